From an optimization exercise on the open Yosys and OpenROAD flow, aimed at small area, a short achievable clock period and few clock cycles per item; shortcuts taken in it are not production practice. At most, simulation tests tie the RTL to the original design; equivalence was not proved. Runs are listed by start time; runs that overlapped did not see each other's results, and the first one shown may already differ from the original design. Not every run is shown, and edits may drop behaviour that the tests do not exercise. For runs 2 to 4, 8, 11, 15 and 17, only the layout was checked, not whether the RTL still works. Power figures rest on the tool's default switching activity, not on a simulated workload.

$ cat design.v
package icl_pkg;
   localparam int DEFAULT_SLOTS = 16;
   localparam int KEY_W         = 16;
   localparam int STAMP_W       = 32;
   localparam int COUNT_W       = 17;
   localparam int OP_W          = 2;
   localparam int STATUS_W      = 2;
   localparam int SLOT_W        = 4;
   localparam logic [COUNT_W-1:0] INODE_COUNT_RESET = 17'h10000;
   typedef enum logic [OP_W-1:0] {
      OP_LOOKUP = 2'd0,
      OP_PUT    = 2'd1,
      OP_REMOVE = 2'd2
   } op_type;
   typedef enum logic [STATUS_W-1:0] {
      ST_OK     = 2'd0,
      ST_RANGE  = 2'd1,
      ST_ABSENT = 2'd2
   } status_type;
   typedef enum logic [1:0] {
      S_IDLE,
      S_SCAN,
      S_DONE
   } state_type;
   typedef struct packed {
      logic [KEY_W-1:0]   key;
      logic [STAMP_W-1:0] stamp;
   } entry_type;
endpackage
module inode_cache_lru #(
   parameter int SLOTS = icl_pkg::DEFAULT_SLOTS
) (
   input  logic                        clock,
   input  logic                        reset,
   input  logic                        req_valid,
   output logic                        req_ready,
   input  logic [icl_pkg::OP_W-1:0]    req_op,
   input  logic [icl_pkg::KEY_W-1:0]   req_key,
   output logic                        rsp_valid,
   input  logic                        rsp_ready,
   output logic [icl_pkg::STATUS_W-1:0] rsp_status,
   output logic                        rsp_hit,
   output logic [icl_pkg::SLOT_W-1:0]  rsp_slot,
   output logic                        rsp_evicted,
   output logic [icl_pkg::KEY_W-1:0]   rsp_evicted_key,
   input  logic                        csr_wr_en,
   input  logic [icl_pkg::COUNT_W-1:0] csr_wr_data
);
   localparam int KW = icl_pkg::KEY_W;
   localparam int SW = icl_pkg::SLOT_W;
   logic [KW-1:0]        key_ff [SLOTS];
   logic [SLOTS-1:0]     valid_ff;
   logic [SLOTS-1:0]     newer_ff [SLOTS];
   logic [icl_pkg::COUNT_W-1:0] inode_count_ff;
   logic                 r_valid_ff;
   logic [icl_pkg::OP_W-1:0] r_op_ff;
   logic [KW-1:0]        r_key_ff;
   logic                 rsp_valid_ff;
   logic [icl_pkg::STATUS_W-1:0] rsp_status_ff;
   logic                 rsp_hit_ff;
   logic [SW-1:0]        rsp_slot_ff;
   logic                 rsp_evicted_ff;
   logic [KW-1:0]        rsp_evicted_key_ff;
   logic                 fire;
   logic                 is_lookup, is_put, is_remove;
   logic [SLOTS-1:0]     match, first_inv, lru, alt, sel, wr;
   logic                 found, has_inv, in_range;
   logic [SW-1:0]        match_idx, alt_idx;
   logic [KW-1:0]        lru_key;
   logic [icl_pkg::STATUS_W-1:0] res_status;
   logic                 res_hit;
   logic [SW-1:0]        res_slot;
   logic                 res_evicted;
   logic [KW-1:0]        res_evicted_key;
   assign fire      = r_valid_ff && (!rsp_valid_ff || rsp_ready);
   assign req_ready = !r_valid_ff || !rsp_valid_ff || rsp_ready;
   assign is_lookup = (r_op_ff == icl_pkg::OP_LOOKUP);
   assign is_put    = (r_op_ff == icl_pkg::OP_PUT);
   assign is_remove = (r_op_ff == icl_pkg::OP_REMOVE);
   assign in_range  = ({1'b0, r_key_ff} < inode_count_ff);
   always_comb begin
      for (int i = 0; i < SLOTS; i++) begin
         match[i] = valid_ff[i] && (key_ff[i] == r_key_ff);
         first_inv[i] = !valid_ff[i];
         for (int k = 0; k < i; k++)
            if (!valid_ff[k]) first_inv[i] = 1'b0;
         lru[i] = 1'b1;
         for (int k = 0; k < SLOTS; k++) begin
            if (k < i && !newer_ff[k][i]) lru[i] = 1'b0;
            if (k > i && newer_ff[i][k])  lru[i] = 1'b0;
         end
      end
      found   = |match;
      has_inv = !(&valid_ff);
      alt     = has_inv ? first_inv : lru;
      match_idx = '0;
      alt_idx   = '0;
      lru_key   = '0;
      for (int i = 0; i < SLOTS; i++) begin
         if (match[i]) match_idx = match_idx | SW'(i);
         if (alt[i])   alt_idx   = alt_idx | SW'(i);
         if (lru[i])   lru_key   = lru_key | key_ff[i];
      end
   end
   assign sel = (fire && is_put) ? (found ? match : alt) : '0;
   assign wr  = (fire && is_put && !found) ? alt : '0;
   always_comb begin
      res_status      = icl_pkg::ST_OK;
      res_hit         = 1'b0;
      res_slot        = '0;
      res_evicted     = 1'b0;
      res_evicted_key = '0;
      if (is_lookup) begin
         if (!in_range) begin
            res_status = icl_pkg::ST_RANGE;
         end else if (found) begin
            res_hit  = 1'b1;
            res_slot = match_idx;
         end else begin
            res_status = icl_pkg::ST_ABSENT;
         end
      end else if (is_put) begin
         res_hit  = found;
         res_slot = found ? match_idx : alt_idx;
         if (!found && !has_inv) begin
            res_evicted     = 1'b1;
            res_evicted_key = lru_key;
         end
      end else if (is_remove) begin
         if (found) begin
            res_hit  = 1'b1;
            res_slot = match_idx;
         end else begin
            res_status = icl_pkg::ST_ABSENT;
         end
      end
   end
   always_ff @(posedge clock) begin
      for (int i = 0; i < SLOTS; i++) begin
         if (wr[i]) key_ff[i] <= r_key_ff;
         for (int j = i + 1; j < SLOTS; j++) begin
            if (sel[i])      newer_ff[i][j] <= 1'b1;
            else if (sel[j]) newer_ff[i][j] <= 1'b0;
         end
      end
   end
   always_ff @(posedge clock) begin
      if (reset) begin
         valid_ff       <= '0;
         inode_count_ff <= icl_pkg::INODE_COUNT_RESET;
         r_valid_ff     <= 1'b0;
         rsp_valid_ff   <= 1'b0;
      end else begin
         if (csr_wr_en) inode_count_ff <= csr_wr_data;
         for (int i = 0; i < SLOTS; i++) begin
            if (wr[i]) valid_ff[i] <= 1'b1;
            else if (fire && is_remove && match[i]) valid_ff[i] <= 1'b0;
         end
         if (req_ready) r_valid_ff <= req_valid;
         if (fire) rsp_valid_ff <= 1'b1;
         else if (rsp_ready) rsp_valid_ff <= 1'b0;
      end
   end
   always_ff @(posedge clock) begin
      if (req_ready) begin
         r_op_ff  <= req_op;
         r_key_ff <= req_key;
      end
   end
   always_ff @(posedge clock) begin
      if (fire) begin
         rsp_status_ff      <= res_status;
         rsp_hit_ff         <= res_hit;
         rsp_slot_ff        <= res_slot;
         rsp_evicted_ff     <= res_evicted;
         rsp_evicted_key_ff <= res_evicted_key;
      end
   end
   assign rsp_valid       = rsp_valid_ff;
   assign rsp_status      = rsp_status_ff;
   assign rsp_hit         = rsp_hit_ff;
   assign rsp_slot        = rsp_slot_ff;
   assign rsp_evicted     = rsp_evicted_ff;
   assign rsp_evicted_key = rsp_evicted_key_ff;
endmodule
$ cat run.sh
#!/bin/bash
# synth_recipe.tcl (not shown) runs the flow's synth.tcl, then flattens the netlist and writes it again
# the make line also repeats each setting of config.mk as NAME=value (left out here)
make -C /OpenROAD-flow-scripts/flow DESIGN_CONFIG=/design/flow/config.mk WORK_HOME=/design/flow/orfs CLKGATE_MAP_FILE= SYNTH_SCRIPT=/design/flow/synth_recipe.tcl finish
$ cat config.mk
export PLATFORM = sky130hd
export DESIGN_NAME = inode_cache_lru
export DESIGN_NICKNAME = inode_cache_lru
export VERILOG_FILES = /design/flow/design.v
export SDC_FILE = /design/flow/constraint.sdc
export NUM_CORES = 4
export LEC_CHECK = 0
export CAP_MARGIN = 20
export CORE_MARGIN = 2
export CORE_UTILIZATION = 40
export SLEW_MARGIN = 20
$ cat constraint.sdc
create_clock -name core_clock -period 5.0 [get_ports {clock}]
set_input_delay 1.0000 -clock core_clock [delete_from_list [all_inputs] [get_ports {clock}]]
set_output_delay 1.0000 -clock core_clock [all_outputs]
set_load 0.01 [all_outputs]
==> results of run 1 <==
## cells by family (layout without fill, tap and decap cells)
family | Yosys count | count (layout) | share of synthesized area, %
and+or+nand+nor | 515 | 515 | 14.5
DFF | 453 | 453 | 57.0
AOI/OAI and AO/OA | 361 | 361 | 12.9
xor gates and xnor gates | 256 | 256 | 10.6
buffers and inverters | 138 | 283 | 3.28
muxes | 17 | 17 | 0.805
adders and majority gates | 15 | 15 | 0.888
other | 0 | 2 | 0
## worst max-delay path, stage by stage, from the launching register on
cell	delay [ps]
edfxtp_1	1110
buf_4	300
xor2_1	250
nor4_1	130
nand4_1	300
o22ai_1	240
nor4_2	330
and2_4	350
and3_1	1010
o21a_1	300
## power by group through the flow
| stage | Combinational [mW] | Clock [mW] | Sequential, mW |
|---|---|---|---|
| floorplan | 0.273 | 0 | 4.17 |
| global placement | 0.472 | 0 | 4.18 |
| detailed placement | 0.475 | 0 | 4.18 |
| CTS | 0.477 | 3.77 | 4.10 |
| global route | 0.515 | 3.92 | 4.10 |
| finish | 0.484 | 3.74 | 4.10 |
## layer usage
| metal | up-vias | global-route usage, % |
|---|---|---|
| met5 | - | 0 |
| met4 | 2 | 14.8 |
| met3 | 234 | 6.19 |
| met2 | 999 | 46.2 |
| met1 | 8101 | 39.6 |
| li1 | 6898 | - |
## final cells by class
cell class                      instances  area [sq um]  share of cell area, %
Antenna cell                            2          5.00                 0.0204
Clock buffer                           61          1350                   5.48
Clock inverter                         29           288                   1.17
Inverter                               49           184                  0.749
Multi-Input combinational cell       1164          8490                   34.6
Sequential cell                       453         12100                   49.1
Tap cell                              688           861                   3.51
Timing Repair Buffer                  144          1330                   5.41
## sequential cells by signal (all words and copies together), names as in the netlist, 2 cells and up
name,flops
valid_ff,16
newer_ff,120
rsp_evicted_key_ff,16
rsp_status_ff,2
inode_count_ff,17
r_op_ff,2
key_ff,256
r_key_ff,16
rsp_slot_ff,4
## worst max-delay path by stage
| stage | start | endpoint | slack, ps | cells after the start |
|---|---|---|---|---|
| finish | r_key_ff[15] | rsp_evicted_key_ff[8] | 490 | 9 |
| global route | r_key_ff[15] | rsp_evicted_key_ff[8] | 380 | 9 |
| CTS | r_key_ff[15] | rsp_evicted_key_ff[8] | 590 | 9 |
| detailed placement | r_key_ff[15] | rsp_evicted_key_ff[8] | 630 | 9 |
| global placement | r_key_ff[15] | rsp_evicted_key_ff[8] | 680 | 9 |
| floorplan | rsp_ready | key_ff[6][0] | 800 | 6 |
## through the flow
stage / cell area (sq um) / setup WS [ps]
CTS: 24500 / 585
floorplan: 21100 / 803
global placement: 22900 / 681
detailed placement: 22900 / 635
finish: 24600 / 485
global route: 24500 / 376
## cells in the final DEF (no fill, tap or decap), drive strengths merged, types with 64 or more instances in the layout
master,instances
nand3,72
xor2,112
clkdlybuf4s50,65
dfxtp,155
xnor2,144
a22oi,66
nand4,72
edfxtp,298
a21o,82
buf,79
nor2,64
==> reports/metrics.cfg, run 1 <==
[die]
fp.dieW_um = 234
start_util_pct = 40.3
die_h_um = 234
rows = 84
core_area_sq_um = 52400
fp.dieArea_sq_um = 54700
floorplan.io_pins = 66

[power_and_ir_drop]
pwr_density_cell_nw_per_um2 = 339
p_sw_mw = 1.92
power_mw = 8.32
clockPowerShare_pct = 44.9
p_sw_share_pct = 23.0
vdd_ir_drop_max_v = 0.000340
intPower_mw = 6.41
power.share.sequential_pct = 49.3
p_leak_nw = 8.93
p_comb_share_pct = 5.8

[clock_tree]
ctsResizeCount = 0
cts_setup_buffers = 0
cts.path.max_buffers = 3
cts_tree = done
numCtsBuffers = 49
cts-root-buf = clkbuf_16
cts.sink_count = 453
htree_levels = 2
path_clk_slew_ps = 70
ctsHoldBuffers = 0
clk_latency_ps = 610

[timing]
finalMaxSlewViolations = 0
hold_viol = 0
holdWs_ps = 475
finalCritPeriodShare_pct = 90.3
fmax_ghz = 0.221
finalSetupViolCount = 0
period_needed_ps = 4510
fin_skew_ps = 28.3
fin_setup_tns_ps = 0
slew-limit-headroom_pct = 20.4
rsz0062_at_grt = no
worst_slew_pin_slew_ps = 1190

[drt]
dr_total_vias = 16200
via_per_inst = 6.27
drc = 0
wl_per_cell_um = 31.4
first_pass_iters = 6
drt_iter0_markers = 2003
routed_wl_um = 81400
ant_nets = 0
wl_met1_um = 32800
dr_wl_met3_um = 7730
highest_layer = met5
wl_met2_um = 36500

[critical_path]
r2r_cells = 9
startpoint_type = flip-flop
endpoint_kind = flip-flop
r2r-start = r_key_ff[15]
worst-setup-path-type = reg -> reg
arrival_ps = 4950
cp.required_ps = 5430
cp_max_fo = 21
ff2ff_setup_slack_ps = 490
r2r_end = rsp_evicted_key_ff[8]

[logic_synthesis]
yosysTopAreaCell = edfxtp_1
syn_avg_cell_area_sq_um = 12.0
ys_seq_area_share_pct = 57.0
syn-num-nets = 1810
synth.distinct_cells = 67
ys_top_cells_by_count = edfxtp_1 (298), dfxtp_1 (155), xnor2_1 (144)
yosysWarnings = 3
synth_edf_count = 298
synth_ff_type = edfxtp_1
yosys_register_bits = 453
netlist.area_leader.share_pct = 42.3
syn-cell-area_sq_um = 21100
synth_most_common_cell = edfxtp_1
async_flop_share_pct = 0
synth.area.top_cells = edfxtp_1 (42%), dfxtp_1 (15%), xnor2_1 (6.0%)
syn_inst = 1755

[global_routing]
grt_pass1_wl_um = 116000
grt_max_degree = 34
grt_antenna_before_repair = 2
grt_pass1_vias = 15900
grt_util_all_layers_pct = 29.8
gr-total-overflow = 0

[placed_design]
place_hpwl_um = 59200
io_buffers = 65
gp_congestion = 1.01
placed_cells = 2498

[finish]
drive_gt1_share_pct = 11.4
synthToLayoutAreaGrowth_pct = 16.2
utilization_pct = 46.8
final_cells = 2590
final_nets = 1916
fill_cells = 4756

[run_status]
status = no timing/DRC/antenna violations

[worst_hold_path]
hold_start = newer_ff[1][4]
hp-class = reg -> reg
min_path_cells = 2
hold_path_end = newer_ff[1][4]

[job]
maxCapViolations = 0

Testbench counts, summed over its fixed seeds: cycles 12,016, items 12,000.
==> inputs of run 2 (changes only) <==
--- a/design.v
+++ b/design.v
@@ -50,2 +50,3 @@
    localparam int SW = icl_pkg::SLOT_W;
+   localparam int RW = icl_pkg::STATUS_W + 1 + SW + 1 + KW;
    logic [KW-1:0]        key_ff [SLOTS];
@@ -57,12 +58,15 @@
    logic [KW-1:0]        r_key_ff;
-   logic                 rsp_valid_ff;
-   logic [icl_pkg::STATUS_W-1:0] rsp_status_ff;
-   logic                 rsp_hit_ff;
-   logic [SW-1:0]        rsp_slot_ff;
-   logic                 rsp_evicted_ff;
-   logic [KW-1:0]        rsp_evicted_key_ff;
-   logic                 fire;
+   logic                 e_valid_ff;
+   logic [icl_pkg::OP_W-1:0] e_op_ff;
+   logic [KW-1:0]        e_key_ff;
+   logic [SLOTS-1:0]     e_eq_ff;
+   logic                 e_range_ff;
+   logic                 o0_valid_ff, o1_valid_ff;
+   logic [RW-1:0]        o0_ff, o1_ff;
+   logic                 adv, exec;
    logic                 is_lookup, is_put, is_remove;
+   logic [SLOTS-1:0]     r_eq, d_eq;
+   logic                 r_same;
    logic [SLOTS-1:0]     match, first_inv, lru, alt, sel, wr;
-   logic                 found, has_inv, in_range;
+   logic                 found, has_inv;
    logic [SW-1:0]        match_idx, alt_idx;
@@ -73,12 +77,18 @@
    logic                 res_evicted;
-   logic [KW-1:0]        res_evicted_key;
-   assign fire      = r_valid_ff && (!rsp_valid_ff || rsp_ready);
-   assign req_ready = !r_valid_ff || !rsp_valid_ff || rsp_ready;
-   assign is_lookup = (r_op_ff == icl_pkg::OP_LOOKUP);
-   assign is_put    = (r_op_ff == icl_pkg::OP_PUT);
-   assign is_remove = (r_op_ff == icl_pkg::OP_REMOVE);
-   assign in_range  = ({1'b0, r_key_ff} < inode_count_ff);
+   assign adv       = !o1_valid_ff;
+   assign req_ready = adv;
+   assign exec      = adv && e_valid_ff;
    always_comb begin
       for (int i = 0; i < SLOTS; i++) begin
-         match[i] = valid_ff[i] && (key_ff[i] == r_key_ff);
+         r_eq[i] = (key_ff[i] == r_key_ff);
+         d_eq[i] = wr[i] ? r_same : r_eq[i];
+      end
+   end
+   assign r_same = (r_key_ff == e_key_ff);
+   assign is_lookup = (e_op_ff == icl_pkg::OP_LOOKUP);
+   assign is_put    = (e_op_ff == icl_pkg::OP_PUT);
+   assign is_remove = (e_op_ff == icl_pkg::OP_REMOVE);
+   always_comb begin
+      for (int i = 0; i < SLOTS; i++) begin
+         match[i] = valid_ff[i] && e_eq_ff[i];
          first_inv[i] = !valid_ff[i];
@@ -104,12 +114,11 @@
    end
-   assign sel = (fire && is_put) ? (found ? match : alt) : '0;
-   assign wr  = (fire && is_put && !found) ? alt : '0;
+   assign sel = (exec && is_put) ? (found ? match : alt) : '0;
+   assign wr  = (exec && is_put && !found) ? alt : '0;
    always_comb begin
-      res_status      = icl_pkg::ST_OK;
-      res_hit         = 1'b0;
-      res_slot        = '0;
-      res_evicted     = 1'b0;
-      res_evicted_key = '0;
+      res_status  = icl_pkg::ST_OK;
+      res_hit     = 1'b0;
+      res_slot    = '0;
+      res_evicted = 1'b0;
       if (is_lookup) begin
-         if (!in_range) begin
+         if (!e_range_ff) begin
             res_status = icl_pkg::ST_RANGE;
@@ -122,8 +131,5 @@
       end else if (is_put) begin
-         res_hit  = found;
-         res_slot = found ? match_idx : alt_idx;
-         if (!found && !has_inv) begin
-            res_evicted     = 1'b1;
-            res_evicted_key = lru_key;
-         end
+         res_hit     = found;
+         res_slot    = found ? match_idx : alt_idx;
+         res_evicted = !found && !has_inv;
       end else if (is_remove) begin
@@ -139,3 +145,3 @@
       for (int i = 0; i < SLOTS; i++) begin
-         if (wr[i]) key_ff[i] <= r_key_ff;
+         if (wr[i]) key_ff[i] <= e_key_ff;
          for (int j = i + 1; j < SLOTS; j++) begin
@@ -151,3 +157,5 @@
          r_valid_ff     <= 1'b0;
-         rsp_valid_ff   <= 1'b0;
+         e_valid_ff     <= 1'b0;
+         o0_valid_ff    <= 1'b0;
+         o1_valid_ff    <= 1'b0;
       end else begin
@@ -156,7 +164,14 @@
             if (wr[i]) valid_ff[i] <= 1'b1;
-            else if (fire && is_remove && match[i]) valid_ff[i] <= 1'b0;
+            else if (exec && is_remove && match[i]) valid_ff[i] <= 1'b0;
          end
-         if (req_ready) r_valid_ff <= req_valid;
-         if (fire) rsp_valid_ff <= 1'b1;
-         else if (rsp_ready) rsp_valid_ff <= 1'b0;
+         if (adv) begin
+            r_valid_ff <= req_valid;
+            e_valid_ff <= r_valid_ff;
+         end
+         if (!o0_valid_ff || rsp_ready) o0_valid_ff <= o1_valid_ff || exec;
+         if (o1_valid_ff) begin
+            if (rsp_ready) o1_valid_ff <= 1'b0;
+         end else begin
+            o1_valid_ff <= exec && o0_valid_ff && !rsp_ready;
+         end
       end
@@ -164,5 +179,9 @@
    always_ff @(posedge clock) begin
-      if (req_ready) begin
-         r_op_ff  <= req_op;
-         r_key_ff <= req_key;
+      if (adv) begin
+         r_op_ff    <= req_op;
+         r_key_ff   <= req_key;
+         e_op_ff    <= r_op_ff;
+         e_key_ff   <= r_key_ff;
+         e_eq_ff    <= d_eq;
+         e_range_ff <= ({1'b0, r_key_ff} < inode_count_ff);
       end
@@ -170,16 +189,9 @@
    always_ff @(posedge clock) begin
-      if (fire) begin
-         rsp_status_ff      <= res_status;
-         rsp_hit_ff         <= res_hit;
-         rsp_slot_ff        <= res_slot;
-         rsp_evicted_ff     <= res_evicted;
-         rsp_evicted_key_ff <= res_evicted_key;
-      end
+      if (!o1_valid_ff) o1_ff <= {res_status, res_hit, res_slot, res_evicted, lru_key};
+      if (!o0_valid_ff || rsp_ready)
+         o0_ff <= o1_valid_ff ? o1_ff : {res_status, res_hit, res_slot, res_evicted, lru_key};
    end
-   assign rsp_valid       = rsp_valid_ff;
-   assign rsp_status      = rsp_status_ff;
-   assign rsp_hit         = rsp_hit_ff;
-   assign rsp_slot        = rsp_slot_ff;
-   assign rsp_evicted     = rsp_evicted_ff;
-   assign rsp_evicted_key = rsp_evicted_key_ff;
+   assign rsp_valid = o0_valid_ff;
+   assign {rsp_status, rsp_hit, rsp_slot, rsp_evicted} = o0_ff[RW-1:KW];
+   assign rsp_evicted_key = rsp_evicted ? o0_ff[KW-1:0] : '0;
 endmodule
--- a/config.mk
+++ b/config.mk
@@ -7,2 +7,3 @@
 export LEC_CHECK = 0
+export ABC_CLOCK_PERIOD_IN_PS = 2000
 export CAP_MARGIN = 20
@@ -10,2 +11,3 @@
 export CORE_UTILIZATION = 40
+export SETUP_SLACK_MARGIN = 2.5
 export SLEW_MARGIN = 20
==> reports/metrics.cfg, run 2 <==
[critical_path]
endpoint_kind = output port
startpoint_type = flip-flop
r2r-start = newer_ff[8][13]
crit_end = rsp_evicted_key[13]
arrival_ps = 1610  ; -3340 ps
r2r_end = o0_ff[1]
crit_slowest_cell = edfxtp_1
cp.required_ps = 4000  ; -1430 ps
r2r_cells = 8  ; -1
cp_num_cells = 3  ; -6
crit_family = flip-flops
cp_max_fo = 8  ; -62%
worst_path_largest_cell_delay_ps = 520  ; -590 ps
path_buf_inv = 2  ; +1
path_cells = clkbuf_16 > and2_4 > buf_6
startpoint = o0_ff[16]
ff2ff_setup_slack_ps = 2410  ; +1920 ps
worst-setup-path-type = reg -> out

[finish]
fill_cells = 4789  ; +0.69%
final_nets = 1947  ; +1.6%
synthToLayoutAreaGrowth_pct = 23.1
top_regs = key_ff (256), newer_ff (120)
drive_gt1_share_pct = 21.8  ; +10 points
final_cell_mix = edfxtp_1 (333), dfxtp_1 (170), xnor2_1 (144), xor2_1 (128), a21o_1 (115)
antenna_cells = 0  ; -2
final_common_cell = edfxtp_1
top_register = key_ff
largest_register_ffs = 256  ; unchanged
final_cells = 2684  ; +3.6%

[die]
floorplan.io_pins = 66  ; unchanged
fp.dieArea_sq_um = 57900  ; +5.8%
rows = 86  ; +2.4%
start_util_pct = 40.6  ; +0.27 points
fp.dieW_um = 241  ; +2.9%
core_area_sq_um = 55200  ; +5.3%
die_h_um = 241  ; +2.9%

[timing]
fmax_ghz = 0.383  ; +73%
finalCritPeriodShare_pct = 52.2  ; -38 points
rsz0062_at_grt = yes
worst_slew_pin_slew_ps = 1030  ; -166 ps
finalMaxSlewViolations = 0  ; unchanged
hold_viol = 0  ; unchanged
slew-limit-headroom_pct = 31.3  ; +11 points
finalSetupViolCount = 0  ; unchanged
fin_setup_tns_ps = 0  ; unchanged
fin_skew_ps = 28.7  ; +0.469 ps
period_needed_ps = 2610  ; -1900 ps

[global_routing]
grt_antenna_before_repair = 3  ; +1
grt_max_degree = 63  ; +85%
grt_util_all_layers_pct = 27.3  ; -2.4 points
grt_pass1_wl_um = 113000  ; -2.7%
gr-total-overflow = 0  ; unchanged
grt_pass1_vias = 15900  ; -0.29%

[drt]
dr_total_vias = 16300  ; +0.14%
drt_iter0_markers = 1920  ; -4.1%
wl_per_cell_um = 29.8  ; -5.2%
via_per_inst = 6.06  ; -3.4%
drc = 0  ; unchanged
ant_nets = 0  ; unchanged
routed_wl_um = 79900  ; -1.8%
first_pass_iters = 5  ; -1

[logic_synthesis]
syn_inst = 1715  ; -2.3%
syn-num-nets = 1770  ; -2.2%
synth_edf_count = 333  ; +12%
synth_ff_type = edfxtp_1
syn-cell-area_sq_um = 22400  ; +5.9%
synth.distinct_cells = 78  ; +16%
synth_most_common_cell = edfxtp_1
syn_avg_cell_area_sq_um = 13.1  ; +8.4%
yosys_register_bits = 514  ; +13%
yosysWarnings = 3  ; unchanged
synth.area.top_cells = edfxtp_1 (45%), dfxtp_1 (16%), xnor2_1 (5.6%)
ys_seq_area_share_pct = 60.8  ; +3.8 points
async_flop_share_pct = 0  ; unchanged
ys_top_cells_by_count = edfxtp_1 (333), dfxtp_1 (181), xnor2_1 (144)
netlist.area_leader.share_pct = 44.7  ; +2.3 points
yosysTopAreaCell = edfxtp_1

[clock_tree]
cts.path.max_buffers = 3  ; unchanged
path_clk_slew_ps = 60  ; about the same
ctsHoldBuffers = 0  ; unchanged
htree_levels = 2  ; unchanged
cts-root-buf = clkbuf_16
cts.sink_count = 514  ; +13%
numCtsBuffers = 55  ; +12%
clk_latency_ps = 620  ; about the same
cts_tree = done

[worst_hold_path]
min_path_cells = 0  ; -2
hp-class = reg -> reg

[power_and_ir_drop]
p_leak_nw = 10.4  ; +16%
vdd_ir_drop_max_v = 0.000269  ; -21%
pwr_density_cell_nw_per_um2 = 331  ; -2.3%

[placed_design]
io_buffers = 65  ; unchanged
placed_cells = 2484  ; -0.56%
gp_congestion = 0.969  ; -4.0%
place_hpwl_um = 54500  ; -8.0%

[job]
maxCapViolations = 0  ; unchanged

[run_status]
status = no timing/DRC/antenna violations

## run 2: changes by cell type in the layout (fill, tap and decap cells not counted), moves of 33 or more
cell,before,now
a21o_1,82,115
a22o_1,33,67
a22oi_1,66,0
buf_4,71,107
edfxtp_1,298,333
nand3_1,72,15
o21ai_0,44,10
## run 2: cell families (layout without fill, tap and decap cells)
kind of cell | Yosys count | count (layout) | share of synthesized area [%]
flip-flops | 514 | 514 | 60.8
AND/OR/NAND/NOR | 384 | 384 | 10.8
AO/OA/AOI/OAI | 356 | 356 | 12.4
XOR/XNOR | 272 | 272 | 10.6
buffers and inverters | 132 | 353 | 2.54
multiplexers | 42 | 42 | 1.97
adder cells (fa/ha/maj) | 15 | 15 | 0.838
## run 2: worst min-delay path by stage
stage | slack, ps | startpoint | to
2_1_floorplan | 400 | r_op_ff[0] | e_op_ff[0]
3_3_place_gp | 410 | r_op_ff[1] | e_op_ff[1]
3_5_place_dp | 400 | r_op_ff[1] | e_op_ff[1]
4_1_cts | 420 | r_op_ff[1] | e_op_ff[1]
5_1_grt | 450 | r_op_ff[1] | e_op_ff[1]
6_report | 420 | r_op_ff[1] | e_op_ff[1]
## run 2: final cells by class
cell class | count | area, sq um | area share, %
Sequential cell | 514 | 13600 | 49.5
Multi-Input combinational cell | 1069 | 8780 | 31.9
Timing Repair Buffer | 216 | 2280 | 8.28
Clock buffer | 77 | 1540 | 5.59
Tap cell | 748 | 936 | 3.40
Clock inverter | 24 | 190 | 0.690
Inverter | 36 | 185 | 0.672
## run 2: layer usage
| metal | GRT usage [%] | routed length, um | vias up | part of all wire (%) |
|---|---|---|---|---|
| met2 | 43.9 | 36200 | 955 | 45 |
| li1 | - | - | 6888 | - |
| met4 | 13.2 | 4460 | 6 | 5.6 |
| met5 | 0 | 133 | - | 0.17 |
| met1 | 35.6 | 31600 | 8176 | 40 |
| met3 | 5.23 | 7530 | 232 | 9.4 |
## run 2: repair_timing
item	CTS	global route
setup buffers	68	28
gates cloned	0	3
endpoints found under the hold margin	0	0
setup endpoints to repair	445	358
pin swaps	12	12
resized for setup	129	138
## run 2: power by group
part	internal, mW	switching (mW)	total, mW	leakage (nW)
registers	4.59	0.0828	4.67	4.63
logic	0.214	0.264	0.478	4.91
clock network	2.25	1.73	3.98	0.845
total	7.05	2.07	9.13	10.4
## run 2: metrics by stage
stage	power [mW]	setup slack (ps)	util (%)	area, sq um	hold WS, ps
finish	9.13	2390	49.9	27600	419
global route	9.37	2340	49.9	27600	446
CTS	9.14	2310	48.7	26900	421
detailed placement	5.17	1790	43.5	24000	405
global placement	5.16	1810	43.5	24000	409
floorplan	4.97	2560	-	22400	400
==> inputs of run 3 (changes only) <==
--- a/design.v
+++ b/design.v
@@ -55,5 +55,2 @@
    logic [icl_pkg::COUNT_W-1:0] inode_count_ff;
-   logic                 r_valid_ff;
-   logic [icl_pkg::OP_W-1:0] r_op_ff;
-   logic [KW-1:0]        r_key_ff;
    logic                 e_valid_ff;
@@ -63,3 +60,3 @@
    logic                 e_range_ff;
-   logic                 o0_valid_ff, o1_valid_ff;
+   logic                 o0_valid_ff, o1_valid_ff, ready_ff;
    logic [RW-1:0]        o0_ff, o1_ff;
@@ -67,4 +64,4 @@
    logic                 is_lookup, is_put, is_remove;
-   logic [SLOTS-1:0]     r_eq, d_eq;
-   logic                 r_same;
+   logic [SLOTS-1:0]     d_eq;
+   logic                 d_same;
    logic [SLOTS-1:0]     match, first_inv, lru, alt, sel, wr;
@@ -73,2 +70,4 @@
    logic [KW-1:0]        lru_key;
+   logic                 o1_next;
+   logic [RW-1:0]        res;
    logic [icl_pkg::STATUS_W-1:0] res_status;
@@ -78,11 +77,9 @@
    assign adv       = !o1_valid_ff;
-   assign req_ready = adv;
+   assign req_ready = ready_ff;
    assign exec      = adv && e_valid_ff;
+   assign d_same = (req_key == e_key_ff);
    always_comb begin
-      for (int i = 0; i < SLOTS; i++) begin
-         r_eq[i] = (key_ff[i] == r_key_ff);
-         d_eq[i] = wr[i] ? r_same : r_eq[i];
-      end
+      for (int i = 0; i < SLOTS; i++)
+         d_eq[i] = wr[i] ? d_same : (key_ff[i] == req_key);
    end
-   assign r_same = (r_key_ff == e_key_ff);
    assign is_lookup = (e_op_ff == icl_pkg::OP_LOOKUP);
@@ -143,2 +140,3 @@
    end
+   assign res = {res_status, res_hit, res_slot, res_evicted, res_evicted ? lru_key : '0};
    always_ff @(posedge clock) begin
@@ -152,2 +150,3 @@
    end
+   assign o1_next = o1_valid_ff ? !rsp_ready : (exec && o0_valid_ff && !rsp_ready);
    always_ff @(posedge clock) begin
@@ -156,3 +155,2 @@
          inode_count_ff <= icl_pkg::INODE_COUNT_RESET;
-         r_valid_ff     <= 1'b0;
          e_valid_ff     <= 1'b0;
@@ -160,2 +158,3 @@
          o1_valid_ff    <= 1'b0;
+         ready_ff       <= 1'b1;
       end else begin
@@ -166,12 +165,6 @@
          end
-         if (adv) begin
-            r_valid_ff <= req_valid;
-            e_valid_ff <= r_valid_ff;
-         end
+         if (adv) e_valid_ff <= req_valid;
          if (!o0_valid_ff || rsp_ready) o0_valid_ff <= o1_valid_ff || exec;
-         if (o1_valid_ff) begin
-            if (rsp_ready) o1_valid_ff <= 1'b0;
-         end else begin
-            o1_valid_ff <= exec && o0_valid_ff && !rsp_ready;
-         end
+         o1_valid_ff <= o1_next;
+         ready_ff    <= !o1_next;
       end
@@ -180,8 +173,6 @@
       if (adv) begin
-         r_op_ff    <= req_op;
-         r_key_ff   <= req_key;
-         e_op_ff    <= r_op_ff;
-         e_key_ff   <= r_key_ff;
+         e_op_ff    <= req_op;
+         e_key_ff   <= req_key;
          e_eq_ff    <= d_eq;
-         e_range_ff <= ({1'b0, r_key_ff} < inode_count_ff);
+         e_range_ff <= ({1'b0, req_key} < inode_count_ff);
       end
@@ -189,9 +180,7 @@
    always_ff @(posedge clock) begin
-      if (!o1_valid_ff) o1_ff <= {res_status, res_hit, res_slot, res_evicted, lru_key};
-      if (!o0_valid_ff || rsp_ready)
-         o0_ff <= o1_valid_ff ? o1_ff : {res_status, res_hit, res_slot, res_evicted, lru_key};
+      if (!o1_valid_ff) o1_ff <= res;
+      if (!o0_valid_ff || rsp_ready) o0_ff <= o1_valid_ff ? o1_ff : res;
    end
    assign rsp_valid = o0_valid_ff;
-   assign {rsp_status, rsp_hit, rsp_slot, rsp_evicted} = o0_ff[RW-1:KW];
-   assign rsp_evicted_key = rsp_evicted ? o0_ff[KW-1:0] : '0;
+   assign {rsp_status, rsp_hit, rsp_slot, rsp_evicted, rsp_evicted_key} = o0_ff;
 endmodule
==> reports/metrics.cfg, run 3 <==
[critical_path]
crit_slowest_cell = edfxtp_1
arrival_ps = 2840  ; +1230 ps
worst_path_largest_cell_delay_ps = 530  ; about the same
worst-setup-path-type = reg -> reg
cp_max_fo = 5  ; -3
ff2ff_setup_slack_ps = 2480  ; +70 ps
r2r_end = key_ff[3][14]
cp.required_ps = 5320  ; +1320 ps
endpoint_kind = flip-flop
startpoint_type = flip-flop
r2r_cells = 8  ; unchanged
path_cells = a22oi_2 > nand4_1 > buf_6 > or4_4 > buf_12 > a21o_4 > clkinv_8 > clkbuf_16
r2r-start = e_eq_ff[12]

[power_and_ir_drop]
pwr_density_cell_nw_per_um2 = 343  ; +3.7%
clockPowerShare_pct = 45.3  ; +1.7 points
vdd_ir_drop_max_v = 0.000270  ; +0.43%
p_sw_mw = 2.03  ; -2.1%
p_sw_share_pct = 22.3  ; -0.42 points
p_leak_nw = 10.1  ; -2.7%
power.share.sequential_pct = 49.4  ; -1.8 points
intPower_mw = 7.08  ; +0.33%
p_comb_share_pct = 5.3  ; about the same

[timing]
rsz0062_at_grt = yes
hold_viol = 0  ; unchanged
finalCritPeriodShare_pct = 50.5  ; -1.8 points
worst_slew_pin_slew_ps = 1110  ; +83.0 ps
fmax_ghz = 0.396  ; +3.5%
finalMaxSlewViolations = 0  ; unchanged
finalSetupViolCount = 0  ; unchanged
slew-limit-headroom_pct = 25.7  ; -5.5 points
holdWs_ps = 445  ; +26.3 ps
fin_setup_tns_ps = 0  ; unchanged
fin_skew_ps = 29.4  ; +0.686 ps
period_needed_ps = 2520  ; -88.8 ps

[clock_tree]
cts.path.max_buffers = 3  ; unchanged
htree_levels = 2  ; unchanged
clk_latency_ps = 620  ; about the same
cts_tree = done
cts.sink_count = 496  ; -3.5%
path_clk_slew_ps = 60  ; about the same
numCtsBuffers = 50  ; -9.1%
ctsHoldBuffers = 0  ; unchanged
cts-root-buf = clkbuf_16

[die]
fp.dieArea_sq_um = 56700  ; -2.1%
die_h_um = 238  ; -1.0%
fp.dieW_um = 238  ; -1.0%
floorplan.io_pins = 66  ; unchanged
start_util_pct = 40.6  ; about the same
rows = 85  ; -1.2%
core_area_sq_um = 54000  ; -2.1%

[placed_design]
gp_congestion = 0.924  ; -4.6%
io_buffers = 65  ; unchanged
place_hpwl_um = 52200  ; -4.3%

[finish]
top_regs = key_ff (256), newer_ff (120)
largest_register_ffs = 256  ; unchanged
synthToLayoutAreaGrowth_pct = 20.9
drive_gt1_share_pct = 18.5  ; -3.3 points
fill_cells = 4677  ; -2.3%
final_nets = 1920  ; -1.4%
final_cell_mix = edfxtp_1 (315), xnor2_1 (176), dfxtp_1 (171), a21o_1 (127), xor2_1 (96)
final_common_cell = edfxtp_1
top_register = key_ff
antenna_cells = 0  ; unchanged

[job]
maxCapViolations = 0  ; unchanged

[logic_synthesis]
yosysWarnings = 3  ; unchanged
synth.distinct_cells = 78  ; unchanged
syn_avg_cell_area_sq_um = 12.7  ; -2.5%
ys_seq_area_share_pct = 59.7  ; -1.2 points
syn-cell-area_sq_um = 21900  ; -2.1%
async_flop_share_pct = 0  ; unchanged
ys_top_cells_by_count = edfxtp_1 (315), dfxtp_1 (181), xnor2_1 (176)
synth_most_common_cell = edfxtp_1
yosys_register_bits = 496  ; -3.5%
netlist.area_leader.share_pct = 43.1  ; -1.5 points
synth.area.top_cells = edfxtp_1 (43%), dfxtp_1 (17%), xnor2_1 (7.0%)
syn-num-nets = 1778  ; +0.45%
synth_ff_type = edfxtp_1
syn_inst = 1723  ; +0.47%
yosysTopAreaCell = edfxtp_1
synth_edf_count = 315  ; -5.4%

[drt]
drc = 0  ; unchanged
first_pass_iters = 8  ; +3
drt_iter0_markers = 2208  ; +15%
routed_wl_um = 74500  ; -6.8%
wl_per_cell_um = 28.6  ; -3.8%
ant_nets = 0  ; unchanged
via_per_inst = 6.16  ; +1.7%
dr_total_vias = 16000  ; -1.5%

[global_routing]
gr-total-overflow = 0  ; unchanged
grt_pass1_wl_um = 107000  ; -5.1%
grt_util_all_layers_pct = 25.8  ; -1.6 points
grt_pass1_vias = 15500  ; -2.0%
grt_antenna_before_repair = 0  ; -3
grt_max_degree = 37  ; -41%

[run_status]
status = no timing/DRC/antenna violations

[worst_hold_path]
hold_path_end = o1_ff[16]
min_path_cells = 2  ; +2
hp-class = reg -> reg
hold_start = o1_ff[16]

==> run 3: cell count changes after synthesis, sizes merged, moves of 12 or more <==
cell    delta
edfxtp    -18
mux2      -16
a222oi    +32
nor2      +12
a22oi     +52
a21o      +12
xor2      -32
and2      -15
o21ai     +23
xnor2     +32
a31oi     +19
nand2     +29
a22o      -51
a221oi    -48
==> run 3: layout make-up <==
class | count | area [sq um] | share of cell area [%]
Sequential cell | 496 | 13100 | 49.4
Clock buffer | 59 | 1310 | 4.92
Multi-Input combinational cell | 1096 | 8640 | 32.6
Clock inverter | 32 | 485 | 1.83
Timing Repair Buffer | 189 | 1950 | 7.37
Inverter | 32 | 164 | 0.618
Tap cell | 696 | 871 | 3.28
==> run 3: worst max-delay path by stage <==
stage | startpoint | to | slack [ps] | cells after the start
detailed placement | req_key[1] | e_eq_ff[4] | 1270 | 6
finish | e_eq_ff[12] | key_ff[3][14] | 2480 | 8
global placement | req_key[1] | e_eq_ff[4] | 1210 | 6
floorplan | e_op_ff[1] | key_ff[12][0] | 2240 | 6
global route | e_eq_ff[12] | key_ff[1][11] | 2470 | 8
CTS | newer_ff[11][14] | o0_ff[13] | 2490 | 8
==> run 3: timing repair <==
action / in CTS / in global routing
setup buffers: 40 / 18
setup endpoints to repair: 455 / 287
pin swaps: 15 / 7
gates resized for setup: 126 / 70
cloned: 2 / 4
==> run 3: critical path: cells and delay by family (launching register included) <==
kind	cells	cell delay (ps)
and+or+nand+nor	2	610
buffers and inverters	4	570
DFF	1	530
AOI/OAI and AO/OA	2	510
==> run 3: logic make-up after synthesis <==
| kind of cell | after synthesis | share of synthesized area [%] |
|---|---|---|
| xor+xnor | 272 | 10.9 |
| mux | 23 | 1.06 |
| compound gates | 373 | 13.1 |
| fa+ha+maj | 15 | 0.856 |
| simple gates | 413 | 11.7 |
| buf+inv | 131 | 2.74 |
| flops | 496 | 59.7 |
==> run 3: layer usage <==
| metal | share of wire, % | up-vias | wire, um | global-route usage (%) |
|---|---|---|---|---|
| met1 | 41 | 8094 | 30200 | 34.9 |
| met4 | 3.8 | 0 | 2860 | 9.66 |
| met2 | 46 | 933 | 34100 | 41.0 |
| met3 | 9.7 | 166 | 7260 | 5.17 |
| met5 | 0 | - | 0 | 0 |
| li1 | - | 6825 | - | - |
==> run 3: through the flow <==
step | util (%) | instance area, sq um | std cells | power, mW | setup WS (ps)
after CTS | 48.2 | 26000 | 2578 | 9.13 | 2490
after floorplan | - | 21900 | 1723 | 4.84 | 2240
final | 49.1 | 26500 | 2600 | 9.11 | 2480
after global placement | 43.4 | 23500 | 2445 | 5.04 | 1210
after detailed placement | 43.4 | 23500 | 2445 | 5.05 | 1270
after global routing | 49.1 | 26500 | 2600 | 9.34 | 2470
==> run 3: power by group through the flow <==
stage                     Sequential, mW  Clock [mW]  Combinational [mW]
after floorplan                     4.56           0               0.275
after global placement              4.58           0               0.457
after detailed placement            4.59           0               0.461
after CTS                           4.50        4.16               0.467
after global routing                4.51        4.32               0.509
final                               4.50        4.13               0.481
==> inputs of run 4 (changes only) <==
--- a/config.mk
+++ b/config.mk
@@ -10,3 +10,5 @@
 export CORE_MARGIN = 2
-export CORE_UTILIZATION = 40
+export CORE_UTILIZATION = 55
+export CTS_CLUSTER_DIAMETER = 80
+export CTS_CLUSTER_SIZE = 30
 export SETUP_SLACK_MARGIN = 2.5
==> reports/metrics.cfg, run 4 <==
[die]
core_area_sq_um = 39500  ; -27%
floorplan.io_pins = 66  ; unchanged
die_h_um = 204  ; -14%
start_util_pct = 55.4  ; +15 points
fp.dieW_um = 204  ; -14%
rows = 73  ; -14%
fp.dieArea_sq_um = 41500  ; -27%

[logic_synthesis]
syn_avg_cell_area_sq_um = 12.7  ; unchanged
syn-cell-area_sq_um = 21900  ; unchanged
synth-simple-area-share_pct = 11.7  ; unchanged
synth_compound_area_share_pct = 13.1  ; unchanged
synth_ff_type = edfxtp_1
synth.area.top_cells = edfxtp_1 (43%), dfxtp_1 (17%), xnor2_1 (7.0%)
yosys.area_share.adder_pct = 0.856  ; unchanged
synth-xor-area-share_pct = 10.9  ; unchanged
synth_comb_area_leader = compound AO/OA/AOI/OAI gates
ys_seq_area_share_pct = 59.7  ; unchanged
yosysWarnings = 3  ; unchanged
synth_edf_count = 315  ; unchanged
synth.distinct_cells = 78  ; unchanged
syn_inst = 1723  ; unchanged
yosys_register_bits = 496  ; unchanged
synthMuxAreaShare_pct = 1.06  ; unchanged
synth_most_common_cell = edfxtp_1
netlist.area_leader.share_pct = 43.1  ; unchanged
async_flop_share_pct = 0  ; unchanged
yosysTopAreaCell = edfxtp_1
syn-num-nets = 1778  ; unchanged
ys_top_cells_by_count = edfxtp_1 (315), dfxtp_1 (181), xnor2_1 (176)

[critical_path]
startpoint_type = input pin
r2r_cells = 7  ; -1
r2r-start = e_eq_ff[14]
arrival_ps = 2960  ; +120 ps
cp.required_ps = 5460  ; +140 ps
worst_path_largest_cell_delay_ps = 560  ; +30 ps
ff2ff_setup_slack_ps = 2510  ; +30 ps
cp_max_fo = 18  ; +13
crit_family = buffers and inverters
crit_slowest_cell = nor4_1
path_cells = clkdlybuf4s50_1 > buf_4 > xor2_1 > nor4_1 > nand4_1 > mux2i_1
endpoint_kind = flip-flop
worst-setup-path-type = in -> reg
r2r_end = newer_ff[13][14]
path_buf_inv = 2  ; -2

[global_routing]
grt_antenna_before_repair = 0  ; unchanged
grt_util_all_layers_pct = 34.6  ; +8.8 points
grt_pass1_vias = 15400  ; -0.91%
grt_pass1_wl_um = 104000  ; -2.8%
grt_max_degree = 36  ; -2.7%
gr-total-overflow = 0  ; unchanged

[clock_tree]
clk_latency_ps = 610  ; about the same
cts_tree = done
htree_levels = 1  ; -1
cts-root-buf = clkbuf_16
cts.path.max_buffers = 3  ; unchanged
path_clk_slew_ps = 120  ; +60 ps
numCtsBuffers = 27  ; -46%
cts.sink_count = 496  ; unchanged

[drt]
first_pass_iters = 9  ; +1
highest_layer = met4
drt_iter0_markers = 2128  ; -3.6%
wl_met2_um = 34500  ; +1.1%
routed_wl_um = 72600  ; -2.5%
drc = 0  ; unchanged
dr_wl_met3_um = 6020  ; -17%
wl_per_cell_um = 30.4  ; +6.0%
ant_nets = 0  ; unchanged
wl_met1_um = 28100  ; -6.9%
dr_total_vias = 15600  ; -2.4%
via_per_inst = 6.54  ; +6.1%

[finish]
final_nets = 1902  ; -0.94%
synthToLayoutAreaGrowth_pct = 16.3
top_register = key_ff
antenna_cells = 0  ; unchanged
largest_register_ffs = 256  ; unchanged
final_cells = 2392  ; -8.0%
utilization_pct = 64.5  ; +15 points
drive_gt1_share_pct = 16.7  ; -1.8 points
final_cell_mix = edfxtp_1 (315), xnor2_1 (176), dfxtp_1 (172), a21o_1 (128), xor2_1 (96)
final_common_cell = edfxtp_1
top_regs = key_ff (256), newer_ff (120)

[power_and_ir_drop]
p_leak_nw = 9.75  ; -3.6%
vdd_ir_drop_max_v = 0.000300  ; +11%
pwr_density_cell_nw_per_um2 = 301  ; -12%
power_mw = 7.67  ; -16%

[worst_hold_path]
hold_path_end = o1_ff[16]
min_path_cells = 2  ; unchanged
hold_start = o1_ff[16]
hp-class = reg -> reg

[timing]
finalSetupViolCount = 0  ; unchanged
holdWs_ps = 459  ; +13.6 ps
hold_viol = 0  ; unchanged
worst_slew_pin_slew_ps = 1060  ; -53.7 ps
slew-limit-headroom_pct = 29.3  ; +3.6 points
fin_setup_tns_ps = 0  ; unchanged
finalMaxSlewViolations = 0  ; unchanged
rsz0062_at_grt = yes
fmax_ghz = 0.401  ; +1.1%
fin_skew_ps = 27.6  ; -1.83 ps
period_needed_ps = 2490  ; -28.6 ps
finalCritPeriodShare_pct = 49.9  ; -0.57 points

[placed_design]
placed_cells = 2266  ; -7.3%
gp_congestion = 0.970  ; +5.0%
place_hpwl_um = 51500  ; -1.2%
io_buffers = 65  ; unchanged

[job]
maxCapViolations = 0  ; unchanged

[run_status]
status = no timing/DRC/antenna violations

-- run 4: cell count changes in the layout (fill, tap and decap cells not counted), sizes merged, moves of 3 or more --
cell	delta
clkbuf	-33
inv	+9
clkdlybuf4s15	-6
bufinv	-11
buf	+5
clkinvlp	-3
clkinv	-9
dlygate4sd2	+7
-- run 4: routing by layer --
layer / GRT usage [%] / up-vias
li1: - / 6782
met1: 45.6 / 7788
met2: 56.6 / 878
met3: 4.81 / 192
met4: 16.4 / 0
met5: 0 / -
-- run 4: kinds of logic after synthesis --
family	after synthesis
flops	496
buf+inv	131
xor+xnor	272
simple gates	413
fa+ha+maj	15
mux	23
compound gates	373
-- run 4: worst max path at each step --
stage / startpoint / endpoint / slack (ps) / depth (start not counted)
floorplan: e_op_ff[1] / key_ff[12][0] / 2240 / 6
global placement: req_key[4] / e_eq_ff[3] / 970 / 5
detailed placement: req_key[4] / e_eq_ff[3] / 980 / 5
CTS: newer_ff[11][14] / o0_ff[5] / 2450 / 7
global route: newer_ff[11][15] / o0_ff[18] / 2440 / 8
finish: req_key[14] / e_eq_ff[10] / 2510 / 6
-- run 4: report_power, final --
part | switching (mW) | internal (mW) | leakage [nW]
Combinational | 0.262 | 0.209 | 4.82
Clock | 1.55 | 1.14 | 0.469
Sequential | 0.0934 | 4.41 | 4.46
-- run 4: final cells by class --
type	count	area (sq um)
Fill cell	3068	14100
Sequential cell	496	13100
Multi-Input combinational cell	1097	8660
Timing Repair Buffer	193	1940
Clock buffer	31	712
Tap cell	525	657
Clock inverter	18	269
Inverter	32	156
-- run 4: through the flow --
| stage | cell area [sq um] | worst slack [ps] |
|---|---|---|
| 6_report | 25500 | 2510 |
| 4_1_cts | 25000 | 2450 |
| 3_5_place_dp | 23200 | 976 |
| 2_1_floorplan | 21900 | 2240 |
| 5_1_grt | 25500 | 2440 |
| 3_3_place_gp | 23200 | 974 |
-- run 4: timing repair --
| item | 4_1_cts | 5_1_grt |
|---|---|---|
| setup buffers | 49 | 25 |
| cloned | 0 | 3 |
| hold buffers | 0 | 0 |
| setup endpoints to repair | 463 | 292 |
| gates resized for setup | 98 | 67 |
| pin swaps | 16 | 8 |
-- run 4: worst reg2reg max path: stages, from the launching register on --
cell      delay [ps]
edfxtp_1         480
a22oi_1          250
nand4_1          130
buf_4            190
nor3_2           370
nand3_1          230
a21oi_1          560
o21ai_0          140
==> inputs of run 5 (changes only) <==
--- a/design.v
+++ b/design.v
@@ -51,5 +51,7 @@
    localparam int RW = icl_pkg::STATUS_W + 1 + SW + 1 + KW;
+   localparam int T  = SLOTS - 1;
    logic [KW-1:0]        key_ff [SLOTS];
-   logic [SLOTS-1:0]     valid_ff;
-   logic [SLOTS-1:0]     newer_ff [SLOTS];
+   logic [SW-1:0]        id_ff  [SLOTS];
+   logic [SLOTS-1:0]     ev_ff;
+   logic [SLOTS-1:0]     slot_valid_ff;
    logic [icl_pkg::COUNT_W-1:0] inode_count_ff;
@@ -62,3 +64,3 @@
    logic [RW-1:0]        o0_ff, o1_ff;
-   logic                 adv, exec;
+   logic                 adv, exec, put_exec;
    logic                 is_lookup, is_put, is_remove;
@@ -66,6 +68,5 @@
    logic                 d_same;
-   logic [SLOTS-1:0]     match, first_inv, lru, alt, sel, wr;
+   logic [SLOTS-1:0]     match, m_up, free_pos, a_up, move, rem, free_slot;
    logic                 found, has_inv;
-   logic [SW-1:0]        match_idx, alt_idx;
-   logic [KW-1:0]        lru_key;
+   logic [SW-1:0]        match_id, free_id, alt_id, put_id;
    logic                 o1_next;
@@ -79,7 +80,2 @@
    assign exec      = adv && e_valid_ff;
-   assign d_same = (req_key == e_key_ff);
-   always_comb begin
-      for (int i = 0; i < SLOTS; i++)
-         d_eq[i] = wr[i] ? d_same : (key_ff[i] == req_key);
-   end
    assign is_lookup = (e_op_ff == icl_pkg::OP_LOOKUP);
@@ -87,28 +83,39 @@
    assign is_remove = (e_op_ff == icl_pkg::OP_REMOVE);
+   assign put_exec  = exec && is_put;
    always_comb begin
-      for (int i = 0; i < SLOTS; i++) begin
-         match[i] = valid_ff[i] && e_eq_ff[i];
-         first_inv[i] = !valid_ff[i];
-         for (int k = 0; k < i; k++)
-            if (!valid_ff[k]) first_inv[i] = 1'b0;
-         lru[i] = 1'b1;
-         for (int k = 0; k < SLOTS; k++) begin
-            if (k < i && !newer_ff[k][i]) lru[i] = 1'b0;
-            if (k > i && newer_ff[i][k])  lru[i] = 1'b0;
-         end
-      end
-      found   = |match;
-      has_inv = !(&valid_ff);
-      alt     = has_inv ? first_inv : lru;
-      match_idx = '0;
-      alt_idx   = '0;
-      lru_key   = '0;
-      for (int i = 0; i < SLOTS; i++) begin
-         if (match[i]) match_idx = match_idx | SW'(i);
-         if (alt[i])   alt_idx   = alt_idx | SW'(i);
-         if (lru[i])   lru_key   = lru_key | key_ff[i];
-      end
-   end
-   assign sel = (exec && is_put) ? (found ? match : alt) : '0;
-   assign wr  = (exec && is_put && !found) ? alt : '0;
+      for (int k = 0; k < SLOTS; k++) begin
+         match[k]    = ev_ff[k] && e_eq_ff[k];
+         free_pos[k] = !ev_ff[k];
+         free_slot[k] = !slot_valid_ff[k];
+         for (int j = 0; j < k; j++) begin
+            if (!ev_ff[j])         free_pos[k]  = 1'b0;
+            if (!slot_valid_ff[j]) free_slot[k] = 1'b0;
+         end
+         m_up[k] = 1'b0;
+         a_up[k] = 1'b0;
+         for (int j = 0; j <= k; j++) begin
+            if (match[j])    m_up[k] = 1'b1;
+            if (free_pos[j]) a_up[k] = 1'b1;
+         end
+      end
+      has_inv = !(&ev_ff);
+      if (!has_inv) a_up = '1;
+      found = m_up[T];
+      match_id = '0;
+      free_id  = '0;
+      for (int k = 0; k < SLOTS; k++) begin
+         if (match[k])     match_id = match_id | id_ff[k];
+         if (free_slot[k]) free_id  = free_id | SW'(k);
+      end
+      alt_id = has_inv ? free_id : id_ff[0];
+      put_id = found ? match_id : alt_id;
+   end
+   assign move = put_exec ? (found ? m_up : a_up) : '0;
+   assign rem  = (exec && is_remove) ? match : '0;
+   assign d_same = (req_key == e_key_ff);
+   always_comb begin
+      for (int k = 0; k < T; k++)
+         d_eq[k] = move[k] ? (key_ff[k+1] == req_key) : (key_ff[k] == req_key);
+      d_eq[T] = put_exec ? d_same : (key_ff[T] == req_key);
+   end
    always_comb begin
@@ -123,3 +130,3 @@
             res_hit  = 1'b1;
-            res_slot = match_idx;
+            res_slot = match_id;
          end else begin
@@ -129,3 +136,3 @@
          res_hit     = found;
-         res_slot    = found ? match_idx : alt_idx;
+         res_slot    = put_id;
          res_evicted = !found && !has_inv;
@@ -134,3 +141,3 @@
             res_hit  = 1'b1;
-            res_slot = match_idx;
+            res_slot = match_id;
          end else begin
@@ -140,10 +147,13 @@
    end
-   assign res = {res_status, res_hit, res_slot, res_evicted, res_evicted ? lru_key : '0};
-   always_ff @(posedge clock) begin
-      for (int i = 0; i < SLOTS; i++) begin
-         if (wr[i]) key_ff[i] <= e_key_ff;
-         for (int j = i + 1; j < SLOTS; j++) begin
-            if (sel[i])      newer_ff[i][j] <= 1'b1;
-            else if (sel[j]) newer_ff[i][j] <= 1'b0;
-         end
+   assign res = {res_status, res_hit, res_slot, res_evicted, res_evicted ? key_ff[0] : '0};
+   always_ff @(posedge clock) begin
+      for (int k = 0; k < T; k++) begin
+         if (move[k]) begin
+            key_ff[k] <= key_ff[k+1];
+            id_ff[k]  <= id_ff[k+1];
+         end
+      end
+      if (put_exec) begin
+         key_ff[T] <= e_key_ff;
+         id_ff[T]  <= put_id;
       end
@@ -153,3 +163,4 @@
       if (reset) begin
-         valid_ff       <= '0;
+         ev_ff          <= '0;
+         slot_valid_ff  <= '0;
          inode_count_ff <= icl_pkg::INODE_COUNT_RESET;
@@ -161,5 +172,11 @@
          if (csr_wr_en) inode_count_ff <= csr_wr_data;
-         for (int i = 0; i < SLOTS; i++) begin
-            if (wr[i]) valid_ff[i] <= 1'b1;
-            else if (exec && is_remove && match[i]) valid_ff[i] <= 1'b0;
+         for (int k = 0; k < T; k++) begin
+            if (move[k])     ev_ff[k] <= ev_ff[k+1];
+            else if (rem[k]) ev_ff[k] <= 1'b0;
+         end
+         if (put_exec)    ev_ff[T] <= 1'b1;
+         else if (rem[T]) ev_ff[T] <= 1'b0;
+         for (int j = 0; j < SLOTS; j++) begin
+            if (put_exec && !found && free_slot[j]) slot_valid_ff[j] <= 1'b1;
+            else if (exec && is_remove && found && (match_id == SW'(j))) slot_valid_ff[j] <= 1'b0;
          end
--- a/config.mk
+++ b/config.mk
@@ -10,5 +10,3 @@
 export CORE_MARGIN = 2
-export CORE_UTILIZATION = 55
-export CTS_CLUSTER_DIAMETER = 80
-export CTS_CLUSTER_SIZE = 30
+export CORE_UTILIZATION = 40
 export SETUP_SLACK_MARGIN = 2.5
==> reports/metrics.cfg, run 5 <==
[critical_path]
arrival_ps = 2940  ; -20 ps
endpoint_kind = flip-flop
startpoint = req_key[10]
r2r_cells = 8  ; +1
ff2ff_setup_slack_ps = 2530  ; +20 ps
r2r_end = slot_valid_ff[0]
cp.required_ps = 5430  ; -30 ps
worst-setup-path-type = in -> reg
r2r-start = e_eq_ff[15]
cp_max_fo = 15  ; -3
crit_end = e_eq_ff[11]
startpoint_type = input pin

[placed_design]
pre_cts_slack_ps = 1370  ; +398 ps
place_hpwl_um = 32300  ; -37%
place_area_sq_um = 20700  ; -11%
gp_congestion = 0.851  ; -12%
io_buffers = 65  ; unchanged

[finish]
top_regs = key_ff (256), id_ff (64)
final_common_cell = edfxtp_1
final_nets = 1570  ; -17%
synthToLayoutAreaGrowth_pct = 20.0
antenna_cells = 0  ; unchanged
final_cell_mix = edfxtp_1 (379), xor2_1 (256), nand3_1 (76), nor4_1 (70), dfxtp_1 (68)
fin_area_sq_um = 23200  ; -9.1%
utilization_pct = 48.6  ; -16 points
drive_gt1_share_pct = 14.9  ; -1.8 points
top_register = key_ff
fill_cells = 4092  ; +33%
largest_register_ffs = 256  ; unchanged

[timing]
layout_setup_ws_ps = 2490  ; -12.2 ps
rsz0062_at_grt = yes
finalSetupViolCount = 0  ; unchanged
slew-limit-headroom_pct = 31.0  ; +1.7 points
finalMaxSlewViolations = 0  ; unchanged
worst_slew_pin_slew_ps = 1030  ; -25.0 ps
period_needed_ps = 2510  ; +12.2 ps
fin_skew_ps = 19.8  ; -7.84 ps
holdWs_ps = 445  ; -13.6 ps
hold_viol = 0  ; unchanged
fin_setup_tns_ps = 0  ; unchanged
fmax_ghz = 0.399  ; -0.49%
finalCritPeriodShare_pct = 50.1  ; +0.24 points

[clock_tree]
cts-root-buf = clkbuf_16
ctsHoldBuffers = 0  ; unchanged
clk_latency_ps = 580  ; -30 ps
cts.sink_count = 456  ; -8.1%
numCtsBuffers = 47  ; +74%
htree_levels = 2  ; +1
cts_tree = done
path_clk_slew_ps = 60  ; -60 ps
cts.path.max_buffers = 3  ; unchanged

[worst_hold_path]
min_path_cells = 0  ; -2
hold_start = id_ff[8][1]
hp-class = reg -> reg

[global_routing]
grt_util_all_layers_pct = 18.7  ; -16 points
grt_antenna_before_repair = 0  ; unchanged
grt_pass1_vias = 12100  ; -22%
gr-total-overflow = 0  ; unchanged
grt_pass1_wl_um = 70200  ; -33%
grt_max_degree = 54  ; +50%

[run_status]
status = no timing/DRC/antenna violations

[job]
maxCapViolations = 0  ; unchanged

[drt]
routed_wl_um = 47000  ; -35%
drc = 0  ; unchanged
ant_nets = 0  ; unchanged
via_per_inst = 5.43  ; -17%
wl_per_cell_um = 21.7  ; -29%
drt_iter0_markers = 947  ; -55%
dr_total_vias = 11800  ; -25%
first_pass_iters = 5  ; -4

[logic_synthesis]
ys_top_cells_by_count = edfxtp_1 (379), xor2_1 (256), nand3_1 (78)
synth.area.top_cells = edfxtp_1 (59%), xor2_1 (12%), dfxtp_1 (8.0%)
yosys_register_bits = 456  ; -8.1%
synth_edf_count = 379  ; +20%
syn_avg_cell_area_sq_um = 14.0  ; +10%
yosysTopAreaCell = edfxtp_1
async_flop_share_pct = 0  ; unchanged
syn-num-nets = 1434  ; -19%
netlist.area_leader.share_pct = 58.9  ; +16 points
synth_most_common_cell = edfxtp_1
ys_seq_area_share_pct = 66.9  ; +7.2 points
syn-cell-area_sq_um = 19300  ; -12%
synth_ff_type = edfxtp_1
yosysWarnings = 3  ; unchanged
synth.distinct_cells = 71  ; -9.0%
syn_inst = 1379  ; -20%

[die]
fp.dieW_um = 224  ; +9.9%
core_area_sq_um = 47600  ; +20%
rows = 80  ; +9.6%
fp.dieArea_sq_um = 50000  ; +21%
die_h_um = 224  ; +9.9%
start_util_pct = 40.5  ; -15 points
floorplan.io_pins = 66  ; unchanged

[power_and_ir_drop]
vdd_ir_drop_max_v = 0.000276  ; -8.0%
pwr_density_cell_nw_per_um2 = 353  ; +17%
p_leak_nw = 8.06  ; -17%

-- run 5: worst max-delay path, cell delays in order --
cell and delay, ps:
clkdlybuf4s50_1 500, buf_12 120, buf_4 280, xor2_1 120, nor4_1 430, nand4_1 280
mux2i_1 200
-- run 5: cell families after synthesis --
family | count (synthesis) | synth area share, %
xor gates and xnor gates | 272 | 12.3
DFF | 456 | 66.9
adders and majority gates | 15 | 0.972
and+or+nand+nor | 346 | 9.87
buffers and inverters | 102 | 2.55
AOI/OAI and AO/OA | 150 | 5.38
muxes | 38 | 1.97
-- run 5: area by class of cell --
type	instances	area, sq um	area share, %
clock inverters	23	254	1.10
flip-flops and latches	456	12900	55.8
multi-input cells	828	6310	27.2
clock buffers	63	1290	5.56
well taps	615	769	3.32
repair inverters	3	22.5	0.0972
inverters	30	149	0.642
repair buffers	149	1450	6.26
-- run 5: what timing repair did --
| item | 4_1_cts | 5_1_grt |
|---|---|---|
| pin swaps | 17 | 6 |
| gates cloned | 9 | 1 |
| endpoints found under the setup margin | 399 | 283 |
| hold endpoints to repair | 0 | 0 |
| resized for setup | 69 | 30 |
| setup buffers | 33 | 17 |
-- run 5: worst min-delay path by stage --
stage / to / slack (ps)
3_5_place_dp: id_ff[8][1] / 430
6_report: id_ff[7][1] / 450
5_1_grt: id_ff[3][1] / 450
3_3_place_gp: id_ff[8][2] / 430
2_1_floorplan: o1_ff[22] / 420
4_1_cts: id_ff[12][1] / 450
-- run 5: per-stage QoR --
stage	power, mW	instances
global placement	4.68	2021
finish	8.17	2167
CTS	8.25	2149
floorplan	4.53	1379
global route	8.44	2167
detailed placement	4.69	2021
-- run 5: metal layers --
layer / global-route usage [%] / up-vias / share of wire (%)
met5: 0 / - / 0
met4: 8.65 / 0 / 4.4
met3: 3.53 / 112 / 5.5
met2: 33.3 / 374 / 52
met1: 21.9 / 5828 / 38
li1: - / 5457 / -
-- run 5: report_power, final --
part           total [mW]  internal (mW)  switching [mW]
clock network        3.54           2.07            1.47
registers            4.22           4.17          0.0485
logic               0.420          0.175           0.245
total                8.17           6.41            1.76
Testbench counts for the RTL of run 5, summed over its fixed seeds: cycles 12,016, items 12,000.
==> inputs of run 6 (changes only) <==
==> flow/run.sh (new file) <==
#!/bin/bash
# The standard layout (standard.sh: standard synthesis, then ORFS to finish), with one
# change: the resizer may swap a cell for one of another footprint, so that the delay cells that
# buffer_ports puts on the ports, and other cells, can be resized to ordinary buffers and gates.
set -euo pipefail
bash standard.sh synth > synth.log 2>&1
MAKEFLAGS="MATCH_CELL_FOOTPRINT=0" bash standard.sh > layout.log 2>&1
==> standard.sh (new file) <==
#!/bin/bash
# synth_recipe.tcl (not shown) runs the flow's synth.tcl, then flattens the netlist and writes it again
# the make line also repeats each setting of config.mk as NAME=value (left out here)
make -C /OpenROAD-flow-scripts/flow DESIGN_CONFIG=/design/flow/config.mk WORK_HOME=/design/flow/orfs CLKGATE_MAP_FILE= SYNTH_SCRIPT=/design/flow/synth_recipe.tcl "${@:-finish}"
removed: run.sh
==> reports/metrics.cfg, run 6 <==
[run_status]
status = no timing/DRC/antenna violations

[timing]
period_needed_ps = 2480  ; -22.2 ps
slew-limit-headroom_pct = 30.5  ; -0.54 points
finalMaxSlewViolations = 0  ; unchanged
holdWs_ps = 444  ; -1.31 ps
finalSetupViolCount = 0  ; unchanged
worst_slew_pin_slew_ps = 1040  ; +8.05 ps
finalCritPeriodShare_pct = 49.7  ; -0.44 points
fin_setup_tns_ps = 0  ; unchanged
hold_viol = 0  ; unchanged
fmax_ghz = 0.402  ; +0.90%
fin_skew_ps = 23.2  ; +3.43 ps
rsz0062_at_grt = yes

[finish]
top_regs = key_ff (256), id_ff (64)
largest_register_ffs = 256  ; unchanged
utilization_pct = 49.8  ; +1.2 points
final_nets = 1612  ; +2.7%
synthToLayoutAreaGrowth_pct = 22.9
top_register = key_ff
final_cell_mix = edfxtp_1 (379), xor2_1 (256), buf_4 (87), nand3_1 (74), nor4_1 (67)
drive_gt1_share_pct = 18.0  ; +3.1 points
final_cells = 2212  ; +2.1%
antenna_cells = 0  ; unchanged
final_common_cell = edfxtp_1
fill_cells = 4072  ; -0.49%
fin_area_sq_um = 23700  ; +2.4%

[power_and_ir_drop]
vdd_ir_drop_max_v = 0.000217  ; -21%
pwr_density_cell_nw_per_um2 = 346  ; -2.0%
p_leak_nw = 8.35  ; +3.6%

[placed_design]
placed_cells = 2021  ; unchanged
gp_congestion = 0.859  ; +0.92%
place_area_sq_um = 20700  ; unchanged
place_hpwl_um = 32300  ; about the same
io_buffers = 65  ; unchanged

[die]
core_area_sq_um = 47600  ; unchanged
floorplan.io_pins = 66  ; unchanged
die_h_um = 224  ; unchanged
fp.dieW_um = 224  ; unchanged
fp.dieArea_sq_um = 50000  ; unchanged
start_util_pct = 40.5  ; unchanged
rows = 80  ; unchanged

[drt]
first_pass_iters = 5  ; unchanged
ant_nets = 0  ; unchanged
drc = 0  ; unchanged
highest_layer = met4
wl_met1_um = 18600  ; +3.0%
wl_per_cell_um = 21.9  ; +1.0%
drt_iter0_markers = 1062  ; +12%
routed_wl_um = 48500  ; +3.1%
via_per_inst = 5.44  ; +0.24%
dr_total_vias = 12000  ; +2.3%
wl_met2_um = 25700  ; +5.7%
dr_wl_met3_um = 2520  ; -2.9%

[global_routing]
grt_antenna_before_repair = 0  ; unchanged
gr-total-overflow = 0  ; unchanged
grt_pass1_vias = 11900  ; -1.6%
grt_util_all_layers_pct = 19.0  ; +0.33 points
grt_pass1_wl_um = 71700  ; +2.0%
grt_max_degree = 37  ; -31%

[clock_tree]
cts.path.max_buffers = 3  ; unchanged
cts-root-buf = clkbuf_16
clk_latency_ps = 570  ; about the same
numCtsBuffers = 48  ; +2.1%
cts_tree = done
path_clk_slew_ps = 60  ; about the same
cts.sink_count = 456  ; unchanged
ctsHoldBuffers = 0  ; unchanged
htree_levels = 2  ; unchanged

[logic_synthesis]
syn-num-nets = 1434  ; unchanged
yosys_register_bits = 456  ; unchanged
synth_ff_type = edfxtp_1
yosysWarnings = 3  ; unchanged
syn_inst = 1379  ; unchanged
synth.area.top_cells = edfxtp_1 (59%), xor2_1 (12%), dfxtp_1 (8.0%)
synth.distinct_cells = 71  ; unchanged
yosysTopAreaCell = edfxtp_1
syn-cell-area_sq_um = 19300  ; unchanged
async_flop_share_pct = 0  ; unchanged
synth_edf_count = 379  ; unchanged
ys_seq_area_share_pct = 66.9  ; unchanged
syn_avg_cell_area_sq_um = 14.0  ; unchanged
ys_top_cells_by_count = edfxtp_1 (379), xor2_1 (256), nand3_1 (78)
synth_most_common_cell = edfxtp_1
netlist.area_leader.share_pct = 58.9  ; unchanged

[critical_path]
arrival_ps = 2760  ; -180 ps
endpoint_kind = flip-flop
cp_max_fo = 12  ; -3
startpoint_type = flip-flop
cp.required_ps = 5280  ; -150 ps
worst-setup-path-type = reg -> reg

[job]
maxCapViolations = 0  ; unchanged

[worst_hold_path]
hp-class = reg -> reg

==> run 6: cell counts after synthesis <==
Identical to the previous run, type by type.
==> run 6: power breakdown <==
part | internal (mW) | total [mW] | switching (mW)
logic | 0.193 | 0.449 | 0.256
clock network | 2.08 | 3.54 | 1.46
registers | 4.17 | 4.22 | 0.0486
total | 6.45 | 8.21 | 1.76
==> run 6: cell families (layout without fill, tap and decap cells) <==
| group | Yosys count | count (layout) | synth area share [%] |
|---|---|---|---|
| AO/OA/AOI/OAI | 150 | 158 | 5.38 |
| XOR/XNOR | 272 | 272 | 12.3 |
| adder cells (fa/ha/maj) | 15 | 15 | 0.972 |
| buffers and inverters | 102 | 312 | 2.55 |
| flip-flops | 456 | 456 | 66.9 |
| multiplexers | 38 | 38 | 1.97 |
| AND/OR/NAND/NOR | 346 | 346 | 9.87 |
==> run 6: through the flow <==
stage | worst slack [ps] | total power, mW
2_1_floorplan | 2130 | 4.53
3_3_place_gp | 1290 | 4.69
3_5_place_dp | 1240 | 4.70
4_1_cts | 2470 | 8.24
5_1_grt | 2390 | 8.46
6_report | 2520 | 8.21
==> run 6: final timing paths <==
kind	startpoint	endpoint	slack (ps)	cells past startpoint
worst max-delay path	ev_ff[5]	id_ff[15][3]	2520	5
worst min-delay path	id_ff[8][2]	id_ff[7][2]	440	0
worst max register to register	ev_ff[5]	id_ff[15][3]	2520	5
worst min register to register	id_ff[8][2]	id_ff[7][2]	440	0
==> run 6: layer usage <==
| metal | global-route usage, % | vias to the layer above |
|---|---|---|
| met5 | 0 | - |
| met4 | 6.80 | 0 |
| met3 | 2.60 | 88 |
| met2 | 35.3 | 422 |
| met1 | 22.5 | 5971 |
| li1 | - | 5563 |
==> run 6: layout make-up <==
type / instances / area [sq um] / share of cell area [%]
Sequential cell: 456 / 12900 / 54.5
Inverter: 30 / 140 / 0.590
Timing Repair Buffer: 187 / 1860 / 7.83
Clock buffer: 73 / 1440 / 6.05
Tap cell: 615 / 769 / 3.24
Timing Repair inverter: 5 / 36.3 / 0.153
Multi-Input combinational cell: 829 / 6420 / 27.0
Clock inverter: 17 / 144 / 0.606
==> run 6: worst max-delay path, cell delays in order (launching register included) <==
cell	delay, ps
dfxtp_2	460
nand3_2	250
nor3_2	460
nand2_2	310
mux2i_1	220
o21ai_0	500
==> run 6: what timing repair did <==
item,in CTS,in global routing
gates cloned,11,3
setup endpoints to repair,397,363
pin swaps,19,25
gates resized for setup,83,44
setup buffers,30,57
==> inputs of run 7 (changes only) <==
--- a/config.mk
+++ b/config.mk
@@ -10,4 +10,6 @@
 export CORE_MARGIN = 2
-export CORE_UTILIZATION = 40
-export SETUP_SLACK_MARGIN = 2.5
+export CORE_UTILIZATION = 55
+export CTS_CLUSTER_DIAMETER = 80
+export CTS_CLUSTER_SIZE = 24
+export SETUP_SLACK_MARGIN = 3.0
 export SLEW_MARGIN = 20
==> reports/metrics.cfg, run 7 <==
[global_routing]
gr-total-overflow = 0  ; unchanged
grt_pass1_vias = 12400  ; +4.1%
grt_util_all_layers_pct = 29.2  ; +10 points
grt_pass1_wl_um = 78200  ; +9.1%
grt_antenna_before_repair = 0  ; unchanged
grt_max_degree = 37  ; unchanged

[die]
die_h_um = 191  ; -14%
rows = 68  ; -15%
floorplan.io_pins = 66  ; unchanged
core_area_sq_um = 34500  ; -28%
fp.dieArea_sq_um = 36600  ; -27%
fp.dieW_um = 191  ; -14%
start_util_pct = 55.9  ; +15 points

[finish]
final_nets = 1671  ; +3.7%
largest_register_ffs = 256  ; unchanged
utilization_pct = 70.4  ; +21 points
final_common_cell = edfxtp_1
fin_area_sq_um = 24300  ; +2.4%
top_register = key_ff
antenna_cells = 0  ; unchanged
drive_gt1_share_pct = 26.5  ; +8.5 points
final_cells = 2088  ; -5.6%
top_regs = key_ff (256), id_ff (64)
synthToLayoutAreaGrowth_pct = 25.9
final_cell_mix = edfxtp_1 (379), xor2_1 (256), buf_4 (112), nand3_1 (68), dfxtp_1 (59)

[placed_design]
placed_cells = 1859  ; -8.0%
place_area_sq_um = 20700  ; about the same
gp_congestion = 0.907  ; +5.6%
io_buffers = 65  ; unchanged
place_hpwl_um = 32100  ; -0.65%

[logic_synthesis]
yosysWarnings = 3  ; unchanged
synth_comb_area_leader = XOR/XNOR gates
ys_seq_area_share_pct = 66.9  ; unchanged
yosys.area_share.adder_pct = 0.972  ; unchanged
synth_edf_count = 379  ; unchanged
syn_inst = 1379  ; unchanged
yosysTopAreaCell = edfxtp_1
synth.distinct_cells = 71  ; unchanged
syn-num-nets = 1434  ; unchanged
yosys_register_bits = 456  ; unchanged
async_flop_share_pct = 0  ; unchanged
synth-xor-area-share_pct = 12.3  ; unchanged
synth-simple-area-share_pct = 9.87  ; unchanged
ys_top_cells_by_count = edfxtp_1 (379), xor2_1 (256), nand3_1 (78)
synth.area.top_cells = edfxtp_1 (59%), xor2_1 (12%), dfxtp_1 (8.0%)
syn-cell-area_sq_um = 19300  ; unchanged
syn_avg_cell_area_sq_um = 14.0  ; unchanged
synth_compound_area_share_pct = 5.38  ; unchanged
synth_ff_type = edfxtp_1
netlist.area_leader.share_pct = 58.9  ; unchanged
synth_most_common_cell = edfxtp_1
synthMuxAreaShare_pct = 1.97  ; unchanged

[clock_tree]
cts.sink_count = 456  ; unchanged
cts.path.max_buffers = 3  ; unchanged
path_clk_slew_ps = 100  ; +40 ps
htree_levels = 1  ; -1
cts-root-buf = clkbuf_16
clk_latency_ps = 580  ; about the same
cts_tree = done
numCtsBuffers = 23  ; -52%
ctsHoldBuffers = 0  ; unchanged

[timing]
finalSetupViolCount = 0  ; unchanged
rsz0062_at_grt = yes
fin_skew_ps = 14.7  ; -8.49 ps
finalMaxSlewViolations = 0  ; unchanged
finalCritPeriodShare_pct = 48.8  ; -0.89 points
slew-limit-headroom_pct = 32.1  ; +1.7 points
fmax_ghz = 0.410  ; +1.8%
hold_viol = 0  ; unchanged
worst_slew_pin_slew_ps = 1020  ; -23.4 ps
period_needed_ps = 2440  ; -44.6 ps
fin_setup_tns_ps = 0  ; unchanged

[drt]
dr_total_vias = 12700  ; +5.3%
wl_met2_um = 26900  ; +4.7%
drt_iter0_markers = 1120  ; +5.5%
routed_wl_um = 53900  ; +11%
dr_wl_met3_um = 3790  ; +50%
first_pass_iters = 5  ; unchanged
highest_layer = met4
drc = 0  ; unchanged
wl_met1_um = 21500  ; +15%
ant_nets = 0  ; unchanged
via_per_inst = 6.07  ; +12%
wl_per_cell_um = 25.8  ; +18%

[critical_path]
r2r_cells = 8  ; +3
crit_family = compound AO/OA/AOI/OAI gates
endpoint_kind = flip-flop
cp.required_ps = 5430  ; +150 ps
startpoint_type = flip-flop
worst-setup-path-type = reg -> reg
crit_top_cell = buf_12
worst_path_largest_cell_delay_ps = 510  ; about the same
path_cells = a222oi_1 > buf_4 > and4_4 > nand3_4 > buf_12 > o22ai_4 > buf_12 > mux2i_1
crit_slowest_cell = edfxtp_1
cp_num_cells = 8  ; +3
cp_max_fo = 11  ; -1
arrival_ps = 2870  ; +110 ps
path_buf_inv = 3  ; +3

[worst_hold_path]
hp-class = reg -> reg
min_path_cells = 0  ; unchanged

[power_and_ir_drop]
p_leak_nw = 8.81  ; +5.6%
vdd_ir_drop_max_v = 0.000259  ; +19%
power_mw = 6.86  ; -16%
pwr_density_cell_nw_per_um2 = 282  ; -18%

[job]
maxCapViolations = 0  ; unchanged

[run_status]
status = no timing/DRC/antenna violations

run 7: path summary, 6_finish.rpt:
path / start / slack, ps / endpoint
max: e_eq_ff[2] / 2560 / e_eq_ff[1]
min: id_ff[4][1] / 450 / id_ff[3][1]
max reg2reg: e_eq_ff[2] / 2560 / e_eq_ff[1]
min reg2reg: id_ff[4][1] / 450 / id_ff[3][1]
run 7: layout make-up:
class	instances	area [sq um]
Sequential cell	456	13000
Fill cell	2348	10200
Multi-Input combinational cell	829	6910
Timing Repair Buffer	270	2950
Clock buffer	37	638
Tap cell	455	569
Inverter	30	166
Timing Repair inverter	6	50.0
Clock inverter	5	48.8
run 7: cell families after synthesis:
kind of cell,count (synthesis)
AND/OR/NAND/NOR,346
XOR/XNOR,272
buffers and inverters,102
multiplexers,38
AO/OA/AOI/OAI,150
adder cells (fa/ha/maj),15
flip-flops,456
run 7: repair_timing:
action	in CTS	in global routing
gates cloned	22	3
setup buffers	124	38
pin swaps	57	43
gates resized for setup	263	89
setup endpoints to repair	478	425
run 7: report_power, final:
| part | switching [mW] | internal [mW] |
|---|---|---|
| Sequential | 0.0548 | 4.16 |
| Combinational | 0.296 | 0.252 |
| Clock | 1.20 | 0.902 |
run 7: per-layer routing:
layer  vias to the layer above  GRT usage (%)
met5                         -              0
met4                         0           8.46
met3                       101           4.75
met2                       528           49.9
met1                      6398           38.6
li1                       5656              -
run 7: metrics by stage:
stage / worst slack (ps) / hold WS (ps)
floorplan: 2140 / 417
global placement: 1470 / 432
detailed placement: 1360 / 435
finish: 2560 / 454
global route: 2520 / 467
CTS: 2650 / 453
==> inputs of run 8 (changes only) <==
--- a/design.v
+++ b/design.v
@@ -56,2 +56,4 @@
    logic [SLOTS-1:0]     slot_valid_ff;
+   logic                 clr_ff;
+   logic [SW-1:0]        clr_id_ff;
    logic [icl_pkg::COUNT_W-1:0] inode_count_ff;
@@ -68,3 +70,3 @@
    logic                 d_same;
-   logic [SLOTS-1:0]     match, m_up, free_pos, a_up, move, rem, free_slot;
+   logic [SLOTS-1:0]     match, m_up, free_pos, a_up, move, rem, free_slot, slot_valid;
    logic                 found, has_inv;
@@ -85,2 +87,6 @@
    always_comb begin
+      for (int j = 0; j < SLOTS; j++)
+         slot_valid[j] = slot_valid_ff[j] && !(clr_ff && (clr_id_ff == SW'(j)));
+   end
+   always_comb begin
       for (int k = 0; k < SLOTS; k++) begin
@@ -88,6 +94,6 @@
          free_pos[k] = !ev_ff[k];
-         free_slot[k] = !slot_valid_ff[k];
+         free_slot[k] = !slot_valid[k];
          for (int j = 0; j < k; j++) begin
             if (!ev_ff[j])         free_pos[k]  = 1'b0;
-            if (!slot_valid_ff[j]) free_slot[k] = 1'b0;
+            if (!slot_valid[j]) free_slot[k] = 1'b0;
          end
@@ -165,2 +171,3 @@
          slot_valid_ff  <= '0;
+         clr_ff         <= 1'b0;
          inode_count_ff <= icl_pkg::INODE_COUNT_RESET;
@@ -178,6 +185,4 @@
          else if (rem[T]) ev_ff[T] <= 1'b0;
-         for (int j = 0; j < SLOTS; j++) begin
-            if (put_exec && !found && free_slot[j]) slot_valid_ff[j] <= 1'b1;
-            else if (exec && is_remove && found && (match_id == SW'(j))) slot_valid_ff[j] <= 1'b0;
-         end
+         slot_valid_ff <= slot_valid | ((put_exec && !found) ? free_slot : '0);
+         clr_ff        <= exec && is_remove && found;
          if (adv) e_valid_ff <= req_valid;
@@ -189,2 +194,3 @@
    always_ff @(posedge clock) begin
+      clr_id_ff <= match_id;
       if (adv) begin
--- a/config.mk
+++ b/config.mk
@@ -13,3 +13,3 @@
 export CTS_CLUSTER_SIZE = 24
-export SETUP_SLACK_MARGIN = 3.0
+export SETUP_SLACK_MARGIN = 2.7
 export SLEW_MARGIN = 20
==> reports/metrics.cfg, run 8 <==
[logic_synthesis]
synth_edf_count = 379  ; unchanged
yosys_register_bits = 461  ; +1.1%
yosysWarnings = 3  ; unchanged
async_flop_share_pct = 0  ; unchanged
synth.area.top_cells = edfxtp_1 (58%), xor2_1 (11%), dfxtp_1 (8.4%)
synth_most_common_cell = edfxtp_1
synth_comb_area_leader = XOR/XNOR gates
syn_avg_cell_area_sq_um = 13.7  ; -2.4%
ys_seq_area_share_pct = 66.5  ; -0.45 points
synth_compound_area_share_pct = 6.15  ; +0.77 points
syn-cell-area_sq_um = 19600  ; +1.5%
synth-xor-area-share_pct = 12.2  ; -0.18 points
synthMuxAreaShare_pct = 1.99  ; +0.023 points
syn-num-nets = 1488  ; +3.8%
yosys.area_share.adder_pct = 0.958  ; -0.014 points
synth-simple-area-share_pct = 9.93  ; +0.063 points
syn_inst = 1433  ; +3.9%
synth.distinct_cells = 72  ; +1.4%
synth_ff_type = edfxtp_1
yosysTopAreaCell = edfxtp_1
netlist.area_leader.share_pct = 58.1  ; -0.85 points
ys_top_cells_by_count = edfxtp_1 (379), xor2_1 (256), nand3_1 (84)

[die]
fp.dieArea_sq_um = 37100  ; +1.4%
fp.dieW_um = 193  ; +0.71%
floorplan.io_pins = 66  ; unchanged
start_util_pct = 55.5  ; -0.42 points
core_area_sq_um = 35300  ; +2.2%
rows = 69  ; +1.5%
die_h_um = 193  ; +0.71%

[global_routing]
gr-total-overflow = 0  ; unchanged
grt_max_degree = 40  ; +8.1%
grt_util_all_layers_pct = 28.5  ; -0.70 points
grt_pass1_vias = 12700  ; +2.4%
grt_antenna_before_repair = 0  ; unchanged
grt_pass1_wl_um = 78000  ; -0.26%

[timing]
finalCritPeriodShare_pct = 50.5  ; +1.7 points
worst_slew_pin_slew_ps = 1010  ; -7.97 ps
fin_skew_ps = 21.4  ; +6.69 ps
slew-limit-headroom_pct = 32.6  ; +0.43 points
finalSetupViolCount = 0  ; unchanged
fmax_ghz = 0.396  ; -3.4%
finalMaxSlewViolations = 0  ; unchanged
fin_setup_tns_ps = 0  ; unchanged
period_needed_ps = 2530  ; +85.0 ps
rsz0062_at_grt = yes
layout_setup_ws_ps = 2470  ; -85.0 ps
hold_viol = 0  ; unchanged

[critical_path]
cp.required_ps = 5320  ; -110 ps
cp_max_fo = 7  ; -4
arrival_ps = 2850  ; -20 ps
r2r_cells = 10  ; +2
endpoint_kind = flip-flop
r2r_end = key_ff[7][5]
r2r-start = e_eq_ff[9]
startpoint_type = flip-flop
ff2ff_setup_slack_ps = 2470  ; -80 ps
worst-setup-path-type = reg -> reg

[finish]
final_common_cell = edfxtp_1
ff_latch_area_sq_um = 13100  ; +0.80%
final_nets = 1699  ; +1.7%
top_register = key_ff
drive_gt1_share_pct = 23.2  ; -3.3 points
antenna_cells = 0  ; unchanged
largest_register_ffs = 256  ; unchanged
top_regs = key_ff (256), id_ff (64)
fill_cells = 2399  ; +2.2%
synthToLayoutAreaGrowth_pct = 25.8  ; about the same
multi_input_area_sq_um = 7100  ; +2.8%
final_cell_mix = edfxtp_1 (379), xor2_1 (256), buf_4 (85), nand3_1 (80), dfxtp_1 (61)

[power_and_ir_drop]
pwr_density_cell_nw_per_um2 = 290  ; +2.7%
p_leak_nw = 9.05  ; +2.6%
power_mw = 7.14  ; +4.1%
vdd_ir_drop_max_v = 0.000386  ; +49%

[clock_tree]
numCtsBuffers = 27  ; +17%
clk_latency_ps = 590  ; about the same
cts.path.max_buffers = 3  ; unchanged
cts_tree = done
ctsHoldBuffers = 0  ; unchanged
htree_levels = 1  ; unchanged
cts-root-buf = clkbuf_16
cts.sink_count = 461  ; +1.1%
path_clk_slew_ps = 100  ; about the same

[worst_hold_path]
hold_start = id_ff[10][3]
hp-class = reg -> reg
min_path_cells = 0  ; unchanged
hold_path_end = id_ff[9][3]

[placed_design]
pre_cts_slack_ps = 1280  ; -72.4 ps
gp_congestion = 0.892  ; -1.7%
io_buffers = 65  ; unchanged
place_hpwl_um = 33400  ; +4.1%

[drt]
ant_nets = 0  ; unchanged
drt_iter0_markers = 1212  ; +8.2%
dr_total_vias = 12900  ; +1.9%
via_per_inst = 6.09  ; +0.28%
routed_wl_um = 54100  ; +0.33%
drc = 0  ; unchanged
first_pass_iters = 8  ; +3
wl_per_cell_um = 25.5  ; -1.3%

[run_status]
status = no timing/DRC/antenna violations

[job]
maxCapViolations = 0  ; unchanged

==> run 8: changes by cell type after synthesis, sizes merged, moves of 7 or more <==
cell / delta
nor2: -9
inv: +8
nand3b: -7
o21ai: +15
buf: -10
a31oi: -7
clkbuf: +18
nand2: +7
==> run 8: what timing repair did <==
item,in CTS,in global routing
gates resized for setup,208,102
cloned,22,7
setup buffers,91,47
setup endpoints to repair,435,360
pin swaps,43,47
==> run 8: worst max-delay path by stage <==
stage | endpoint | depth (start not counted) | start | slack [ps]
after floorplan | id_ff[5][0] | 7 | e_eq_ff[2] | 1620
after global placement | e_eq_ff[7] | 6 | e_eq_ff[9] | 1310
after detailed placement | e_eq_ff[7] | 6 | e_eq_ff[9] | 1280
after CTS | key_ff[5][6] | 8 | e_eq_ff[9] | 2510
after global routing | e_eq_ff[1] | 10 | e_eq_ff[9] | 2410
final | key_ff[7][5] | 10 | e_eq_ff[9] | 2470
==> run 8: critical path, cell delays in order (launching register included) <==
cell and delay [ps]:
edfxtp_1 500, a222oi_1 350, buf_4 220, buf_6 110
nand3_4 90, nor2_4 300, buf_6 150, o21ai_4 90
a31oi_4 180, buf_12 150, buf_12 120
==> run 8: kinds of logic after synthesis <==
kind of cell | after synthesis
buffers and inverters | 118
xor gates and xnor gates | 272
DFF | 461
and+or+nand+nor | 354
adders and majority gates | 15
AOI/OAI and AO/OA | 174
muxes | 39
==> run 8: layer usage <==
| metal | part of all wire [%] | wire, um | global-route usage (%) |
|---|---|---|---|
| met4 | 4.4 | 2360 | 10.5 |
| met2 | 51 | 27300 | 50.2 |
| met5 | 0 | 0 | 0 |
| met3 | 5.5 | 2980 | 3.46 |
| met1 | 40 | 21400 | 36.1 |
==> run 8: final cells by class <==
class,count,share of cell area [%]
Clock inverter,16,0.736
Tap cell,461,2.34
Sequential cell,461,53.1
Timing Repair Buffer,243,11.2
Timing Repair inverter,11,0.325
Clock buffer,30,2.79
Multi-Input combinational cell,862,28.8
Inverter,38,0.736
==> run 8: stage by stage <==
step           hold slack [ps]  instances  util [%]  instance area, sq um
2_1_floorplan              417       1433         -                 19800
3_3_place_gp               430       1909      59.2                 20900
6_report                   449       2122      69.8                 24600
3_5_place_dp               432       1909      59.2                 20900
4_1_cts                    448       2068      66.8                 23600
5_1_grt                    467       2122      69.8                 24600
==> run 8: report_power, final <==
| part | total [mW] | switching, mW | internal, mW |
|---|---|---|---|
| clock network | 2.43 | 1.34 | 1.09 |
| registers | 4.25 | 0.0525 | 4.19 |
| logic | 0.464 | 0.264 | 0.201 |
| total | 7.14 | 1.66 | 5.49 |
==> inputs of run 9 (changes only) <==
--- a/design.v
+++ b/design.v
@@ -56,4 +56,2 @@
    logic [SLOTS-1:0]     slot_valid_ff;
-   logic                 clr_ff;
-   logic [SW-1:0]        clr_id_ff;
    logic [icl_pkg::COUNT_W-1:0] inode_count_ff;
@@ -70,3 +68,3 @@
    logic                 d_same;
-   logic [SLOTS-1:0]     match, m_up, free_pos, a_up, move, rem, free_slot, slot_valid;
+   logic [SLOTS-1:0]     match, m_up, free_pos, a_up, move, rem, free_slot;
    logic                 found, has_inv;
@@ -87,6 +85,2 @@
    always_comb begin
-      for (int j = 0; j < SLOTS; j++)
-         slot_valid[j] = slot_valid_ff[j] && !(clr_ff && (clr_id_ff == SW'(j)));
-   end
-   always_comb begin
       for (int k = 0; k < SLOTS; k++) begin
@@ -94,6 +88,6 @@
          free_pos[k] = !ev_ff[k];
-         free_slot[k] = !slot_valid[k];
+         free_slot[k] = !slot_valid_ff[k];
          for (int j = 0; j < k; j++) begin
             if (!ev_ff[j])         free_pos[k]  = 1'b0;
-            if (!slot_valid[j]) free_slot[k] = 1'b0;
+            if (!slot_valid_ff[j]) free_slot[k] = 1'b0;
          end
@@ -171,3 +165,2 @@
          slot_valid_ff  <= '0;
-         clr_ff         <= 1'b0;
          inode_count_ff <= icl_pkg::INODE_COUNT_RESET;
@@ -185,4 +178,6 @@
          else if (rem[T]) ev_ff[T] <= 1'b0;
-         slot_valid_ff <= slot_valid | ((put_exec && !found) ? free_slot : '0);
-         clr_ff        <= exec && is_remove && found;
+         for (int j = 0; j < SLOTS; j++) begin
+            if (put_exec && !found && free_slot[j]) slot_valid_ff[j] <= 1'b1;
+            else if (exec && is_remove && found && (match_id == SW'(j))) slot_valid_ff[j] <= 1'b0;
+         end
          if (adv) e_valid_ff <= req_valid;
@@ -194,3 +189,2 @@
    always_ff @(posedge clock) begin
-      clr_id_ff <= match_id;
       if (adv) begin
==> flow/run.sh (replaced) <==
#!/bin/bash
# The standard layout (standard.sh: standard synthesis, then ORFS to finish), with one
# change: buffer_ports buffers every input and output port with buf_4 instead of its default
# cell (a slow delay buffer that the footprint-matched resizer cannot replace).
set -euo pipefail
bash standard.sh synth > synth.log 2>&1
export BUFFER_PORTS_ARGS="-buffer_cell sky130_fd_sc_hd__buf_4"
bash standard.sh > layout.log 2>&1
--- a/config.mk
+++ b/config.mk
@@ -10,6 +10,6 @@
 export CORE_MARGIN = 2
-export CORE_UTILIZATION = 55
+export CORE_UTILIZATION = 50
 export CTS_CLUSTER_DIAMETER = 80
 export CTS_CLUSTER_SIZE = 24
-export SETUP_SLACK_MARGIN = 2.7
+export SETUP_SLACK_MARGIN = 2.5
 export SLEW_MARGIN = 20
==> reports/metrics.cfg, run 9 <==
[logic_synthesis]
ys_seq_area_share_pct = 66.9  ; +0.45 points
synth.area.top_cells = edfxtp_1 (59%), xor2_1 (12%), dfxtp_1 (8.0%)
syn-cell-area_sq_um = 19300  ; -1.4%
syn_avg_cell_area_sq_um = 14.0  ; +2.4%
yosysWarnings = 3  ; unchanged
yosys_register_bits = 456  ; -1.1%
yosysTopAreaCell = edfxtp_1
async_flop_share_pct = 0  ; unchanged
synth.distinct_cells = 71  ; -1.4%
synth_edf_count = 379  ; unchanged
ys_top_cells_by_count = edfxtp_1 (379), xor2_1 (256), nand3_1 (78)
synth_most_common_cell = edfxtp_1
syn-num-nets = 1434  ; -3.6%
syn_inst = 1379  ; -3.8%
netlist.area_leader.share_pct = 58.9  ; +0.85 points
synth_ff_type = edfxtp_1

[finish]
fill_cells = 3042  ; +27%
multi_input_area_sq_um = 6340  ; -11%
ff_latch_area_sq_um = 12900  ; -1.1%
final_common_cell = edfxtp_1
largest_register_ffs = 256  ; unchanged
top_regs = key_ff (256), id_ff (64)
final_cell_mix = edfxtp_1 (379), xor2_1 (256), buf_4 (112), nand3_1 (74), nor4_1 (69)
synthToLayoutAreaGrowth_pct = 14.4
drive_gt1_share_pct = 16.4  ; -6.8 points
antenna_cells = 0  ; unchanged
top_register = key_ff
final_nets = 1529  ; -10%

[drt]
ant_nets = 0  ; unchanged
dr_total_vias = 11500  ; -11%
wl_per_cell_um = 23.1  ; -9.2%
via_per_inst = 5.71  ; -6.2%
routed_wl_um = 46400  ; -14%
drt_iter0_markers = 825  ; -32%
first_pass_iters = 6  ; -2
drc = 0  ; unchanged

[power_and_ir_drop]
vdd_ir_drop_max_v = 0.000258  ; -33%
pwr_density_cell_nw_per_um2 = 318  ; +9.6%
p_leak_nw = 7.70  ; -15%

[global_routing]
grt_util_all_layers_pct = 22.7  ; -5.8 points
gr-total-overflow = 0  ; unchanged
grt_max_degree = 54  ; +35%
grt_pass1_vias = 11400  ; -10%
grt_pass1_wl_um = 69100  ; -11%
grt_antenna_before_repair = 1  ; +1

[die]
die_h_um = 201  ; +4.0%
rows = 71  ; +2.9%
floorplan.io_pins = 66  ; unchanged
fp.dieW_um = 201  ; +4.0%
start_util_pct = 51.0  ; -4.5 points
fp.dieArea_sq_um = 40200  ; +8.2%
core_area_sq_um = 37800  ; +7.2%

[run_status]
status = no timing/DRC/antenna violations

[clock_tree]
cts.sink_count = 456  ; -1.1%
htree_levels = 1  ; unchanged
cts_tree = done
clk_latency_ps = 570  ; -20 ps
ctsHoldBuffers = 0  ; unchanged
path_clk_slew_ps = 90  ; about the same
numCtsBuffers = 27  ; unchanged
cts-root-buf = clkbuf_16
cts.path.max_buffers = 3  ; unchanged

[timing]
finalMaxSlewViolations = 0  ; unchanged
layout_setup_ws_ps = 2530  ; +53.6 ps
worst_slew_pin_slew_ps = 785  ; -223 ps
fin_skew_ps = 21.9  ; +0.529 ps
fin_setup_tns_ps = 0  ; unchanged
finalCritPeriodShare_pct = 49.4  ; -1.1 points
rsz0062_at_grt = yes
slew-limit-headroom_pct = 47.7  ; +15 points
fmax_ghz = 0.405  ; +2.2%
period_needed_ps = 2470  ; -53.6 ps
hold_viol = 0  ; unchanged
finalSetupViolCount = 0  ; unchanged

[placed_design]
pre_cts_slack_ps = 1520  ; +232 ps
gp_congestion = 0.905  ; +1.5%
place_hpwl_um = 31300  ; -6.4%
io_buffers = 65  ; unchanged

[critical_path]
endpoint_kind = flip-flop
cp.required_ps = 5320  ; about the same
arrival_ps = 2800  ; -50 ps
worst-setup-path-type = reg -> reg
cp_max_fo = 10  ; +3
r2r_cells = 7  ; -3
startpoint_type = flip-flop

[job]
maxCapViolations = 0  ; unchanged

[worst_hold_path]
min_path_cells = 0  ; unchanged
hp-class = reg -> reg

run 9: path summary, 6_finish.rpt:
kind / to / slack, ps / from
hold reg to reg: id_ff[13][2] / 460 / id_ff[14][2]
setup / recovery: key_ff[7][11] / 2530 / e_eq_ff[7]
setup reg to reg: key_ff[7][11] / 2530 / e_eq_ff[7]
hold / removal: id_ff[13][2] / 460 / id_ff[14][2]
run 9: layer usage:
layer | part of all wire (%) | vias to the layer above | global-route usage [%] | routed length (um)
li1 | - | 5370 | - | -
met1 | 40 | 5703 | 27.8 | 18700
met2 | 51 | 305 | 41.2 | 23800
met3 | 4.6 | 82 | 3.15 | 2140
met4 | 3.7 | 2 | 7.46 | 1720
met5 | 0.026 | - | 0 | 12
run 9: cell type report:
| cell class | count | area share (%) |
|---|---|---|
| sequential | 456 | 58.6 |
| multi-input combinational | 829 | 28.7 |
| timing repair buffer | 126 | 5.05 |
| clock buffer | 33 | 3.16 |
| tap | 511 | 2.89 |
| clock inverter | 17 | 0.850 |
| inverter | 30 | 0.617 |
| timing repair inverter | 4 | 0.136 |
run 9: stage by stage:
step / cells / util [%] / cell area (sq um) / total power [mW] / hold WS (ps)
2_1_floorplan: 1379 / - / 19500 / 4.53 / 417
3_3_place_gp: 1894 / 53.6 / 20300 / 4.65 / 430
3_5_place_dp: 1895 / 53.6 / 20300 / 4.66 / 442
4_1_cts: 1986 / 57.6 / 21800 / 7.07 / 464
5_1_grt: 2006 / 58.4 / 22100 / 7.24 / 471
6_report: 2006 / 58.4 / 22100 / 7.01 / 462
run 9: cell families (layout without fill, tap and decap cells):
kind of cell / count (synthesis) / count (layout) / share of synthesized area [%]
flip-flops: 456 / 456 / 66.9
AND/OR/NAND/NOR: 346 / 346 / 9.87
XOR/XNOR: 272 / 272 / 12.3
AO/OA/AOI/OAI: 150 / 158 / 5.38
buffers and inverters: 102 / 210 / 2.55
multiplexers: 38 / 38 / 1.97
adder cells (fa/ha/maj): 15 / 15 / 0.972
run 9: repair_timing:
item / CTS / global route
resized for setup: 43 / 28
pin swaps: 16 / 8
cloned: 11 / 2
setup buffers: 30 / 18
endpoints found under the setup margin: 394 / 293
run 9: critical path, cell delays in order (launching register included):
cell and delay [ps]:
edfxtp_1 490, a222oi_1 350, buf_4 180, and4_2 360, and2_4 230, a41o_2 330, clkinvlp_4 110, buf_4 190
run 9: power breakdown:
| part | switching, mW | internal (mW) |
|---|---|---|
| Combinational | 0.233 | 0.154 |
| Sequential | 0.0510 | 4.16 |
| Clock | 1.31 | 1.11 |
Testbench counts for the RTL of run 9, summed over its fixed seeds: cycles 12,016, items 12,000.
==> inputs of run 10 (changes only) <==
==> run.sh (new file) <==
#!/bin/bash
# synth_recipe.tcl (not shown) runs the flow's synth.tcl, then flattens the netlist and writes it again
# the make line also repeats each setting of config.mk as NAME=value (left out here)
make -C /OpenROAD-flow-scripts/flow DESIGN_CONFIG=/design/flow/config.mk WORK_HOME=/design/flow/orfs CLKGATE_MAP_FILE= SYNTH_SCRIPT=/design/flow/synth_recipe.tcl finish
removed: flow/run.sh
removed: standard.sh
==> reports/metrics.cfg, run 10 <==
[placed_design]
place_area_sq_um = 20600  ; +1.7%
place_hpwl_um = 32300  ; +3.5%
gp_congestion = 0.919  ; +1.6%
placed_cells = 1918  ; +1.2%
pre_cts_slack_ps = 1470  ; -47.1 ps
io_buffers = 65  ; unchanged

[finish]
synthToLayoutAreaGrowth_pct = 15.5
top_regs = key_ff (256), id_ff (64)
fin_area_sq_um = 22300  ; +1.0%
final_cell_mix = edfxtp_1 (379), xor2_1 (256), nand3_1 (74), dfxtp_1 (63), buf_4 (63)
largest_register_ffs = 256  ; unchanged
antenna_cells = 0  ; unchanged
final_common_cell = edfxtp_1
final_cells = 2021  ; +0.75%
fill_cells = 3109  ; +2.2%
utilization_pct = 59.0  ; +0.59 points
top_register = key_ff
drive_gt1_share_pct = 14.0  ; -2.4 points
final_nets = 1547  ; +1.2%

[logic_synthesis]
yosysTopAreaCell = edfxtp_1
synth_edf_count = 379  ; unchanged
yosys_register_bits = 456  ; unchanged
synth_most_common_cell = edfxtp_1
ys_top_cells_by_count = edfxtp_1 (379), xor2_1 (256), nand3_1 (78)
synth.area.top_cells = edfxtp_1 (59%), xor2_1 (12%), dfxtp_1 (8.0%)
syn-num-nets = 1434  ; unchanged
ys_seq_area_share_pct = 66.9  ; unchanged
yosysWarnings = 3  ; unchanged
synth_ff_type = edfxtp_1
syn-cell-area_sq_um = 19300  ; unchanged
synth.distinct_cells = 71  ; unchanged
netlist.area_leader.share_pct = 58.9  ; unchanged
syn_inst = 1379  ; unchanged
syn_avg_cell_area_sq_um = 14.0  ; unchanged
async_flop_share_pct = 0  ; unchanged

[critical_path]
startpoint_type = flip-flop
crit_end = id_ff[6][1]
r2r_end = id_ff[6][1]
endpoint_kind = flip-flop
cp_max_fo = 11  ; +1
worst_path_largest_cell_delay_ps = 540  ; +50 ps
r2r-start = e_eq_ff[13]
cp.required_ps = 5200  ; -120 ps
path_cells = a222oi_1 > buf_4 > and4_4 > o311ai_4 > a31oi_4
worst-setup-path-type = reg -> reg
startpoint = e_eq_ff[13]
ff2ff_setup_slack_ps = 2540  ; about the same
arrival_ps = 2660  ; -140 ps
crit_slowest_cell = edfxtp_1
r2r_cells = 5  ; -2

[timing]
fin_skew_ps = 17.4  ; -4.49 ps
fmax_ghz = 0.406  ; +0.41%
period_needed_ps = 2460  ; -10.0 ps
finalMaxSlewViolations = 0  ; unchanged
hold_viol = 0  ; unchanged
layout_setup_ws_ps = 2540  ; +10.0 ps
holdWs_ps = 455  ; -6.51 ps
rsz0062_at_grt = yes
worst_slew_pin_slew_ps = 1050  ; +263 ps
fin_setup_tns_ps = 0  ; unchanged
slew-limit-headroom_pct = 29.9  ; -18 points
finalSetupViolCount = 0  ; unchanged
finalCritPeriodShare_pct = 49.2  ; -0.20 points

[power_and_ir_drop]
vdd_ir_drop_max_v = 0.000230  ; -11%
p_leak_nw = 7.67  ; -0.34%
power_mw = 6.83  ; -2.7%
pwr_density_cell_nw_per_um2 = 306  ; -3.6%

[global_routing]
grtUsageMet3_pct = 2.34  ; -0.81 points
grt_antenna_before_repair = 0  ; -1
use_met1_pct = 29.8  ; +2.0 points
grt_busiest_layer = met2
grt_pass1_wl_um = 71800  ; +3.9%
grt_util_all_layers_pct = 23.3  ; +0.68 points
grt_pass1_vias = 11800  ; +3.8%
gr-total-overflow = 0  ; unchanged
met2_usage_pct = 42.6  ; +1.4 points
grt_max_degree = 38  ; -30%

[drt]
first_pass_iters = 7  ; +1
drc = 0  ; unchanged
routed_wl_um = 47400  ; +2.2%
dr_total_vias = 11700  ; +1.8%
via_per_inst = 5.78  ; +1.1%
ant_nets = 0  ; unchanged
drt_iter0_markers = 1088  ; +32%
wl_per_cell_um = 23.5  ; +1.5%

[run_status]
status = no timing/DRC/antenna violations

[die]
core_area_sq_um = 37800  ; unchanged
fp.dieW_um = 201  ; unchanged
fp.dieArea_sq_um = 40200  ; unchanged
floorplan.io_pins = 66  ; unchanged
die_h_um = 201  ; unchanged
rows = 71  ; unchanged
start_util_pct = 51.0  ; unchanged

[worst_hold_path]
hp-class = reg -> reg

[clock_tree]
htree_levels = 1  ; unchanged
cts.path.max_buffers = 3  ; unchanged
cts_tree = done
path_clk_slew_ps = 90  ; about the same
cts-root-buf = clkbuf_16
clk_latency_ps = 560  ; about the same
numCtsBuffers = 25  ; -7.4%
cts.sink_count = 456  ; unchanged

[job]
maxCapViolations = 0  ; unchanged

==> run 10: layout make-up <==
class	count	area, sq um	area share [%]
Sequential cell	456	12900	58.0
Multi-Input combinational cell	827	6350	28.5
Timing Repair Buffer	148	1460	6.56
Clock buffer	35	663	2.97
Tap cell	511	639	2.87
Inverter	30	138	0.617
Clock inverter	10	86.3	0.387
Timing Repair inverter	4	30.0	0.135
==> run 10: worst min-delay path by stage <==
stage	from	slack [ps]	cells past startpoint	endpoint
CTS	id_ff[9][2]	460	0	id_ff[8][2]
finish	id_ff[9][2]	460	0	id_ff[8][2]
floorplan	o1_ff[22]	420	2	o1_ff[22]
global placement	o1_ff[16]	430	1	o1_ff[16]
detailed placement	id_ff[4][1]	430	0	id_ff[3][1]
global route	id_ff[8][0]	470	0	id_ff[7][0]
==> run 10: worst max-delay path: cells and delay by family (launching register included) <==
kind | cells | cell delay, ps
buf+inv | 1 | 220
flops | 1 | 540
compound gates | 3 | 1050
simple gates | 1 | 280
==> run 10: cells by family after synthesis <==
family,synth area share (%)
XOR/XNOR,12.3
AO/OA/AOI/OAI,5.38
flip-flops,66.9
adder cells (fa/ha/maj),0.972
AND/OR/NAND/NOR,9.87
buffers and inverters,2.55
multiplexers,1.97
==> run 10: routing by layer <==
| metal | routed length [um] | vias up |
|---|---|---|
| li1 | - | 5397 |
| met1 | 19300 | 5861 |
| met2 | 24700 | 347 |
| met3 | 2180 | 69 |
| met4 | 1190 | 0 |
| met5 | 0 | - |
==> run 10: repair_timing <==
item | CTS | global route
resized for setup | 71 | 31
setup buffers | 32 | 15
endpoints found under the setup margin | 397 | 325
hold buffers | 0 | 0
pin swaps | 15 | 7
gates cloned | 10 | 1
==> run 10: power breakdown <==
group          switching (mW)  internal (mW)  total, mW  leakage [nW]
Clock                    1.23          0.963       2.19         0.365
Combinational           0.245          0.180      0.424          3.09
Sequential             0.0519           4.16       4.21          4.22
==> inputs of run 11 (changes only) <==
--- a/design.v
+++ b/design.v
@@ -56,2 +56,4 @@
    logic [SLOTS-1:0]     slot_valid_ff;
+   logic                 clr_ff;
+   logic [SW-1:0]        clr_id_ff;
    logic [icl_pkg::COUNT_W-1:0] inode_count_ff;
@@ -68,3 +70,3 @@
    logic                 d_same;
-   logic [SLOTS-1:0]     match, m_up, free_pos, a_up, move, rem, free_slot;
+   logic [SLOTS-1:0]     match, m_up, free_pos, a_up, move, rem, free_slot, slot_valid;
    logic                 found, has_inv;
@@ -85,2 +87,6 @@
    always_comb begin
+      for (int j = 0; j < SLOTS; j++)
+         slot_valid[j] = slot_valid_ff[j] && !(clr_ff && (clr_id_ff == SW'(j)));
+   end
+   always_comb begin
       for (int k = 0; k < SLOTS; k++) begin
@@ -88,6 +94,6 @@
          free_pos[k] = !ev_ff[k];
-         free_slot[k] = !slot_valid_ff[k];
+         free_slot[k] = !slot_valid[k];
          for (int j = 0; j < k; j++) begin
             if (!ev_ff[j])         free_pos[k]  = 1'b0;
-            if (!slot_valid_ff[j]) free_slot[k] = 1'b0;
+            if (!slot_valid[j]) free_slot[k] = 1'b0;
          end
@@ -165,2 +171,3 @@
          slot_valid_ff  <= '0;
+         clr_ff         <= 1'b0;
          inode_count_ff <= icl_pkg::INODE_COUNT_RESET;
@@ -178,6 +185,4 @@
          else if (rem[T]) ev_ff[T] <= 1'b0;
-         for (int j = 0; j < SLOTS; j++) begin
-            if (put_exec && !found && free_slot[j]) slot_valid_ff[j] <= 1'b1;
-            else if (exec && is_remove && found && (match_id == SW'(j))) slot_valid_ff[j] <= 1'b0;
-         end
+         slot_valid_ff <= slot_valid | ((put_exec && !found) ? free_slot : '0);
+         clr_ff        <= exec && is_remove && found;
          if (adv) e_valid_ff <= req_valid;
@@ -189,2 +194,3 @@
    always_ff @(posedge clock) begin
+      clr_id_ff <= match_id;
       if (adv) begin
==> reports/metrics.cfg, run 11 <==
[die]
fp.dieArea_sq_um = 40800  ; +1.4%
die_h_um = 202  ; +0.71%
core_area_sq_um = 38600  ; +2.1%
floorplan.io_pins = 66  ; unchanged
fp.dieW_um = 202  ; +0.71%
rows = 72  ; +1.4%
start_util_pct = 50.7  ; -0.33 points

[drt]
dr_total_vias = 12300  ; +5.0%
wl_met1_um = 18800  ; -3.0%
routed_wl_um = 49400  ; +4.1%
wl_met2_um = 26100  ; +5.5%
drt_iter0_markers = 978  ; -10%
wl_per_cell_um = 23.2  ; -1.0%
dr_wl_met3_um = 2760  ; +27%
drc = 0  ; unchanged
via_per_inst = 5.76  ; -0.22%
ant_nets = 0  ; unchanged
first_pass_iters = 5  ; -2
highest_layer = met4

[logic_synthesis]
syn_inst = 1433  ; +3.9%
synth_ff_type = edfxtp_1
ys_seq_area_share_pct = 66.5  ; -0.45 points
async_flop_share_pct = 0  ; unchanged
yosys_register_bits = 461  ; +1.1%
ys_top_cells_by_count = edfxtp_1 (379), xor2_1 (256), nand3_1 (84)
synth.distinct_cells = 72  ; +1.4%
netlist.area_leader.share_pct = 58.1  ; -0.85 points
syn_avg_cell_area_sq_um = 13.7  ; -2.4%
synth_edf_count = 379  ; unchanged
synth.area.top_cells = edfxtp_1 (58%), xor2_1 (11%), dfxtp_1 (8.4%)
syn-cell-area_sq_um = 19600  ; +1.5%
syn-num-nets = 1488  ; +3.8%
synth_most_common_cell = edfxtp_1
yosysWarnings = 3  ; unchanged
yosysTopAreaCell = edfxtp_1

[critical_path]
r2r-start = e_eq_ff[2]
arrival_ps = 3090  ; +430 ps
cp_num_cells = 10  ; +5
crit_slowest_cell = edfxtp_1
startpoint_type = flip-flop
worst_path_largest_cell_delay_ps = 480  ; -60 ps
path_cells = a222oi_1 > buf_4 > buf_4 > and4_4 > nand2_8 > buf_8 > buf_12 > a311oi_4 > buf_12 > mux2i_1
crit_end = e_eq_ff[3]
endpoint_kind = flip-flop
ff2ff_setup_slack_ps = 2330  ; -200 ps
r2r_end = e_eq_ff[3]
cp.required_ps = 5420  ; +220 ps
worst-setup-path-type = reg -> reg
r2r_cells = 10  ; +5
cp_max_fo = 10  ; -1
crit_family = buffers and inverters
startpoint = e_eq_ff[2]
path_buf_inv = 5  ; +4

[placed_design]
place_hpwl_um = 32700  ; +1.0%
pre_cts_slack_ps = 1370  ; -100 ps
gp_congestion = 0.866  ; -5.8%
io_buffers = 65  ; unchanged

[finish]
fill_cells = 2955  ; -5.0%
final_common_cell = edfxtp_1
largest_register_ffs = 256  ; unchanged
ff_latch_area_sq_um = 13100  ; +0.87%
drive_gt1_share_pct = 17.5  ; +3.6 points
top_register = key_ff
top_regs = key_ff (256), id_ff (64)
final_nets = 1647  ; +6.5%
synthToLayoutAreaGrowth_pct = 21.2
final_cell_mix = edfxtp_1 (379), xor2_1 (256), nand3_1 (81), buf_4 (69)
antenna_cells = 0  ; unchanged
multi_input_area_sq_um = 6810  ; +7.2%
utilization_pct = 61.4  ; +2.5 points

[timing]
period_needed_ps = 2670  ; +204 ps
layout_setup_ws_ps = 2330  ; -204 ps
finalCritPeriodShare_pct = 53.3  ; +4.1 points
rsz0062_at_grt = yes
fin_skew_ps = 38.4  ; +21.0 ps
fmax_ghz = 0.375  ; -7.6%
slew-limit-headroom_pct = 32.2  ; +2.3 points
fin_setup_tns_ps = 0  ; unchanged
finalSetupViolCount = 0  ; unchanged
worst_slew_pin_slew_ps = 1020  ; -30.6 ps
hold_viol = 0  ; unchanged
finalMaxSlewViolations = 0  ; unchanged

[clock_tree]
numCtsBuffers = 25  ; unchanged
clk_latency_ps = 590  ; +30 ps
cts_tree = done
htree_levels = 1  ; unchanged
ctsHoldBuffers = 0  ; unchanged
path_clk_slew_ps = 90  ; about the same
cts-root-buf = clkbuf_16
cts.path.max_buffers = 3  ; unchanged
cts.sink_count = 461  ; +1.1%

[power_and_ir_drop]
p_leak_nw = 8.32  ; +8.4%
vdd_ir_drop_max_v = 0.000242  ; +5.1%
pwr_density_cell_nw_per_um2 = 294  ; -4.1%

[global_routing]
grt_pass1_wl_um = 72500  ; +0.93%
grt_util_all_layers_pct = 23.6  ; +0.24 points
gr-total-overflow = 0  ; unchanged
grt_antenna_before_repair = 0  ; unchanged
grt_max_degree = 47  ; +24%
grt_pass1_vias = 12300  ; +4.1%

[worst_hold_path]
hp-class = reg -> reg

[run_status]
status = no timing/DRC/antenna violations

[job]
maxCapViolations = 0  ; unchanged

==> run 11: cell types whose count changed in the layout (fill, tap and decap cells not counted), moves of 7 or more <==
cell / delta
buf_12: +19
nand3_1: +7
nand3b_1: -7
dlymetal6s2s_1: +8
nor2_1: -12
inv_1: +10
buf_6: +11
a21oi_4: +7
clkdlybuf4s50_1: -11
o21ai_0: +9
nand2_1: +8
==> run 11: worst reg2reg max path, delay by kind of cell, from the launching register on <==
family,cells,cell delay (ps)
mux,1,180
compound gates,2,670
simple gates,2,370
buf+inv,5,820
flops,1,480
==> run 11: cell families (layout without fill, tap and decap cells) <==
kind of cell             count (synthesis)  in the layout  share of synthesized area (%)
AO/OA/AOI/OAI                          174            182                           6.15
XOR/XNOR                               272            272                           12.2
adder cells (fa/ha/maj)                 15             15                          0.958
buffers and inverters                  118            283                           2.34
flip-flops                             461            461                           66.5
multiplexers                            39             39                           1.99
AND/OR/NAND/NOR                        354            356                           9.93
==> run 11: per-stage QoR <==
stage          std cells  instance area [sq um]  total power [mW]  hold WS, ps
3_5_place_dp        1966                  21000              4.73          435
4_1_cts             2097                  23200              7.01          457
5_1_grt             2126                  23700              7.18          464
6_report            2126                  23700              6.97          457
3_3_place_gp        1966                  21000              4.72          429
2_1_floorplan       1433                  19800              4.56          417
==> run 11: how the worst min path moves through the flow <==
stage | from | endpoint | depth (start not counted)
2_1_floorplan | o1_ff[22] | o1_ff[22] | 2
3_3_place_gp | o1_ff[16] | o1_ff[16] | 1
3_5_place_dp | id_ff[5][1] | id_ff[4][1] | 0
4_1_cts | id_ff[5][1] | id_ff[4][1] | 0
5_1_grt | id_ff[12][3] | id_ff[11][3] | 0
6_report | o1_ff[16] | o1_ff[16] | 1
==> run 11: layout make-up <==
class / instances / area share, %
repair buffers: 195 / 9.46
repair inverters: 7 / 0.221
well taps: 518 / 2.73
clock buffers: 32 / 2.75
clock inverters: 11 / 0.495
multi-input cells: 864 / 28.7
inverters: 38 / 0.680
flip-flops and latches: 461 / 55.0
==> run 11: routing by layer <==
layer | vias to the layer above | track usage (%)
li1 | 5689 | -
met4 | 0 | 9.24
met1 | 6123 | 28.2
met3 | 70 | 4.19
met2 | 372 | 42.3
met5 | - | 0
==> run 11: power by group <==
part / internal [mW] / switching [mW] / leakage (nW) / total (mW)
sequential: 4.20 / 0.0468 / 4.26 / 4.24
clock: 1.01 / 1.26 / 0.373 / 2.27
combinational: 0.201 / 0.255 / 3.68 / 0.456
==> run 11: timing repair <==
action | CTS | global route
setup buffers | 69 | 23
gates cloned | 19 | 5
gates resized for setup | 139 | 58
endpoints found under the setup margin | 400 | 323
pin swaps | 30 | 20
==> inputs of run 12 (changes only) <==
--- a/design.v
+++ b/design.v
@@ -56,4 +56,2 @@
    logic [SLOTS-1:0]     slot_valid_ff;
-   logic                 clr_ff;
-   logic [SW-1:0]        clr_id_ff;
    logic [icl_pkg::COUNT_W-1:0] inode_count_ff;
@@ -70,3 +68,3 @@
    logic                 d_same;
-   logic [SLOTS-1:0]     match, m_up, free_pos, a_up, move, rem, free_slot, slot_valid;
+   logic [SLOTS-1:0]     match, m_up, free_pos, a_up, move, rem, free_slot;
    logic                 found, has_inv;
@@ -87,6 +85,2 @@
    always_comb begin
-      for (int j = 0; j < SLOTS; j++)
-         slot_valid[j] = slot_valid_ff[j] && !(clr_ff && (clr_id_ff == SW'(j)));
-   end
-   always_comb begin
       for (int k = 0; k < SLOTS; k++) begin
@@ -94,6 +88,6 @@
          free_pos[k] = !ev_ff[k];
-         free_slot[k] = !slot_valid[k];
+         free_slot[k] = !slot_valid_ff[k];
          for (int j = 0; j < k; j++) begin
             if (!ev_ff[j])         free_pos[k]  = 1'b0;
-            if (!slot_valid[j]) free_slot[k] = 1'b0;
+            if (!slot_valid_ff[j]) free_slot[k] = 1'b0;
          end
@@ -171,3 +165,2 @@
          slot_valid_ff  <= '0;
-         clr_ff         <= 1'b0;
          inode_count_ff <= icl_pkg::INODE_COUNT_RESET;
@@ -185,4 +178,6 @@
          else if (rem[T]) ev_ff[T] <= 1'b0;
-         slot_valid_ff <= slot_valid | ((put_exec && !found) ? free_slot : '0);
-         clr_ff        <= exec && is_remove && found;
+         for (int j = 0; j < SLOTS; j++) begin
+            if (put_exec && !found && free_slot[j]) slot_valid_ff[j] <= 1'b1;
+            else if (exec && is_remove && found && (match_id == SW'(j))) slot_valid_ff[j] <= 1'b0;
+         end
          if (adv) e_valid_ff <= req_valid;
@@ -194,3 +189,2 @@
    always_ff @(posedge clock) begin
-      clr_id_ff <= match_id;
       if (adv) begin
==> flow/run.sh (new file) <==
#!/bin/bash
# The standard layout (standard.sh: standard synthesis, then ORFS to finish), with one
# change: buffer_ports buffers every input and output port with buf_4 instead of its default
# cell (a slow delay buffer that the footprint-matched resizer cannot replace).
set -euo pipefail
bash standard.sh synth > synth.log 2>&1
export BUFFER_PORTS_ARGS="-buffer_cell sky130_fd_sc_hd__buf_4"
bash standard.sh > layout.log 2>&1
==> standard.sh (new file) <==
#!/bin/bash
# synth_recipe.tcl (not shown) runs the flow's synth.tcl, then flattens the netlist and writes it again
# the make line also repeats each setting of config.mk as NAME=value (left out here)
make -C /OpenROAD-flow-scripts/flow DESIGN_CONFIG=/design/flow/config.mk WORK_HOME=/design/flow/orfs CLKGATE_MAP_FILE= SYNTH_SCRIPT=/design/flow/synth_recipe.tcl "${@:-finish}"
--- a/config.mk
+++ b/config.mk
@@ -13,3 +13,3 @@
 export CTS_CLUSTER_SIZE = 24
-export SETUP_SLACK_MARGIN = 2.5
+export SETUP_SLACK_MARGIN = 2.65
 export SLEW_MARGIN = 20
removed: run.sh
==> reports/metrics.cfg, run 12 <==
[job]
maxCapViolations = 0  ; unchanged

[logic_synthesis]
async_flop_share_pct = 0  ; unchanged
syn_avg_cell_area_sq_um = 14.0  ; +2.4%
yosys_register_bits = 456  ; -1.1%
synth.area.top_cells = edfxtp_1 (59%), xor2_1 (12%), dfxtp_1 (8.0%)
ys_top_cells_by_count = edfxtp_1 (379), xor2_1 (256), nand3_1 (78)
syn-num-nets = 1434  ; -3.6%
yosysWarnings = 3  ; unchanged
synth.distinct_cells = 71  ; -1.4%
syn-cell-area_sq_um = 19300  ; -1.4%
synth_edf_count = 379  ; unchanged
syn_inst = 1379  ; -3.8%
synth_most_common_cell = edfxtp_1
ys_seq_area_share_pct = 66.9  ; +0.45 points
synth_ff_type = edfxtp_1
yosysTopAreaCell = edfxtp_1
netlist.area_leader.share_pct = 58.9  ; +0.85 points

[die]
start_util_pct = 51.0  ; +0.33 points
die_h_um = 201  ; -0.71%
fp.dieArea_sq_um = 40200  ; -1.4%
core_area_sq_um = 37800  ; -2.1%
rows = 71  ; -1.4%
fp.dieW_um = 201  ; -0.71%
floorplan.io_pins = 66  ; unchanged

[finish]
utilization_pct = 58.8  ; -2.7 points
fin_area_sq_um = 22200  ; -6.3%
drive_gt1_share_pct = 17.6  ; +0.036 points
final_common_cell = edfxtp_1
largest_register_ffs = 256  ; unchanged
top_regs = key_ff (256), id_ff (64)
synthToLayoutAreaGrowth_pct = 15.1
top_register = key_ff
final_nets = 1545  ; -6.2%
final_cells = 2019  ; -5.0%
antenna_cells = 0  ; unchanged
final_cell_mix = edfxtp_1 (379), xor2_1 (256), buf_4 (127), nand3_1 (74), nor4_1 (66)

[critical_path]
worst-setup-path-type = reg -> reg
arrival_ps = 2670  ; -420 ps
path_cells = a222oi_1 > buf_4 > and4_4 > and2_4 > a41o_4 > clkinvlp_4 > buf_6
endpoint_kind = flip-flop
crit_slowest_cell = edfxtp_1
path_buf_inv = 3  ; -2
worst_path_largest_cell_delay_ps = 460  ; -20 ps
cp.required_ps = 5320  ; -100 ps
cp_max_fo = 10  ; unchanged
crit_family = compound AO/OA/AOI/OAI gates
startpoint_type = flip-flop
ff2ff_setup_slack_ps = 2650  ; +320 ps

[drt]
drc = 0  ; unchanged
via_per_inst = 5.74  ; -0.47%
routed_wl_um = 46400  ; -6.0%
dr_total_vias = 11600  ; -5.5%
wl_per_cell_um = 23.0  ; -1.1%
ant_nets = 0  ; unchanged
drt_iter0_markers = 919  ; -6.0%
first_pass_iters = 8  ; +3

[placed_design]
place_area_sq_um = 20300  ; -3.2%
place_hpwl_um = 31400  ; -4.0%
gp_congestion = 0.907  ; +4.8%
io_buffers = 65  ; unchanged
placed_cells = 1893  ; -3.7%

[timing]
fin_skew_ps = 14.9  ; -23.5 ps
finalCritPeriodShare_pct = 47.0  ; -6.3 points
slew-limit-headroom_pct = 46.1  ; +14 points
worst_slew_pin_slew_ps = 809  ; -209 ps
period_needed_ps = 2350  ; -317 ps
finalSetupViolCount = 0  ; unchanged
rsz0062_at_grt = yes
fin_setup_tns_ps = 0  ; unchanged
finalMaxSlewViolations = 0  ; unchanged
fmax_ghz = 0.426  ; +14%
hold_viol = 0  ; unchanged

[worst_hold_path]
hp-class = reg -> reg

[clock_tree]
cts_tree = done
clk_latency_ps = 550  ; -40 ps
cts.sink_count = 456  ; -1.1%
ctsHoldBuffers = 0  ; unchanged
path_clk_slew_ps = 100  ; about the same
cts-root-buf = clkbuf_16
cts.path.max_buffers = 3  ; unchanged
htree_levels = 1  ; unchanged
numCtsBuffers = 24  ; -4.0%

[global_routing]
grt_pass1_vias = 11500  ; -6.8%
gr-total-overflow = 0  ; unchanged
grt_busiest_layer = met2
met2_usage_pct = 42.1  ; -0.18 points
grt_pass1_wl_um = 69700  ; -3.8%
grt_antenna_before_repair = 0  ; unchanged
grtUsageMet3_pct = 2.79  ; -1.4 points
grt_util_all_layers_pct = 22.8  ; -0.79 points
use_met1_pct = 27.8  ; -0.36 points
grt_max_degree = 54  ; +15%

[power_and_ir_drop]
vdd_ir_drop_max_v = 0.000254  ; +5.1%
p_leak_nw = 7.76  ; -6.7%
pwr_density_cell_nw_per_um2 = 306  ; +4.4%

[run_status]
status = no timing/DRC/antenna violations

-- run 12: worst reg2reg max path: stages, from the launching register on --
cell and delay, ps:
edfxtp_1 460, a222oi_1 370, buf_4 190, and4_4 310, and2_4 220, a41o_4 290
clkinvlp_4 120, buf_6 150
-- run 12: routing by layer --
metal | share of wire, % | up-vias
li1 | - | 5379
met1 | 40 | 5774
met2 | 52 | 345
met3 | 4.3 | 85
met4 | 3.2 | 0
met5 | 0 | -
-- run 12: report_power, final --
group	total, mW	internal, mW	leakage [nW]	switching (mW)
Combinational	0.394	0.157	3.18	0.237
Clock	2.21	0.998	0.363	1.21
Sequential	4.21	4.16	4.22	0.0485
Total	6.81	5.31	7.76	1.50
-- run 12: repair_timing --
action,CTS,global route
pin swaps,21,19
resized for setup,58,28
hold endpoints to repair,0,0
gates cloned,11,1
setup endpoints to repair,396,308
setup buffers,39,31
-- run 12: layout make-up --
cell class / count / area (sq um)
timing repair inverter: 3 / 22.5
multi-input combinational: 828 / 6390
clock inverter: 6 / 53.8
timing repair buffer: 147 / 1340
clock buffer: 38 / 706
inverter: 30 / 133
sequential: 456 / 13000
fill: 3009 / 15600
tap: 511 / 639
-- run 12: metrics by stage --
step	hold slack (ps)	power, mW	setup slack (ps)
final	460	6.81	2650
after global routing	476	7.02	2590
after CTS	463	6.85	2560
after detailed placement	441	4.66	1440
after global placement	430	4.65	1590
after floorplan	417	4.53	2120
-- run 12: logic make-up after synthesis --
family	synth area share [%]
flip-flops	66.9
AND/OR/NAND/NOR	9.87
XOR/XNOR	12.3
AO/OA/AOI/OAI	5.38
buffers and inverters	2.55
multiplexers	1.97
adder cells (fa/ha/maj)	0.972
-- run 12: final timing paths --
| check | cells after the start | to | startpoint |
|---|---|---|---|
| max | 7 | key_ff[7][15] | e_eq_ff[7] |
| min | 1 | o1_ff[20] | o1_ff[20] |
| max reg2reg | 7 | key_ff[7][15] | e_eq_ff[7] |
| min reg2reg | 1 | o1_ff[20] | o1_ff[20] |
Testbench counts for the RTL of run 12, summed over its fixed seeds: cycles 12,016, items 12,000.
==> inputs of run 13 (changes only) <==
--- a/config.mk
+++ b/config.mk
@@ -13,3 +13,3 @@
 export CTS_CLUSTER_SIZE = 24
-export SETUP_SLACK_MARGIN = 2.65
+export SETUP_SLACK_MARGIN = 2.8
 export SLEW_MARGIN = 20
==> reports/metrics.cfg, run 13 <==
[run_status]
status = no timing/DRC/antenna violations

[clock_tree]
cts-root-buf = clkbuf_16
cts.sink_count = 456  ; unchanged
cts_tree = done
cts.path.max_buffers = 3  ; unchanged
clk_latency_ps = 580  ; +30 ps
path_clk_slew_ps = 90  ; about the same
htree_levels = 1  ; unchanged
ctsHoldBuffers = 0  ; unchanged
numCtsBuffers = 25  ; +4.2%

[global_routing]
use_met1_pct = 28.3  ; +0.45 points
grt_util_all_layers_pct = 23.7  ; +0.89 points
gr-total-overflow = 0  ; unchanged
met2_usage_pct = 43.3  ; +1.3 points
grt_max_degree = 54  ; unchanged
grt_pass1_vias = 11900  ; +3.8%
grt_pass1_wl_um = 71900  ; +3.1%
grt_antenna_before_repair = 0  ; unchanged
grtUsageMet3_pct = 3.13  ; +0.34 points
grt_busiest_layer = met2

[placed_design]
place_area_sq_um = 20300  ; +0.26%
gp_congestion = 0.907  ; about the same
place_hpwl_um = 31200  ; -0.62%
placed_cells = 1894  ; +0.053%
io_buffers = 65  ; unchanged

[power_and_ir_drop]
intPower_mw = 5.33  ; +0.39%
p_leak_nw = 8.14  ; +4.9%
p_sw_share_pct = 22.4  ; +0.40 points
vdd_ir_drop_max_v = 0.000279  ; +10%
p_sw_mw = 1.54  ; +2.7%
clockPowerShare_pct = 32.6  ; +0.2 points
power_mw = 6.87  ; +0.91%
p_comb_share_pct = 6.2  ; +0.4 points
power.share.sequential_pct = 61.2  ; -0.6 points
pwr_density_cell_nw_per_um2 = 298  ; -2.8%

[finish]
drive_gt1_share_pct = 21.6  ; +4.1 points
final_cells = 2078  ; +2.9%
final_common_cell = edfxtp_1
final_cell_mix = edfxtp_1 (379), xor2_1 (256), buf_4 (158), nand3_1 (73), nor4_1 (64)
top_register = key_ff
final_nets = 1603  ; +3.8%
top_regs = key_ff (256), id_ff (64)
largest_register_ffs = 256  ; unchanged
fin_area_sq_um = 23100  ; +3.8%
synthToLayoutAreaGrowth_pct = 19.5
antenna_cells = 0  ; unchanged
fill_cells = 2991  ; -0.60%

[die]
fp.dieW_um = 201  ; unchanged
rows = 71  ; unchanged
core_area_sq_um = 37800  ; unchanged
fp.dieArea_sq_um = 40200  ; unchanged
floorplan.io_pins = 66  ; unchanged
die_h_um = 201  ; unchanged
start_util_pct = 51.0  ; unchanged

[logic_synthesis]
ys_seq_area_share_pct = 66.9  ; unchanged
synth_most_common_cell = edfxtp_1
synth_ff_type = edfxtp_1
synth_comb_area_leader = XOR/XNOR gates
syn-cell-area_sq_um = 19300  ; unchanged
synth-simple-area-share_pct = 9.87  ; unchanged
synth.area.top_cells = edfxtp_1 (59%), xor2_1 (12%), dfxtp_1 (8.0%)
yosys_register_bits = 456  ; unchanged
yosysWarnings = 3  ; unchanged
synth_edf_count = 379  ; unchanged
async_flop_share_pct = 0  ; unchanged
yosysTopAreaCell = edfxtp_1
ys_top_cells_by_count = edfxtp_1 (379), xor2_1 (256), nand3_1 (78)
synth-xor-area-share_pct = 12.3  ; unchanged
syn-num-nets = 1434  ; unchanged
synth_compound_area_share_pct = 5.38  ; unchanged
synthMuxAreaShare_pct = 1.97  ; unchanged
syn_inst = 1379  ; unchanged
synth.distinct_cells = 71  ; unchanged
netlist.area_leader.share_pct = 58.9  ; unchanged
syn_avg_cell_area_sq_um = 14.0  ; unchanged
yosys.area_share.adder_pct = 0.972  ; unchanged

[timing]
worst_slew_pin_slew_ps = 913  ; +105 ps
finalMaxSlewViolations = 0  ; unchanged
slew-limit-headroom_pct = 39.1  ; -7.0 points
finalCritPeriodShare_pct = 47.9  ; +0.98 points
hold_viol = 0  ; unchanged
fin_skew_ps = 42.5  ; +27.6 ps
finalSetupViolCount = 0  ; unchanged
period_needed_ps = 2400  ; +48.8 ps
fmax_ghz = 0.417  ; -2.0%
holdWs_ps = 459  ; -1.17 ps
rsz0062_at_grt = yes
fin_setup_tns_ps = 0  ; unchanged

[worst_hold_path]
hp-class = reg -> reg
min_path_cells = 1  ; unchanged

[critical_path]
startpoint_type = flip-flop
arrival_ps = 2690  ; +20 ps
cp.required_ps = 5290  ; -30 ps
endpoint_kind = flip-flop
r2r_cells = 8  ; +1
cp_max_fo = 7  ; -3
ff2ff_setup_slack_ps = 2600  ; -50 ps
worst-setup-path-type = reg -> reg

[drt]
via_per_inst = 5.77  ; +0.63%
drt_iter0_markers = 1009  ; +9.8%
first_pass_iters = 6  ; -2
dr_total_vias = 12000  ; +3.6%
drc = 0  ; unchanged
wl_per_cell_um = 23.4  ; +1.7%
routed_wl_um = 48600  ; +4.7%
ant_nets = 0  ; unchanged

[job]
maxCapViolations = 0  ; unchanged

## run 13: cell counts after synthesis
Identical to the previous run, type by type.
## run 13: cell families (layout without fill, tap and decap cells)
logic type,after synthesis,in the layout
and+or+nand+nor,346,347
xor gates and xnor gates,272,272
AOI/OAI and AO/OA,150,158
buffers and inverters,102,281
DFF,456,456
muxes,38,38
adders and majority gates,15,15
## run 13: metal layers
layer  up-vias  wire [um]  part of all wire [%]
li1       5503          -                     -
met1      5965      18600                    38
met2       429      25600                    53
met3        99       2440                   5.0
met4         0       1980                   4.1
met5         -          0                     0
## run 13: power groups by stage
stage / Combinational, mW / Clock, mW / Sequential [mW]
global placement: 0.357 / 0 / 4.30
detailed placement: 0.363 / 0 / 4.30
floorplan: 0.253 / 0 / 4.28
finish: 0.425 / 2.24 / 4.21
CTS: 0.408 / 2.29 / 4.21
global route: 0.462 / 2.43 / 4.21
## run 13: critical path, stage by stage, from the launching register on
cell,delay (ps)
edfxtp_1,420
a222oi_1,410
buf_4,200
and4_4,350
nand3_4,120
buf_4,170
buf_6,110
o22ai_4,160
clkbuf_16,190
## run 13: per-stage QoR
step | setup slack (ps) | util [%]
6_report | 2600 | 61.0
5_1_grt | 2550 | 61.0
4_1_cts | 2770 | 59.0
3_5_place_dp | 1500 | 53.8
3_3_place_gp | 1570 | 53.8
2_1_floorplan | 2120 | -
## run 13: worst paths after layout
path,startpoint,endpoint
max,e_eq_ff[2],key_ff[1][4]
min,o1_ff[16],o1_ff[16]
max reg2reg,e_eq_ff[2],key_ff[1][4]
min reg2reg,o1_ff[16],o1_ff[16]
## run 13: layout make-up
type / count / area (sq um) / share of cell area, %
multi-input combinational: 830 / 6550 / 28.4
tap: 511 / 639 / 2.77
sequential: 456 / 13000 / 56.2
clock buffer: 37 / 692 / 3.00
timing repair inverter: 6 / 43.8 / 0.190
clock inverter: 9 / 86.3 / 0.374
timing repair buffer: 199 / 1950 / 8.44
inverter: 30 / 148 / 0.640
## run 13: repair_timing
item / 4_1_cts / 5_1_grt
cloned: 14 / 7
setup buffers: 66 / 51
gates resized for setup: 78 / 48
setup endpoints to repair: 417 / 333
pin swaps: 33 / 28
==> inputs of run 14 (changes only) <==
==> flow/run.sh (replaced) <==
#!/bin/bash
# The standard layout (standard.sh: standard synthesis, then ORFS to finish), with two
# changes: buffer_ports buffers every input and output port with buf_4 instead of its default
# cell (a slow delay buffer), and the resizer may swap a cell for one of another footprint.
set -euo pipefail
bash standard.sh synth > synth.log 2>&1
export BUFFER_PORTS_ARGS="-buffer_cell sky130_fd_sc_hd__buf_4"
MAKEFLAGS="MATCH_CELL_FOOTPRINT=0" bash standard.sh > layout.log 2>&1
--- a/config.mk
+++ b/config.mk
@@ -13,3 +13,3 @@
 export CTS_CLUSTER_SIZE = 24
-export SETUP_SLACK_MARGIN = 2.8
+export SETUP_SLACK_MARGIN = 2.65
 export SLEW_MARGIN = 20
==> reports/metrics.cfg, run 14 <==
[run_status]
status = no timing/DRC/antenna violations

[finish]
drive_gt1_share_pct = 18.5  ; -3.2 points
final_common_cell = edfxtp_1
fin_area_sq_um = 22500  ; -2.5%
antenna_cells = 0  ; unchanged
synthToLayoutAreaGrowth_pct = 16.5
final_cell_mix = edfxtp_1 (379), xor2_1 (256), buf_4 (123), nand3_1 (74), nor4_1 (66)
top_regs = key_ff (256), id_ff (64)
final_nets = 1553  ; -3.1%
largest_register_ffs = 256  ; unchanged
top_register = key_ff

[global_routing]
gr-total-overflow = 0  ; unchanged
grt_pass1_vias = 11500  ; -3.5%
grt_max_degree = 54  ; unchanged
grt_antenna_before_repair = 0  ; unchanged
grt_util_all_layers_pct = 23.0  ; -0.63 points
grt_pass1_wl_um = 70300  ; -2.2%

[timing]
finalMaxSlewViolations = 0  ; unchanged
fin_setup_tns_ps = 0  ; unchanged
worst_slew_pin_slew_ps = 956  ; +42.1 ps
rsz0062_at_grt = yes
fin_skew_ps = 32.9  ; -9.63 ps
fmax_ghz = 0.426  ; +2.0%
slew-limit-headroom_pct = 36.3  ; -2.8 points
finalCritPeriodShare_pct = 47.0  ; -0.95 points
finalSetupViolCount = 0  ; unchanged
hold_viol = 0  ; unchanged
period_needed_ps = 2350  ; -47.7 ps

[logic_synthesis]
synth.distinct_cells = 71  ; unchanged
async_flop_share_pct = 0  ; unchanged
syn-cell-area_sq_um = 19300  ; unchanged
ys_seq_area_share_pct = 66.9  ; unchanged
netlist.area_leader.share_pct = 58.9  ; unchanged
syn-num-nets = 1434  ; unchanged
synth_edf_count = 379  ; unchanged
synth_ff_type = edfxtp_1
yosys_register_bits = 456  ; unchanged
synth_most_common_cell = edfxtp_1
yosysWarnings = 3  ; unchanged
ys_top_cells_by_count = edfxtp_1 (379), xor2_1 (256), nand3_1 (78)
syn_inst = 1379  ; unchanged
syn_avg_cell_area_sq_um = 14.0  ; unchanged
yosysTopAreaCell = edfxtp_1
synth.area.top_cells = edfxtp_1 (59%), xor2_1 (12%), dfxtp_1 (8.0%)

[clock_tree]
clk_latency_ps = 580  ; about the same
cts.path.max_buffers = 3  ; unchanged
cts-root-buf = clkbuf_16
ctsHoldBuffers = 0  ; unchanged
cts.sink_count = 456  ; unchanged
htree_levels = 1  ; unchanged
path_clk_slew_ps = 90  ; about the same
cts_tree = done
numCtsBuffers = 25  ; unchanged

[placed_design]
place_area_sq_um = 20300  ; -0.36%
io_buffers = 65  ; unchanged
place_hpwl_um = 31400  ; +0.82%
gp_congestion = 0.915  ; +0.82%

[drt]
dr_total_vias = 11700  ; -2.6%
routed_wl_um = 47400  ; -2.5%
first_pass_iters = 8  ; +2
drc = 0  ; unchanged
drt_iter0_markers = 845  ; -16%
wl_per_cell_um = 23.4  ; -0.11%
via_per_inst = 5.76  ; -0.22%
ant_nets = 0  ; unchanged

[die]
fp.dieW_um = 201  ; unchanged
die_h_um = 201  ; unchanged
fp.dieArea_sq_um = 40200  ; unchanged
rows = 71  ; unchanged
core_area_sq_um = 37800  ; unchanged
start_util_pct = 51.0  ; unchanged
floorplan.io_pins = 66  ; unchanged

[worst_hold_path]
hp-class = reg -> reg
hold_path_end = key_ff[15][12]
hold_start = e_key_ff[12]
min_path_cells = 0  ; -1

[critical_path]
worst-setup-path-type = reg -> reg
endpoint_kind = flip-flop
startpoint_type = flip-flop
r2r_cells = 7  ; -1
cp_max_fo = 8  ; +1
r2r-start = e_eq_ff[0]
arrival_ps = 2650  ; -40 ps
ff2ff_setup_slack_ps = 2650  ; +50 ps
r2r_end = id_ff[0][1]
cp.required_ps = 5300  ; about the same

[power_and_ir_drop]
pwr_density_cell_nw_per_um2 = 305  ; +2.3%
p_leak_nw = 7.86  ; -3.4%
vdd_ir_drop_max_v = 0.000276  ; -1.1%

[job]
maxCapViolations = 0  ; unchanged

## run 14: logic make-up (layout without fill, tap and decap cells)
logic type,Yosys count,after routing,share of synthesized area (%)
adders and majority gates,15,15,0.972
buffers and inverters,102,230,2.55
AOI/OAI and AO/OA,150,160,5.38
and+or+nand+nor,346,346,9.87
xor gates and xnor gates,272,272,12.3
DFF,456,456,66.9
muxes,38,38,1.97
## run 14: layout make-up
type / instances / area, sq um
clock buffer: 35 / 683
inverter: 30 / 138
timing repair buffer: 151 / 1460
sequential: 456 / 12900
multi-input combinational: 831 / 6510
clock inverter: 11 / 97.6
fill: 3024 / 15400
tap: 511 / 639
timing repair inverter: 3 / 22.5
## run 14: what timing repair did
item                       CTS  global route
gates resized for setup     64            37
setup endpoints to repair  396           332
setup buffers               42            32
gates cloned                12             5
pin swaps                   21            22
## run 14: per-stage QoR
step | hold slack (ps) | cells | utilization, % | worst slack, ps | power, mW
3_3_place_gp | 430 | 1891 | 53.6 | 1630 | 4.65
2_1_floorplan | 417 | 1379 | - | 2140 | 4.53
5_1_grt | 461 | 2028 | 59.4 | 2510 | 7.05
4_1_cts | 462 | 1991 | 57.8 | 2630 | 6.89
6_report | 459 | 2028 | 59.4 | 2650 | 6.85
3_5_place_dp | 446 | 1891 | 53.6 | 1410 | 4.66
## run 14: layer usage
layer | global-route usage (%) | share of wire [%] | vias to the layer above
li1 | - | - | 5418
met1 | 28.2 | 40 | 5850
met2 | 42.6 | 53 | 337
met3 | 2.87 | 4.5 | 77
met4 | 6.85 | 2.8 | 0
met5 | 0 | 0 | -
## run 14: worst max-delay path by stage
stage	slack [ps]	startpoint	depth (start not counted)	to
3_3_place_gp	1630	e_eq_ff[0]	5	e_eq_ff[0]
5_1_grt	2510	e_eq_ff[11]	8	slot_valid_ff[9]
3_5_place_dp	1410	e_eq_ff[0]	5	e_eq_ff[0]
4_1_cts	2630	e_eq_ff[2]	7	e_eq_ff[0]
2_1_floorplan	2140	e_eq_ff[0]	7	e_eq_ff[0]
6_report	2650	e_eq_ff[0]	7	id_ff[0][1]
## run 14: critical path: stages (launching register included)
cell,delay (ps)
edfxtp_1,480
a222oi_1,350
buf_4,200
and4_4,300
nand2_8,110
a221oi_4,300
buf_6,180
clkbuf_16,150
## run 14: power breakdown
| group | switching (mW) | total (mW) | internal, mW |
|---|---|---|---|
| logic | 0.239 | 0.402 | 0.164 |
| clock network | 1.25 | 2.24 | 0.992 |
| registers | 0.0489 | 4.21 | 4.16 |
| total | 1.54 | 6.85 | 5.32 |
==> inputs of run 15 (changes only) <==
--- a/design.v
+++ b/design.v
@@ -86,3 +86,3 @@
       for (int k = 0; k < SLOTS; k++) begin
-         match[k]    = ev_ff[k] && e_eq_ff[k];
+         match[k]    = e_eq_ff[k];
          free_pos[k] = !ev_ff[k];
@@ -117,4 +117,5 @@
       for (int k = 0; k < T; k++)
-         d_eq[k] = move[k] ? (key_ff[k+1] == req_key) : (key_ff[k] == req_key);
-      d_eq[T] = put_exec ? d_same : (key_ff[T] == req_key);
+         d_eq[k] = move[k] ? ((key_ff[k+1] == req_key) && ev_ff[k+1])
+                           : ((key_ff[k] == req_key) && ev_ff[k] && !rem[k]);
+      d_eq[T] = put_exec ? d_same : ((key_ff[T] == req_key) && ev_ff[T] && !rem[T]);
    end
==> flow/run.sh (replaced) <==
#!/bin/bash
# The standard layout (standard.sh: standard synthesis, then ORFS to finish), with one
# change: buffer_ports buffers every input and output port with buf_4 instead of its default
# cell (a slow delay buffer that the footprint-matched resizer cannot replace).
set -euo pipefail
bash standard.sh synth > synth.log 2>&1
export BUFFER_PORTS_ARGS="-buffer_cell sky130_fd_sc_hd__buf_4"
bash standard.sh > layout.log 2>&1
==> reports/metrics.cfg, run 15 <==
[placed_design]
io_buffers = 65  ; unchanged
place_hpwl_um = 31400  ; -0.24%
gp_congestion = 0.909  ; -0.58%
placed_cells = 1842  ; -2.6%
place_area_sq_um = 20300  ; +0.30%

[timing]
finalCritPeriodShare_pct = 48.4  ; +1.4 points
rsz0062_at_grt = yes
finalMaxSlewViolations = 0  ; unchanged
slew-limit-headroom_pct = 36.1  ; -0.23 points
fin_setup_tns_ps = 0  ; unchanged
period_needed_ps = 2420  ; +70.6 ps
finalSetupViolCount = 0  ; unchanged
hold_viol = 0  ; unchanged
fin_skew_ps = 30.0  ; -2.87 ps
worst_slew_pin_slew_ps = 959  ; +3.38 ps
fmax_ghz = 0.413  ; -2.9%

[power_and_ir_drop]
clockPowerShare_pct = 33.3  ; +0.6 points
pwr_density_cell_nw_per_um2 = 319  ; +4.6%
vdd_ir_drop_max_v = 0.000248  ; -10%
p_comb_share_pct = 8.3  ; +2.4 points
p_leak_nw = 7.28  ; -7.4%
p_sw_mw = 1.74  ; +13%
power.share.sequential_pct = 58.4  ; -3.0 points
p_sw_share_pct = 24.0  ; +1.6 points
intPower_mw = 5.52  ; +3.8%

[critical_path]
crit_top_cell = buf_6
cp_max_fo = 11  ; +3
crit_end = e_eq_ff[7]
startpoint = ev_ff[11]
worst-setup-path-type = reg -> reg
worst_path_largest_cell_delay_ps = 430  ; -50 ps
cp_num_cells = 9  ; +2
r2r-start = ev_ff[11]
arrival_ps = 2850  ; +200 ps
r2r_cells = 9  ; +2
ff2ff_setup_slack_ps = 2580  ; -70 ps
startpoint_type = flip-flop
path_cells = nand4_1 > nor4_4 > buf_4 > nor3_4 > buf_6 > buf_6 > a221oi_4 > buf_12 > mux2i_1
crit_family = buffers and inverters
endpoint_kind = flip-flop
cp.required_ps = 5430  ; +130 ps
crit_slowest_cell = dfxtp_1
path_buf_inv = 4  ; +1
r2r_end = e_eq_ff[7]

[global_routing]
grt_antenna_before_repair = 1  ; +1
grt_pass1_wl_um = 72800  ; +3.6%
gr-total-overflow = 0  ; unchanged
grt_max_degree = 54  ; unchanged
grt_pass1_vias = 11600  ; +0.81%
grt_util_all_layers_pct = 25.0  ; +1.9 points

[logic_synthesis]
synth_ff_type = edfxtp_1
ys_seq_area_share_pct = 67.2  ; +0.32 points
ys_top_cells_by_count = edfxtp_1 (379), xnor2_1 (256), dfxtp_1 (77), nand4_1 (77), mux2i_1 (46)
synth.distinct_cells = 60  ; -15%
syn_inst = 1324  ; -4.0%
yosysWarnings = 3  ; unchanged
synth_most_common_cell = edfxtp_1
syn-cell-area_sq_um = 19200  ; -0.47%
syn-num-nets = 1379  ; -3.8%
async_flop_share_pct = 0  ; unchanged
syn_avg_cell_area_sq_um = 14.5  ; +3.7%
yosys_register_bits = 456  ; unchanged
netlist.area_leader.share_pct = 59.2  ; +0.28 points
synth_edf_count = 379  ; unchanged
synth.area.top_cells = edfxtp_1 (59%), xnor2_1 (12%), dfxtp_1 (8.0%)
yosysTopAreaCell = edfxtp_1

[clock_tree]
cts.sink_count = 456  ; unchanged
cts.path.max_buffers = 3  ; unchanged
cts-root-buf = clkbuf_16
htree_levels = 1  ; unchanged
clk_latency_ps = 580  ; about the same
path_clk_slew_ps = 90  ; about the same
cts_tree = done
numCtsBuffers = 27  ; +8.0%

[drt]
via_per_inst = 5.94  ; +3.1%
wl_per_cell_um = 25.4  ; +8.9%
ant_nets = 0  ; unchanged
first_pass_iters = 5  ; -3
routed_wl_um = 50900  ; +7.5%
drc = 0  ; unchanged
drt_iter0_markers = 999  ; +18%
dr_total_vias = 11900  ; +1.8%

[die]
core_area_sq_um = 37800  ; -0.23%
die_h_um = 200  ; -0.23%
floorplan.io_pins = 66  ; unchanged
rows = 71  ; unchanged
start_util_pct = 50.9  ; -0.12 points
fp.dieW_um = 200  ; -0.23%
fp.dieArea_sq_um = 40000  ; -0.46%

[finish]
final_cells = 2002  ; -1.3%
fill_cells = 2940  ; -2.8%
synthToLayoutAreaGrowth_pct = 18.5
final_cell_mix = edfxtp_1 (379), xnor2_1 (256), buf_4 (144), nand4_1 (77), dfxtp_1 (63)
multi_input_area_sq_um = 6770  ; +4.0%
top_register = key_ff
ff_latch_area_sq_um = 13000  ; about the same
fin_area_sq_um = 22800  ; +1.2%
final_common_cell = edfxtp_1
antenna_cells = 0  ; unchanged
largest_register_ffs = 256  ; unchanged
final_nets = 1527  ; -1.7%
drive_gt1_share_pct = 20.4  ; +1.9 points
top_regs = key_ff (256), id_ff (64)

[worst_hold_path]
hp-class = reg -> reg

[job]
maxCapViolations = 0  ; unchanged

[run_status]
status = no timing/DRC/antenna violations

## run 15: cell count changes after synthesis, sizes merged, moves of 24 or more
cell / before / now
nand3: 79 / 40
xor2: 256 / 16
nand2b: 8 / 32
nand4: 44 / 79
nor4: 71 / 25
xnor2: 16 / 256
## run 15: kinds of logic (layout without fill, tap and decap cells)
kind of cell,Yosys count,in the layout,synth area share [%]
DFF,456,456,67.2
and+or+nand+nor,299,301,9.07
muxes,46,46,2.40
buffers and inverters,83,234,1.84
AOI/OAI and AO/OA,153,167,6.08
xor gates and xnor gates,272,272,12.4
adders and majority gates,15,15,0.977
## run 15: how the worst min path moves through the flow
stage / from / to / depth (start not counted)
after global routing: id_ff[7][0] / id_ff[6][0] / 0
after floorplan: o1_ff[16] / o1_ff[16] / 1
after CTS: id_ff[12][1] / id_ff[11][1] / 0
after detailed placement: id_ff[12][1] / id_ff[11][1] / 0
final: o1_ff[16] / o1_ff[16] / 1
after global placement: id_ff[7][3] / id_ff[6][3] / 0
## run 15: cell type report
cell class	instances	area share, %
sequential	456	56.9
inverter	22	0.495
clock buffer	34	3.18
tap	511	2.81
multi-input combinational	801	29.7
timing repair buffer	164	6.24
clock inverter	14	0.670
## run 15: worst register-to-register path: cells and delay by family (launching register included)
family / cells / cell delay [ps]
DFF: 1 / 430
AOI/OAI and AO/OA: 1 / 320
and+or+nand+nor: 3 / 650
muxes: 1 / 190
buffers and inverters: 4 / 690
## run 15: power groups by stage
stage / logic, mW / clock network [mW] / registers [mW]
2_1_floorplan: 0.337 / 0 / 4.31
3_3_place_gp: 0.468 / 0 / 4.33
3_5_place_dp: 0.475 / 0 / 4.33
4_1_cts: 0.545 / 2.46 / 4.24
5_1_grt: 0.644 / 2.59 / 4.25
6_report: 0.602 / 2.42 / 4.24
## run 15: timing repair
action,CTS,global route
setup buffers,43,51
gates cloned,11,7
pin swaps,25,23
hold buffers,0,0
resized for setup,45,48
setup endpoints to repair,390,317
## run 15: layer usage
metal / vias up / share of wire [%] / track usage, %
met4: 2 / 3.7 / 9.27
met2: 468 / 52 / 44.5
met1: 5943 / 39 / 30.3
li1: 5359 / - / -
met3: 117 / 6.2 / 4.54
met5: - / 0.028 / 0
## run 15: per-stage QoR
stage | util, % | setup slack, ps | power, mW | hold slack [ps]
floorplan | - | 2600 | 4.65 | 423
global placement | 53.9 | 1900 | 4.80 | 430
detailed placement | 53.9 | 1810 | 4.81 | 436
CTS | 58.3 | 2520 | 7.24 | 457
global route | 60.3 | 2510 | 7.49 | 466
finish | 60.3 | 2580 | 7.26 | 458
==> inputs of run 16 (changes only) <==
--- a/design.v
+++ b/design.v
@@ -86,3 +86,3 @@
       for (int k = 0; k < SLOTS; k++) begin
-         match[k]    = e_eq_ff[k];
+         match[k]    = ev_ff[k] && e_eq_ff[k];
          free_pos[k] = !ev_ff[k];
@@ -117,5 +117,4 @@
       for (int k = 0; k < T; k++)
-         d_eq[k] = move[k] ? ((key_ff[k+1] == req_key) && ev_ff[k+1])
-                           : ((key_ff[k] == req_key) && ev_ff[k] && !rem[k]);
-      d_eq[T] = put_exec ? d_same : ((key_ff[T] == req_key) && ev_ff[T] && !rem[T]);
+         d_eq[k] = move[k] ? (key_ff[k+1] == req_key) : (key_ff[k] == req_key);
+      d_eq[T] = put_exec ? d_same : (key_ff[T] == req_key);
    end
--- a/config.mk
+++ b/config.mk
@@ -13,2 +13,3 @@
 export CTS_CLUSTER_SIZE = 24
+export PLACE_DENSITY = 0.7
 export SETUP_SLACK_MARGIN = 2.65
==> reports/metrics.cfg, run 16 <==
[run_status]
status = no timing/DRC/antenna violations

[finish]
final_cell_mix = edfxtp_1 (379), xor2_1 (256), buf_4 (121), nand3_1 (75), nor4_1 (69)
antenna_cells = 0  ; unchanged
fin_area_sq_um = 22100  ; -3.2%
drive_gt1_share_pct = 16.6  ; -3.8 points
multi_input_area_sq_um = 6380  ; -5.6%
fill_cells = 2956  ; +0.54%
ff_latch_area_sq_um = 12900  ; about the same
top_register = key_ff
synthToLayoutAreaGrowth_pct = 14.2
final_common_cell = edfxtp_1
final_nets = 1536  ; +0.59%
top_regs = key_ff (256), id_ff (64)
largest_register_ffs = 256  ; unchanged

[critical_path]
startpoint_type = input pin
startpoint = req_key[0]
endpoint_kind = flip-flop
cp.required_ps = 5380  ; -50 ps
cp_max_fo = 19  ; +8
r2r_cells = 8  ; -1
crit_slowest_cell = nor4_1
cp_num_cells = 5  ; -4
worst-setup-path-type = in -> reg
r2r_end = e_eq_ff[5]
arrival_ps = 2660  ; -190 ps
ff2ff_setup_slack_ps = 2730  ; +150 ps
worst_path_largest_cell_delay_ps = 520  ; +90 ps
r2r-start = e_eq_ff[14]
path_buf_inv = 1  ; -3
path_cells = buf_4 > xor2_1 > nor4_1 > nand4_1 > mux2i_1
crit_family = simple AND/OR/NAND/NOR gates

[timing]
hold_viol = 0  ; unchanged
finalSetupViolCount = 0  ; unchanged
finalMaxSlewViolations = 0  ; unchanged
fmax_ghz = 0.438  ; +6.0%
slew-limit-headroom_pct = 55.8  ; +20 points
worst_slew_pin_slew_ps = 664  ; -295 ps
fin_skew_ps = 20.9  ; -9.17 ps
period_needed_ps = 2280  ; -136 ps
rsz0062_at_grt = no
fin_setup_tns_ps = 0  ; unchanged
finalCritPeriodShare_pct = 45.7  ; -2.7 points

[die]
rows = 71  ; unchanged
fp.dieArea_sq_um = 40200  ; +0.47%
floorplan.io_pins = 66  ; unchanged
fp.dieW_um = 201  ; +0.23%
core_area_sq_um = 37800  ; +0.24%
start_util_pct = 51.0  ; +0.12 points
die_h_um = 201  ; +0.23%

[drt]
wl_per_cell_um = 22.7  ; -11%
routed_wl_um = 45700  ; -10%
dr_total_vias = 11700  ; -1.4%
drc = 0  ; unchanged
drt_iter0_markers = 1190  ; +19%
ant_nets = 0  ; unchanged
via_per_inst = 5.84  ; -1.6%
first_pass_iters = 6  ; +1

[power_and_ir_drop]
vdd_ir_drop_max_v = 0.000336  ; +35%
pwr_density_cell_nw_per_um2 = 302  ; -5.1%
power_mw = 6.67  ; -8.1%
p_leak_nw = 7.68  ; +5.5%

[logic_synthesis]
yosysWarnings = 3  ; unchanged
syn-cell-area_sq_um = 19300  ; +0.48%
ys_seq_area_share_pct = 66.9  ; -0.32 points
synth_most_common_cell = edfxtp_1
yosysTopAreaCell = edfxtp_1
ys_top_cells_by_count = edfxtp_1 (379), xor2_1 (256), nand3_1 (78)
syn_avg_cell_area_sq_um = 14.0  ; -3.5%
yosys_register_bits = 456  ; unchanged
netlist.area_leader.share_pct = 58.9  ; -0.28 points
synth.distinct_cells = 71  ; +18%
async_flop_share_pct = 0  ; unchanged
synth.area.top_cells = edfxtp_1 (59%), xor2_1 (12%), dfxtp_1 (8.0%)
synth_edf_count = 379  ; unchanged
syn-num-nets = 1434  ; +4.0%
synth_ff_type = edfxtp_1
syn_inst = 1379  ; +4.2%

[global_routing]
grt_antenna_before_repair = 0  ; -1
grt_max_degree = 54  ; unchanged
grt_pass1_wl_um = 69100  ; -5.0%
grt_pass1_vias = 11900  ; +2.3%
gr-total-overflow = 0  ; unchanged
grt_util_all_layers_pct = 22.4  ; -2.6 points

[job]
maxCapViolations = 0  ; unchanged

[placed_design]
place_hpwl_um = 30700  ; -2.1%
gp_congestion = 0.928  ; +2.1%
io_buffers = 65  ; unchanged
place_area_sq_um = 20300  ; -0.18%

[worst_hold_path]
hold_path_end = o1_ff[16]
min_path_cells = 1  ; unchanged
hp-class = reg -> reg
hold_start = o1_ff[16]

[clock_tree]
cts-root-buf = clkbuf_16
clk_latency_ps = 560  ; -20 ps
cts_tree = done
htree_levels = 1  ; unchanged
cts.sink_count = 456  ; unchanged
cts.path.max_buffers = 3  ; unchanged
path_clk_slew_ps = 90  ; about the same
numCtsBuffers = 23  ; -15%

## run 16: cell types whose count changed in the layout (fill, tap and decap cells not counted), moves of 11 or more
cell	previous run	this run
nand2_1	28	47
nor4_1	16	69
nand2b_1	32	7
a221oi_1	13	2
a311oi_1	17	1
nand4_1	77	44
buf_4	144	121
nand3_1	39	75
a21oi_1	20	33
xor2_1	16	256
a22o_1	34	17
xnor2_1	256	16
## run 16: cell type report
cell class              instances  area share [%]
flip-flops and latches        456            58.7
multi-input cells             829            29.0
repair buffers                138            5.68
clock buffers                  37            2.94
well taps                     511            2.90
inverters                      30           0.613
clock inverters                 3           0.113
repair inverters                3           0.102
## run 16: worst max-delay path by stage
stage,endpoint,slack [ps]
3_5_place_dp,e_eq_ff[0],1510
3_3_place_gp,e_eq_ff[0],1610
4_1_cts,e_eq_ff[14],2620
2_1_floorplan,e_eq_ff[0],2120
5_1_grt,key_ff[8][2],2640
6_report,e_eq_ff[14],2720
## run 16: report_power, final
group / total (mW) / switching (mW) / internal, mW
Sequential: 4.21 / 0.0497 / 4.16
Clock: 2.06 / 1.16 / 0.905
Combinational: 0.395 / 0.237 / 0.159
Total: 6.67 / 1.45 / 5.22
## run 16: repair_timing
| item | in CTS | in global routing |
|---|---|---|
| setup buffers | 45 | 16 |
| hold buffers | 0 | 0 |
| resized for setup | 57 | 20 |
| pin swaps | 21 | 11 |
| endpoints found under the setup margin | 396 | 300 |
| cloned | 11 | 1 |
## run 16: cell families (layout without fill, tap and decap cells)
group                      after synthesis  after routing  share of synthesized area, %
buffers and inverters                  102            211                          2.55
and+or+nand+nor                        346            346                          9.87
muxes                                   38             38                          1.97
adders and majority gates               15             15                         0.972
DFF                                    456            456                          66.9
xor gates and xnor gates               272            272                          12.3
AOI/OAI and AO/OA                      150            158                          5.38
## run 16: routing by layer
metal,vias up,share of wire (%),track usage [%]
met5,-,0,0
met4,0,3.4,7.38
met3,96,6.3,3.91
met2,443,52,41.1
met1,5826,38,26.6
li1,5361,-,-
## run 16: worst reg2reg max path: stages, from the launching register on
cell and delay (ps):
edfxtp_1 440, a222oi_1 350, buf_4 220, and4_4 290, o211ai_1 100, buf_4 170
a31oi_4 200, buf_12 160, mux2i_1 190
## run 16: stage by stage
stage | hold slack, ps | worst slack (ps) | utilization, % | instances
final | 459 | 2720 | 58.3 | 2007
after global routing | 461 | 2640 | 58.3 | 2007
after CTS | 460 | 2620 | 57.7 | 1990
after detailed placement | 437 | 1510 | 53.6 | 1894
after global placement | 431 | 1610 | 53.6 | 1894
after floorplan | 417 | 2120 | - | 1379
Testbench counts for the RTL of run 16, summed over its fixed seeds: cycles 12,016, items 12,000.
==> inputs of run 17 (changes only) <==
--- a/design.v
+++ b/design.v
@@ -86,3 +86,3 @@
       for (int k = 0; k < SLOTS; k++) begin
-         match[k]    = ev_ff[k] && e_eq_ff[k];
+         match[k]    = e_eq_ff[k];
          free_pos[k] = !ev_ff[k];
@@ -117,4 +117,5 @@
       for (int k = 0; k < T; k++)
-         d_eq[k] = move[k] ? (key_ff[k+1] == req_key) : (key_ff[k] == req_key);
-      d_eq[T] = put_exec ? d_same : (key_ff[T] == req_key);
+         d_eq[k] = move[k] ? ((key_ff[k+1] == req_key) && ev_ff[k+1])
+                           : ((key_ff[k] == req_key) && ev_ff[k] && !rem[k]);
+      d_eq[T] = put_exec ? d_same : ((key_ff[T] == req_key) && ev_ff[T] && !rem[T]);
    end
==> reports/metrics.cfg, run 17 <==
[critical_path]
cp_max_fo = 11  ; -8
startpoint_type = flip-flop
startpoint = e_eq_ff[2]
endpoint_kind = flip-flop
ff2ff_setup_slack_ps = 2580  ; -150 ps
worst-setup-path-type = reg -> reg
cp.required_ps = 5310  ; -70 ps
r2r-start = e_eq_ff[2]
arrival_ps = 2730  ; +70 ps

[logic_synthesis]
ys_seq_area_share_pct = 67.2  ; +0.32 points
synth_edf_count = 379  ; unchanged
netlist.area_leader.share_pct = 59.2  ; +0.28 points
syn_inst = 1324  ; -4.0%
syn-cell-area_sq_um = 19200  ; -0.47%
yosysWarnings = 3  ; unchanged
synth-simple-area-share_pct = 9.07  ; -0.80 points
yosysTopAreaCell = edfxtp_1
synth.distinct_cells = 60  ; -15%
synth-xor-area-share_pct = 12.4  ; +0.059 points
async_flop_share_pct = 0  ; unchanged
synth_compound_area_share_pct = 6.08  ; +0.70 points
syn-num-nets = 1379  ; -3.8%
synth_most_common_cell = edfxtp_1
syn_avg_cell_area_sq_um = 14.5  ; +3.7%
ys_top_cells_by_count = edfxtp_1 (379), xnor2_1 (256), dfxtp_1 (77), nand4_1 (77), mux2i_1 (46)
synth_comb_area_leader = XOR/XNOR gates
synth.area.top_cells = edfxtp_1 (59%), xnor2_1 (12%), dfxtp_1 (8.0%)
synth_ff_type = edfxtp_1
yosys.area_share.adder_pct = 0.977  ; +0.0046 points
synthMuxAreaShare_pct = 2.40  ; +0.43 points
yosys_register_bits = 456  ; unchanged

[clock_tree]
ctsHoldBuffers = 0  ; unchanged
cts_tree = done
cts-root-buf = clkbuf_16
htree_levels = 1  ; unchanged
cts.sink_count = 456  ; unchanged
numCtsBuffers = 24  ; +4.3%
cts.path.max_buffers = 3  ; unchanged
path_clk_slew_ps = 90  ; about the same
clk_latency_ps = 560  ; about the same

[finish]
top_register = key_ff
largest_register_ffs = 256  ; unchanged
synthToLayoutAreaGrowth_pct = 16.5
final_cell_mix = edfxtp_1 (379), xnor2_1 (256), buf_4 (126), nand4_1 (77), dfxtp_1 (62)
final_nets = 1500  ; -2.3%
top_regs = key_ff (256), id_ff (64)
final_common_cell = edfxtp_1
fin_area_sq_um = 22400  ; +1.5%
drive_gt1_share_pct = 18.3  ; +1.7 points

[die]
start_util_pct = 50.9  ; -0.12 points
core_area_sq_um = 37800  ; -0.23%
rows = 71  ; unchanged
fp.dieArea_sq_um = 40000  ; -0.46%
floorplan.io_pins = 66  ; unchanged
fp.dieW_um = 200  ; -0.23%
die_h_um = 200  ; -0.23%

[global_routing]
grt_pass1_wl_um = 71000  ; +2.8%
grt_pass1_vias = 11800  ; -0.92%
grt_util_all_layers_pct = 24.0  ; +1.5 points
gr-total-overflow = 0  ; unchanged
grt_max_degree = 54  ; unchanged
grt_antenna_before_repair = 0  ; unchanged

[timing]
finalMaxSlewViolations = 0  ; unchanged
period_needed_ps = 2420  ; +135 ps
fin_setup_tns_ps = 0  ; unchanged
worst_slew_pin_slew_ps = 839  ; +175 ps
rsz0062_at_grt = yes
slew-limit-headroom_pct = 44.1  ; -12 points
fmax_ghz = 0.413  ; -5.6%
hold_viol = 0  ; unchanged
finalCritPeriodShare_pct = 48.4  ; +2.7 points
fin_skew_ps = 14.8  ; -6.09 ps
finalSetupViolCount = 0  ; unchanged
holdWs_ps = 450  ; -8.42 ps
layout_setup_ws_ps = 2580  ; -135 ps

[placed_design]
place_area_sq_um = 20300  ; +0.22%
place_hpwl_um = 30300  ; -1.2%
gp_congestion = 0.943  ; +1.6%
pre_cts_slack_ps = 1880  ; +367 ps
io_buffers = 65  ; unchanged

[run_status]
status = no timing/DRC/antenna violations

[drt]
wl_per_cell_um = 23.9  ; +5.0%
dr_total_vias = 11800  ; +1.0%
drc = 0  ; unchanged
routed_wl_um = 47200  ; +3.3%
via_per_inst = 6.00  ; +2.7%
ant_nets = 0  ; unchanged
drt_iter0_markers = 959  ; -19%
first_pass_iters = 5  ; -1

[power_and_ir_drop]
pwr_density_cell_nw_per_um2 = 315  ; +4.1%
vdd_ir_drop_max_v = 0.000258  ; -23%
power_mw = 7.05  ; +5.6%
p_leak_nw = 7.10  ; -7.6%

[worst_hold_path]
hold_start = id_ff[6][3]
hp-class = reg -> reg

[job]
maxCapViolations = 0  ; unchanged

[run 17: cell types whose count changed after synthesis, sizes merged, moves of 24 or more]
cell and delta:
xnor2 +240, xor2 -240, nor4 -46, nand3 -39
nand4 +35, nand2b +24
[run 17: layer usage]
layer  share of wire [%]  global-route usage [%]
met1                  37                    28.4
met2                  52                    43.8
met3                 6.2                    3.65
met4                 4.5                    9.25
met5                   0                       0
[run 17: report_power, final]
| part | switching [mW] | internal, mW |
|---|---|---|
| Combinational | 0.328 | 0.236 |
| Clock | 1.19 | 1.05 |
| Sequential | 0.0596 | 4.18 |
[run 17: critical path, stage by stage, from the launching register on]
cell and delay [ps]:
edfxtp_1 510, nor4_4 340, buf_4 190, nand4_4 120, buf_12 180, nor3_4 190, buf_4 210, a41oi_4 140
buf_12 170, mux2i_1 120
[run 17: timing repair]
action                     4_1_cts  5_1_grt
resized for setup               56       25
setup endpoints to repair      387      234
pin swaps                       27       10
setup buffers                   51       23
gates cloned                    12        1
[run 17: worst paths after layout]
check,to,cells past startpoint
max,e_eq_ff[12],9
min,id_ff[5][3],0
max reg2reg,e_eq_ff[12],9
min reg2reg,id_ff[5][3],0
[run 17: cell families (layout without fill, tap and decap cells)]
group           Yosys count  count (layout)
other cells               0               1
compound gates          153             164
mux                      46              46
fa+ha+maj                15              15
simple gates            299             301
buf+inv                  83             209
flops                   456             456
xor+xnor                272             272
[run 17: layout make-up]
type | instances | area [sq um]
repair buffers | 143 | 1250
inverters | 22 | 103
diodes | 1 | 2.50
flip-flops and latches | 456 | 13000
clock buffers | 39 | 709
multi-input cells | 798 | 6650
well taps | 511 | 639
clock inverters | 5 | 75.1
fillers | 2819 | 15400
[run 17: through the flow]
step / std cells / util [%]
final: 1975 / 59.3
after global routing: 1974 / 59.3
after CTS: 1950 / 58.5
after detailed placement: 1843 / 53.9
after global placement: 1843 / 53.9
after floorplan: 1324 / -
==> inputs of run 18 (changes only) <==
--- a/design.v
+++ b/design.v
@@ -86,3 +86,3 @@
       for (int k = 0; k < SLOTS; k++) begin
-         match[k]    = e_eq_ff[k];
+         match[k]    = ev_ff[k] && e_eq_ff[k];
          free_pos[k] = !ev_ff[k];
@@ -117,5 +117,4 @@
       for (int k = 0; k < T; k++)
-         d_eq[k] = move[k] ? ((key_ff[k+1] == req_key) && ev_ff[k+1])
-                           : ((key_ff[k] == req_key) && ev_ff[k] && !rem[k]);
-      d_eq[T] = put_exec ? d_same : ((key_ff[T] == req_key) && ev_ff[T] && !rem[T]);
+         d_eq[k] = move[k] ? (key_ff[k+1] == req_key) : (key_ff[k] == req_key);
+      d_eq[T] = put_exec ? d_same : (key_ff[T] == req_key);
    end
--- a/config.mk
+++ b/config.mk
@@ -13,3 +13,3 @@
 export CTS_CLUSTER_SIZE = 24
-export PLACE_DENSITY = 0.7
+export PLACE_DENSITY = 0.8
 export SETUP_SLACK_MARGIN = 2.65
==> reports/metrics.cfg, run 18 <==
[job]
maxCapViolations = 0  ; unchanged

[power_and_ir_drop]
vdd_ir_drop_max_v = 0.000258  ; +0.26%
p_comb_share_pct = 6.1  ; -1.9 points
power_mw = 6.66  ; -5.5%
pwr_density_cell_nw_per_um2 = 297  ; -5.7%
p_sw_share_pct = 21.8  ; -0.59 points
intPower_mw = 5.21  ; -4.8%
clockPowerShare_pct = 30.7  ; -1.1 points
p_sw_mw = 1.45  ; -8.0%
p_leak_nw = 7.82  ; +10%
power.share.sequential_pct = 63.2  ; +3.0 points

[critical_path]
arrival_ps = 2690  ; -40 ps
cp.required_ps = 5280  ; -30 ps
endpoint_kind = flip-flop
cp_max_fo = 7  ; -4
worst-setup-path-type = reg -> reg
startpoint_type = flip-flop
r2r_cells = 7  ; -2
ff2ff_setup_slack_ps = 2590  ; about the same

[global_routing]
grt_max_degree = 54  ; unchanged
grt_util_all_layers_pct = 21.8  ; -2.2 points
grt_antenna_before_repair = 1  ; +1
grt_pass1_vias = 12100  ; +2.6%
gr-total-overflow = 0  ; unchanged
grt_pass1_wl_um = 67600  ; -4.8%

[worst_hold_path]
min_path_cells = 0  ; unchanged
hp-class = reg -> reg

[finish]
synthToLayoutAreaGrowth_pct = 16.1
top_regs = key_ff (256), id_ff (64)
utilization_pct = 59.3  ; about the same
final_nets = 1554  ; +3.6%
antenna_cells = 0  ; -1
fin_area_sq_um = 22400  ; +0.20%
largest_register_ffs = 256  ; unchanged
final_cells = 2026  ; +2.6%
final_cell_mix = edfxtp_1 (379), xor2_1 (256), buf_4 (120), nand3_1 (75), nor4_1 (66)
drive_gt1_share_pct = 18.3  ; +0.034 points
final_common_cell = edfxtp_1
fill_cells = 2803  ; -0.57%
top_register = key_ff

[drt]
drt_iter0_markers = 1218  ; +27%
ant_nets = 0  ; unchanged
dr_total_vias = 12000  ; +1.3%
wl_met1_um = 16400  ; -6.3%
first_pass_iters = 9  ; +4
drc = 0  ; unchanged
routed_wl_um = 45600  ; -3.2%
highest_layer = met5
wl_per_cell_um = 22.5  ; -5.7%
via_per_inst = 5.92  ; -1.3%
wl_met2_um = 23800  ; -3.2%
dr_wl_met3_um = 3380  ; +15%

[timing]
fin_setup_tns_ps = 0  ; unchanged
slew-limit-headroom_pct = 41.7  ; -2.4 points
layout_setup_ws_ps = 2590  ; +6.93 ps
period_needed_ps = 2410  ; -6.93 ps
finalSetupViolCount = 0  ; unchanged
worst_slew_pin_slew_ps = 874  ; +35.4 ps
rsz0062_at_grt = yes
fin_skew_ps = 19.5  ; +4.69 ps
hold_viol = 0  ; unchanged
holdWs_ps = 457  ; +6.83 ps
finalMaxSlewViolations = 0  ; unchanged
fmax_ghz = 0.415  ; +0.29%
finalCritPeriodShare_pct = 48.2  ; -0.14 points

[die]
start_util_pct = 51.0  ; +0.12 points
floorplan.io_pins = 66  ; unchanged
rows = 71  ; unchanged
core_area_sq_um = 37800  ; +0.24%
fp.dieW_um = 201  ; +0.23%
die_h_um = 201  ; +0.23%
fp.dieArea_sq_um = 40200  ; +0.47%

[logic_synthesis]
yosysWarnings = 3  ; unchanged
yosys.area_share.adder_pct = 0.972  ; -0.0046 points
syn_inst = 1379  ; +4.2%
synth.area.top_cells = edfxtp_1 (59%), xor2_1 (12%), dfxtp_1 (8.0%)
syn-num-nets = 1434  ; +4.0%
yosys_register_bits = 456  ; unchanged
synth-simple-area-share_pct = 9.87  ; +0.80 points
synthMuxAreaShare_pct = 1.97  ; -0.43 points
syn_avg_cell_area_sq_um = 14.0  ; -3.5%
synth-xor-area-share_pct = 12.3  ; -0.059 points
synth_edf_count = 379  ; unchanged
synth_comb_area_leader = XOR/XNOR gates
netlist.area_leader.share_pct = 58.9  ; -0.28 points
async_flop_share_pct = 0  ; unchanged
synth_ff_type = edfxtp_1
synth_compound_area_share_pct = 5.38  ; -0.70 points
ys_seq_area_share_pct = 66.9  ; -0.32 points
synth_most_common_cell = edfxtp_1
ys_top_cells_by_count = edfxtp_1 (379), xor2_1 (256), nand3_1 (78)
synth.distinct_cells = 71  ; +18%
syn-cell-area_sq_um = 19300  ; +0.48%
yosysTopAreaCell = edfxtp_1

[placed_design]
io_buffers = 65  ; unchanged
pre_cts_slack_ps = 1460  ; -415 ps
place_hpwl_um = 30000  ; -1.0%
placed_cells = 1891  ; +2.6%
place_area_sq_um = 20300  ; -0.32%
gp_congestion = 0.958  ; +1.7%

[clock_tree]
cts.path.max_buffers = 3  ; unchanged
cts_tree = done
cts-root-buf = clkbuf_16
cts.sink_count = 456  ; unchanged
numCtsBuffers = 23  ; -4.2%
clk_latency_ps = 550  ; about the same
path_clk_slew_ps = 90  ; about the same
htree_levels = 1  ; unchanged

[run_status]
status = no timing/DRC/antenna violations

run 18: cell types whose count changed after synthesis, moves of 16 or more:
cell	previous run	this run
a311oi_1	17	1
nand4_1	77	44
nand2_1	30	49
xnor2_1	256	16
nand2b_1	32	8
xor2_1	16	256
nand3_1	40	78
a22o_1	35	17
nor4_1	22	71
clkbuf_1	34	50
run 18: worst max-delay path, stage by stage (launching register included):
cell       delay, ps
edfxtp_1         440
a222oi_1         410
buf_4            230
and4_4           300
o211ai_1         130
buf_4            180
a31oi_4          250
clkbuf_16        200
run 18: power by group through the flow:
| stage | Sequential, mW | Combinational, mW | Clock [mW] |
|---|---|---|---|
| final | 4.21 | 0.406 | 2.04 |
| after global routing | 4.22 | 0.438 | 2.20 |
| after CTS | 4.21 | 0.389 | 2.07 |
| after detailed placement | 4.30 | 0.357 | 0 |
| after global placement | 4.29 | 0.343 | 0 |
| after floorplan | 4.28 | 0.245 | 0 |
run 18: timing repair:
action                     CTS  global route
gates resized for setup     56            56
hold buffers                 0             0
cloned                      11             5
setup endpoints to repair  396           374
setup buffers               43            35
pin swaps                   24            24
run 18: path summary, 6_finish.rpt:
kind	from	endpoint
setup / recovery	e_eq_ff[14]	key_ff[5][0]
hold / removal	id_ff[8][1]	id_ff[7][1]
setup reg to reg	e_eq_ff[14]	key_ff[5][0]
hold reg to reg	id_ff[8][1]	id_ff[7][1]
run 18: final cells by class:
cell class / count / area (sq um) / share of cell area [%]
Clock buffer: 37 / 628 / 2.80
Clock inverter: 4 / 35.0 / 0.156
Inverter: 30 / 136 / 0.608
Multi-Input combinational cell: 830 / 6530 / 29.1
Sequential cell: 456 / 12900 / 57.7
Tap cell: 511 / 639 / 2.85
Timing Repair Buffer: 155 / 1490 / 6.66
Timing Repair inverter: 3 / 22.5 / 0.100
run 18: layer usage:
layer / vias up / GRT usage (%)
li1: 5402 / -
met1: 5924 / 25.2
met2: 535 / 40.2
met3: 138 / 3.44
met4: 2 / 8.89
met5: - / 0
run 18: cell families after synthesis:
kind of cell,Yosys count
compound gates,150
xor+xnor,272
fa+ha+maj,15
buf+inv,102
flops,456
mux,38
simple gates,346
Testbench counts for the RTL of run 18, summed over its fixed seeds: cycles 12,016, items 12,000.
==> inputs of run 19 (changes only) <==
--- a/config.mk
+++ b/config.mk
@@ -13,4 +13,4 @@
 export CTS_CLUSTER_SIZE = 24
-export PLACE_DENSITY = 0.8
-export SETUP_SLACK_MARGIN = 2.65
+export PLACE_DENSITY = 0.7
+export SETUP_SLACK_MARGIN = 2.75
 export SLEW_MARGIN = 20
==> reports/metrics.cfg, run 19 <==
[placed_design]
io_buffers = 65  ; unchanged
place_hpwl_um = 30500  ; +1.5%
pre_cts_slack_ps = 1450  ; -12.5 ps
gp_congestion = 0.965  ; +0.72%

[worst_hold_path]
hp-class = reg -> reg
hold_start = id_ff[5][1]
min_path_cells = 0  ; unchanged
hold_path_end = id_ff[4][1]

[logic_synthesis]
syn-cell-area_sq_um = 19300  ; unchanged
yosys_register_bits = 456  ; unchanged
synth.distinct_cells = 71  ; unchanged
yosysWarnings = 3  ; unchanged
syn_inst = 1379  ; unchanged
yosysTopAreaCell = edfxtp_1
ys_seq_area_share_pct = 66.9  ; unchanged
synth_ff_type = edfxtp_1
netlist.area_leader.share_pct = 58.9  ; unchanged
async_flop_share_pct = 0  ; unchanged
synth.area.top_cells = edfxtp_1 (59%), xor2_1 (12%), dfxtp_1 (8.0%)
syn-num-nets = 1434  ; unchanged
synth_edf_count = 379  ; unchanged
syn_avg_cell_area_sq_um = 14.0  ; unchanged
synth_most_common_cell = edfxtp_1
ys_top_cells_by_count = edfxtp_1 (379), xor2_1 (256), nand3_1 (78)

[finish]
final_common_cell = edfxtp_1
fill_cells = 2913  ; +3.9%
largest_register_ffs = 256  ; unchanged
final_nets = 1585  ; +2.0%
multi_input_area_sq_um = 6620  ; +1.4%
ff_latch_area_sq_um = 13000  ; +0.22%
top_regs = key_ff (256), id_ff (64)
drive_gt1_share_pct = 21.3  ; +3.0 points
final_cell_mix = edfxtp_1 (379), xor2_1 (256), buf_4 (135), nand3_1 (74), nor4_1 (67)
top_register = key_ff
synthToLayoutAreaGrowth_pct = 19.0
antenna_cells = 0  ; unchanged

[power_and_ir_drop]
clockPowerShare_pct = 31.7  ; +1.0 points
p_sw_share_pct = 21.4  ; -0.40 points
p_sw_mw = 1.45  ; -0.24%
p_comb_share_pct = 6.2  ; about the same
power.share.sequential_pct = 62.2  ; -1.0 points
intPower_mw = 5.32  ; +2.2%
vdd_ir_drop_max_v = 0.000296  ; +15%
pwr_density_cell_nw_per_um2 = 295  ; -0.78%
p_leak_nw = 8.10  ; +3.5%

[timing]
finalMaxSlewViolations = 0  ; unchanged
finalSetupViolCount = 0  ; unchanged
worst_slew_pin_slew_ps = 766  ; -108 ps
fin_setup_tns_ps = 0  ; unchanged
period_needed_ps = 2400  ; -15.0 ps
finalCritPeriodShare_pct = 47.9  ; -0.30 points
fin_skew_ps = 15.6  ; -3.86 ps
fmax_ghz = 0.417  ; +0.62%
hold_viol = 0  ; unchanged
layout_setup_ws_ps = 2600  ; +15.0 ps
slew-limit-headroom_pct = 48.9  ; +7.2 points
rsz0062_at_grt = yes

[clock_tree]
cts.sink_count = 456  ; unchanged
cts-root-buf = clkbuf_16
htree_levels = 1  ; unchanged
cts_tree = done
cts.path.max_buffers = 3  ; unchanged
clk_latency_ps = 550  ; about the same
path_clk_slew_ps = 100  ; about the same
ctsHoldBuffers = 0  ; unchanged
numCtsBuffers = 23  ; unchanged

[drt]
drt_iter0_markers = 1110  ; -8.9%
routed_wl_um = 47500  ; +4.0%
ant_nets = 0  ; unchanged
first_pass_iters = 6  ; -3
wl_per_cell_um = 23.1  ; +2.4%
dr_total_vias = 12000  ; +0.17%
drc = 0  ; unchanged
via_per_inst = 5.84  ; -1.4%

[die]
rows = 71  ; unchanged
core_area_sq_um = 37800  ; unchanged
fp.dieW_um = 201  ; unchanged
die_h_um = 201  ; unchanged
start_util_pct = 51.0  ; unchanged
fp.dieArea_sq_um = 40200  ; unchanged
floorplan.io_pins = 66  ; unchanged

[global_routing]
grt_pass1_wl_um = 70000  ; +3.6%
grt_util_all_layers_pct = 22.7  ; +0.89 points
grt_antenna_before_repair = 0  ; -1
gr-total-overflow = 0  ; unchanged
grt_max_degree = 54  ; unchanged
grt_pass1_vias = 12000  ; -0.27%

[critical_path]
cp.required_ps = 5280  ; about the same
worst-setup-path-type = reg -> reg
crit_top_cell = buf_4
r2r_cells = 9  ; +2
path_cells = a222oi_1 > buf_4 > buf_6 > and4_4 > o211ai_1 > buf_4 > a31oi_4 > buf_12 > clkbuf_16
cp_num_cells = 9  ; +2
arrival_ps = 2680  ; about the same
startpoint_type = flip-flop
cp_max_fo = 5  ; -2
worst_path_largest_cell_delay_ps = 430  ; about the same
crit_family = buffers and inverters
r2r-start = e_eq_ff[11]
ff2ff_setup_slack_ps = 2600  ; about the same
path_buf_inv = 5  ; +2
crit_slowest_cell = edfxtp_1
endpoint_kind = flip-flop
r2r_end = key_ff[5][8]

[job]
maxCapViolations = 0  ; unchanged

[run_status]
status = no timing/DRC/antenna violations

## run 19: cell types whose count changed in the layout (fill, tap and decap cells not counted), moves of 3 or more
cell | previous run | this run
buf_6 | 15 | 23
nand2_1 | 47 | 43
buf_4 | 120 | 135
dfxtp_2 | 13 | 6
nand2_4 | 0 | 5
buf_12 | 15 | 18
dfxtp_1 | 64 | 61
dfxtp_4 | 0 | 10
## run 19: kinds of logic after synthesis
group           after synthesis  share of synthesized area [%]
flops                       456                           66.9
simple gates                346                           9.87
xor+xnor                    272                           12.3
compound gates              150                           5.38
buf+inv                     102                           2.55
mux                          38                           1.97
fa+ha+maj                    15                          0.972
## run 19: worst max path at each step
stage	startpoint	to	slack, ps
final	e_eq_ff[11]	key_ff[5][8]	2600
after global routing	e_eq_ff[11]	key_ff[5][12]	2510
after CTS	e_eq_ff[11]	id_ff[5][3]	2740
after detailed placement	o1_valid_ff	key_ff[7][12]	1450
after global placement	o1_valid_ff	key_ff[7][2]	1510
after floorplan	e_eq_ff[0]	e_eq_ff[0]	2120
## run 19: through the flow
step / std cells / hold WS (ps) / cell area (sq um) / util [%] / power (mW)
floorplan: 1379 / 417 / 19600 / - / 4.53
global placement: 1891 / 431 / 20300 / 53.7 / 4.65
detailed placement: 1891 / 436 / 20300 / 53.7 / 4.66
CTS: 2000 / 459 / 22100 / 58.3 / 6.79
global route: 2058 / 469 / 23000 / 60.7 / 6.97
finish: 2058 / 461 / 23000 / 60.7 / 6.77
## run 19: final cells by class
type,instances,area share (%)
clock buffer,38,2.93
clock inverter,4,0.240
inverter,30,0.648
multi-input combinational,829,28.8
sequential,456,56.5
tap,511,2.78
timing repair buffer,184,7.94
timing repair inverter,6,0.180
## run 19: power groups by stage
stage | combinational [mW] | clock, mW | sequential (mW)
detailed placement | 0.359 | 0 | 4.30
floorplan | 0.250 | 0 | 4.28
global route | 0.449 | 2.30 | 4.22
global placement | 0.350 | 0 | 4.30
CTS | 0.393 | 2.18 | 4.21
finish | 0.417 | 2.14 | 4.21
## run 19: per-layer routing
layer / track usage, % / up-vias / wire [um]
met1: 28.3 / 6004 / 18700
met2: 40.9 / 444 / 24300
li1: - / 5468 / -
met4: 7.22 / 0 / 1770
met5: 0 / - / 0
met3: 3.02 / 106 / 2720
## run 19: timing repair
action	in CTS	in global routing
resized for setup	69	84
setup buffers	55	50
pin swaps	26	41
cloned	12	8
setup endpoints to repair	418	348
==> inputs of run 20 (changes only) <==
--- a/config.mk
+++ b/config.mk
@@ -10,3 +10,3 @@
 export CORE_MARGIN = 2
-export CORE_UTILIZATION = 50
+export CORE_UTILIZATION = 45
 export CTS_CLUSTER_DIAMETER = 80
@@ -14,3 +14,3 @@
 export PLACE_DENSITY = 0.7
-export SETUP_SLACK_MARGIN = 2.75
+export SETUP_SLACK_MARGIN = 2.65
 export SLEW_MARGIN = 20
==> reports/metrics.cfg, run 20 <==
[critical_path]
worst_path_largest_cell_delay_ps = 460  ; +30 ps
r2r_end = key_ff[7][14]
r2r-start = e_eq_ff[7]
path_cells = a222oi_1 > buf_4 > and4_4 > and2_4 > a41o_4 > clkinvlp_4
crit_slowest_cell = edfxtp_1
startpoint = e_eq_ff[7]
endpoint_kind = flip-flop
ff2ff_setup_slack_ps = 2610  ; about the same
worst-setup-path-type = reg -> reg
cp_max_fo = 6  ; +1
r2r_cells = 6  ; -3
arrival_ps = 2680  ; about the same
cp.required_ps = 5290  ; about the same
startpoint_type = flip-flop

[die]
rows = 75  ; +5.6%
fp.dieArea_sq_um = 44600  ; +11%
floorplan.io_pins = 66  ; unchanged
fp.dieW_um = 211  ; +5.3%
die_h_um = 211  ; +5.3%
core_area_sq_um = 42100  ; +11%
start_util_pct = 45.8  ; -5.2 points

[job]
maxCapViolations = 0  ; unchanged

[global_routing]
grt_busiest_layer = met2
grt_antenna_before_repair = 1  ; +1
grt_pass1_vias = 11700  ; -2.5%
grt_pass1_wl_um = 67700  ; -3.4%
use_met1_pct = 23.8  ; -4.5 points
grt_max_degree = 54  ; unchanged
gr-total-overflow = 0  ; unchanged
grtUsageMet3_pct = 3.12  ; +0.10 points
grt_util_all_layers_pct = 20.1  ; -2.5 points
met2_usage_pct = 37.4  ; -3.5 points

[timing]
slew-limit-headroom_pct = 43.8  ; -5.1 points
period_needed_ps = 2390  ; -5.78 ps
finalCritPeriodShare_pct = 47.8  ; -0.12 points
fmax_ghz = 0.418  ; +0.24%
hold_viol = 0  ; unchanged
holdWs_ps = 455  ; -6.15 ps
rsz0062_at_grt = yes
finalSetupViolCount = 0  ; unchanged
fin_skew_ps = 16.8  ; +1.25 ps
worst_slew_pin_slew_ps = 843  ; +76.5 ps
fin_setup_tns_ps = 0  ; unchanged
finalMaxSlewViolations = 0  ; unchanged

[placed_design]
gp_congestion = 0.911  ; -5.6%
io_buffers = 65  ; unchanged
place_hpwl_um = 30300  ; -0.56%

[power_and_ir_drop]
p_leak_nw = 7.82  ; -3.5%
intPower_mw = 5.28  ; -0.76%
pwr_density_cell_nw_per_um2 = 303  ; +3.0%
p_comb_share_pct = 5.8  ; -0.4 points
vdd_ir_drop_max_v = 0.000248  ; -16%
p_sw_mw = 1.50  ; +3.3%
clockPowerShare_pct = 32.0  ; +0.3 points
power.share.sequential_pct = 62.1  ; about the same
p_sw_share_pct = 22.1  ; +0.68 points

[logic_synthesis]
synth_ff_type = edfxtp_1
yosysWarnings = 3  ; unchanged
synth.area.top_cells = edfxtp_1 (59%), xor2_1 (12%), dfxtp_1 (8.0%)
yosys_register_bits = 456  ; unchanged
ys_seq_area_share_pct = 66.9  ; unchanged
synth_most_common_cell = edfxtp_1
yosysTopAreaCell = edfxtp_1
ys_top_cells_by_count = edfxtp_1 (379), xor2_1 (256), nand3_1 (78)
syn-cell-area_sq_um = 19300  ; unchanged
synth.distinct_cells = 71  ; unchanged
async_flop_share_pct = 0  ; unchanged
netlist.area_leader.share_pct = 58.9  ; unchanged
syn-num-nets = 1434  ; unchanged
syn_inst = 1379  ; unchanged
synth_edf_count = 379  ; unchanged
syn_avg_cell_area_sq_um = 14.0  ; unchanged

[drt]
routed_wl_um = 45600  ; -3.9%
first_pass_iters = 7  ; +1
via_per_inst = 5.73  ; -1.9%
drt_iter0_markers = 993  ; -11%
wl_per_cell_um = 22.2  ; -3.8%
drc = 0  ; unchanged
dr_total_vias = 11800  ; -2.1%
ant_nets = 0  ; unchanged

[finish]
synthToLayoutAreaGrowth_pct = 15.6
fill_cells = 3412  ; +17%
final_cell_mix = edfxtp_1 (379), xor2_1 (256), buf_4 (131), nand3_1 (73), nor4_1 (67)
top_register = key_ff
top_regs = key_ff (256), id_ff (64)
final_common_cell = edfxtp_1
largest_register_ffs = 256  ; unchanged
final_nets = 1552  ; -2.1%
drive_gt1_share_pct = 18.0  ; -3.3 points
antenna_cells = 0  ; unchanged

[clock_tree]
cts.path.max_buffers = 3  ; unchanged
cts.sink_count = 456  ; unchanged
numCtsBuffers = 24  ; +4.3%
path_clk_slew_ps = 100  ; about the same
htree_levels = 1  ; unchanged
cts_tree = done
cts-root-buf = clkbuf_16
clk_latency_ps = 570  ; +20 ps

[worst_hold_path]
hp-class = reg -> reg
hold_start = id_ff[15][0]
min_path_cells = 0  ; unchanged
hold_path_end = id_ff[14][0]

[run_status]
status = no timing/DRC/antenna violations

[run 20: timing repair]
action / CTS / global route
setup buffers: 44 / 30
endpoints found under the setup margin: 396 / 379
hold buffers: 0 / 0
pin swaps: 25 / 14
cloned: 12 / 3
resized for setup: 59 / 36
endpoints found under the hold margin: 0 / 0
[run 20: worst max-delay path by stage]
stage / cells after the start / to
global placement: 5 / e_eq_ff[0]
global route: 8 / e_eq_ff[0]
finish: 6 / key_ff[7][14]
detailed placement: 5 / e_eq_ff[0]
floorplan: 7 / e_eq_ff[0]
CTS: 6 / key_ff[0][8]
[run 20: layout make-up]
cell class,count,area [sq um],share of cell area (%)
clock buffers,38,674,3.02
well taps,539,674,3.02
multi-input cells,829,6430,28.8
repair inverters,4,30.0,0.134
clock inverters,6,61.3,0.275
inverters,30,136,0.611
flip-flops and latches,456,12900,58.0
repair buffers,152,1380,6.19
[run 20: power by group through the flow]
stage,clock network (mW),logic (mW),registers [mW]
6_report,2.17,0.395,4.21
3_3_place_gp,0,0.347,4.29
3_5_place_dp,0,0.358,4.30
2_1_floorplan,0,0.245,4.28
5_1_grt,2.34,0.430,4.22
4_1_cts,2.20,0.389,4.21
[run 20: worst max-delay path, delay by kind of cell (launching register included)]
kind	cells	cell delay [ps]
AO/OA/AOI/OAI	2	730
buffers and inverters	2	400
flip-flops	1	460
AND/OR/NAND/NOR	2	520
[run 20: cell families (layout without fill, tap and decap cells)]
family / Yosys count / count (layout) / synth area share [%]
AND/OR/NAND/NOR: 346 / 346 / 9.87
XOR/XNOR: 272 / 272 / 12.3
buffers and inverters: 102 / 230 / 2.55
multiplexers: 38 / 38 / 1.97
AO/OA/AOI/OAI: 150 / 158 / 5.38
adder cells (fa/ha/maj): 15 / 15 / 0.972
flip-flops: 456 / 456 / 66.9
[run 20: stage by stage]
step	total power, mW	area, sq um	worst slack [ps]	util, %	cells
3_5_place_dp	4.66	20300	1420	48.2	1921
6_report	6.78	22300	2610	53.0	2054
5_1_grt	6.99	22300	2520	53.0	2054
2_1_floorplan	4.53	19500	2120	-	1379
3_3_place_gp	4.64	20300	1580	48.2	1921
4_1_cts	6.80	21900	2560	52.0	2021
[run 20: metal layers]
layer | wire (um) | part of all wire (%) | up-vias
li1 | - | - | 5406
met1 | 17300 | 38 | 5850
met2 | 24100 | 53 | 415
met3 | 2740 | 6.0 | 98
met4 | 1460 | 3.2 | 2
met5 | 10 | 0.022 | -
==> inputs of run 21 (changes only) <==
--- a/config.mk
+++ b/config.mk
@@ -10,3 +10,3 @@
 export CORE_MARGIN = 2
-export CORE_UTILIZATION = 45
+export CORE_UTILIZATION = 50
 export CTS_CLUSTER_DIAMETER = 80
@@ -14,3 +14,3 @@
 export PLACE_DENSITY = 0.7
-export SETUP_SLACK_MARGIN = 2.65
+export SETUP_SLACK_MARGIN = 2.6
 export SLEW_MARGIN = 20
==> reports/metrics.cfg, run 21 <==
[run_status]
status = no timing/DRC/antenna violations

[drt]
first_pass_iters = 8  ; +1
dr_total_vias = 11700  ; -0.80%
wl_per_cell_um = 22.7  ; +2.4%
drc = 0  ; unchanged
drt_iter0_markers = 1123  ; +13%
routed_wl_um = 45400  ; -0.31%
via_per_inst = 5.84  ; +1.9%
ant_nets = 0  ; unchanged

[timing]
period_needed_ps = 2340  ; -52.2 ps
finalMaxSlewViolations = 0  ; unchanged
worst_slew_pin_slew_ps = 691  ; -152 ps
hold_viol = 0  ; unchanged
finalSetupViolCount = 0  ; unchanged
fmax_ghz = 0.428  ; +2.2%
fin_setup_tns_ps = 0  ; unchanged
holdWs_ps = 448  ; -6.30 ps
fin_skew_ps = 23.9  ; +7.08 ps
rsz0062_at_grt = yes
slew-limit-headroom_pct = 54.0  ; +10 points
finalCritPeriodShare_pct = 46.8  ; -1.0 points

[critical_path]
path_buf_inv = 2  ; unchanged
arrival_ps = 2660  ; -20 ps
ff2ff_setup_slack_ps = 2660  ; +50 ps
worst-setup-path-type = reg -> reg
path_cells = nand3_2 > or4_4 > o31ai_4 > buf_4 > a31oi_4 > buf_12
worst_path_largest_cell_delay_ps = 630  ; +170 ps
startpoint_type = flip-flop
cp.required_ps = 5320  ; +30 ps
endpoint_kind = flip-flop
cp_max_fo = 12  ; +6
crit_family = simple AND/OR/NAND/NOR gates
crit_slowest_cell = or4_4

[power_and_ir_drop]
p_comb_share_pct = 5.8  ; about the same
intPower_mw = 5.30  ; +0.48%
p_leak_nw = 7.64  ; -2.3%
p_sw_mw = 1.48  ; -0.99%
vdd_ir_drop_max_v = 0.000249  ; +0.43%
p_sw_share_pct = 21.8  ; -0.25 points
clockPowerShare_pct = 32.2  ; +0.2 points
power.share.sequential_pct = 62.1  ; about the same
pwr_density_cell_nw_per_um2 = 308  ; +1.5%

[finish]
drive_gt1_share_pct = 16.1  ; -2.0 points
top_register = key_ff
final_cell_mix = edfxtp_1 (379), xor2_1 (256), buf_4 (110), nand3_1 (75), nor4_1 (69)
utilization_pct = 58.3  ; +5.3 points
final_cells = 2000  ; -2.6%
final_nets = 1526  ; -1.7%
fill_cells = 3002  ; -12%
top_regs = key_ff (256), id_ff (64)
antenna_cells = 0  ; unchanged
synthToLayoutAreaGrowth_pct = 14.2
largest_register_ffs = 256  ; unchanged
final_common_cell = edfxtp_1

[logic_synthesis]
ys_seq_area_share_pct = 66.9  ; unchanged
syn_avg_cell_area_sq_um = 14.0  ; unchanged
synth.distinct_cells = 71  ; unchanged
syn-num-nets = 1434  ; unchanged
yosys_register_bits = 456  ; unchanged
syn_inst = 1379  ; unchanged
yosysTopAreaCell = edfxtp_1
synth_edf_count = 379  ; unchanged
async_flop_share_pct = 0  ; unchanged
netlist.area_leader.share_pct = 58.9  ; unchanged
synth_most_common_cell = edfxtp_1
syn-cell-area_sq_um = 19300  ; unchanged
ys_top_cells_by_count = edfxtp_1 (379), xor2_1 (256), nand3_1 (78)
synth.area.top_cells = edfxtp_1 (59%), xor2_1 (12%), dfxtp_1 (8.0%)
synth_ff_type = edfxtp_1
yosysWarnings = 3  ; unchanged

[global_routing]
grt_max_degree = 54  ; unchanged
grt_util_all_layers_pct = 22.3  ; +2.2 points
grt_antenna_before_repair = 1  ; unchanged
gr-total-overflow = 0  ; unchanged
grt_pass1_wl_um = 68700  ; +1.5%
grt_pass1_vias = 11600  ; -0.72%

[placed_design]
placed_cells = 1893  ; -1.5%
io_buffers = 65  ; unchanged
place_hpwl_um = 30600  ; +1.1%
gp_congestion = 0.877  ; -3.8%

[die]
fp.dieW_um = 201  ; -5.0%
die_h_um = 201  ; -5.0%
floorplan.io_pins = 66  ; unchanged
rows = 71  ; -5.3%
fp.dieArea_sq_um = 40200  ; -9.8%
start_util_pct = 51.0  ; +5.2 points
core_area_sq_um = 37800  ; -10%

[clock_tree]
ctsHoldBuffers = 0  ; unchanged
numCtsBuffers = 24  ; unchanged
htree_levels = 1  ; unchanged
cts_tree = done
cts-root-buf = clkbuf_16
cts.path.max_buffers = 3  ; unchanged
cts.sink_count = 456  ; unchanged
path_clk_slew_ps = 90  ; about the same
clk_latency_ps = 560  ; about the same

[worst_hold_path]
hp-class = reg -> reg

[job]
maxCapViolations = 0  ; unchanged

[run 21: cell counts after synthesis]
Identical to the previous run, type by type.
[run 21: path summary, 6_finish.rpt]
kind                    start            end  cells after the start
hold / removal    id_ff[5][1]    id_ff[4][1]                      0
hold reg to reg   id_ff[5][1]    id_ff[4][1]                      0
setup reg to reg     ev_ff[5]  key_ff[14][7]                      6
setup / recovery     ev_ff[5]  key_ff[14][7]                      6
[run 21: final cells by class]
cell class | instances | area [sq um] | share of cell area (%)
Sequential cell | 456 | 12900 | 58.7
Multi-Input combinational cell | 829 | 6370 | 28.9
Timing Repair Buffer | 128 | 1190 | 5.38
Clock buffer | 39 | 699 | 3.17
Tap cell | 511 | 639 | 2.90
Inverter | 30 | 133 | 0.602
Clock inverter | 5 | 61.3 | 0.278
Timing Repair inverter | 2 | 15.0 | 0.0681
[run 21: power by group through the flow]
stage,registers (mW),clock network [mW],logic (mW)
after floorplan,4.28,0,0.243
after global placement,4.30,0,0.347
after detailed placement,4.30,0,0.357
after CTS,4.21,2.22,0.386
after global routing,4.22,2.36,0.423
final,4.21,2.18,0.391
[run 21: repair_timing]
item | 4_1_cts | 5_1_grt
endpoints found under the setup margin | 395 | 325
resized for setup | 49 | 24
setup buffers | 35 | 16
gates cloned | 11 | 1
pin swaps | 21 | 12
[run 21: through the flow]
step	power (mW)	instance area, sq um	setup slack [ps]
floorplan	4.53	19500	2120
global placement	4.64	20300	1650
detailed placement	4.66	20300	1490
CTS	6.82	21800	2600
global route	7.01	22000	2530
finish	6.79	22000	2660
[run 21: cells by family (layout without fill, tap and decap cells)]
family / after synthesis / in the layout / share of synthesized area, %
flip-flops: 456 / 456 / 66.9
multiplexers: 38 / 38 / 1.97
adder cells (fa/ha/maj): 15 / 15 / 0.972
buffers and inverters: 102 / 204 / 2.55
AO/OA/AOI/OAI: 150 / 158 / 5.38
AND/OR/NAND/NOR: 346 / 346 / 9.87
XOR/XNOR: 272 / 272 / 12.3
[run 21: metal layers]
metal,up-vias,track usage [%],part of all wire [%],routed length [um]
li1,5350,-,-,-
met1,5741,27.2,38,17400
met2,487,40.2,51,23200
met3,97,4.03,7.2,3280
met4,2,6.67,3.3,1490
met5,-,0,0.029,13

-- afterwards: timing with drivers on the ports --
No port has a modelled driver above. Below, the same layouts with a new extraction and two added sets of constraints.
Step 1 assumes that a clkbuf_16 drives the clock port and a buf_2 every other input.
Step 2 times the ports against the registers' clock, not the clock port: input delays grow and output delays shrink by t, the midpoint of the rising clock arrivals with the driver on.
Slacks: ideal / step 1 / step 2; pairs: ideal / step 1.
| run | shift t [ns] | slack for setup (ns) | worst hold slack (ns) |
|---|---|---|---|
| run 1 | 0.657 | 0.485 / 0.485 / 0.485 | 0.475 / 0.475 / 0.475 |
| run 2 | 0.670 | 2.388 / 2.326 / 2.364 | 0.419 / 0.419 / 0.419 |
| run 3 | 0.667 | 2.476 / 2.475 / 1.875 | 0.445 / 0.445 / 0.445 |
| run 4 | 0.656 | 2.505 / 2.497 / 1.871 | 0.459 / 0.459 / 0.459 |
| run 5 | 0.624 | 2.493 / 2.513 / 1.895 | 0.445 / 0.445 / 0.445 |
| run 6 | 0.613 | 2.515 / 2.509 / 1.967 | 0.444 / 0.444 / 0.444 |
| run 7 | 0.621 | 2.560 / 2.560 / 2.259 | 0.454 / 0.454 / 0.454 |
| run 8 | 0.641 | 2.475 / 2.475 / 2.080 | 0.449 / 0.449 / 0.449 |
| run 9 | 0.619 | 2.528 / 2.528 / 2.151 | 0.462 / 0.462 / 0.462 |
| run 10 | 0.607 | 2.538 / 2.510 / 1.980 | 0.455 / 0.455 / 0.455 |
| run 11 | 0.627 | 2.335 / 2.335 / 1.973 | 0.457 / 0.457 / 0.457 |
| run 12 | 0.605 | 2.652 / 2.652 / 2.223 | 0.460 / 0.460 / 0.460 |
| run 13 | 0.615 | 2.603 / 2.603 / 2.276 | 0.459 / 0.459 / 0.459 |
| run 14 | 0.626 | 2.651 / 2.651 / 2.176 | 0.459 / 0.459 / 0.459 |
| run 15 | 0.623 | 2.580 / 2.580 / 2.113 | 0.458 / 0.458 / 0.458 |
| run 16 | 0.608 | 2.716 / 2.731 / 2.137 | 0.459 / 0.459 / 0.459 |
| run 17 | 0.601 | 2.581 / 2.581 / 2.080 | 0.450 / 0.450 / 0.450 |
| run 18 | 0.592 | 2.588 / 2.588 / 2.234 | 0.457 / 0.457 / 0.457 |
| run 19 | 0.597 | 2.603 / 2.603 / 2.296 | 0.461 / 0.461 / 0.461 |
| run 20 | 0.609 | 2.609 / 2.609 / 2.215 | 0.455 / 0.455 / 0.455 |
| run 21 | 0.605 | 2.661 / 2.661 / 2.210 | 0.448 / 0.448 / 0.448 |
After both steps setup and hold are still met in every run listed. The setup slack of run 4, which loses most, moves by -0.008 ns with the drivers and by -0.634 ns with both steps.
